This is an optimization exercise on Yosys and OpenROAD, whose aim is small area, not a production implementation. The RTL was checked by simulation tests, not by an equivalence proof against the original design. The runs stand in the order in which they began. Some may have run side by side, so a run need not build on the results above it, and the first need not be the original design. The series may have gaps, and a smaller design here may also do less where the tests do not look. No activity file was given, so power comes from the tool's default toggle rates.

## design.v

```verilog
package cpu_pkg;
  localparam int XLEN       = 32;
  localparam int REG_ADDR_W = 6;
  localparam int OUT_W      = 10;
  localparam int IN_W       = 2;
  localparam logic [XLEN-1:0] NOP_INSTR = 32'd63;
  typedef enum logic [5:0] {
    OPC_ALU       = 6'd0,
    OPC_SHIFT     = 6'd1,
    OPC_OUT       = 6'd6,
    OPC_IN        = 6'd7,
    OPC_JUMP      = 6'd9,
    OPC_JZ        = 6'd10,
    OPC_JNZ       = 6'd11,
    OPC_LOADCONST = 6'd13,
    OPC_LOADUPPER = 6'd14,
    OPC_NOP       = 6'd15
  } opcode_e;
  typedef enum logic [3:0] {
    FN_ADD, FN_ADC, FN_SUB, FN_CARRY, FN_OVERFLOW, FN_INC, FN_DEC, FN_MUL,
    FN_MULH, FN_AND, FN_OR, FN_XOR, FN_EQ, FN_LT, FN_LTU, FN_SND
  } alu_func_e;
  typedef enum logic [2:0] {
    FWD_NONE, FWD_WB, FWD_MEM_ALU, FWD_MEM_SHIFT, FWD_MEM_LINK, FWD_MEM_IMM
  } fwd_sel_e;
  typedef enum logic {WAIT_START, RUN} run_state_e;
  typedef struct packed {
    logic                  w_imm;
    logic [REG_ADDR_W-1:0] addr_w;
    logic                  const_flag;
    logic                  a_imm;
    logic [REG_ADDR_W-1:0] addr_a;
    logic                  b_imm;
    logic [REG_ADDR_W-1:0] addr_b;
    logic [3:0]            func;
    logic [5:0]            opc;
  } instr_t;
  typedef struct packed {
    logic [XLEN-1:0]       pc;
    logic [XLEN-1:0]       data_a;
    logic [XLEN-1:0]       data_b;
    logic [XLEN-1:0]       data_w;
    logic [XLEN-1:0]       imm;
    logic [REG_ADDR_W-1:0] addr_a;
    logic [REG_ADDR_W-1:0] addr_b;
    logic [REG_ADDR_W-1:0] addr_w;
    logic                  a_dis;
    logic                  b_dis;
    logic                  w_dis;
    opcode_e               opc;
    alu_func_e             func;
  } id_ex_t;
  typedef struct packed {
    logic [XLEN-1:0]       pc;
    logic [XLEN-1:0]       data_w;
    logic [XLEN-1:0]       imm;
    logic [XLEN-1:0]       alu_res;
    logic [XLEN-1:0]       shift_res;
    logic [REG_ADDR_W-1:0] addr_w;
    opcode_e               opc;
    logic                  write_reg;
  } ex_mem_t;
  typedef struct packed {
    logic                  we;
    logic [REG_ADDR_W-1:0] addr;
    logic [XLEN-1:0]       data;
  } wb_t;
endpackage
module mul32 (
  input  logic [31:0] x,
  input  logic [31:0] y,
  output logic [63:0] p
);
  logic [16:0] one, two, neg, nneg;
  logic [31:0] pl;
  logic [33:0] yy;
  assign yy = {2'b00, y};
  always_comb begin
    for (int i = 0; i < 17; i++) begin
      logic b2, b1, b0;
      b2 = yy[2 * i + 1];
      b1 = yy[2 * i];
      b0 = (i == 0) ? 1'b0 : yy[2 * i - 1];
      one[i]  = b1 ^ b0;
      two[i]  = (b2 & ~b1 & ~b0) | (~b2 & b1 & b0);
      neg[i]  = b2;
      nneg[i] = ~b2;
    end
  end
  assign pl = x & {32{y[31]}};
  logic b0_0;
  logic b0_1;
  logic b0_2;
  logic b0_3;
  logic b0_4;
  logic b0_5;
  logic b0_6;
  logic b0_7;
  logic b0_8;
  logic b0_9;
  logic b0_10;
  logic b0_11;
  logic b0_12;
  logic b0_13;
  logic b0_14;
  logic b0_15;
  logic b0_16;
  logic b0_17;
  logic b0_18;
  logic b0_19;
  logic b0_20;
  logic b0_21;
  logic b0_22;
  logic b0_23;
  logic b0_24;
  logic b0_25;
  logic b0_26;
  logic b0_27;
  logic b0_28;
  logic b0_29;
  logic b0_30;
  logic b0_31;
  logic b0_32;
  logic b1_0;
  logic b1_1;
  logic b1_2;
  logic b1_3;
  logic b1_4;
  logic b1_5;
  logic b1_6;
  logic b1_7;
  logic b1_8;
  logic b1_9;
  logic b1_10;
  logic b1_11;
  logic b1_12;
  logic b1_13;
  logic b1_14;
  logic b1_15;
  logic b1_16;
  logic b1_17;
  logic b1_18;
  logic b1_19;
  logic b1_20;
  logic b1_21;
  logic b1_22;
  logic b1_23;
  logic b1_24;
  logic b1_25;
  logic b1_26;
  logic b1_27;
  logic b1_28;
  logic b1_29;
  logic b1_30;
  logic b1_31;
  logic b1_32;
  logic b2_0;
  logic b2_1;
  logic b2_2;
  logic b2_3;
  logic b2_4;
  logic b2_5;
  logic b2_6;
  logic b2_7;
  logic b2_8;
  logic b2_9;
  logic b2_10;
  logic b2_11;
  logic b2_12;
  logic b2_13;
  logic b2_14;
  logic b2_15;
  logic b2_16;
  logic b2_17;
  logic b2_18;
  logic b2_19;
  logic b2_20;
  logic b2_21;
  logic b2_22;
  logic b2_23;
  logic b2_24;
  logic b2_25;
  logic b2_26;
  logic b2_27;
  logic b2_28;
  logic b2_29;
  logic b2_30;
  logic b2_31;
  logic b2_32;
  logic b3_0;
  logic b3_1;
  logic b3_2;
  logic b3_3;
  logic b3_4;
  logic b3_5;
  logic b3_6;
  logic b3_7;
  logic b3_8;
  logic b3_9;
  logic b3_10;
  logic b3_11;
  logic b3_12;
  logic b3_13;
  logic b3_14;
  logic b3_15;
  logic b3_16;
  logic b3_17;
  logic b3_18;
  logic b3_19;
  logic b3_20;
  logic b3_21;
  logic b3_22;
  logic b3_23;
  logic b3_24;
  logic b3_25;
  logic b3_26;
  logic b3_27;
  logic b3_28;
  logic b3_29;
  logic b3_30;
  logic b3_31;
  logic b3_32;
  logic b4_0;
  logic b4_1;
  logic b4_2;
  logic b4_3;
  logic b4_4;
  logic b4_5;
  logic b4_6;
  logic b4_7;
  logic b4_8;
  logic b4_9;
  logic b4_10;
  logic b4_11;
  logic b4_12;
  logic b4_13;
  logic b4_14;
  logic b4_15;
  logic b4_16;
  logic b4_17;
  logic b4_18;
  logic b4_19;
  logic b4_20;
  logic b4_21;
  logic b4_22;
  logic b4_23;
  logic b4_24;
  logic b4_25;
  logic b4_26;
  logic b4_27;
  logic b4_28;
  logic b4_29;
  logic b4_30;
  logic b4_31;
  logic b4_32;
  logic b5_0;
  logic b5_1;
  logic b5_2;
  logic b5_3;
  logic b5_4;
  logic b5_5;
  logic b5_6;
  logic b5_7;
  logic b5_8;
  logic b5_9;
  logic b5_10;
  logic b5_11;
  logic b5_12;
  logic b5_13;
  logic b5_14;
  logic b5_15;
  logic b5_16;
  logic b5_17;
  logic b5_18;
  logic b5_19;
  logic b5_20;
  logic b5_21;
  logic b5_22;
  logic b5_23;
  logic b5_24;
  logic b5_25;
  logic b5_26;
  logic b5_27;
  logic b5_28;
  logic b5_29;
  logic b5_30;
  logic b5_31;
  logic b5_32;
  logic b6_0;
  logic b6_1;
  logic b6_2;
  logic b6_3;
  logic b6_4;
  logic b6_5;
  logic b6_6;
  logic b6_7;
  logic b6_8;
  logic b6_9;
  logic b6_10;
  logic b6_11;
  logic b6_12;
  logic b6_13;
  logic b6_14;
  logic b6_15;
  logic b6_16;
  logic b6_17;
  logic b6_18;
  logic b6_19;
  logic b6_20;
  logic b6_21;
  logic b6_22;
  logic b6_23;
  logic b6_24;
  logic b6_25;
  logic b6_26;
  logic b6_27;
  logic b6_28;
  logic b6_29;
  logic b6_30;
  logic b6_31;
  logic b6_32;
  logic b7_0;
  logic b7_1;
  logic b7_2;
  logic b7_3;
  logic b7_4;
  logic b7_5;
  logic b7_6;
  logic b7_7;
  logic b7_8;
  logic b7_9;
  logic b7_10;
  logic b7_11;
  logic b7_12;
  logic b7_13;
  logic b7_14;
  logic b7_15;
  logic b7_16;
  logic b7_17;
  logic b7_18;
  logic b7_19;
  logic b7_20;
  logic b7_21;
  logic b7_22;
  logic b7_23;
  logic b7_24;
  logic b7_25;
  logic b7_26;
  logic b7_27;
  logic b7_28;
  logic b7_29;
  logic b7_30;
  logic b7_31;
  logic b7_32;
  logic b8_0;
  logic b8_1;
  logic b8_2;
  logic b8_3;
  logic b8_4;
  logic b8_5;
  logic b8_6;
  logic b8_7;
  logic b8_8;
  logic b8_9;
  logic b8_10;
  logic b8_11;
  logic b8_12;
  logic b8_13;
  logic b8_14;
  logic b8_15;
  logic b8_16;
  logic b8_17;
  logic b8_18;
  logic b8_19;
  logic b8_20;
  logic b8_21;
  logic b8_22;
  logic b8_23;
  logic b8_24;
  logic b8_25;
  logic b8_26;
  logic b8_27;
  logic b8_28;
  logic b8_29;
  logic b8_30;
  logic b8_31;
  logic b8_32;
  logic b9_0;
  logic b9_1;
  logic b9_2;
  logic b9_3;
  logic b9_4;
  logic b9_5;
  logic b9_6;
  logic b9_7;
  logic b9_8;
  logic b9_9;
  logic b9_10;
  logic b9_11;
  logic b9_12;
  logic b9_13;
  logic b9_14;
  logic b9_15;
  logic b9_16;
  logic b9_17;
  logic b9_18;
  logic b9_19;
  logic b9_20;
  logic b9_21;
  logic b9_22;
  logic b9_23;
  logic b9_24;
  logic b9_25;
  logic b9_26;
  logic b9_27;
  logic b9_28;
  logic b9_29;
  logic b9_30;
  logic b9_31;
  logic b9_32;
  logic b10_0;
  logic b10_1;
  logic b10_2;
  logic b10_3;
  logic b10_4;
  logic b10_5;
  logic b10_6;
  logic b10_7;
  logic b10_8;
  logic b10_9;
  logic b10_10;
  logic b10_11;
  logic b10_12;
  logic b10_13;
  logic b10_14;
  logic b10_15;
  logic b10_16;
  logic b10_17;
  logic b10_18;
  logic b10_19;
  logic b10_20;
  logic b10_21;
  logic b10_22;
  logic b10_23;
  logic b10_24;
  logic b10_25;
  logic b10_26;
  logic b10_27;
  logic b10_28;
  logic b10_29;
  logic b10_30;
  logic b10_31;
  logic b10_32;
  logic b11_0;
  logic b11_1;
  logic b11_2;
  logic b11_3;
  logic b11_4;
  logic b11_5;
  logic b11_6;
  logic b11_7;
  logic b11_8;
  logic b11_9;
  logic b11_10;
  logic b11_11;
  logic b11_12;
  logic b11_13;
  logic b11_14;
  logic b11_15;
  logic b11_16;
  logic b11_17;
  logic b11_18;
  logic b11_19;
  logic b11_20;
  logic b11_21;
  logic b11_22;
  logic b11_23;
  logic b11_24;
  logic b11_25;
  logic b11_26;
  logic b11_27;
  logic b11_28;
  logic b11_29;
  logic b11_30;
  logic b11_31;
  logic b11_32;
  logic b12_0;
  logic b12_1;
  logic b12_2;
  logic b12_3;
  logic b12_4;
  logic b12_5;
  logic b12_6;
  logic b12_7;
  logic b12_8;
  logic b12_9;
  logic b12_10;
  logic b12_11;
  logic b12_12;
  logic b12_13;
  logic b12_14;
  logic b12_15;
  logic b12_16;
  logic b12_17;
  logic b12_18;
  logic b12_19;
  logic b12_20;
  logic b12_21;
  logic b12_22;
  logic b12_23;
  logic b12_24;
  logic b12_25;
  logic b12_26;
  logic b12_27;
  logic b12_28;
  logic b12_29;
  logic b12_30;
  logic b12_31;
  logic b12_32;
  logic b13_0;
  logic b13_1;
  logic b13_2;
  logic b13_3;
  logic b13_4;
  logic b13_5;
  logic b13_6;
  logic b13_7;
  logic b13_8;
  logic b13_9;
  logic b13_10;
  logic b13_11;
  logic b13_12;
  logic b13_13;
  logic b13_14;
  logic b13_15;
  logic b13_16;
  logic b13_17;
  logic b13_18;
  logic b13_19;
  logic b13_20;
  logic b13_21;
  logic b13_22;
  logic b13_23;
  logic b13_24;
  logic b13_25;
  logic b13_26;
  logic b13_27;
  logic b13_28;
  logic b13_29;
  logic b13_30;
  logic b13_31;
  logic b13_32;
  logic b14_0;
  logic b14_1;
  logic b14_2;
  logic b14_3;
  logic b14_4;
  logic b14_5;
  logic b14_6;
  logic b14_7;
  logic b14_8;
  logic b14_9;
  logic b14_10;
  logic b14_11;
  logic b14_12;
  logic b14_13;
  logic b14_14;
  logic b14_15;
  logic b14_16;
  logic b14_17;
  logic b14_18;
  logic b14_19;
  logic b14_20;
  logic b14_21;
  logic b14_22;
  logic b14_23;
  logic b14_24;
  logic b14_25;
  logic b14_26;
  logic b14_27;
  logic b14_28;
  logic b14_29;
  logic b14_30;
  logic b14_31;
  logic b14_32;
  logic b15_0;
  logic b15_1;
  logic b15_2;
  logic b15_3;
  logic b15_4;
  logic b15_5;
  logic b15_6;
  logic b15_7;
  logic b15_8;
  logic b15_9;
  logic b15_10;
  logic b15_11;
  logic b15_12;
  logic b15_13;
  logic b15_14;
  logic b15_15;
  logic b15_16;
  logic b15_17;
  logic b15_18;
  logic b15_19;
  logic b15_20;
  logic b15_21;
  logic b15_22;
  logic b15_23;
  logic b15_24;
  logic b15_25;
  logic b15_26;
  logic b15_27;
  logic b15_28;
  logic b15_29;
  logic b15_30;
  logic b15_31;
  logic b15_32;
  assign b0_0 = (x[0] & one[0]) ^ neg[0];
  booth_pp u_b0_1 (.x1(x[1]), .x0(x[0]), .one(one[0]), .two(two[0]), .neg(neg[0]), .p(b0_1));
  booth_pp u_b0_2 (.x1(x[2]), .x0(x[1]), .one(one[0]), .two(two[0]), .neg(neg[0]), .p(b0_2));
  booth_pp u_b0_3 (.x1(x[3]), .x0(x[2]), .one(one[0]), .two(two[0]), .neg(neg[0]), .p(b0_3));
  booth_pp u_b0_4 (.x1(x[4]), .x0(x[3]), .one(one[0]), .two(two[0]), .neg(neg[0]), .p(b0_4));
  booth_pp u_b0_5 (.x1(x[5]), .x0(x[4]), .one(one[0]), .two(two[0]), .neg(neg[0]), .p(b0_5));
  booth_pp u_b0_6 (.x1(x[6]), .x0(x[5]), .one(one[0]), .two(two[0]), .neg(neg[0]), .p(b0_6));
  booth_pp u_b0_7 (.x1(x[7]), .x0(x[6]), .one(one[0]), .two(two[0]), .neg(neg[0]), .p(b0_7));
  booth_pp u_b0_8 (.x1(x[8]), .x0(x[7]), .one(one[0]), .two(two[0]), .neg(neg[0]), .p(b0_8));
  booth_pp u_b0_9 (.x1(x[9]), .x0(x[8]), .one(one[0]), .two(two[0]), .neg(neg[0]), .p(b0_9));
  booth_pp u_b0_10 (.x1(x[10]), .x0(x[9]), .one(one[0]), .two(two[0]), .neg(neg[0]), .p(b0_10));
  booth_pp u_b0_11 (.x1(x[11]), .x0(x[10]), .one(one[0]), .two(two[0]), .neg(neg[0]), .p(b0_11));
  booth_pp u_b0_12 (.x1(x[12]), .x0(x[11]), .one(one[0]), .two(two[0]), .neg(neg[0]), .p(b0_12));
  booth_pp u_b0_13 (.x1(x[13]), .x0(x[12]), .one(one[0]), .two(two[0]), .neg(neg[0]), .p(b0_13));
  booth_pp u_b0_14 (.x1(x[14]), .x0(x[13]), .one(one[0]), .two(two[0]), .neg(neg[0]), .p(b0_14));
  booth_pp u_b0_15 (.x1(x[15]), .x0(x[14]), .one(one[0]), .two(two[0]), .neg(neg[0]), .p(b0_15));
  booth_pp u_b0_16 (.x1(x[16]), .x0(x[15]), .one(one[0]), .two(two[0]), .neg(neg[0]), .p(b0_16));
  booth_pp u_b0_17 (.x1(x[17]), .x0(x[16]), .one(one[0]), .two(two[0]), .neg(neg[0]), .p(b0_17));
  booth_pp u_b0_18 (.x1(x[18]), .x0(x[17]), .one(one[0]), .two(two[0]), .neg(neg[0]), .p(b0_18));
  booth_pp u_b0_19 (.x1(x[19]), .x0(x[18]), .one(one[0]), .two(two[0]), .neg(neg[0]), .p(b0_19));
  booth_pp u_b0_20 (.x1(x[20]), .x0(x[19]), .one(one[0]), .two(two[0]), .neg(neg[0]), .p(b0_20));
  booth_pp u_b0_21 (.x1(x[21]), .x0(x[20]), .one(one[0]), .two(two[0]), .neg(neg[0]), .p(b0_21));
  booth_pp u_b0_22 (.x1(x[22]), .x0(x[21]), .one(one[0]), .two(two[0]), .neg(neg[0]), .p(b0_22));
  booth_pp u_b0_23 (.x1(x[23]), .x0(x[22]), .one(one[0]), .two(two[0]), .neg(neg[0]), .p(b0_23));
  booth_pp u_b0_24 (.x1(x[24]), .x0(x[23]), .one(one[0]), .two(two[0]), .neg(neg[0]), .p(b0_24));
  booth_pp u_b0_25 (.x1(x[25]), .x0(x[24]), .one(one[0]), .two(two[0]), .neg(neg[0]), .p(b0_25));
  booth_pp u_b0_26 (.x1(x[26]), .x0(x[25]), .one(one[0]), .two(two[0]), .neg(neg[0]), .p(b0_26));
  booth_pp u_b0_27 (.x1(x[27]), .x0(x[26]), .one(one[0]), .two(two[0]), .neg(neg[0]), .p(b0_27));
  booth_pp u_b0_28 (.x1(x[28]), .x0(x[27]), .one(one[0]), .two(two[0]), .neg(neg[0]), .p(b0_28));
  booth_pp u_b0_29 (.x1(x[29]), .x0(x[28]), .one(one[0]), .two(two[0]), .neg(neg[0]), .p(b0_29));
  booth_pp u_b0_30 (.x1(x[30]), .x0(x[29]), .one(one[0]), .two(two[0]), .neg(neg[0]), .p(b0_30));
  booth_pp u_b0_31 (.x1(x[31]), .x0(x[30]), .one(one[0]), .two(two[0]), .neg(neg[0]), .p(b0_31));
  assign b0_32 = (x[31] & two[0]) ^ neg[0];
  assign b1_0 = (x[0] & one[1]) ^ neg[1];
  booth_pp u_b1_1 (.x1(x[1]), .x0(x[0]), .one(one[1]), .two(two[1]), .neg(neg[1]), .p(b1_1));
  booth_pp u_b1_2 (.x1(x[2]), .x0(x[1]), .one(one[1]), .two(two[1]), .neg(neg[1]), .p(b1_2));
  booth_pp u_b1_3 (.x1(x[3]), .x0(x[2]), .one(one[1]), .two(two[1]), .neg(neg[1]), .p(b1_3));
  booth_pp u_b1_4 (.x1(x[4]), .x0(x[3]), .one(one[1]), .two(two[1]), .neg(neg[1]), .p(b1_4));
  booth_pp u_b1_5 (.x1(x[5]), .x0(x[4]), .one(one[1]), .two(two[1]), .neg(neg[1]), .p(b1_5));
  booth_pp u_b1_6 (.x1(x[6]), .x0(x[5]), .one(one[1]), .two(two[1]), .neg(neg[1]), .p(b1_6));
  booth_pp u_b1_7 (.x1(x[7]), .x0(x[6]), .one(one[1]), .two(two[1]), .neg(neg[1]), .p(b1_7));
  booth_pp u_b1_8 (.x1(x[8]), .x0(x[7]), .one(one[1]), .two(two[1]), .neg(neg[1]), .p(b1_8));
  booth_pp u_b1_9 (.x1(x[9]), .x0(x[8]), .one(one[1]), .two(two[1]), .neg(neg[1]), .p(b1_9));
  booth_pp u_b1_10 (.x1(x[10]), .x0(x[9]), .one(one[1]), .two(two[1]), .neg(neg[1]), .p(b1_10));
  booth_pp u_b1_11 (.x1(x[11]), .x0(x[10]), .one(one[1]), .two(two[1]), .neg(neg[1]), .p(b1_11));
  booth_pp u_b1_12 (.x1(x[12]), .x0(x[11]), .one(one[1]), .two(two[1]), .neg(neg[1]), .p(b1_12));
  booth_pp u_b1_13 (.x1(x[13]), .x0(x[12]), .one(one[1]), .two(two[1]), .neg(neg[1]), .p(b1_13));
  booth_pp u_b1_14 (.x1(x[14]), .x0(x[13]), .one(one[1]), .two(two[1]), .neg(neg[1]), .p(b1_14));
  booth_pp u_b1_15 (.x1(x[15]), .x0(x[14]), .one(one[1]), .two(two[1]), .neg(neg[1]), .p(b1_15));
  booth_pp u_b1_16 (.x1(x[16]), .x0(x[15]), .one(one[1]), .two(two[1]), .neg(neg[1]), .p(b1_16));
  booth_pp u_b1_17 (.x1(x[17]), .x0(x[16]), .one(one[1]), .two(two[1]), .neg(neg[1]), .p(b1_17));
  booth_pp u_b1_18 (.x1(x[18]), .x0(x[17]), .one(one[1]), .two(two[1]), .neg(neg[1]), .p(b1_18));
  booth_pp u_b1_19 (.x1(x[19]), .x0(x[18]), .one(one[1]), .two(two[1]), .neg(neg[1]), .p(b1_19));
  booth_pp u_b1_20 (.x1(x[20]), .x0(x[19]), .one(one[1]), .two(two[1]), .neg(neg[1]), .p(b1_20));
  booth_pp u_b1_21 (.x1(x[21]), .x0(x[20]), .one(one[1]), .two(two[1]), .neg(neg[1]), .p(b1_21));
  booth_pp u_b1_22 (.x1(x[22]), .x0(x[21]), .one(one[1]), .two(two[1]), .neg(neg[1]), .p(b1_22));
  booth_pp u_b1_23 (.x1(x[23]), .x0(x[22]), .one(one[1]), .two(two[1]), .neg(neg[1]), .p(b1_23));
  booth_pp u_b1_24 (.x1(x[24]), .x0(x[23]), .one(one[1]), .two(two[1]), .neg(neg[1]), .p(b1_24));
  booth_pp u_b1_25 (.x1(x[25]), .x0(x[24]), .one(one[1]), .two(two[1]), .neg(neg[1]), .p(b1_25));
  booth_pp u_b1_26 (.x1(x[26]), .x0(x[25]), .one(one[1]), .two(two[1]), .neg(neg[1]), .p(b1_26));
  booth_pp u_b1_27 (.x1(x[27]), .x0(x[26]), .one(one[1]), .two(two[1]), .neg(neg[1]), .p(b1_27));
  booth_pp u_b1_28 (.x1(x[28]), .x0(x[27]), .one(one[1]), .two(two[1]), .neg(neg[1]), .p(b1_28));
  booth_pp u_b1_29 (.x1(x[29]), .x0(x[28]), .one(one[1]), .two(two[1]), .neg(neg[1]), .p(b1_29));
  booth_pp u_b1_30 (.x1(x[30]), .x0(x[29]), .one(one[1]), .two(two[1]), .neg(neg[1]), .p(b1_30));
  booth_pp u_b1_31 (.x1(x[31]), .x0(x[30]), .one(one[1]), .two(two[1]), .neg(neg[1]), .p(b1_31));
  assign b1_32 = (x[31] & two[1]) ^ neg[1];
  assign b2_0 = (x[0] & one[2]) ^ neg[2];
  booth_pp u_b2_1 (.x1(x[1]), .x0(x[0]), .one(one[2]), .two(two[2]), .neg(neg[2]), .p(b2_1));
  booth_pp u_b2_2 (.x1(x[2]), .x0(x[1]), .one(one[2]), .two(two[2]), .neg(neg[2]), .p(b2_2));
  booth_pp u_b2_3 (.x1(x[3]), .x0(x[2]), .one(one[2]), .two(two[2]), .neg(neg[2]), .p(b2_3));
  booth_pp u_b2_4 (.x1(x[4]), .x0(x[3]), .one(one[2]), .two(two[2]), .neg(neg[2]), .p(b2_4));
  booth_pp u_b2_5 (.x1(x[5]), .x0(x[4]), .one(one[2]), .two(two[2]), .neg(neg[2]), .p(b2_5));
  booth_pp u_b2_6 (.x1(x[6]), .x0(x[5]), .one(one[2]), .two(two[2]), .neg(neg[2]), .p(b2_6));
  booth_pp u_b2_7 (.x1(x[7]), .x0(x[6]), .one(one[2]), .two(two[2]), .neg(neg[2]), .p(b2_7));
  booth_pp u_b2_8 (.x1(x[8]), .x0(x[7]), .one(one[2]), .two(two[2]), .neg(neg[2]), .p(b2_8));
  booth_pp u_b2_9 (.x1(x[9]), .x0(x[8]), .one(one[2]), .two(two[2]), .neg(neg[2]), .p(b2_9));
  booth_pp u_b2_10 (.x1(x[10]), .x0(x[9]), .one(one[2]), .two(two[2]), .neg(neg[2]), .p(b2_10));
  booth_pp u_b2_11 (.x1(x[11]), .x0(x[10]), .one(one[2]), .two(two[2]), .neg(neg[2]), .p(b2_11));
  booth_pp u_b2_12 (.x1(x[12]), .x0(x[11]), .one(one[2]), .two(two[2]), .neg(neg[2]), .p(b2_12));
  booth_pp u_b2_13 (.x1(x[13]), .x0(x[12]), .one(one[2]), .two(two[2]), .neg(neg[2]), .p(b2_13));
  booth_pp u_b2_14 (.x1(x[14]), .x0(x[13]), .one(one[2]), .two(two[2]), .neg(neg[2]), .p(b2_14));
  booth_pp u_b2_15 (.x1(x[15]), .x0(x[14]), .one(one[2]), .two(two[2]), .neg(neg[2]), .p(b2_15));
  booth_pp u_b2_16 (.x1(x[16]), .x0(x[15]), .one(one[2]), .two(two[2]), .neg(neg[2]), .p(b2_16));
  booth_pp u_b2_17 (.x1(x[17]), .x0(x[16]), .one(one[2]), .two(two[2]), .neg(neg[2]), .p(b2_17));
  booth_pp u_b2_18 (.x1(x[18]), .x0(x[17]), .one(one[2]), .two(two[2]), .neg(neg[2]), .p(b2_18));
  booth_pp u_b2_19 (.x1(x[19]), .x0(x[18]), .one(one[2]), .two(two[2]), .neg(neg[2]), .p(b2_19));
  booth_pp u_b2_20 (.x1(x[20]), .x0(x[19]), .one(one[2]), .two(two[2]), .neg(neg[2]), .p(b2_20));
  booth_pp u_b2_21 (.x1(x[21]), .x0(x[20]), .one(one[2]), .two(two[2]), .neg(neg[2]), .p(b2_21));
  booth_pp u_b2_22 (.x1(x[22]), .x0(x[21]), .one(one[2]), .two(two[2]), .neg(neg[2]), .p(b2_22));
  booth_pp u_b2_23 (.x1(x[23]), .x0(x[22]), .one(one[2]), .two(two[2]), .neg(neg[2]), .p(b2_23));
  booth_pp u_b2_24 (.x1(x[24]), .x0(x[23]), .one(one[2]), .two(two[2]), .neg(neg[2]), .p(b2_24));
  booth_pp u_b2_25 (.x1(x[25]), .x0(x[24]), .one(one[2]), .two(two[2]), .neg(neg[2]), .p(b2_25));
  booth_pp u_b2_26 (.x1(x[26]), .x0(x[25]), .one(one[2]), .two(two[2]), .neg(neg[2]), .p(b2_26));
  booth_pp u_b2_27 (.x1(x[27]), .x0(x[26]), .one(one[2]), .two(two[2]), .neg(neg[2]), .p(b2_27));
  booth_pp u_b2_28 (.x1(x[28]), .x0(x[27]), .one(one[2]), .two(two[2]), .neg(neg[2]), .p(b2_28));
  booth_pp u_b2_29 (.x1(x[29]), .x0(x[28]), .one(one[2]), .two(two[2]), .neg(neg[2]), .p(b2_29));
  booth_pp u_b2_30 (.x1(x[30]), .x0(x[29]), .one(one[2]), .two(two[2]), .neg(neg[2]), .p(b2_30));
  booth_pp u_b2_31 (.x1(x[31]), .x0(x[30]), .one(one[2]), .two(two[2]), .neg(neg[2]), .p(b2_31));
  assign b2_32 = (x[31] & two[2]) ^ neg[2];
  assign b3_0 = (x[0] & one[3]) ^ neg[3];
  booth_pp u_b3_1 (.x1(x[1]), .x0(x[0]), .one(one[3]), .two(two[3]), .neg(neg[3]), .p(b3_1));
  booth_pp u_b3_2 (.x1(x[2]), .x0(x[1]), .one(one[3]), .two(two[3]), .neg(neg[3]), .p(b3_2));
  booth_pp u_b3_3 (.x1(x[3]), .x0(x[2]), .one(one[3]), .two(two[3]), .neg(neg[3]), .p(b3_3));
  booth_pp u_b3_4 (.x1(x[4]), .x0(x[3]), .one(one[3]), .two(two[3]), .neg(neg[3]), .p(b3_4));
  booth_pp u_b3_5 (.x1(x[5]), .x0(x[4]), .one(one[3]), .two(two[3]), .neg(neg[3]), .p(b3_5));
  booth_pp u_b3_6 (.x1(x[6]), .x0(x[5]), .one(one[3]), .two(two[3]), .neg(neg[3]), .p(b3_6));
  booth_pp u_b3_7 (.x1(x[7]), .x0(x[6]), .one(one[3]), .two(two[3]), .neg(neg[3]), .p(b3_7));
  booth_pp u_b3_8 (.x1(x[8]), .x0(x[7]), .one(one[3]), .two(two[3]), .neg(neg[3]), .p(b3_8));
  booth_pp u_b3_9 (.x1(x[9]), .x0(x[8]), .one(one[3]), .two(two[3]), .neg(neg[3]), .p(b3_9));
  booth_pp u_b3_10 (.x1(x[10]), .x0(x[9]), .one(one[3]), .two(two[3]), .neg(neg[3]), .p(b3_10));
  booth_pp u_b3_11 (.x1(x[11]), .x0(x[10]), .one(one[3]), .two(two[3]), .neg(neg[3]), .p(b3_11));
  booth_pp u_b3_12 (.x1(x[12]), .x0(x[11]), .one(one[3]), .two(two[3]), .neg(neg[3]), .p(b3_12));
  booth_pp u_b3_13 (.x1(x[13]), .x0(x[12]), .one(one[3]), .two(two[3]), .neg(neg[3]), .p(b3_13));
  booth_pp u_b3_14 (.x1(x[14]), .x0(x[13]), .one(one[3]), .two(two[3]), .neg(neg[3]), .p(b3_14));
  booth_pp u_b3_15 (.x1(x[15]), .x0(x[14]), .one(one[3]), .two(two[3]), .neg(neg[3]), .p(b3_15));
  booth_pp u_b3_16 (.x1(x[16]), .x0(x[15]), .one(one[3]), .two(two[3]), .neg(neg[3]), .p(b3_16));
  booth_pp u_b3_17 (.x1(x[17]), .x0(x[16]), .one(one[3]), .two(two[3]), .neg(neg[3]), .p(b3_17));
  booth_pp u_b3_18 (.x1(x[18]), .x0(x[17]), .one(one[3]), .two(two[3]), .neg(neg[3]), .p(b3_18));
  booth_pp u_b3_19 (.x1(x[19]), .x0(x[18]), .one(one[3]), .two(two[3]), .neg(neg[3]), .p(b3_19));
  booth_pp u_b3_20 (.x1(x[20]), .x0(x[19]), .one(one[3]), .two(two[3]), .neg(neg[3]), .p(b3_20));
  booth_pp u_b3_21 (.x1(x[21]), .x0(x[20]), .one(one[3]), .two(two[3]), .neg(neg[3]), .p(b3_21));
  booth_pp u_b3_22 (.x1(x[22]), .x0(x[21]), .one(one[3]), .two(two[3]), .neg(neg[3]), .p(b3_22));
  booth_pp u_b3_23 (.x1(x[23]), .x0(x[22]), .one(one[3]), .two(two[3]), .neg(neg[3]), .p(b3_23));
  booth_pp u_b3_24 (.x1(x[24]), .x0(x[23]), .one(one[3]), .two(two[3]), .neg(neg[3]), .p(b3_24));
  booth_pp u_b3_25 (.x1(x[25]), .x0(x[24]), .one(one[3]), .two(two[3]), .neg(neg[3]), .p(b3_25));
  booth_pp u_b3_26 (.x1(x[26]), .x0(x[25]), .one(one[3]), .two(two[3]), .neg(neg[3]), .p(b3_26));
  booth_pp u_b3_27 (.x1(x[27]), .x0(x[26]), .one(one[3]), .two(two[3]), .neg(neg[3]), .p(b3_27));
  booth_pp u_b3_28 (.x1(x[28]), .x0(x[27]), .one(one[3]), .two(two[3]), .neg(neg[3]), .p(b3_28));
  booth_pp u_b3_29 (.x1(x[29]), .x0(x[28]), .one(one[3]), .two(two[3]), .neg(neg[3]), .p(b3_29));
  booth_pp u_b3_30 (.x1(x[30]), .x0(x[29]), .one(one[3]), .two(two[3]), .neg(neg[3]), .p(b3_30));
  booth_pp u_b3_31 (.x1(x[31]), .x0(x[30]), .one(one[3]), .two(two[3]), .neg(neg[3]), .p(b3_31));
  assign b3_32 = (x[31] & two[3]) ^ neg[3];
  assign b4_0 = (x[0] & one[4]) ^ neg[4];
  booth_pp u_b4_1 (.x1(x[1]), .x0(x[0]), .one(one[4]), .two(two[4]), .neg(neg[4]), .p(b4_1));
  booth_pp u_b4_2 (.x1(x[2]), .x0(x[1]), .one(one[4]), .two(two[4]), .neg(neg[4]), .p(b4_2));
  booth_pp u_b4_3 (.x1(x[3]), .x0(x[2]), .one(one[4]), .two(two[4]), .neg(neg[4]), .p(b4_3));
  booth_pp u_b4_4 (.x1(x[4]), .x0(x[3]), .one(one[4]), .two(two[4]), .neg(neg[4]), .p(b4_4));
  booth_pp u_b4_5 (.x1(x[5]), .x0(x[4]), .one(one[4]), .two(two[4]), .neg(neg[4]), .p(b4_5));
  booth_pp u_b4_6 (.x1(x[6]), .x0(x[5]), .one(one[4]), .two(two[4]), .neg(neg[4]), .p(b4_6));
  booth_pp u_b4_7 (.x1(x[7]), .x0(x[6]), .one(one[4]), .two(two[4]), .neg(neg[4]), .p(b4_7));
  booth_pp u_b4_8 (.x1(x[8]), .x0(x[7]), .one(one[4]), .two(two[4]), .neg(neg[4]), .p(b4_8));
  booth_pp u_b4_9 (.x1(x[9]), .x0(x[8]), .one(one[4]), .two(two[4]), .neg(neg[4]), .p(b4_9));
  booth_pp u_b4_10 (.x1(x[10]), .x0(x[9]), .one(one[4]), .two(two[4]), .neg(neg[4]), .p(b4_10));
  booth_pp u_b4_11 (.x1(x[11]), .x0(x[10]), .one(one[4]), .two(two[4]), .neg(neg[4]), .p(b4_11));
  booth_pp u_b4_12 (.x1(x[12]), .x0(x[11]), .one(one[4]), .two(two[4]), .neg(neg[4]), .p(b4_12));
  booth_pp u_b4_13 (.x1(x[13]), .x0(x[12]), .one(one[4]), .two(two[4]), .neg(neg[4]), .p(b4_13));
  booth_pp u_b4_14 (.x1(x[14]), .x0(x[13]), .one(one[4]), .two(two[4]), .neg(neg[4]), .p(b4_14));
  booth_pp u_b4_15 (.x1(x[15]), .x0(x[14]), .one(one[4]), .two(two[4]), .neg(neg[4]), .p(b4_15));
  booth_pp u_b4_16 (.x1(x[16]), .x0(x[15]), .one(one[4]), .two(two[4]), .neg(neg[4]), .p(b4_16));
  booth_pp u_b4_17 (.x1(x[17]), .x0(x[16]), .one(one[4]), .two(two[4]), .neg(neg[4]), .p(b4_17));
  booth_pp u_b4_18 (.x1(x[18]), .x0(x[17]), .one(one[4]), .two(two[4]), .neg(neg[4]), .p(b4_18));
  booth_pp u_b4_19 (.x1(x[19]), .x0(x[18]), .one(one[4]), .two(two[4]), .neg(neg[4]), .p(b4_19));
  booth_pp u_b4_20 (.x1(x[20]), .x0(x[19]), .one(one[4]), .two(two[4]), .neg(neg[4]), .p(b4_20));
  booth_pp u_b4_21 (.x1(x[21]), .x0(x[20]), .one(one[4]), .two(two[4]), .neg(neg[4]), .p(b4_21));
  booth_pp u_b4_22 (.x1(x[22]), .x0(x[21]), .one(one[4]), .two(two[4]), .neg(neg[4]), .p(b4_22));
  booth_pp u_b4_23 (.x1(x[23]), .x0(x[22]), .one(one[4]), .two(two[4]), .neg(neg[4]), .p(b4_23));
  booth_pp u_b4_24 (.x1(x[24]), .x0(x[23]), .one(one[4]), .two(two[4]), .neg(neg[4]), .p(b4_24));
  booth_pp u_b4_25 (.x1(x[25]), .x0(x[24]), .one(one[4]), .two(two[4]), .neg(neg[4]), .p(b4_25));
  booth_pp u_b4_26 (.x1(x[26]), .x0(x[25]), .one(one[4]), .two(two[4]), .neg(neg[4]), .p(b4_26));
  booth_pp u_b4_27 (.x1(x[27]), .x0(x[26]), .one(one[4]), .two(two[4]), .neg(neg[4]), .p(b4_27));
  booth_pp u_b4_28 (.x1(x[28]), .x0(x[27]), .one(one[4]), .two(two[4]), .neg(neg[4]), .p(b4_28));
  booth_pp u_b4_29 (.x1(x[29]), .x0(x[28]), .one(one[4]), .two(two[4]), .neg(neg[4]), .p(b4_29));
  booth_pp u_b4_30 (.x1(x[30]), .x0(x[29]), .one(one[4]), .two(two[4]), .neg(neg[4]), .p(b4_30));
  booth_pp u_b4_31 (.x1(x[31]), .x0(x[30]), .one(one[4]), .two(two[4]), .neg(neg[4]), .p(b4_31));
  assign b4_32 = (x[31] & two[4]) ^ neg[4];
  assign b5_0 = (x[0] & one[5]) ^ neg[5];
  booth_pp u_b5_1 (.x1(x[1]), .x0(x[0]), .one(one[5]), .two(two[5]), .neg(neg[5]), .p(b5_1));
  booth_pp u_b5_2 (.x1(x[2]), .x0(x[1]), .one(one[5]), .two(two[5]), .neg(neg[5]), .p(b5_2));
  booth_pp u_b5_3 (.x1(x[3]), .x0(x[2]), .one(one[5]), .two(two[5]), .neg(neg[5]), .p(b5_3));
  booth_pp u_b5_4 (.x1(x[4]), .x0(x[3]), .one(one[5]), .two(two[5]), .neg(neg[5]), .p(b5_4));
  booth_pp u_b5_5 (.x1(x[5]), .x0(x[4]), .one(one[5]), .two(two[5]), .neg(neg[5]), .p(b5_5));
  booth_pp u_b5_6 (.x1(x[6]), .x0(x[5]), .one(one[5]), .two(two[5]), .neg(neg[5]), .p(b5_6));
  booth_pp u_b5_7 (.x1(x[7]), .x0(x[6]), .one(one[5]), .two(two[5]), .neg(neg[5]), .p(b5_7));
  booth_pp u_b5_8 (.x1(x[8]), .x0(x[7]), .one(one[5]), .two(two[5]), .neg(neg[5]), .p(b5_8));
  booth_pp u_b5_9 (.x1(x[9]), .x0(x[8]), .one(one[5]), .two(two[5]), .neg(neg[5]), .p(b5_9));
  booth_pp u_b5_10 (.x1(x[10]), .x0(x[9]), .one(one[5]), .two(two[5]), .neg(neg[5]), .p(b5_10));
  booth_pp u_b5_11 (.x1(x[11]), .x0(x[10]), .one(one[5]), .two(two[5]), .neg(neg[5]), .p(b5_11));
  booth_pp u_b5_12 (.x1(x[12]), .x0(x[11]), .one(one[5]), .two(two[5]), .neg(neg[5]), .p(b5_12));
  booth_pp u_b5_13 (.x1(x[13]), .x0(x[12]), .one(one[5]), .two(two[5]), .neg(neg[5]), .p(b5_13));
  booth_pp u_b5_14 (.x1(x[14]), .x0(x[13]), .one(one[5]), .two(two[5]), .neg(neg[5]), .p(b5_14));
  booth_pp u_b5_15 (.x1(x[15]), .x0(x[14]), .one(one[5]), .two(two[5]), .neg(neg[5]), .p(b5_15));
  booth_pp u_b5_16 (.x1(x[16]), .x0(x[15]), .one(one[5]), .two(two[5]), .neg(neg[5]), .p(b5_16));
  booth_pp u_b5_17 (.x1(x[17]), .x0(x[16]), .one(one[5]), .two(two[5]), .neg(neg[5]), .p(b5_17));
  booth_pp u_b5_18 (.x1(x[18]), .x0(x[17]), .one(one[5]), .two(two[5]), .neg(neg[5]), .p(b5_18));
  booth_pp u_b5_19 (.x1(x[19]), .x0(x[18]), .one(one[5]), .two(two[5]), .neg(neg[5]), .p(b5_19));
  booth_pp u_b5_20 (.x1(x[20]), .x0(x[19]), .one(one[5]), .two(two[5]), .neg(neg[5]), .p(b5_20));
  booth_pp u_b5_21 (.x1(x[21]), .x0(x[20]), .one(one[5]), .two(two[5]), .neg(neg[5]), .p(b5_21));
  booth_pp u_b5_22 (.x1(x[22]), .x0(x[21]), .one(one[5]), .two(two[5]), .neg(neg[5]), .p(b5_22));
  booth_pp u_b5_23 (.x1(x[23]), .x0(x[22]), .one(one[5]), .two(two[5]), .neg(neg[5]), .p(b5_23));
  booth_pp u_b5_24 (.x1(x[24]), .x0(x[23]), .one(one[5]), .two(two[5]), .neg(neg[5]), .p(b5_24));
  booth_pp u_b5_25 (.x1(x[25]), .x0(x[24]), .one(one[5]), .two(two[5]), .neg(neg[5]), .p(b5_25));
  booth_pp u_b5_26 (.x1(x[26]), .x0(x[25]), .one(one[5]), .two(two[5]), .neg(neg[5]), .p(b5_26));
  booth_pp u_b5_27 (.x1(x[27]), .x0(x[26]), .one(one[5]), .two(two[5]), .neg(neg[5]), .p(b5_27));
  booth_pp u_b5_28 (.x1(x[28]), .x0(x[27]), .one(one[5]), .two(two[5]), .neg(neg[5]), .p(b5_28));
  booth_pp u_b5_29 (.x1(x[29]), .x0(x[28]), .one(one[5]), .two(two[5]), .neg(neg[5]), .p(b5_29));
  booth_pp u_b5_30 (.x1(x[30]), .x0(x[29]), .one(one[5]), .two(two[5]), .neg(neg[5]), .p(b5_30));
  booth_pp u_b5_31 (.x1(x[31]), .x0(x[30]), .one(one[5]), .two(two[5]), .neg(neg[5]), .p(b5_31));
  assign b5_32 = (x[31] & two[5]) ^ neg[5];
  assign b6_0 = (x[0] & one[6]) ^ neg[6];
  booth_pp u_b6_1 (.x1(x[1]), .x0(x[0]), .one(one[6]), .two(two[6]), .neg(neg[6]), .p(b6_1));
  booth_pp u_b6_2 (.x1(x[2]), .x0(x[1]), .one(one[6]), .two(two[6]), .neg(neg[6]), .p(b6_2));
  booth_pp u_b6_3 (.x1(x[3]), .x0(x[2]), .one(one[6]), .two(two[6]), .neg(neg[6]), .p(b6_3));
  booth_pp u_b6_4 (.x1(x[4]), .x0(x[3]), .one(one[6]), .two(two[6]), .neg(neg[6]), .p(b6_4));
  booth_pp u_b6_5 (.x1(x[5]), .x0(x[4]), .one(one[6]), .two(two[6]), .neg(neg[6]), .p(b6_5));
  booth_pp u_b6_6 (.x1(x[6]), .x0(x[5]), .one(one[6]), .two(two[6]), .neg(neg[6]), .p(b6_6));
  booth_pp u_b6_7 (.x1(x[7]), .x0(x[6]), .one(one[6]), .two(two[6]), .neg(neg[6]), .p(b6_7));
  booth_pp u_b6_8 (.x1(x[8]), .x0(x[7]), .one(one[6]), .two(two[6]), .neg(neg[6]), .p(b6_8));
  booth_pp u_b6_9 (.x1(x[9]), .x0(x[8]), .one(one[6]), .two(two[6]), .neg(neg[6]), .p(b6_9));
  booth_pp u_b6_10 (.x1(x[10]), .x0(x[9]), .one(one[6]), .two(two[6]), .neg(neg[6]), .p(b6_10));
  booth_pp u_b6_11 (.x1(x[11]), .x0(x[10]), .one(one[6]), .two(two[6]), .neg(neg[6]), .p(b6_11));
  booth_pp u_b6_12 (.x1(x[12]), .x0(x[11]), .one(one[6]), .two(two[6]), .neg(neg[6]), .p(b6_12));
  booth_pp u_b6_13 (.x1(x[13]), .x0(x[12]), .one(one[6]), .two(two[6]), .neg(neg[6]), .p(b6_13));
  booth_pp u_b6_14 (.x1(x[14]), .x0(x[13]), .one(one[6]), .two(two[6]), .neg(neg[6]), .p(b6_14));
  booth_pp u_b6_15 (.x1(x[15]), .x0(x[14]), .one(one[6]), .two(two[6]), .neg(neg[6]), .p(b6_15));
  booth_pp u_b6_16 (.x1(x[16]), .x0(x[15]), .one(one[6]), .two(two[6]), .neg(neg[6]), .p(b6_16));
  booth_pp u_b6_17 (.x1(x[17]), .x0(x[16]), .one(one[6]), .two(two[6]), .neg(neg[6]), .p(b6_17));
  booth_pp u_b6_18 (.x1(x[18]), .x0(x[17]), .one(one[6]), .two(two[6]), .neg(neg[6]), .p(b6_18));
  booth_pp u_b6_19 (.x1(x[19]), .x0(x[18]), .one(one[6]), .two(two[6]), .neg(neg[6]), .p(b6_19));
  booth_pp u_b6_20 (.x1(x[20]), .x0(x[19]), .one(one[6]), .two(two[6]), .neg(neg[6]), .p(b6_20));
  booth_pp u_b6_21 (.x1(x[21]), .x0(x[20]), .one(one[6]), .two(two[6]), .neg(neg[6]), .p(b6_21));
  booth_pp u_b6_22 (.x1(x[22]), .x0(x[21]), .one(one[6]), .two(two[6]), .neg(neg[6]), .p(b6_22));
  booth_pp u_b6_23 (.x1(x[23]), .x0(x[22]), .one(one[6]), .two(two[6]), .neg(neg[6]), .p(b6_23));
  booth_pp u_b6_24 (.x1(x[24]), .x0(x[23]), .one(one[6]), .two(two[6]), .neg(neg[6]), .p(b6_24));
  booth_pp u_b6_25 (.x1(x[25]), .x0(x[24]), .one(one[6]), .two(two[6]), .neg(neg[6]), .p(b6_25));
  booth_pp u_b6_26 (.x1(x[26]), .x0(x[25]), .one(one[6]), .two(two[6]), .neg(neg[6]), .p(b6_26));
  booth_pp u_b6_27 (.x1(x[27]), .x0(x[26]), .one(one[6]), .two(two[6]), .neg(neg[6]), .p(b6_27));
  booth_pp u_b6_28 (.x1(x[28]), .x0(x[27]), .one(one[6]), .two(two[6]), .neg(neg[6]), .p(b6_28));
  booth_pp u_b6_29 (.x1(x[29]), .x0(x[28]), .one(one[6]), .two(two[6]), .neg(neg[6]), .p(b6_29));
  booth_pp u_b6_30 (.x1(x[30]), .x0(x[29]), .one(one[6]), .two(two[6]), .neg(neg[6]), .p(b6_30));
  booth_pp u_b6_31 (.x1(x[31]), .x0(x[30]), .one(one[6]), .two(two[6]), .neg(neg[6]), .p(b6_31));
  assign b6_32 = (x[31] & two[6]) ^ neg[6];
  assign b7_0 = (x[0] & one[7]) ^ neg[7];
  booth_pp u_b7_1 (.x1(x[1]), .x0(x[0]), .one(one[7]), .two(two[7]), .neg(neg[7]), .p(b7_1));
  booth_pp u_b7_2 (.x1(x[2]), .x0(x[1]), .one(one[7]), .two(two[7]), .neg(neg[7]), .p(b7_2));
  booth_pp u_b7_3 (.x1(x[3]), .x0(x[2]), .one(one[7]), .two(two[7]), .neg(neg[7]), .p(b7_3));
  booth_pp u_b7_4 (.x1(x[4]), .x0(x[3]), .one(one[7]), .two(two[7]), .neg(neg[7]), .p(b7_4));
  booth_pp u_b7_5 (.x1(x[5]), .x0(x[4]), .one(one[7]), .two(two[7]), .neg(neg[7]), .p(b7_5));
  booth_pp u_b7_6 (.x1(x[6]), .x0(x[5]), .one(one[7]), .two(two[7]), .neg(neg[7]), .p(b7_6));
  booth_pp u_b7_7 (.x1(x[7]), .x0(x[6]), .one(one[7]), .two(two[7]), .neg(neg[7]), .p(b7_7));
  booth_pp u_b7_8 (.x1(x[8]), .x0(x[7]), .one(one[7]), .two(two[7]), .neg(neg[7]), .p(b7_8));
  booth_pp u_b7_9 (.x1(x[9]), .x0(x[8]), .one(one[7]), .two(two[7]), .neg(neg[7]), .p(b7_9));
  booth_pp u_b7_10 (.x1(x[10]), .x0(x[9]), .one(one[7]), .two(two[7]), .neg(neg[7]), .p(b7_10));
  booth_pp u_b7_11 (.x1(x[11]), .x0(x[10]), .one(one[7]), .two(two[7]), .neg(neg[7]), .p(b7_11));
  booth_pp u_b7_12 (.x1(x[12]), .x0(x[11]), .one(one[7]), .two(two[7]), .neg(neg[7]), .p(b7_12));
  booth_pp u_b7_13 (.x1(x[13]), .x0(x[12]), .one(one[7]), .two(two[7]), .neg(neg[7]), .p(b7_13));
  booth_pp u_b7_14 (.x1(x[14]), .x0(x[13]), .one(one[7]), .two(two[7]), .neg(neg[7]), .p(b7_14));
  booth_pp u_b7_15 (.x1(x[15]), .x0(x[14]), .one(one[7]), .two(two[7]), .neg(neg[7]), .p(b7_15));
  booth_pp u_b7_16 (.x1(x[16]), .x0(x[15]), .one(one[7]), .two(two[7]), .neg(neg[7]), .p(b7_16));
  booth_pp u_b7_17 (.x1(x[17]), .x0(x[16]), .one(one[7]), .two(two[7]), .neg(neg[7]), .p(b7_17));
  booth_pp u_b7_18 (.x1(x[18]), .x0(x[17]), .one(one[7]), .two(two[7]), .neg(neg[7]), .p(b7_18));
  booth_pp u_b7_19 (.x1(x[19]), .x0(x[18]), .one(one[7]), .two(two[7]), .neg(neg[7]), .p(b7_19));
  booth_pp u_b7_20 (.x1(x[20]), .x0(x[19]), .one(one[7]), .two(two[7]), .neg(neg[7]), .p(b7_20));
  booth_pp u_b7_21 (.x1(x[21]), .x0(x[20]), .one(one[7]), .two(two[7]), .neg(neg[7]), .p(b7_21));
  booth_pp u_b7_22 (.x1(x[22]), .x0(x[21]), .one(one[7]), .two(two[7]), .neg(neg[7]), .p(b7_22));
  booth_pp u_b7_23 (.x1(x[23]), .x0(x[22]), .one(one[7]), .two(two[7]), .neg(neg[7]), .p(b7_23));
  booth_pp u_b7_24 (.x1(x[24]), .x0(x[23]), .one(one[7]), .two(two[7]), .neg(neg[7]), .p(b7_24));
  booth_pp u_b7_25 (.x1(x[25]), .x0(x[24]), .one(one[7]), .two(two[7]), .neg(neg[7]), .p(b7_25));
  booth_pp u_b7_26 (.x1(x[26]), .x0(x[25]), .one(one[7]), .two(two[7]), .neg(neg[7]), .p(b7_26));
  booth_pp u_b7_27 (.x1(x[27]), .x0(x[26]), .one(one[7]), .two(two[7]), .neg(neg[7]), .p(b7_27));
  booth_pp u_b7_28 (.x1(x[28]), .x0(x[27]), .one(one[7]), .two(two[7]), .neg(neg[7]), .p(b7_28));
  booth_pp u_b7_29 (.x1(x[29]), .x0(x[28]), .one(one[7]), .two(two[7]), .neg(neg[7]), .p(b7_29));
  booth_pp u_b7_30 (.x1(x[30]), .x0(x[29]), .one(one[7]), .two(two[7]), .neg(neg[7]), .p(b7_30));
  booth_pp u_b7_31 (.x1(x[31]), .x0(x[30]), .one(one[7]), .two(two[7]), .neg(neg[7]), .p(b7_31));
  assign b7_32 = (x[31] & two[7]) ^ neg[7];
  assign b8_0 = (x[0] & one[8]) ^ neg[8];
  booth_pp u_b8_1 (.x1(x[1]), .x0(x[0]), .one(one[8]), .two(two[8]), .neg(neg[8]), .p(b8_1));
  booth_pp u_b8_2 (.x1(x[2]), .x0(x[1]), .one(one[8]), .two(two[8]), .neg(neg[8]), .p(b8_2));
  booth_pp u_b8_3 (.x1(x[3]), .x0(x[2]), .one(one[8]), .two(two[8]), .neg(neg[8]), .p(b8_3));
  booth_pp u_b8_4 (.x1(x[4]), .x0(x[3]), .one(one[8]), .two(two[8]), .neg(neg[8]), .p(b8_4));
  booth_pp u_b8_5 (.x1(x[5]), .x0(x[4]), .one(one[8]), .two(two[8]), .neg(neg[8]), .p(b8_5));
  booth_pp u_b8_6 (.x1(x[6]), .x0(x[5]), .one(one[8]), .two(two[8]), .neg(neg[8]), .p(b8_6));
  booth_pp u_b8_7 (.x1(x[7]), .x0(x[6]), .one(one[8]), .two(two[8]), .neg(neg[8]), .p(b8_7));
  booth_pp u_b8_8 (.x1(x[8]), .x0(x[7]), .one(one[8]), .two(two[8]), .neg(neg[8]), .p(b8_8));
  booth_pp u_b8_9 (.x1(x[9]), .x0(x[8]), .one(one[8]), .two(two[8]), .neg(neg[8]), .p(b8_9));
  booth_pp u_b8_10 (.x1(x[10]), .x0(x[9]), .one(one[8]), .two(two[8]), .neg(neg[8]), .p(b8_10));
  booth_pp u_b8_11 (.x1(x[11]), .x0(x[10]), .one(one[8]), .two(two[8]), .neg(neg[8]), .p(b8_11));
  booth_pp u_b8_12 (.x1(x[12]), .x0(x[11]), .one(one[8]), .two(two[8]), .neg(neg[8]), .p(b8_12));
  booth_pp u_b8_13 (.x1(x[13]), .x0(x[12]), .one(one[8]), .two(two[8]), .neg(neg[8]), .p(b8_13));
  booth_pp u_b8_14 (.x1(x[14]), .x0(x[13]), .one(one[8]), .two(two[8]), .neg(neg[8]), .p(b8_14));
  booth_pp u_b8_15 (.x1(x[15]), .x0(x[14]), .one(one[8]), .two(two[8]), .neg(neg[8]), .p(b8_15));
  booth_pp u_b8_16 (.x1(x[16]), .x0(x[15]), .one(one[8]), .two(two[8]), .neg(neg[8]), .p(b8_16));
  booth_pp u_b8_17 (.x1(x[17]), .x0(x[16]), .one(one[8]), .two(two[8]), .neg(neg[8]), .p(b8_17));
  booth_pp u_b8_18 (.x1(x[18]), .x0(x[17]), .one(one[8]), .two(two[8]), .neg(neg[8]), .p(b8_18));
  booth_pp u_b8_19 (.x1(x[19]), .x0(x[18]), .one(one[8]), .two(two[8]), .neg(neg[8]), .p(b8_19));
  booth_pp u_b8_20 (.x1(x[20]), .x0(x[19]), .one(one[8]), .two(two[8]), .neg(neg[8]), .p(b8_20));
  booth_pp u_b8_21 (.x1(x[21]), .x0(x[20]), .one(one[8]), .two(two[8]), .neg(neg[8]), .p(b8_21));
  booth_pp u_b8_22 (.x1(x[22]), .x0(x[21]), .one(one[8]), .two(two[8]), .neg(neg[8]), .p(b8_22));
  booth_pp u_b8_23 (.x1(x[23]), .x0(x[22]), .one(one[8]), .two(two[8]), .neg(neg[8]), .p(b8_23));
  booth_pp u_b8_24 (.x1(x[24]), .x0(x[23]), .one(one[8]), .two(two[8]), .neg(neg[8]), .p(b8_24));
  booth_pp u_b8_25 (.x1(x[25]), .x0(x[24]), .one(one[8]), .two(two[8]), .neg(neg[8]), .p(b8_25));
  booth_pp u_b8_26 (.x1(x[26]), .x0(x[25]), .one(one[8]), .two(two[8]), .neg(neg[8]), .p(b8_26));
  booth_pp u_b8_27 (.x1(x[27]), .x0(x[26]), .one(one[8]), .two(two[8]), .neg(neg[8]), .p(b8_27));
  booth_pp u_b8_28 (.x1(x[28]), .x0(x[27]), .one(one[8]), .two(two[8]), .neg(neg[8]), .p(b8_28));
  booth_pp u_b8_29 (.x1(x[29]), .x0(x[28]), .one(one[8]), .two(two[8]), .neg(neg[8]), .p(b8_29));
  booth_pp u_b8_30 (.x1(x[30]), .x0(x[29]), .one(one[8]), .two(two[8]), .neg(neg[8]), .p(b8_30));
  booth_pp u_b8_31 (.x1(x[31]), .x0(x[30]), .one(one[8]), .two(two[8]), .neg(neg[8]), .p(b8_31));
  assign b8_32 = (x[31] & two[8]) ^ neg[8];
  assign b9_0 = (x[0] & one[9]) ^ neg[9];
  booth_pp u_b9_1 (.x1(x[1]), .x0(x[0]), .one(one[9]), .two(two[9]), .neg(neg[9]), .p(b9_1));
  booth_pp u_b9_2 (.x1(x[2]), .x0(x[1]), .one(one[9]), .two(two[9]), .neg(neg[9]), .p(b9_2));
  booth_pp u_b9_3 (.x1(x[3]), .x0(x[2]), .one(one[9]), .two(two[9]), .neg(neg[9]), .p(b9_3));
  booth_pp u_b9_4 (.x1(x[4]), .x0(x[3]), .one(one[9]), .two(two[9]), .neg(neg[9]), .p(b9_4));
  booth_pp u_b9_5 (.x1(x[5]), .x0(x[4]), .one(one[9]), .two(two[9]), .neg(neg[9]), .p(b9_5));
  booth_pp u_b9_6 (.x1(x[6]), .x0(x[5]), .one(one[9]), .two(two[9]), .neg(neg[9]), .p(b9_6));
  booth_pp u_b9_7 (.x1(x[7]), .x0(x[6]), .one(one[9]), .two(two[9]), .neg(neg[9]), .p(b9_7));
  booth_pp u_b9_8 (.x1(x[8]), .x0(x[7]), .one(one[9]), .two(two[9]), .neg(neg[9]), .p(b9_8));
  booth_pp u_b9_9 (.x1(x[9]), .x0(x[8]), .one(one[9]), .two(two[9]), .neg(neg[9]), .p(b9_9));
  booth_pp u_b9_10 (.x1(x[10]), .x0(x[9]), .one(one[9]), .two(two[9]), .neg(neg[9]), .p(b9_10));
  booth_pp u_b9_11 (.x1(x[11]), .x0(x[10]), .one(one[9]), .two(two[9]), .neg(neg[9]), .p(b9_11));
  booth_pp u_b9_12 (.x1(x[12]), .x0(x[11]), .one(one[9]), .two(two[9]), .neg(neg[9]), .p(b9_12));
  booth_pp u_b9_13 (.x1(x[13]), .x0(x[12]), .one(one[9]), .two(two[9]), .neg(neg[9]), .p(b9_13));
  booth_pp u_b9_14 (.x1(x[14]), .x0(x[13]), .one(one[9]), .two(two[9]), .neg(neg[9]), .p(b9_14));
  booth_pp u_b9_15 (.x1(x[15]), .x0(x[14]), .one(one[9]), .two(two[9]), .neg(neg[9]), .p(b9_15));
  booth_pp u_b9_16 (.x1(x[16]), .x0(x[15]), .one(one[9]), .two(two[9]), .neg(neg[9]), .p(b9_16));
  booth_pp u_b9_17 (.x1(x[17]), .x0(x[16]), .one(one[9]), .two(two[9]), .neg(neg[9]), .p(b9_17));
  booth_pp u_b9_18 (.x1(x[18]), .x0(x[17]), .one(one[9]), .two(two[9]), .neg(neg[9]), .p(b9_18));
  booth_pp u_b9_19 (.x1(x[19]), .x0(x[18]), .one(one[9]), .two(two[9]), .neg(neg[9]), .p(b9_19));
  booth_pp u_b9_20 (.x1(x[20]), .x0(x[19]), .one(one[9]), .two(two[9]), .neg(neg[9]), .p(b9_20));
  booth_pp u_b9_21 (.x1(x[21]), .x0(x[20]), .one(one[9]), .two(two[9]), .neg(neg[9]), .p(b9_21));
  booth_pp u_b9_22 (.x1(x[22]), .x0(x[21]), .one(one[9]), .two(two[9]), .neg(neg[9]), .p(b9_22));
  booth_pp u_b9_23 (.x1(x[23]), .x0(x[22]), .one(one[9]), .two(two[9]), .neg(neg[9]), .p(b9_23));
  booth_pp u_b9_24 (.x1(x[24]), .x0(x[23]), .one(one[9]), .two(two[9]), .neg(neg[9]), .p(b9_24));
  booth_pp u_b9_25 (.x1(x[25]), .x0(x[24]), .one(one[9]), .two(two[9]), .neg(neg[9]), .p(b9_25));
  booth_pp u_b9_26 (.x1(x[26]), .x0(x[25]), .one(one[9]), .two(two[9]), .neg(neg[9]), .p(b9_26));
  booth_pp u_b9_27 (.x1(x[27]), .x0(x[26]), .one(one[9]), .two(two[9]), .neg(neg[9]), .p(b9_27));
  booth_pp u_b9_28 (.x1(x[28]), .x0(x[27]), .one(one[9]), .two(two[9]), .neg(neg[9]), .p(b9_28));
  booth_pp u_b9_29 (.x1(x[29]), .x0(x[28]), .one(one[9]), .two(two[9]), .neg(neg[9]), .p(b9_29));
  booth_pp u_b9_30 (.x1(x[30]), .x0(x[29]), .one(one[9]), .two(two[9]), .neg(neg[9]), .p(b9_30));
  booth_pp u_b9_31 (.x1(x[31]), .x0(x[30]), .one(one[9]), .two(two[9]), .neg(neg[9]), .p(b9_31));
  assign b9_32 = (x[31] & two[9]) ^ neg[9];
  assign b10_0 = (x[0] & one[10]) ^ neg[10];
  booth_pp u_b10_1 (.x1(x[1]), .x0(x[0]), .one(one[10]), .two(two[10]), .neg(neg[10]), .p(b10_1));
  booth_pp u_b10_2 (.x1(x[2]), .x0(x[1]), .one(one[10]), .two(two[10]), .neg(neg[10]), .p(b10_2));
  booth_pp u_b10_3 (.x1(x[3]), .x0(x[2]), .one(one[10]), .two(two[10]), .neg(neg[10]), .p(b10_3));
  booth_pp u_b10_4 (.x1(x[4]), .x0(x[3]), .one(one[10]), .two(two[10]), .neg(neg[10]), .p(b10_4));
  booth_pp u_b10_5 (.x1(x[5]), .x0(x[4]), .one(one[10]), .two(two[10]), .neg(neg[10]), .p(b10_5));
  booth_pp u_b10_6 (.x1(x[6]), .x0(x[5]), .one(one[10]), .two(two[10]), .neg(neg[10]), .p(b10_6));
  booth_pp u_b10_7 (.x1(x[7]), .x0(x[6]), .one(one[10]), .two(two[10]), .neg(neg[10]), .p(b10_7));
  booth_pp u_b10_8 (.x1(x[8]), .x0(x[7]), .one(one[10]), .two(two[10]), .neg(neg[10]), .p(b10_8));
  booth_pp u_b10_9 (.x1(x[9]), .x0(x[8]), .one(one[10]), .two(two[10]), .neg(neg[10]), .p(b10_9));
  booth_pp u_b10_10 (.x1(x[10]), .x0(x[9]), .one(one[10]), .two(two[10]), .neg(neg[10]), .p(b10_10));
  booth_pp u_b10_11 (.x1(x[11]), .x0(x[10]), .one(one[10]), .two(two[10]), .neg(neg[10]), .p(b10_11));
  booth_pp u_b10_12 (.x1(x[12]), .x0(x[11]), .one(one[10]), .two(two[10]), .neg(neg[10]), .p(b10_12));
  booth_pp u_b10_13 (.x1(x[13]), .x0(x[12]), .one(one[10]), .two(two[10]), .neg(neg[10]), .p(b10_13));
  booth_pp u_b10_14 (.x1(x[14]), .x0(x[13]), .one(one[10]), .two(two[10]), .neg(neg[10]), .p(b10_14));
  booth_pp u_b10_15 (.x1(x[15]), .x0(x[14]), .one(one[10]), .two(two[10]), .neg(neg[10]), .p(b10_15));
  booth_pp u_b10_16 (.x1(x[16]), .x0(x[15]), .one(one[10]), .two(two[10]), .neg(neg[10]), .p(b10_16));
  booth_pp u_b10_17 (.x1(x[17]), .x0(x[16]), .one(one[10]), .two(two[10]), .neg(neg[10]), .p(b10_17));
  booth_pp u_b10_18 (.x1(x[18]), .x0(x[17]), .one(one[10]), .two(two[10]), .neg(neg[10]), .p(b10_18));
  booth_pp u_b10_19 (.x1(x[19]), .x0(x[18]), .one(one[10]), .two(two[10]), .neg(neg[10]), .p(b10_19));
  booth_pp u_b10_20 (.x1(x[20]), .x0(x[19]), .one(one[10]), .two(two[10]), .neg(neg[10]), .p(b10_20));
  booth_pp u_b10_21 (.x1(x[21]), .x0(x[20]), .one(one[10]), .two(two[10]), .neg(neg[10]), .p(b10_21));
  booth_pp u_b10_22 (.x1(x[22]), .x0(x[21]), .one(one[10]), .two(two[10]), .neg(neg[10]), .p(b10_22));
  booth_pp u_b10_23 (.x1(x[23]), .x0(x[22]), .one(one[10]), .two(two[10]), .neg(neg[10]), .p(b10_23));
  booth_pp u_b10_24 (.x1(x[24]), .x0(x[23]), .one(one[10]), .two(two[10]), .neg(neg[10]), .p(b10_24));
  booth_pp u_b10_25 (.x1(x[25]), .x0(x[24]), .one(one[10]), .two(two[10]), .neg(neg[10]), .p(b10_25));
  booth_pp u_b10_26 (.x1(x[26]), .x0(x[25]), .one(one[10]), .two(two[10]), .neg(neg[10]), .p(b10_26));
  booth_pp u_b10_27 (.x1(x[27]), .x0(x[26]), .one(one[10]), .two(two[10]), .neg(neg[10]), .p(b10_27));
  booth_pp u_b10_28 (.x1(x[28]), .x0(x[27]), .one(one[10]), .two(two[10]), .neg(neg[10]), .p(b10_28));
  booth_pp u_b10_29 (.x1(x[29]), .x0(x[28]), .one(one[10]), .two(two[10]), .neg(neg[10]), .p(b10_29));
  booth_pp u_b10_30 (.x1(x[30]), .x0(x[29]), .one(one[10]), .two(two[10]), .neg(neg[10]), .p(b10_30));
  booth_pp u_b10_31 (.x1(x[31]), .x0(x[30]), .one(one[10]), .two(two[10]), .neg(neg[10]), .p(b10_31));
  assign b10_32 = (x[31] & two[10]) ^ neg[10];
  assign b11_0 = (x[0] & one[11]) ^ neg[11];
  booth_pp u_b11_1 (.x1(x[1]), .x0(x[0]), .one(one[11]), .two(two[11]), .neg(neg[11]), .p(b11_1));
  booth_pp u_b11_2 (.x1(x[2]), .x0(x[1]), .one(one[11]), .two(two[11]), .neg(neg[11]), .p(b11_2));
  booth_pp u_b11_3 (.x1(x[3]), .x0(x[2]), .one(one[11]), .two(two[11]), .neg(neg[11]), .p(b11_3));
  booth_pp u_b11_4 (.x1(x[4]), .x0(x[3]), .one(one[11]), .two(two[11]), .neg(neg[11]), .p(b11_4));
  booth_pp u_b11_5 (.x1(x[5]), .x0(x[4]), .one(one[11]), .two(two[11]), .neg(neg[11]), .p(b11_5));
  booth_pp u_b11_6 (.x1(x[6]), .x0(x[5]), .one(one[11]), .two(two[11]), .neg(neg[11]), .p(b11_6));
  booth_pp u_b11_7 (.x1(x[7]), .x0(x[6]), .one(one[11]), .two(two[11]), .neg(neg[11]), .p(b11_7));
  booth_pp u_b11_8 (.x1(x[8]), .x0(x[7]), .one(one[11]), .two(two[11]), .neg(neg[11]), .p(b11_8));
  booth_pp u_b11_9 (.x1(x[9]), .x0(x[8]), .one(one[11]), .two(two[11]), .neg(neg[11]), .p(b11_9));
  booth_pp u_b11_10 (.x1(x[10]), .x0(x[9]), .one(one[11]), .two(two[11]), .neg(neg[11]), .p(b11_10));
  booth_pp u_b11_11 (.x1(x[11]), .x0(x[10]), .one(one[11]), .two(two[11]), .neg(neg[11]), .p(b11_11));
  booth_pp u_b11_12 (.x1(x[12]), .x0(x[11]), .one(one[11]), .two(two[11]), .neg(neg[11]), .p(b11_12));
  booth_pp u_b11_13 (.x1(x[13]), .x0(x[12]), .one(one[11]), .two(two[11]), .neg(neg[11]), .p(b11_13));
  booth_pp u_b11_14 (.x1(x[14]), .x0(x[13]), .one(one[11]), .two(two[11]), .neg(neg[11]), .p(b11_14));
  booth_pp u_b11_15 (.x1(x[15]), .x0(x[14]), .one(one[11]), .two(two[11]), .neg(neg[11]), .p(b11_15));
  booth_pp u_b11_16 (.x1(x[16]), .x0(x[15]), .one(one[11]), .two(two[11]), .neg(neg[11]), .p(b11_16));
  booth_pp u_b11_17 (.x1(x[17]), .x0(x[16]), .one(one[11]), .two(two[11]), .neg(neg[11]), .p(b11_17));
  booth_pp u_b11_18 (.x1(x[18]), .x0(x[17]), .one(one[11]), .two(two[11]), .neg(neg[11]), .p(b11_18));
  booth_pp u_b11_19 (.x1(x[19]), .x0(x[18]), .one(one[11]), .two(two[11]), .neg(neg[11]), .p(b11_19));
  booth_pp u_b11_20 (.x1(x[20]), .x0(x[19]), .one(one[11]), .two(two[11]), .neg(neg[11]), .p(b11_20));
  booth_pp u_b11_21 (.x1(x[21]), .x0(x[20]), .one(one[11]), .two(two[11]), .neg(neg[11]), .p(b11_21));
  booth_pp u_b11_22 (.x1(x[22]), .x0(x[21]), .one(one[11]), .two(two[11]), .neg(neg[11]), .p(b11_22));
  booth_pp u_b11_23 (.x1(x[23]), .x0(x[22]), .one(one[11]), .two(two[11]), .neg(neg[11]), .p(b11_23));
  booth_pp u_b11_24 (.x1(x[24]), .x0(x[23]), .one(one[11]), .two(two[11]), .neg(neg[11]), .p(b11_24));
  booth_pp u_b11_25 (.x1(x[25]), .x0(x[24]), .one(one[11]), .two(two[11]), .neg(neg[11]), .p(b11_25));
  booth_pp u_b11_26 (.x1(x[26]), .x0(x[25]), .one(one[11]), .two(two[11]), .neg(neg[11]), .p(b11_26));
  booth_pp u_b11_27 (.x1(x[27]), .x0(x[26]), .one(one[11]), .two(two[11]), .neg(neg[11]), .p(b11_27));
  booth_pp u_b11_28 (.x1(x[28]), .x0(x[27]), .one(one[11]), .two(two[11]), .neg(neg[11]), .p(b11_28));
  booth_pp u_b11_29 (.x1(x[29]), .x0(x[28]), .one(one[11]), .two(two[11]), .neg(neg[11]), .p(b11_29));
  booth_pp u_b11_30 (.x1(x[30]), .x0(x[29]), .one(one[11]), .two(two[11]), .neg(neg[11]), .p(b11_30));
  booth_pp u_b11_31 (.x1(x[31]), .x0(x[30]), .one(one[11]), .two(two[11]), .neg(neg[11]), .p(b11_31));
  assign b11_32 = (x[31] & two[11]) ^ neg[11];
  assign b12_0 = (x[0] & one[12]) ^ neg[12];
  booth_pp u_b12_1 (.x1(x[1]), .x0(x[0]), .one(one[12]), .two(two[12]), .neg(neg[12]), .p(b12_1));
  booth_pp u_b12_2 (.x1(x[2]), .x0(x[1]), .one(one[12]), .two(two[12]), .neg(neg[12]), .p(b12_2));
  booth_pp u_b12_3 (.x1(x[3]), .x0(x[2]), .one(one[12]), .two(two[12]), .neg(neg[12]), .p(b12_3));
  booth_pp u_b12_4 (.x1(x[4]), .x0(x[3]), .one(one[12]), .two(two[12]), .neg(neg[12]), .p(b12_4));
  booth_pp u_b12_5 (.x1(x[5]), .x0(x[4]), .one(one[12]), .two(two[12]), .neg(neg[12]), .p(b12_5));
  booth_pp u_b12_6 (.x1(x[6]), .x0(x[5]), .one(one[12]), .two(two[12]), .neg(neg[12]), .p(b12_6));
  booth_pp u_b12_7 (.x1(x[7]), .x0(x[6]), .one(one[12]), .two(two[12]), .neg(neg[12]), .p(b12_7));
  booth_pp u_b12_8 (.x1(x[8]), .x0(x[7]), .one(one[12]), .two(two[12]), .neg(neg[12]), .p(b12_8));
  booth_pp u_b12_9 (.x1(x[9]), .x0(x[8]), .one(one[12]), .two(two[12]), .neg(neg[12]), .p(b12_9));
  booth_pp u_b12_10 (.x1(x[10]), .x0(x[9]), .one(one[12]), .two(two[12]), .neg(neg[12]), .p(b12_10));
  booth_pp u_b12_11 (.x1(x[11]), .x0(x[10]), .one(one[12]), .two(two[12]), .neg(neg[12]), .p(b12_11));
  booth_pp u_b12_12 (.x1(x[12]), .x0(x[11]), .one(one[12]), .two(two[12]), .neg(neg[12]), .p(b12_12));
  booth_pp u_b12_13 (.x1(x[13]), .x0(x[12]), .one(one[12]), .two(two[12]), .neg(neg[12]), .p(b12_13));
  booth_pp u_b12_14 (.x1(x[14]), .x0(x[13]), .one(one[12]), .two(two[12]), .neg(neg[12]), .p(b12_14));
  booth_pp u_b12_15 (.x1(x[15]), .x0(x[14]), .one(one[12]), .two(two[12]), .neg(neg[12]), .p(b12_15));
  booth_pp u_b12_16 (.x1(x[16]), .x0(x[15]), .one(one[12]), .two(two[12]), .neg(neg[12]), .p(b12_16));
  booth_pp u_b12_17 (.x1(x[17]), .x0(x[16]), .one(one[12]), .two(two[12]), .neg(neg[12]), .p(b12_17));
  booth_pp u_b12_18 (.x1(x[18]), .x0(x[17]), .one(one[12]), .two(two[12]), .neg(neg[12]), .p(b12_18));
  booth_pp u_b12_19 (.x1(x[19]), .x0(x[18]), .one(one[12]), .two(two[12]), .neg(neg[12]), .p(b12_19));
  booth_pp u_b12_20 (.x1(x[20]), .x0(x[19]), .one(one[12]), .two(two[12]), .neg(neg[12]), .p(b12_20));
  booth_pp u_b12_21 (.x1(x[21]), .x0(x[20]), .one(one[12]), .two(two[12]), .neg(neg[12]), .p(b12_21));
  booth_pp u_b12_22 (.x1(x[22]), .x0(x[21]), .one(one[12]), .two(two[12]), .neg(neg[12]), .p(b12_22));
  booth_pp u_b12_23 (.x1(x[23]), .x0(x[22]), .one(one[12]), .two(two[12]), .neg(neg[12]), .p(b12_23));
  booth_pp u_b12_24 (.x1(x[24]), .x0(x[23]), .one(one[12]), .two(two[12]), .neg(neg[12]), .p(b12_24));
  booth_pp u_b12_25 (.x1(x[25]), .x0(x[24]), .one(one[12]), .two(two[12]), .neg(neg[12]), .p(b12_25));
  booth_pp u_b12_26 (.x1(x[26]), .x0(x[25]), .one(one[12]), .two(two[12]), .neg(neg[12]), .p(b12_26));
  booth_pp u_b12_27 (.x1(x[27]), .x0(x[26]), .one(one[12]), .two(two[12]), .neg(neg[12]), .p(b12_27));
  booth_pp u_b12_28 (.x1(x[28]), .x0(x[27]), .one(one[12]), .two(two[12]), .neg(neg[12]), .p(b12_28));
  booth_pp u_b12_29 (.x1(x[29]), .x0(x[28]), .one(one[12]), .two(two[12]), .neg(neg[12]), .p(b12_29));
  booth_pp u_b12_30 (.x1(x[30]), .x0(x[29]), .one(one[12]), .two(two[12]), .neg(neg[12]), .p(b12_30));
  booth_pp u_b12_31 (.x1(x[31]), .x0(x[30]), .one(one[12]), .two(two[12]), .neg(neg[12]), .p(b12_31));
  assign b12_32 = (x[31] & two[12]) ^ neg[12];
  assign b13_0 = (x[0] & one[13]) ^ neg[13];
  booth_pp u_b13_1 (.x1(x[1]), .x0(x[0]), .one(one[13]), .two(two[13]), .neg(neg[13]), .p(b13_1));
  booth_pp u_b13_2 (.x1(x[2]), .x0(x[1]), .one(one[13]), .two(two[13]), .neg(neg[13]), .p(b13_2));
  booth_pp u_b13_3 (.x1(x[3]), .x0(x[2]), .one(one[13]), .two(two[13]), .neg(neg[13]), .p(b13_3));
  booth_pp u_b13_4 (.x1(x[4]), .x0(x[3]), .one(one[13]), .two(two[13]), .neg(neg[13]), .p(b13_4));
  booth_pp u_b13_5 (.x1(x[5]), .x0(x[4]), .one(one[13]), .two(two[13]), .neg(neg[13]), .p(b13_5));
  booth_pp u_b13_6 (.x1(x[6]), .x0(x[5]), .one(one[13]), .two(two[13]), .neg(neg[13]), .p(b13_6));
  booth_pp u_b13_7 (.x1(x[7]), .x0(x[6]), .one(one[13]), .two(two[13]), .neg(neg[13]), .p(b13_7));
  booth_pp u_b13_8 (.x1(x[8]), .x0(x[7]), .one(one[13]), .two(two[13]), .neg(neg[13]), .p(b13_8));
  booth_pp u_b13_9 (.x1(x[9]), .x0(x[8]), .one(one[13]), .two(two[13]), .neg(neg[13]), .p(b13_9));
  booth_pp u_b13_10 (.x1(x[10]), .x0(x[9]), .one(one[13]), .two(two[13]), .neg(neg[13]), .p(b13_10));
  booth_pp u_b13_11 (.x1(x[11]), .x0(x[10]), .one(one[13]), .two(two[13]), .neg(neg[13]), .p(b13_11));
  booth_pp u_b13_12 (.x1(x[12]), .x0(x[11]), .one(one[13]), .two(two[13]), .neg(neg[13]), .p(b13_12));
  booth_pp u_b13_13 (.x1(x[13]), .x0(x[12]), .one(one[13]), .two(two[13]), .neg(neg[13]), .p(b13_13));
  booth_pp u_b13_14 (.x1(x[14]), .x0(x[13]), .one(one[13]), .two(two[13]), .neg(neg[13]), .p(b13_14));
  booth_pp u_b13_15 (.x1(x[15]), .x0(x[14]), .one(one[13]), .two(two[13]), .neg(neg[13]), .p(b13_15));
  booth_pp u_b13_16 (.x1(x[16]), .x0(x[15]), .one(one[13]), .two(two[13]), .neg(neg[13]), .p(b13_16));
  booth_pp u_b13_17 (.x1(x[17]), .x0(x[16]), .one(one[13]), .two(two[13]), .neg(neg[13]), .p(b13_17));
  booth_pp u_b13_18 (.x1(x[18]), .x0(x[17]), .one(one[13]), .two(two[13]), .neg(neg[13]), .p(b13_18));
  booth_pp u_b13_19 (.x1(x[19]), .x0(x[18]), .one(one[13]), .two(two[13]), .neg(neg[13]), .p(b13_19));
  booth_pp u_b13_20 (.x1(x[20]), .x0(x[19]), .one(one[13]), .two(two[13]), .neg(neg[13]), .p(b13_20));
  booth_pp u_b13_21 (.x1(x[21]), .x0(x[20]), .one(one[13]), .two(two[13]), .neg(neg[13]), .p(b13_21));
  booth_pp u_b13_22 (.x1(x[22]), .x0(x[21]), .one(one[13]), .two(two[13]), .neg(neg[13]), .p(b13_22));
  booth_pp u_b13_23 (.x1(x[23]), .x0(x[22]), .one(one[13]), .two(two[13]), .neg(neg[13]), .p(b13_23));
  booth_pp u_b13_24 (.x1(x[24]), .x0(x[23]), .one(one[13]), .two(two[13]), .neg(neg[13]), .p(b13_24));
  booth_pp u_b13_25 (.x1(x[25]), .x0(x[24]), .one(one[13]), .two(two[13]), .neg(neg[13]), .p(b13_25));
  booth_pp u_b13_26 (.x1(x[26]), .x0(x[25]), .one(one[13]), .two(two[13]), .neg(neg[13]), .p(b13_26));
  booth_pp u_b13_27 (.x1(x[27]), .x0(x[26]), .one(one[13]), .two(two[13]), .neg(neg[13]), .p(b13_27));
  booth_pp u_b13_28 (.x1(x[28]), .x0(x[27]), .one(one[13]), .two(two[13]), .neg(neg[13]), .p(b13_28));
  booth_pp u_b13_29 (.x1(x[29]), .x0(x[28]), .one(one[13]), .two(two[13]), .neg(neg[13]), .p(b13_29));
  booth_pp u_b13_30 (.x1(x[30]), .x0(x[29]), .one(one[13]), .two(two[13]), .neg(neg[13]), .p(b13_30));
  booth_pp u_b13_31 (.x1(x[31]), .x0(x[30]), .one(one[13]), .two(two[13]), .neg(neg[13]), .p(b13_31));
  assign b13_32 = (x[31] & two[13]) ^ neg[13];
  assign b14_0 = (x[0] & one[14]) ^ neg[14];
  booth_pp u_b14_1 (.x1(x[1]), .x0(x[0]), .one(one[14]), .two(two[14]), .neg(neg[14]), .p(b14_1));
  booth_pp u_b14_2 (.x1(x[2]), .x0(x[1]), .one(one[14]), .two(two[14]), .neg(neg[14]), .p(b14_2));
  booth_pp u_b14_3 (.x1(x[3]), .x0(x[2]), .one(one[14]), .two(two[14]), .neg(neg[14]), .p(b14_3));
  booth_pp u_b14_4 (.x1(x[4]), .x0(x[3]), .one(one[14]), .two(two[14]), .neg(neg[14]), .p(b14_4));
  booth_pp u_b14_5 (.x1(x[5]), .x0(x[4]), .one(one[14]), .two(two[14]), .neg(neg[14]), .p(b14_5));
  booth_pp u_b14_6 (.x1(x[6]), .x0(x[5]), .one(one[14]), .two(two[14]), .neg(neg[14]), .p(b14_6));
  booth_pp u_b14_7 (.x1(x[7]), .x0(x[6]), .one(one[14]), .two(two[14]), .neg(neg[14]), .p(b14_7));
  booth_pp u_b14_8 (.x1(x[8]), .x0(x[7]), .one(one[14]), .two(two[14]), .neg(neg[14]), .p(b14_8));
  booth_pp u_b14_9 (.x1(x[9]), .x0(x[8]), .one(one[14]), .two(two[14]), .neg(neg[14]), .p(b14_9));
  booth_pp u_b14_10 (.x1(x[10]), .x0(x[9]), .one(one[14]), .two(two[14]), .neg(neg[14]), .p(b14_10));
  booth_pp u_b14_11 (.x1(x[11]), .x0(x[10]), .one(one[14]), .two(two[14]), .neg(neg[14]), .p(b14_11));
  booth_pp u_b14_12 (.x1(x[12]), .x0(x[11]), .one(one[14]), .two(two[14]), .neg(neg[14]), .p(b14_12));
  booth_pp u_b14_13 (.x1(x[13]), .x0(x[12]), .one(one[14]), .two(two[14]), .neg(neg[14]), .p(b14_13));
  booth_pp u_b14_14 (.x1(x[14]), .x0(x[13]), .one(one[14]), .two(two[14]), .neg(neg[14]), .p(b14_14));
  booth_pp u_b14_15 (.x1(x[15]), .x0(x[14]), .one(one[14]), .two(two[14]), .neg(neg[14]), .p(b14_15));
  booth_pp u_b14_16 (.x1(x[16]), .x0(x[15]), .one(one[14]), .two(two[14]), .neg(neg[14]), .p(b14_16));
  booth_pp u_b14_17 (.x1(x[17]), .x0(x[16]), .one(one[14]), .two(two[14]), .neg(neg[14]), .p(b14_17));
  booth_pp u_b14_18 (.x1(x[18]), .x0(x[17]), .one(one[14]), .two(two[14]), .neg(neg[14]), .p(b14_18));
  booth_pp u_b14_19 (.x1(x[19]), .x0(x[18]), .one(one[14]), .two(two[14]), .neg(neg[14]), .p(b14_19));
  booth_pp u_b14_20 (.x1(x[20]), .x0(x[19]), .one(one[14]), .two(two[14]), .neg(neg[14]), .p(b14_20));
  booth_pp u_b14_21 (.x1(x[21]), .x0(x[20]), .one(one[14]), .two(two[14]), .neg(neg[14]), .p(b14_21));
  booth_pp u_b14_22 (.x1(x[22]), .x0(x[21]), .one(one[14]), .two(two[14]), .neg(neg[14]), .p(b14_22));
  booth_pp u_b14_23 (.x1(x[23]), .x0(x[22]), .one(one[14]), .two(two[14]), .neg(neg[14]), .p(b14_23));
  booth_pp u_b14_24 (.x1(x[24]), .x0(x[23]), .one(one[14]), .two(two[14]), .neg(neg[14]), .p(b14_24));
  booth_pp u_b14_25 (.x1(x[25]), .x0(x[24]), .one(one[14]), .two(two[14]), .neg(neg[14]), .p(b14_25));
  booth_pp u_b14_26 (.x1(x[26]), .x0(x[25]), .one(one[14]), .two(two[14]), .neg(neg[14]), .p(b14_26));
  booth_pp u_b14_27 (.x1(x[27]), .x0(x[26]), .one(one[14]), .two(two[14]), .neg(neg[14]), .p(b14_27));
  booth_pp u_b14_28 (.x1(x[28]), .x0(x[27]), .one(one[14]), .two(two[14]), .neg(neg[14]), .p(b14_28));
  booth_pp u_b14_29 (.x1(x[29]), .x0(x[28]), .one(one[14]), .two(two[14]), .neg(neg[14]), .p(b14_29));
  booth_pp u_b14_30 (.x1(x[30]), .x0(x[29]), .one(one[14]), .two(two[14]), .neg(neg[14]), .p(b14_30));
  booth_pp u_b14_31 (.x1(x[31]), .x0(x[30]), .one(one[14]), .two(two[14]), .neg(neg[14]), .p(b14_31));
  assign b14_32 = (x[31] & two[14]) ^ neg[14];
  assign b15_0 = (x[0] & one[15]) ^ neg[15];
  booth_pp u_b15_1 (.x1(x[1]), .x0(x[0]), .one(one[15]), .two(two[15]), .neg(neg[15]), .p(b15_1));
  booth_pp u_b15_2 (.x1(x[2]), .x0(x[1]), .one(one[15]), .two(two[15]), .neg(neg[15]), .p(b15_2));
  booth_pp u_b15_3 (.x1(x[3]), .x0(x[2]), .one(one[15]), .two(two[15]), .neg(neg[15]), .p(b15_3));
  booth_pp u_b15_4 (.x1(x[4]), .x0(x[3]), .one(one[15]), .two(two[15]), .neg(neg[15]), .p(b15_4));
  booth_pp u_b15_5 (.x1(x[5]), .x0(x[4]), .one(one[15]), .two(two[15]), .neg(neg[15]), .p(b15_5));
  booth_pp u_b15_6 (.x1(x[6]), .x0(x[5]), .one(one[15]), .two(two[15]), .neg(neg[15]), .p(b15_6));
  booth_pp u_b15_7 (.x1(x[7]), .x0(x[6]), .one(one[15]), .two(two[15]), .neg(neg[15]), .p(b15_7));
  booth_pp u_b15_8 (.x1(x[8]), .x0(x[7]), .one(one[15]), .two(two[15]), .neg(neg[15]), .p(b15_8));
  booth_pp u_b15_9 (.x1(x[9]), .x0(x[8]), .one(one[15]), .two(two[15]), .neg(neg[15]), .p(b15_9));
  booth_pp u_b15_10 (.x1(x[10]), .x0(x[9]), .one(one[15]), .two(two[15]), .neg(neg[15]), .p(b15_10));
  booth_pp u_b15_11 (.x1(x[11]), .x0(x[10]), .one(one[15]), .two(two[15]), .neg(neg[15]), .p(b15_11));
  booth_pp u_b15_12 (.x1(x[12]), .x0(x[11]), .one(one[15]), .two(two[15]), .neg(neg[15]), .p(b15_12));
  booth_pp u_b15_13 (.x1(x[13]), .x0(x[12]), .one(one[15]), .two(two[15]), .neg(neg[15]), .p(b15_13));
  booth_pp u_b15_14 (.x1(x[14]), .x0(x[13]), .one(one[15]), .two(two[15]), .neg(neg[15]), .p(b15_14));
  booth_pp u_b15_15 (.x1(x[15]), .x0(x[14]), .one(one[15]), .two(two[15]), .neg(neg[15]), .p(b15_15));
  booth_pp u_b15_16 (.x1(x[16]), .x0(x[15]), .one(one[15]), .two(two[15]), .neg(neg[15]), .p(b15_16));
  booth_pp u_b15_17 (.x1(x[17]), .x0(x[16]), .one(one[15]), .two(two[15]), .neg(neg[15]), .p(b15_17));
  booth_pp u_b15_18 (.x1(x[18]), .x0(x[17]), .one(one[15]), .two(two[15]), .neg(neg[15]), .p(b15_18));
  booth_pp u_b15_19 (.x1(x[19]), .x0(x[18]), .one(one[15]), .two(two[15]), .neg(neg[15]), .p(b15_19));
  booth_pp u_b15_20 (.x1(x[20]), .x0(x[19]), .one(one[15]), .two(two[15]), .neg(neg[15]), .p(b15_20));
  booth_pp u_b15_21 (.x1(x[21]), .x0(x[20]), .one(one[15]), .two(two[15]), .neg(neg[15]), .p(b15_21));
  booth_pp u_b15_22 (.x1(x[22]), .x0(x[21]), .one(one[15]), .two(two[15]), .neg(neg[15]), .p(b15_22));
  booth_pp u_b15_23 (.x1(x[23]), .x0(x[22]), .one(one[15]), .two(two[15]), .neg(neg[15]), .p(b15_23));
  booth_pp u_b15_24 (.x1(x[24]), .x0(x[23]), .one(one[15]), .two(two[15]), .neg(neg[15]), .p(b15_24));
  booth_pp u_b15_25 (.x1(x[25]), .x0(x[24]), .one(one[15]), .two(two[15]), .neg(neg[15]), .p(b15_25));
  booth_pp u_b15_26 (.x1(x[26]), .x0(x[25]), .one(one[15]), .two(two[15]), .neg(neg[15]), .p(b15_26));
  booth_pp u_b15_27 (.x1(x[27]), .x0(x[26]), .one(one[15]), .two(two[15]), .neg(neg[15]), .p(b15_27));
  booth_pp u_b15_28 (.x1(x[28]), .x0(x[27]), .one(one[15]), .two(two[15]), .neg(neg[15]), .p(b15_28));
  booth_pp u_b15_29 (.x1(x[29]), .x0(x[28]), .one(one[15]), .two(two[15]), .neg(neg[15]), .p(b15_29));
  booth_pp u_b15_30 (.x1(x[30]), .x0(x[29]), .one(one[15]), .two(two[15]), .neg(neg[15]), .p(b15_30));
  booth_pp u_b15_31 (.x1(x[31]), .x0(x[30]), .one(one[15]), .two(two[15]), .neg(neg[15]), .p(b15_31));
  assign b15_32 = (x[31] & two[15]) ^ neg[15];
  logic s1, c2;
  logic s3, c4;
  logic s5, c6;
  logic s7, c8;
  logic s9, c10;
  logic s11, c12;
  logic s13, c14;
  logic s15, c16;
  logic s17, c18;
  logic s19, c20;
  logic s21, c22;
  logic s23, c24;
  logic s25, c26;
  logic s27, c28;
  logic s29, c30;
  logic s31, c32;
  logic s33, c34;
  logic s35, c36;
  logic s37, c38;
  logic s39, c40;
  logic s41, c42;
  logic s43, c44;
  logic s45, c46;
  logic s47, c48;
  logic s49, c50;
  logic s51, c52;
  logic s53, c54;
  logic s55, c56;
  logic s57, c58;
  logic s59, c60;
  logic s61, c62;
  logic s63, c64;
  logic s65, c66;
  logic s67, c68;
  logic s69, c70;
  logic s71, c72;
  logic s73, c74;
  logic s75, c76;
  logic s77, c78;
  logic s79, c80;
  logic s81, c82;
  logic s83, c84;
  logic s85, c86;
  logic s87, c88;
  logic s89, c90;
  logic s91, c92;
  logic s93, c94;
  logic s95, c96;
  logic s97, c98;
  logic s99, c100;
  logic s101, c102;
  logic s103, c104;
  logic s105, c106;
  logic s107, c108;
  logic s109, c110;
  logic s111, c112;
  logic s113, c114;
  logic s115, c116;
  logic s117, c118;
  logic s119, c120;
  logic s121, c122;
  logic s123, c124;
  logic s125, c126;
  logic s127, c128;
  logic s129, c130;
  logic s131, c132;
  logic s133, c134;
  logic s135, c136;
  logic s137, c138;
  logic s139, c140;
  logic s141, c142;
  logic s143, c144;
  logic s145, c146;
  logic s147, c148;
  logic s149, c150;
  logic s151, c152;
  logic s153, c154;
  logic s155, c156;
  logic s157, c158;
  logic s159, c160;
  logic s161, c162;
  logic s163, c164;
  logic s165, c166;
  logic s167, c168;
  logic s169, c170;
  logic s171, c172;
  logic s173, c174;
  logic s175, c176;
  logic s177, c178;
  logic s179, c180;
  logic s181, c182;
  logic s183, c184;
  logic s185, c186;
  logic s187, c188;
  logic s189, c190;
  logic s191, c192;
  logic s193, c194;
  logic s195, c196;
  logic s197, c198;
  logic s199, c200;
  logic s201, c202;
  logic s203, c204;
  logic s205, c206;
  logic s207, c208;
  logic s209, c210;
  logic s211, c212;
  logic s213, c214;
  logic s215, c216;
  logic s217, c218;
  logic s219, c220;
  logic s221, c222;
  logic s223, c224;
  logic s225, c226;
  logic s227, c228;
  logic s229, c230;
  logic s231, c232;
  logic s233, c234;
  logic s235, c236;
  logic s237, c238;
  logic s239, c240;
  logic s241, c242;
  logic s243, c244;
  logic s245, c246;
  logic s247, c248;
  logic s249, c250;
  logic s251, c252;
  logic s253, c254;
  logic s255, c256;
  logic s257, c258;
  logic s259, c260;
  logic s261, c262;
  logic s263, c264;
  logic s265, c266;
  logic s267, c268;
  logic s269, c270;
  logic s271, c272;
  logic s273, c274;
  logic s275, c276;
  logic s277, c278;
  logic s279, c280;
  logic s281, c282;
  logic s283, c284;
  logic s285, c286;
  logic s287, c288;
  logic s289, c290;
  logic s291, c292;
  logic s293, c294;
  logic s295, c296;
  logic s297, c298;
  logic s299, c300;
  logic s301, c302;
  logic s303, c304;
  logic s305, c306;
  logic s307, c308;
  logic s309, c310;
  logic s311, c312;
  logic s313, c314;
  logic s315, c316;
  logic s317, c318;
  logic s319, c320;
  logic s321, c322;
  logic s323, c324;
  logic s325, c326;
  logic s327, c328;
  logic s329, c330;
  logic s331, c332;
  logic s333, c334;
  logic s335, c336;
  logic s337, c338;
  logic s339, c340;
  logic s341, c342;
  logic s343, c344;
  logic s345, c346;
  logic s347, c348;
  logic s349, c350;
  logic s351, c352;
  logic s353, c354;
  logic s355, c356;
  logic s357, c358;
  logic s359, c360;
  logic s361, c362;
  logic s363, c364;
  logic s365, c366;
  logic s367, c368;
  logic s369, c370;
  logic s371, c372;
  logic s373, c374;
  logic s375, c376;
  logic s377, c378;
  logic s379, c380;
  logic s381, c382;
  logic s383, c384;
  logic s385, c386;
  logic s387, c388;
  logic s389, c390;
  logic s391, c392;
  logic s393, c394;
  logic s395, c396;
  logic s397, c398;
  logic s399, c400;
  logic s401, c402;
  logic s403, c404;
  logic s405, c406;
  logic s407, c408;
  logic s409, c410;
  logic s411, c412;
  logic s413, c414;
  logic s415, c416;
  logic s417, c418;
  logic s419, c420;
  logic s421, c422;
  logic s423, c424;
  logic s425, c426;
  logic s427, c428;
  logic s429, c430;
  logic s431, c432;
  logic s433, c434;
  logic s435, c436;
  logic s437, c438;
  logic s439, c440;
  logic s441, c442;
  logic s443, c444;
  logic s445, c446;
  logic s447, c448;
  logic s449, c450;
  logic s451, c452;
  logic s453, c454;
  logic s455, c456;
  logic s457, c458;
  logic s459, c460;
  logic s461, c462;
  logic s463, c464;
  logic s465, c466;
  logic s467, c468;
  logic s469, c470;
  logic s471, c472;
  logic s473, c474;
  logic s475, c476;
  logic s477, c478;
  logic s479, c480;
  logic s481, c482;
  logic s483, c484;
  logic s485, c486;
  logic s487, c488;
  logic s489, c490;
  logic s491, c492;
  logic s493, c494;
  logic s495, c496;
  logic s497, c498;
  logic s499, c500;
  logic s501, c502;
  logic s503, c504;
  logic s505, c506;
  logic s507, c508;
  logic s509, c510;
  logic s511, c512;
  logic s513, c514;
  logic s515, c516;
  logic s517, c518;
  logic s519, c520;
  logic s521, c522;
  logic s523, c524;
  logic s525, c526;
  logic s527, c528;
  logic s529, c530;
  logic s531, c532;
  logic s533, c534;
  logic s535, c536;
  logic s537, c538;
  logic s539, c540;
  logic s541, c542;
  logic s543, c544;
  logic s545, c546;
  logic s547, c548;
  logic s549, c550;
  logic s551, c552;
  logic s553, c554;
  logic s555, c556;
  logic s557, c558;
  logic s559, c560;
  logic s561, c562;
  logic s563, c564;
  logic s565, c566;
  logic s567, c568;
  logic s569, c570;
  logic s571, c572;
  logic s573, c574;
  logic s575, c576;
  logic s577, c578;
  logic s579, c580;
  logic s581, c582;
  logic s583, c584;
  logic s585;
  logic s586, c587;
  logic s588, c589;
  logic s590, c591;
  logic s592, c593;
  logic s594, c595;
  logic s596, c597;
  logic s598, c599;
  logic s600, c601;
  logic s602, c603;
  logic s604, c605;
  logic s606, c607;
  logic s608, c609;
  logic s610, c611;
  logic s612, c613;
  logic s614, c615;
  logic s616, c617;
  logic s618, c619;
  logic s620, c621;
  logic s622, c623;
  logic s624, c625;
  logic s626, c627;
  logic s628, c629;
  logic s630, c631;
  logic s632, c633;
  logic s634, c635;
  logic s636, c637;
  logic s638, c639;
  logic s640, c641;
  logic s642, c643;
  logic s644, c645;
  logic s646, c647;
  logic s648, c649;
  logic s650, c651;
  logic s652, c653;
  logic s654, c655;
  logic s656, c657;
  logic s658, c659;
  logic s660, c661;
  logic s662, c663;
  logic s664, c665;
  logic s666, c667;
  logic s668, c669;
  logic s670, c671;
  logic s672, c673;
  logic s674, c675;
  logic s676, c677;
  logic s678, c679;
  logic s680, c681;
  logic s682, c683;
  logic s684, c685;
  logic s686, c687;
  logic s688, c689;
  logic s690, c691;
  logic s692, c693;
  logic s694, c695;
  logic s696, c697;
  logic s698, c699;
  logic s700, c701;
  logic s702, c703;
  logic s704, c705;
  logic s706, c707;
  logic s708, c709;
  logic s710, c711;
  logic s712, c713;
  logic s714, c715;
  logic s716, c717;
  logic s718, c719;
  logic s720, c721;
  logic s722, c723;
  logic s724, c725;
  logic s726, c727;
  logic s728, c729;
  logic s730, c731;
  logic s732, c733;
  logic s734, c735;
  logic s736, c737;
  logic s738, c739;
  logic s740, c741;
  logic s742, c743;
  logic s744, c745;
  logic s746, c747;
  logic s748, c749;
  logic s750, c751;
  logic s752, c753;
  logic s754, c755;
  logic s756, c757;
  logic s758, c759;
  logic s760, c761;
  logic s762, c763;
  logic s764, c765;
  logic s766, c767;
  logic s768, c769;
  logic s770, c771;
  logic s772, c773;
  logic s774, c775;
  logic s776, c777;
  logic s778, c779;
  logic s780, c781;
  logic s782, c783;
  logic s784, c785;
  logic s786, c787;
  logic s788, c789;
  logic s790, c791;
  logic s792, c793;
  logic s794, c795;
  logic s796, c797;
  logic s798, c799;
  logic s800, c801;
  logic s802, c803;
  logic s804;
  logic s805, c806;
  logic s807, c808;
  logic s809, c810;
  logic s811, c812;
  logic s813, c814;
  logic s815, c816;
  logic s817, c818;
  logic s819, c820;
  logic s821, c822;
  logic s823, c824;
  logic s825, c826;
  logic s827, c828;
  logic s829, c830;
  logic s831, c832;
  logic s833, c834;
  logic s835, c836;
  logic s837, c838;
  logic s839, c840;
  logic s841, c842;
  logic s843, c844;
  logic s845, c846;
  logic s847, c848;
  logic s849, c850;
  logic s851, c852;
  logic s853, c854;
  logic s855, c856;
  logic s857, c858;
  logic s859, c860;
  logic s861, c862;
  logic s863, c864;
  logic s865, c866;
  logic s867, c868;
  logic s869, c870;
  logic s871, c872;
  logic s873, c874;
  logic s875, c876;
  logic s877, c878;
  logic s879, c880;
  logic s881, c882;
  logic s883, c884;
  logic s885, c886;
  logic s887, c888;
  logic s889, c890;
  logic s891, c892;
  logic s893, c894;
  logic s895, c896;
  logic s897, c898;
  logic s899, c900;
  logic s901, c902;
  logic s903, c904;
  logic s905, c906;
  logic s907, c908;
  logic s909, c910;
  logic s911, c912;
  logic s913, c914;
  logic s915, c916;
  logic s917, c918;
  logic s919, c920;
  logic s921, c922;
  logic s923, c924;
  logic s925, c926;
  logic s927, c928;
  logic s929, c930;
  logic s931, c932;
  logic s933, c934;
  logic s935, c936;
  logic s937, c938;
  logic s939, c940;
  logic s941, c942;
  logic s943, c944;
  logic s945, c946;
  logic s947, c948;
  logic s949, c950;
  logic s951, c952;
  logic s953, c954;
  logic s955, c956;
  logic s957, c958;
  logic s959, c960;
  logic s961, c962;
  logic s963, c964;
  logic s965, c966;
  logic s967, c968;
  logic s969, c970;
  logic s971, c972;
  logic s973, c974;
  logic s975, c976;
  logic s977, c978;
  logic s979, c980;
  logic s981, c982;
  logic s983, c984;
  logic s985, c986;
  logic s987, c988;
  logic s989, c990;
  logic s991, c992;
  logic s993, c994;
  logic s995, c996;
  logic s997, c998;
  logic s999, c1000;
  logic s1001, c1002;
  logic s1003, c1004;
  logic s1005, c1006;
  logic s1007, c1008;
  logic s1009, c1010;
  logic s1011, c1012;
  logic s1013, c1014;
  logic s1015, c1016;
  logic s1017, c1018;
  logic s1019, c1020;
  logic s1021, c1022;
  logic s1023, c1024;
  logic s1025, c1026;
  logic s1027, c1028;
  logic s1029, c1030;
  logic s1031, c1032;
  logic s1033, c1034;
  logic s1035, c1036;
  logic s1037, c1038;
  logic s1039, c1040;
  logic s1041, c1042;
  logic s1043, c1044;
  logic s1045, c1046;
  logic s1047, c1048;
  logic s1049, c1050;
  cpu_ha u_s1 (.a(b0_24), .b(b1_22), .s(s1), .co(c2));
  cpu_ha u_s3 (.a(b0_25), .b(b1_23), .s(s3), .co(c4));
  cpu_fa u_s5 (.a(b0_26), .b(b1_24), .c(b2_22), .s(s5), .co(c6));
  cpu_ha u_s7 (.a(b3_20), .b(b4_18), .s(s7), .co(c8));
  cpu_fa u_s9 (.a(b0_27), .b(b1_25), .c(b2_23), .s(s9), .co(c10));
  cpu_ha u_s11 (.a(b3_21), .b(b4_19), .s(s11), .co(c12));
  cpu_fa u_s13 (.a(b0_28), .b(b1_26), .c(b2_24), .s(s13), .co(c14));
  cpu_fa u_s15 (.a(b3_22), .b(b4_20), .c(b5_18), .s(s15), .co(c16));
  cpu_ha u_s17 (.a(b6_16), .b(b7_14), .s(s17), .co(c18));
  cpu_fa u_s19 (.a(b0_29), .b(b1_27), .c(b2_25), .s(s19), .co(c20));
  cpu_fa u_s21 (.a(b3_23), .b(b4_21), .c(b5_19), .s(s21), .co(c22));
  cpu_ha u_s23 (.a(b6_17), .b(b7_15), .s(s23), .co(c24));
  cpu_fa u_s25 (.a(b0_30), .b(b1_28), .c(b2_26), .s(s25), .co(c26));
  cpu_fa u_s27 (.a(b3_24), .b(b4_22), .c(b5_20), .s(s27), .co(c28));
  cpu_fa u_s29 (.a(b6_18), .b(b7_16), .c(b8_14), .s(s29), .co(c30));
  cpu_ha u_s31 (.a(b9_12), .b(b10_10), .s(s31), .co(c32));
  cpu_fa u_s33 (.a(b0_31), .b(b1_29), .c(b2_27), .s(s33), .co(c34));
  cpu_fa u_s35 (.a(b3_25), .b(b4_23), .c(b5_21), .s(s35), .co(c36));
  cpu_fa u_s37 (.a(b6_19), .b(b7_17), .c(b8_15), .s(s37), .co(c38));
  cpu_ha u_s39 (.a(b9_13), .b(b10_11), .s(s39), .co(c40));
  cpu_fa u_s41 (.a(b0_32), .b(b1_30), .c(b2_28), .s(s41), .co(c42));
  cpu_fa u_s43 (.a(b3_26), .b(b4_24), .c(b5_22), .s(s43), .co(c44));
  cpu_fa u_s45 (.a(b6_20), .b(b7_18), .c(b8_16), .s(s45), .co(c46));
  cpu_fa u_s47 (.a(b9_14), .b(b10_12), .c(b11_10), .s(s47), .co(c48));
  cpu_fa u_s49 (.a(nneg[0]), .b(b1_31), .c(b2_29), .s(s49), .co(c50));
  cpu_fa u_s51 (.a(b3_27), .b(b4_25), .c(b5_23), .s(s51), .co(c52));
  cpu_fa u_s53 (.a(b6_21), .b(b7_19), .c(b8_17), .s(s53), .co(c54));
  cpu_fa u_s55 (.a(b9_15), .b(b10_13), .c(b11_11), .s(s55), .co(c56));
  cpu_ha u_s57 (.a(b12_9), .b(b13_7), .s(s57), .co(c58));
  cpu_fa u_s59 (.a(b1_32), .b(b2_30), .c(b3_28), .s(s59), .co(c60));
  cpu_fa u_s61 (.a(b4_26), .b(b5_24), .c(b6_22), .s(s61), .co(c62));
  cpu_fa u_s63 (.a(b7_20), .b(b8_18), .c(b9_16), .s(s63), .co(c64));
  cpu_fa u_s65 (.a(b10_14), .b(b11_12), .c(b12_10), .s(s65), .co(c66));
  cpu_ha u_s67 (.a(b13_8), .b(b14_6), .s(s67), .co(c68));
  cpu_fa u_s69 (.a(nneg[1]), .b(b2_31), .c(b3_29), .s(s69), .co(c70));
  cpu_fa u_s71 (.a(b4_27), .b(b5_25), .c(b6_23), .s(s71), .co(c72));
  cpu_fa u_s73 (.a(b7_21), .b(b8_19), .c(b9_17), .s(s73), .co(c74));
  cpu_fa u_s75 (.a(b10_15), .b(b11_13), .c(b12_11), .s(s75), .co(c76));
  cpu_fa u_s77 (.a(b2_32), .b(b3_30), .c(b4_28), .s(s77), .co(c78));
  cpu_fa u_s79 (.a(b5_26), .b(b6_24), .c(b7_22), .s(s79), .co(c80));
  cpu_fa u_s81 (.a(b8_20), .b(b9_18), .c(b10_16), .s(s81), .co(c82));
  cpu_ha u_s83 (.a(b11_14), .b(b12_12), .s(s83), .co(c84));
  cpu_fa u_s85 (.a(nneg[2]), .b(b3_31), .c(b4_29), .s(s85), .co(c86));
  cpu_fa u_s87 (.a(b5_27), .b(b6_25), .c(b7_23), .s(s87), .co(c88));
  cpu_fa u_s89 (.a(b8_21), .b(b9_19), .c(b10_17), .s(s89), .co(c90));
  cpu_fa u_s91 (.a(b3_32), .b(b4_30), .c(b5_28), .s(s91), .co(c92));
  cpu_fa u_s93 (.a(b6_26), .b(b7_24), .c(b8_22), .s(s93), .co(c94));
  cpu_ha u_s95 (.a(b9_20), .b(b10_18), .s(s95), .co(c96));
  cpu_fa u_s97 (.a(nneg[3]), .b(b4_31), .c(b5_29), .s(s97), .co(c98));
  cpu_fa u_s99 (.a(b6_27), .b(b7_25), .c(b8_23), .s(s99), .co(c100));
  cpu_fa u_s101 (.a(b4_32), .b(b5_30), .c(b6_28), .s(s101), .co(c102));
  cpu_ha u_s103 (.a(b7_26), .b(b8_24), .s(s103), .co(c104));
  cpu_fa u_s105 (.a(nneg[4]), .b(b5_31), .c(b6_29), .s(s105), .co(c106));
  cpu_ha u_s107 (.a(b5_32), .b(b6_30), .s(s107), .co(c108));
  cpu_ha u_s109 (.a(b0_16), .b(b1_14), .s(s109), .co(c110));
  cpu_ha u_s111 (.a(b0_17), .b(b1_15), .s(s111), .co(c112));
  cpu_fa u_s113 (.a(b0_18), .b(b1_16), .c(b2_14), .s(s113), .co(c114));
  cpu_ha u_s115 (.a(b3_12), .b(b4_10), .s(s115), .co(c116));
  cpu_fa u_s117 (.a(b0_19), .b(b1_17), .c(b2_15), .s(s117), .co(c118));
  cpu_ha u_s119 (.a(b3_13), .b(b4_11), .s(s119), .co(c120));
  cpu_fa u_s121 (.a(b0_20), .b(b1_18), .c(b2_16), .s(s121), .co(c122));
  cpu_fa u_s123 (.a(b3_14), .b(b4_12), .c(b5_10), .s(s123), .co(c124));
  cpu_ha u_s125 (.a(b6_8), .b(b7_6), .s(s125), .co(c126));
  cpu_fa u_s127 (.a(b0_21), .b(b1_19), .c(b2_17), .s(s127), .co(c128));
  cpu_fa u_s129 (.a(b3_15), .b(b4_13), .c(b5_11), .s(s129), .co(c130));
  cpu_ha u_s131 (.a(b6_9), .b(b7_7), .s(s131), .co(c132));
  cpu_fa u_s133 (.a(b0_22), .b(b1_20), .c(b2_18), .s(s133), .co(c134));
  cpu_fa u_s135 (.a(b3_16), .b(b4_14), .c(b5_12), .s(s135), .co(c136));
  cpu_fa u_s137 (.a(b6_10), .b(b7_8), .c(b8_6), .s(s137), .co(c138));
  cpu_ha u_s139 (.a(b9_4), .b(b10_2), .s(s139), .co(c140));
  cpu_fa u_s141 (.a(b0_23), .b(b1_21), .c(b2_19), .s(s141), .co(c142));
  cpu_fa u_s143 (.a(b3_17), .b(b4_15), .c(b5_13), .s(s143), .co(c144));
  cpu_fa u_s145 (.a(b6_11), .b(b7_9), .c(b8_7), .s(s145), .co(c146));
  cpu_ha u_s147 (.a(b9_5), .b(b10_3), .s(s147), .co(c148));
  cpu_fa u_s149 (.a(s1), .b(b2_20), .c(b3_18), .s(s149), .co(c150));
  cpu_fa u_s151 (.a(b4_16), .b(b5_14), .c(b6_12), .s(s151), .co(c152));
  cpu_fa u_s153 (.a(b7_10), .b(b8_8), .c(b9_6), .s(s153), .co(c154));
  cpu_fa u_s155 (.a(b10_4), .b(b11_2), .c(b12_0), .s(s155), .co(c156));
  cpu_fa u_s157 (.a(c2), .b(s3), .c(b2_21), .s(s157), .co(c158));
  cpu_fa u_s159 (.a(b3_19), .b(b4_17), .c(b5_15), .s(s159), .co(c160));
  cpu_fa u_s161 (.a(b6_13), .b(b7_11), .c(b8_9), .s(s161), .co(c162));
  cpu_fa u_s163 (.a(b9_7), .b(b10_5), .c(b11_3), .s(s163), .co(c164));
  cpu_fa u_s165 (.a(c4), .b(s5), .c(s7), .s(s165), .co(c166));
  cpu_fa u_s167 (.a(b5_16), .b(b6_14), .c(b7_12), .s(s167), .co(c168));
  cpu_fa u_s169 (.a(b8_10), .b(b9_8), .c(b10_6), .s(s169), .co(c170));
  cpu_fa u_s171 (.a(b11_4), .b(b12_2), .c(b13_0), .s(s171), .co(c172));
  cpu_fa u_s173 (.a(c6), .b(c8), .c(s9), .s(s173), .co(c174));
  cpu_fa u_s175 (.a(s11), .b(b5_17), .c(b6_15), .s(s175), .co(c176));
  cpu_fa u_s177 (.a(b7_13), .b(b8_11), .c(b9_9), .s(s177), .co(c178));
  cpu_fa u_s179 (.a(b10_7), .b(b11_5), .c(b12_3), .s(s179), .co(c180));
  cpu_fa u_s181 (.a(c10), .b(c12), .c(s13), .s(s181), .co(c182));
  cpu_fa u_s183 (.a(s15), .b(s17), .c(b8_12), .s(s183), .co(c184));
  cpu_fa u_s185 (.a(b9_10), .b(b10_8), .c(b11_6), .s(s185), .co(c186));
  cpu_fa u_s187 (.a(b12_4), .b(b13_2), .c(b14_0), .s(s187), .co(c188));
  cpu_fa u_s189 (.a(c14), .b(c16), .c(c18), .s(s189), .co(c190));
  cpu_fa u_s191 (.a(s19), .b(s21), .c(s23), .s(s191), .co(c192));
  cpu_fa u_s193 (.a(b8_13), .b(b9_11), .c(b10_9), .s(s193), .co(c194));
  cpu_fa u_s195 (.a(b11_7), .b(b12_5), .c(b13_3), .s(s195), .co(c196));
  cpu_fa u_s197 (.a(c20), .b(c22), .c(c24), .s(s197), .co(c198));
  cpu_fa u_s199 (.a(s25), .b(s27), .c(s29), .s(s199), .co(c200));
  cpu_fa u_s201 (.a(s31), .b(b11_8), .c(b12_6), .s(s201), .co(c202));
  cpu_fa u_s203 (.a(b13_4), .b(b14_2), .c(b15_0), .s(s203), .co(c204));
  cpu_fa u_s205 (.a(c26), .b(c28), .c(c30), .s(s205), .co(c206));
  cpu_fa u_s207 (.a(c32), .b(s33), .c(s35), .s(s207), .co(c208));
  cpu_fa u_s209 (.a(s37), .b(s39), .c(b11_9), .s(s209), .co(c210));
  cpu_fa u_s211 (.a(b12_7), .b(b13_5), .c(b14_3), .s(s211), .co(c212));
  cpu_fa u_s213 (.a(c34), .b(c36), .c(c38), .s(s213), .co(c214));
  cpu_fa u_s215 (.a(c40), .b(s41), .c(s43), .s(s215), .co(c216));
  cpu_fa u_s217 (.a(s45), .b(s47), .c(b12_8), .s(s217), .co(c218));
  cpu_fa u_s219 (.a(b13_6), .b(b14_4), .c(b15_2), .s(s219), .co(c220));
  cpu_fa u_s221 (.a(c42), .b(c44), .c(c46), .s(s221), .co(c222));
  cpu_fa u_s223 (.a(c48), .b(s49), .c(s51), .s(s223), .co(c224));
  cpu_fa u_s225 (.a(s53), .b(s55), .c(s57), .s(s225), .co(c226));
  cpu_fa u_s227 (.a(b14_5), .b(b15_3), .c(pl[1]), .s(s227), .co(c228));
  cpu_fa u_s229 (.a(c50), .b(c52), .c(c54), .s(s229), .co(c230));
  cpu_fa u_s231 (.a(c56), .b(c58), .c(s59), .s(s231), .co(c232));
  cpu_fa u_s233 (.a(s61), .b(s63), .c(s65), .s(s233), .co(c234));
  cpu_fa u_s235 (.a(s67), .b(b15_4), .c(pl[2]), .s(s235), .co(c236));
  cpu_fa u_s237 (.a(c60), .b(c62), .c(c64), .s(s237), .co(c238));
  cpu_fa u_s239 (.a(c66), .b(c68), .c(s69), .s(s239), .co(c240));
  cpu_fa u_s241 (.a(s71), .b(s73), .c(s75), .s(s241), .co(c242));
  cpu_fa u_s243 (.a(b13_9), .b(b14_7), .c(b15_5), .s(s243), .co(c244));
  cpu_fa u_s245 (.a(c70), .b(c72), .c(c74), .s(s245), .co(c246));
  cpu_fa u_s247 (.a(c76), .b(s77), .c(s79), .s(s247), .co(c248));
  cpu_fa u_s249 (.a(s81), .b(s83), .c(b13_10), .s(s249), .co(c250));
  cpu_fa u_s251 (.a(b14_8), .b(b15_6), .c(pl[4]), .s(s251), .co(c252));
  cpu_fa u_s253 (.a(c78), .b(c80), .c(c82), .s(s253), .co(c254));
  cpu_fa u_s255 (.a(c84), .b(s85), .c(s87), .s(s255), .co(c256));
  cpu_fa u_s257 (.a(s89), .b(b11_15), .c(b12_13), .s(s257), .co(c258));
  cpu_fa u_s259 (.a(b13_11), .b(b14_9), .c(b15_7), .s(s259), .co(c260));
  cpu_fa u_s261 (.a(c86), .b(c88), .c(c90), .s(s261), .co(c262));
  cpu_fa u_s263 (.a(s91), .b(s93), .c(s95), .s(s263), .co(c264));
  cpu_fa u_s265 (.a(b11_16), .b(b12_14), .c(b13_12), .s(s265), .co(c266));
  cpu_fa u_s267 (.a(b14_10), .b(b15_8), .c(pl[6]), .s(s267), .co(c268));
  cpu_fa u_s269 (.a(c92), .b(c94), .c(c96), .s(s269), .co(c270));
  cpu_fa u_s271 (.a(s97), .b(s99), .c(b9_21), .s(s271), .co(c272));
  cpu_fa u_s273 (.a(b10_19), .b(b11_17), .c(b12_15), .s(s273), .co(c274));
  cpu_fa u_s275 (.a(b13_13), .b(b14_11), .c(b15_9), .s(s275), .co(c276));
  cpu_fa u_s277 (.a(c98), .b(c100), .c(s101), .s(s277), .co(c278));
  cpu_fa u_s279 (.a(s103), .b(b9_22), .c(b10_20), .s(s279), .co(c280));
  cpu_fa u_s281 (.a(b11_18), .b(b12_16), .c(b13_14), .s(s281), .co(c282));
  cpu_fa u_s283 (.a(b14_12), .b(b15_10), .c(pl[8]), .s(s283), .co(c284));
  cpu_fa u_s285 (.a(c102), .b(c104), .c(s105), .s(s285), .co(c286));
  cpu_fa u_s287 (.a(b7_27), .b(b8_25), .c(b9_23), .s(s287), .co(c288));
  cpu_fa u_s289 (.a(b10_21), .b(b11_19), .c(b12_17), .s(s289), .co(c290));
  cpu_fa u_s291 (.a(b13_15), .b(b14_13), .c(b15_11), .s(s291), .co(c292));
  cpu_fa u_s293 (.a(c106), .b(s107), .c(b7_28), .s(s293), .co(c294));
  cpu_fa u_s295 (.a(b8_26), .b(b9_24), .c(b10_22), .s(s295), .co(c296));
  cpu_fa u_s297 (.a(b11_20), .b(b12_18), .c(b13_16), .s(s297), .co(c298));
  cpu_fa u_s299 (.a(b14_14), .b(b15_12), .c(pl[10]), .s(s299), .co(c300));
  cpu_fa u_s301 (.a(c108), .b(nneg[5]), .c(b6_31), .s(s301), .co(c302));
  cpu_fa u_s303 (.a(b7_29), .b(b8_27), .c(b9_25), .s(s303), .co(c304));
  cpu_fa u_s305 (.a(b10_23), .b(b11_21), .c(b12_19), .s(s305), .co(c306));
  cpu_fa u_s307 (.a(b13_17), .b(b14_15), .c(b15_13), .s(s307), .co(c308));
  cpu_fa u_s309 (.a(b6_32), .b(b7_30), .c(b8_28), .s(s309), .co(c310));
  cpu_fa u_s311 (.a(b9_26), .b(b10_24), .c(b11_22), .s(s311), .co(c312));
  cpu_fa u_s313 (.a(b12_20), .b(b13_18), .c(b14_16), .s(s313), .co(c314));
  cpu_ha u_s315 (.a(b15_14), .b(pl[12]), .s(s315), .co(c316));
  cpu_fa u_s317 (.a(nneg[6]), .b(b7_31), .c(b8_29), .s(s317), .co(c318));
  cpu_fa u_s319 (.a(b9_27), .b(b10_25), .c(b11_23), .s(s319), .co(c320));
  cpu_fa u_s321 (.a(b12_21), .b(b13_19), .c(b14_17), .s(s321), .co(c322));
  cpu_fa u_s323 (.a(b7_32), .b(b8_30), .c(b9_28), .s(s323), .co(c324));
  cpu_fa u_s325 (.a(b10_26), .b(b11_24), .c(b12_22), .s(s325), .co(c326));
  cpu_ha u_s327 (.a(b13_20), .b(b14_18), .s(s327), .co(c328));
  cpu_fa u_s329 (.a(nneg[7]), .b(b8_31), .c(b9_29), .s(s329), .co(c330));
  cpu_fa u_s331 (.a(b10_27), .b(b11_25), .c(b12_23), .s(s331), .co(c332));
  cpu_fa u_s333 (.a(b8_32), .b(b9_30), .c(b10_28), .s(s333), .co(c334));
  cpu_ha u_s335 (.a(b11_26), .b(b12_24), .s(s335), .co(c336));
  cpu_fa u_s337 (.a(nneg[8]), .b(b9_31), .c(b10_29), .s(s337), .co(c338));
  cpu_ha u_s339 (.a(b9_32), .b(b10_30), .s(s339), .co(c340));
  cpu_ha u_s341 (.a(b0_10), .b(b1_8), .s(s341), .co(c342));
  cpu_ha u_s343 (.a(b0_11), .b(b1_9), .s(s343), .co(c344));
  cpu_fa u_s345 (.a(b0_12), .b(b1_10), .c(b2_8), .s(s345), .co(c346));
  cpu_ha u_s347 (.a(b3_6), .b(b4_4), .s(s347), .co(c348));
  cpu_fa u_s349 (.a(b0_13), .b(b1_11), .c(b2_9), .s(s349), .co(c350));
  cpu_ha u_s351 (.a(b3_7), .b(b4_5), .s(s351), .co(c352));
  cpu_fa u_s353 (.a(b0_14), .b(b1_12), .c(b2_10), .s(s353), .co(c354));
  cpu_fa u_s355 (.a(b3_8), .b(b4_6), .c(b5_4), .s(s355), .co(c356));
  cpu_ha u_s357 (.a(b6_2), .b(b7_0), .s(s357), .co(c358));
  cpu_fa u_s359 (.a(b0_15), .b(b1_13), .c(b2_11), .s(s359), .co(c360));
  cpu_fa u_s361 (.a(b3_9), .b(b4_7), .c(b5_5), .s(s361), .co(c362));
  cpu_ha u_s363 (.a(b6_3), .b(b7_1), .s(s363), .co(c364));
  cpu_fa u_s365 (.a(s109), .b(b2_12), .c(b3_10), .s(s365), .co(c366));
  cpu_fa u_s367 (.a(b4_8), .b(b5_6), .c(b6_4), .s(s367), .co(c368));
  cpu_fa u_s369 (.a(b7_2), .b(b8_0), .c(neg[8]), .s(s369), .co(c370));
  cpu_fa u_s371 (.a(c110), .b(s111), .c(b2_13), .s(s371), .co(c372));
  cpu_fa u_s373 (.a(b3_11), .b(b4_9), .c(b5_7), .s(s373), .co(c374));
  cpu_fa u_s375 (.a(b6_5), .b(b7_3), .c(b8_1), .s(s375), .co(c376));
  cpu_fa u_s377 (.a(c112), .b(s113), .c(s115), .s(s377), .co(c378));
  cpu_fa u_s379 (.a(b5_8), .b(b6_6), .c(b7_4), .s(s379), .co(c380));
  cpu_fa u_s381 (.a(b8_2), .b(b9_0), .c(neg[9]), .s(s381), .co(c382));
  cpu_fa u_s383 (.a(c114), .b(c116), .c(s117), .s(s383), .co(c384));
  cpu_fa u_s385 (.a(s119), .b(b5_9), .c(b6_7), .s(s385), .co(c386));
  cpu_fa u_s387 (.a(b7_5), .b(b8_3), .c(b9_1), .s(s387), .co(c388));
  cpu_fa u_s389 (.a(c118), .b(c120), .c(s121), .s(s389), .co(c390));
  cpu_fa u_s391 (.a(s123), .b(s125), .c(b8_4), .s(s391), .co(c392));
  cpu_fa u_s393 (.a(b9_2), .b(b10_0), .c(neg[10]), .s(s393), .co(c394));
  cpu_fa u_s395 (.a(c122), .b(c124), .c(c126), .s(s395), .co(c396));
  cpu_fa u_s397 (.a(s127), .b(s129), .c(s131), .s(s397), .co(c398));
  cpu_fa u_s399 (.a(b8_5), .b(b9_3), .c(b10_1), .s(s399), .co(c400));
  cpu_fa u_s401 (.a(c128), .b(c130), .c(c132), .s(s401), .co(c402));
  cpu_fa u_s403 (.a(s133), .b(s135), .c(s137), .s(s403), .co(c404));
  cpu_fa u_s405 (.a(s139), .b(b11_0), .c(neg[11]), .s(s405), .co(c406));
  cpu_fa u_s407 (.a(c134), .b(c136), .c(c138), .s(s407), .co(c408));
  cpu_fa u_s409 (.a(c140), .b(s141), .c(s143), .s(s409), .co(c410));
  cpu_fa u_s411 (.a(s145), .b(s147), .c(b11_1), .s(s411), .co(c412));
  cpu_fa u_s413 (.a(c142), .b(c144), .c(c146), .s(s413), .co(c414));
  cpu_fa u_s415 (.a(c148), .b(s149), .c(s151), .s(s415), .co(c416));
  cpu_fa u_s417 (.a(s153), .b(s155), .c(neg[12]), .s(s417), .co(c418));
  cpu_fa u_s419 (.a(c150), .b(c152), .c(c154), .s(s419), .co(c420));
  cpu_fa u_s421 (.a(c156), .b(s157), .c(s159), .s(s421), .co(c422));
  cpu_fa u_s423 (.a(s161), .b(s163), .c(b12_1), .s(s423), .co(c424));
  cpu_fa u_s425 (.a(c158), .b(c160), .c(c162), .s(s425), .co(c426));
  cpu_fa u_s427 (.a(c164), .b(s165), .c(s167), .s(s427), .co(c428));
  cpu_fa u_s429 (.a(s169), .b(s171), .c(neg[13]), .s(s429), .co(c430));
  cpu_fa u_s431 (.a(c166), .b(c168), .c(c170), .s(s431), .co(c432));
  cpu_fa u_s433 (.a(c172), .b(s173), .c(s175), .s(s433), .co(c434));
  cpu_fa u_s435 (.a(s177), .b(s179), .c(b13_1), .s(s435), .co(c436));
  cpu_fa u_s437 (.a(c174), .b(c176), .c(c178), .s(s437), .co(c438));
  cpu_fa u_s439 (.a(c180), .b(s181), .c(s183), .s(s439), .co(c440));
  cpu_fa u_s441 (.a(s185), .b(s187), .c(neg[14]), .s(s441), .co(c442));
  cpu_fa u_s443 (.a(c182), .b(c184), .c(c186), .s(s443), .co(c444));
  cpu_fa u_s445 (.a(c188), .b(s189), .c(s191), .s(s445), .co(c446));
  cpu_fa u_s447 (.a(s193), .b(s195), .c(b14_1), .s(s447), .co(c448));
  cpu_fa u_s449 (.a(c190), .b(c192), .c(c194), .s(s449), .co(c450));
  cpu_fa u_s451 (.a(c196), .b(s197), .c(s199), .s(s451), .co(c452));
  cpu_fa u_s453 (.a(s201), .b(s203), .c(neg[15]), .s(s453), .co(c454));
  cpu_fa u_s455 (.a(c198), .b(c200), .c(c202), .s(s455), .co(c456));
  cpu_fa u_s457 (.a(c204), .b(s205), .c(s207), .s(s457), .co(c458));
  cpu_fa u_s459 (.a(s209), .b(s211), .c(b15_1), .s(s459), .co(c460));
  cpu_fa u_s461 (.a(c206), .b(c208), .c(c210), .s(s461), .co(c462));
  cpu_fa u_s463 (.a(c212), .b(s213), .c(s215), .s(s463), .co(c464));
  cpu_fa u_s465 (.a(s217), .b(s219), .c(pl[0]), .s(s465), .co(c466));
  cpu_fa u_s467 (.a(c214), .b(c216), .c(c218), .s(s467), .co(c468));
  cpu_fa u_s469 (.a(c220), .b(s221), .c(s223), .s(s469), .co(c470));
  cpu_ha1 u_s471 (.a(s225), .b(s227), .s(s471), .co(c472));
  cpu_fa u_s473 (.a(c222), .b(c224), .c(c226), .s(s473), .co(c474));
  cpu_fa u_s475 (.a(c228), .b(s229), .c(s231), .s(s475), .co(c476));
  cpu_ha1 u_s477 (.a(s233), .b(s235), .s(s477), .co(c478));
  cpu_fa u_s479 (.a(c230), .b(c232), .c(c234), .s(s479), .co(c480));
  cpu_fa u_s481 (.a(c236), .b(s237), .c(s239), .s(s481), .co(c482));
  cpu_fa u_s483 (.a(s241), .b(s243), .c(pl[3]), .s(s483), .co(c484));
  cpu_fa u_s485 (.a(c238), .b(c240), .c(c242), .s(s485), .co(c486));
  cpu_fa u_s487 (.a(c244), .b(s245), .c(s247), .s(s487), .co(c488));
  cpu_ha1 u_s489 (.a(s249), .b(s251), .s(s489), .co(c490));
  cpu_fa u_s491 (.a(c246), .b(c248), .c(c250), .s(s491), .co(c492));
  cpu_fa u_s493 (.a(c252), .b(s253), .c(s255), .s(s493), .co(c494));
  cpu_fa u_s495 (.a(s257), .b(s259), .c(pl[5]), .s(s495), .co(c496));
  cpu_fa u_s497 (.a(c254), .b(c256), .c(c258), .s(s497), .co(c498));
  cpu_fa u_s499 (.a(c260), .b(s261), .c(s263), .s(s499), .co(c500));
  cpu_ha1 u_s501 (.a(s265), .b(s267), .s(s501), .co(c502));
  cpu_fa u_s503 (.a(c262), .b(c264), .c(c266), .s(s503), .co(c504));
  cpu_fa u_s505 (.a(c268), .b(s269), .c(s271), .s(s505), .co(c506));
  cpu_fa u_s507 (.a(s273), .b(s275), .c(pl[7]), .s(s507), .co(c508));
  cpu_fa u_s509 (.a(c270), .b(c272), .c(c274), .s(s509), .co(c510));
  cpu_fa u_s511 (.a(c276), .b(s277), .c(s279), .s(s511), .co(c512));
  cpu_ha1 u_s513 (.a(s281), .b(s283), .s(s513), .co(c514));
  cpu_fa u_s515 (.a(c278), .b(c280), .c(c282), .s(s515), .co(c516));
  cpu_fa u_s517 (.a(c284), .b(s285), .c(s287), .s(s517), .co(c518));
  cpu_fa u_s519 (.a(s289), .b(s291), .c(pl[9]), .s(s519), .co(c520));
  cpu_fa u_s521 (.a(c286), .b(c288), .c(c290), .s(s521), .co(c522));
  cpu_fa u_s523 (.a(c292), .b(s293), .c(s295), .s(s523), .co(c524));
  cpu_ha1 u_s525 (.a(s297), .b(s299), .s(s525), .co(c526));
  cpu_fa u_s527 (.a(c294), .b(c296), .c(c298), .s(s527), .co(c528));
  cpu_fa u_s529 (.a(c300), .b(s301), .c(s303), .s(s529), .co(c530));
  cpu_fa u_s531 (.a(s305), .b(s307), .c(pl[11]), .s(s531), .co(c532));
  cpu_fa u_s533 (.a(c302), .b(c304), .c(c306), .s(s533), .co(c534));
  cpu_fa u_s535 (.a(c308), .b(s309), .c(s311), .s(s535), .co(c536));
  cpu_ha1 u_s537 (.a(s313), .b(s315), .s(s537), .co(c538));
  cpu_fa u_s539 (.a(c310), .b(c312), .c(c314), .s(s539), .co(c540));
  cpu_fa u_s541 (.a(c316), .b(s317), .c(s319), .s(s541), .co(c542));
  cpu_fa u_s543 (.a(s321), .b(b15_15), .c(pl[13]), .s(s543), .co(c544));
  cpu_fa u_s545 (.a(c318), .b(c320), .c(c322), .s(s545), .co(c546));
  cpu_fa u_s547 (.a(s323), .b(s325), .c(s327), .s(s547), .co(c548));
  cpu_ha1 u_s549 (.a(b15_16), .b(pl[14]), .s(s549), .co(c550));
  cpu_fa u_s551 (.a(c324), .b(c326), .c(c328), .s(s551), .co(c552));
  cpu_fa u_s553 (.a(s329), .b(s331), .c(b13_21), .s(s553), .co(c554));
  cpu_fa u_s555 (.a(b14_19), .b(b15_17), .c(pl[15]), .s(s555), .co(c556));
  cpu_fa u_s557 (.a(c330), .b(c332), .c(s333), .s(s557), .co(c558));
  cpu_fa u_s559 (.a(s335), .b(b13_22), .c(b14_20), .s(s559), .co(c560));
  cpu_ha1 u_s561 (.a(b15_18), .b(pl[16]), .s(s561), .co(c562));
  cpu_fa u_s563 (.a(c334), .b(c336), .c(s337), .s(s563), .co(c564));
  cpu_fa u_s565 (.a(b11_27), .b(b12_25), .c(b13_23), .s(s565), .co(c566));
  cpu_fa u_s567 (.a(b14_21), .b(b15_19), .c(pl[17]), .s(s567), .co(c568));
  cpu_fa u_s569 (.a(c338), .b(s339), .c(b11_28), .s(s569), .co(c570));
  cpu_fa u_s571 (.a(b12_26), .b(b13_24), .c(b14_22), .s(s571), .co(c572));
  cpu_ha1 u_s573 (.a(b15_20), .b(pl[18]), .s(s573), .co(c574));
  cpu_fa u_s575 (.a(c340), .b(nneg[9]), .c(b10_31), .s(s575), .co(c576));
  cpu_fa u_s577 (.a(b11_29), .b(b12_27), .c(b13_25), .s(s577), .co(c578));
  cpu_fa u_s579 (.a(b14_23), .b(b15_21), .c(pl[19]), .s(s579), .co(c580));
  cpu_fa u_s581 (.a(b10_32), .b(b11_30), .c(b12_28), .s(s581), .co(c582));
  cpu_fa u_s583 (.a(b13_26), .b(b14_24), .c(b15_22), .s(s583), .co(c584));
  assign s585 = ~pl[20];
  cpu_fa u_s586 (.a(nneg[10]), .b(b11_31), .c(b12_29), .s(s586), .co(c587));
  cpu_fa u_s588 (.a(b13_27), .b(b14_25), .c(b15_23), .s(s588), .co(c589));
  cpu_fa u_s590 (.a(b11_32), .b(b12_30), .c(b13_28), .s(s590), .co(c591));
  cpu_ha u_s592 (.a(b14_26), .b(b15_24), .s(s592), .co(c593));
  cpu_fa u_s594 (.a(nneg[11]), .b(b12_31), .c(b13_29), .s(s594), .co(c595));
  cpu_ha u_s596 (.a(b12_32), .b(b13_30), .s(s596), .co(c597));
  cpu_ha u_s598 (.a(b0_6), .b(b1_4), .s(s598), .co(c599));
  cpu_ha u_s600 (.a(b0_7), .b(b1_5), .s(s600), .co(c601));
  cpu_fa u_s602 (.a(b0_8), .b(b1_6), .c(b2_4), .s(s602), .co(c603));
  cpu_ha u_s604 (.a(b3_2), .b(b4_0), .s(s604), .co(c605));
  cpu_fa u_s606 (.a(b0_9), .b(b1_7), .c(b2_5), .s(s606), .co(c607));
  cpu_ha u_s608 (.a(b3_3), .b(b4_1), .s(s608), .co(c609));
  cpu_fa u_s610 (.a(s341), .b(b2_6), .c(b3_4), .s(s610), .co(c611));
  cpu_fa u_s612 (.a(b4_2), .b(b5_0), .c(neg[5]), .s(s612), .co(c613));
  cpu_fa u_s614 (.a(c342), .b(s343), .c(b2_7), .s(s614), .co(c615));
  cpu_fa u_s616 (.a(b3_5), .b(b4_3), .c(b5_1), .s(s616), .co(c617));
  cpu_fa u_s618 (.a(c344), .b(s345), .c(s347), .s(s618), .co(c619));
  cpu_fa u_s620 (.a(b5_2), .b(b6_0), .c(neg[6]), .s(s620), .co(c621));
  cpu_fa u_s622 (.a(c346), .b(c348), .c(s349), .s(s622), .co(c623));
  cpu_fa u_s624 (.a(s351), .b(b5_3), .c(b6_1), .s(s624), .co(c625));
  cpu_fa u_s626 (.a(c350), .b(c352), .c(s353), .s(s626), .co(c627));
  cpu_fa u_s628 (.a(s355), .b(s357), .c(neg[7]), .s(s628), .co(c629));
  cpu_fa u_s630 (.a(c354), .b(c356), .c(c358), .s(s630), .co(c631));
  cpu_fa u_s632 (.a(s359), .b(s361), .c(s363), .s(s632), .co(c633));
  cpu_fa u_s634 (.a(c360), .b(c362), .c(c364), .s(s634), .co(c635));
  cpu_fa u_s636 (.a(s365), .b(s367), .c(s369), .s(s636), .co(c637));
  cpu_fa u_s638 (.a(c366), .b(c368), .c(c370), .s(s638), .co(c639));
  cpu_fa u_s640 (.a(s371), .b(s373), .c(s375), .s(s640), .co(c641));
  cpu_fa u_s642 (.a(c372), .b(c374), .c(c376), .s(s642), .co(c643));
  cpu_fa u_s644 (.a(s377), .b(s379), .c(s381), .s(s644), .co(c645));
  cpu_fa u_s646 (.a(c378), .b(c380), .c(c382), .s(s646), .co(c647));
  cpu_fa u_s648 (.a(s383), .b(s385), .c(s387), .s(s648), .co(c649));
  cpu_fa u_s650 (.a(c384), .b(c386), .c(c388), .s(s650), .co(c651));
  cpu_fa u_s652 (.a(s389), .b(s391), .c(s393), .s(s652), .co(c653));
  cpu_fa u_s654 (.a(c390), .b(c392), .c(c394), .s(s654), .co(c655));
  cpu_fa u_s656 (.a(s395), .b(s397), .c(s399), .s(s656), .co(c657));
  cpu_fa u_s658 (.a(c396), .b(c398), .c(c400), .s(s658), .co(c659));
  cpu_fa u_s660 (.a(s401), .b(s403), .c(s405), .s(s660), .co(c661));
  cpu_fa u_s662 (.a(c402), .b(c404), .c(c406), .s(s662), .co(c663));
  cpu_fa u_s664 (.a(s407), .b(s409), .c(s411), .s(s664), .co(c665));
  cpu_fa u_s666 (.a(c408), .b(c410), .c(c412), .s(s666), .co(c667));
  cpu_fa u_s668 (.a(s413), .b(s415), .c(s417), .s(s668), .co(c669));
  cpu_fa u_s670 (.a(c414), .b(c416), .c(c418), .s(s670), .co(c671));
  cpu_fa u_s672 (.a(s419), .b(s421), .c(s423), .s(s672), .co(c673));
  cpu_fa u_s674 (.a(c420), .b(c422), .c(c424), .s(s674), .co(c675));
  cpu_fa u_s676 (.a(s425), .b(s427), .c(s429), .s(s676), .co(c677));
  cpu_fa u_s678 (.a(c426), .b(c428), .c(c430), .s(s678), .co(c679));
  cpu_fa u_s680 (.a(s431), .b(s433), .c(s435), .s(s680), .co(c681));
  cpu_fa u_s682 (.a(c432), .b(c434), .c(c436), .s(s682), .co(c683));
  cpu_fa u_s684 (.a(s437), .b(s439), .c(s441), .s(s684), .co(c685));
  cpu_fa u_s686 (.a(c438), .b(c440), .c(c442), .s(s686), .co(c687));
  cpu_fa u_s688 (.a(s443), .b(s445), .c(s447), .s(s688), .co(c689));
  cpu_fa u_s690 (.a(c444), .b(c446), .c(c448), .s(s690), .co(c691));
  cpu_fa u_s692 (.a(s449), .b(s451), .c(s453), .s(s692), .co(c693));
  cpu_fa u_s694 (.a(c450), .b(c452), .c(c454), .s(s694), .co(c695));
  cpu_fa u_s696 (.a(s455), .b(s457), .c(s459), .s(s696), .co(c697));
  cpu_fa u_s698 (.a(c456), .b(c458), .c(c460), .s(s698), .co(c699));
  cpu_fa u_s700 (.a(s461), .b(s463), .c(s465), .s(s700), .co(c701));
  cpu_fa u_s702 (.a(c462), .b(c464), .c(c466), .s(s702), .co(c703));
  cpu_fa u_s704 (.a(s467), .b(s469), .c(s471), .s(s704), .co(c705));
  cpu_fa u_s706 (.a(c468), .b(c470), .c(c472), .s(s706), .co(c707));
  cpu_fa u_s708 (.a(s473), .b(s475), .c(s477), .s(s708), .co(c709));
  cpu_fa u_s710 (.a(c474), .b(c476), .c(c478), .s(s710), .co(c711));
  cpu_fa u_s712 (.a(s479), .b(s481), .c(s483), .s(s712), .co(c713));
  cpu_fa u_s714 (.a(c480), .b(c482), .c(c484), .s(s714), .co(c715));
  cpu_fa u_s716 (.a(s485), .b(s487), .c(s489), .s(s716), .co(c717));
  cpu_fa u_s718 (.a(c486), .b(c488), .c(c490), .s(s718), .co(c719));
  cpu_fa u_s720 (.a(s491), .b(s493), .c(s495), .s(s720), .co(c721));
  cpu_fa u_s722 (.a(c492), .b(c494), .c(c496), .s(s722), .co(c723));
  cpu_fa u_s724 (.a(s497), .b(s499), .c(s501), .s(s724), .co(c725));
  cpu_fa u_s726 (.a(c498), .b(c500), .c(c502), .s(s726), .co(c727));
  cpu_fa u_s728 (.a(s503), .b(s505), .c(s507), .s(s728), .co(c729));
  cpu_fa u_s730 (.a(c504), .b(c506), .c(c508), .s(s730), .co(c731));
  cpu_fa u_s732 (.a(s509), .b(s511), .c(s513), .s(s732), .co(c733));
  cpu_fa u_s734 (.a(c510), .b(c512), .c(c514), .s(s734), .co(c735));
  cpu_fa u_s736 (.a(s515), .b(s517), .c(s519), .s(s736), .co(c737));
  cpu_fa u_s738 (.a(c516), .b(c518), .c(c520), .s(s738), .co(c739));
  cpu_fa u_s740 (.a(s521), .b(s523), .c(s525), .s(s740), .co(c741));
  cpu_fa u_s742 (.a(c522), .b(c524), .c(c526), .s(s742), .co(c743));
  cpu_fa u_s744 (.a(s527), .b(s529), .c(s531), .s(s744), .co(c745));
  cpu_fa u_s746 (.a(c528), .b(c530), .c(c532), .s(s746), .co(c747));
  cpu_fa u_s748 (.a(s533), .b(s535), .c(s537), .s(s748), .co(c749));
  cpu_fa u_s750 (.a(c534), .b(c536), .c(c538), .s(s750), .co(c751));
  cpu_fa u_s752 (.a(s539), .b(s541), .c(s543), .s(s752), .co(c753));
  cpu_fa u_s754 (.a(c540), .b(c542), .c(c544), .s(s754), .co(c755));
  cpu_fa u_s756 (.a(s545), .b(s547), .c(s549), .s(s756), .co(c757));
  cpu_fa u_s758 (.a(c546), .b(c548), .c(c550), .s(s758), .co(c759));
  cpu_fa u_s760 (.a(s551), .b(s553), .c(s555), .s(s760), .co(c761));
  cpu_fa u_s762 (.a(c552), .b(c554), .c(c556), .s(s762), .co(c763));
  cpu_fa u_s764 (.a(s557), .b(s559), .c(s561), .s(s764), .co(c765));
  cpu_fa u_s766 (.a(c558), .b(c560), .c(c562), .s(s766), .co(c767));
  cpu_fa u_s768 (.a(s563), .b(s565), .c(s567), .s(s768), .co(c769));
  cpu_fa u_s770 (.a(c564), .b(c566), .c(c568), .s(s770), .co(c771));
  cpu_fa u_s772 (.a(s569), .b(s571), .c(s573), .s(s772), .co(c773));
  cpu_fa u_s774 (.a(c570), .b(c572), .c(c574), .s(s774), .co(c775));
  cpu_fa u_s776 (.a(s575), .b(s577), .c(s579), .s(s776), .co(c777));
  cpu_fa u_s778 (.a(c576), .b(c578), .c(c580), .s(s778), .co(c779));
  cpu_fa u_s780 (.a(s581), .b(s583), .c(s585), .s(s780), .co(c781));
  cpu_fa u_s782 (.a(c582), .b(c584), .c(pl[20]), .s(s782), .co(c783));
  cpu_fa u_s784 (.a(s586), .b(s588), .c(pl[21]), .s(s784), .co(c785));
  cpu_fa u_s786 (.a(c587), .b(c589), .c(s590), .s(s786), .co(c787));
  cpu_ha1 u_s788 (.a(s592), .b(pl[22]), .s(s788), .co(c789));
  cpu_fa u_s790 (.a(c591), .b(c593), .c(s594), .s(s790), .co(c791));
  cpu_fa u_s792 (.a(b14_27), .b(b15_25), .c(pl[23]), .s(s792), .co(c793));
  cpu_fa u_s794 (.a(c595), .b(s596), .c(b14_28), .s(s794), .co(c795));
  cpu_ha1 u_s796 (.a(b15_26), .b(pl[24]), .s(s796), .co(c797));
  cpu_fa u_s798 (.a(c597), .b(nneg[12]), .c(b13_31), .s(s798), .co(c799));
  cpu_fa u_s800 (.a(b14_29), .b(b15_27), .c(pl[25]), .s(s800), .co(c801));
  cpu_fa u_s802 (.a(b13_32), .b(b14_30), .c(b15_28), .s(s802), .co(c803));
  assign s804 = ~pl[26];
  cpu_fa u_s805 (.a(nneg[13]), .b(b14_31), .c(b15_29), .s(s805), .co(c806));
  cpu_ha u_s807 (.a(b14_32), .b(b15_30), .s(s807), .co(c808));
  cpu_ha u_s809 (.a(b0_4), .b(b1_2), .s(s809), .co(c810));
  cpu_ha u_s811 (.a(b0_5), .b(b1_3), .s(s811), .co(c812));
  cpu_fa u_s813 (.a(s598), .b(b2_2), .c(b3_0), .s(s813), .co(c814));
  cpu_fa u_s815 (.a(c599), .b(s600), .c(b2_3), .s(s815), .co(c816));
  cpu_fa u_s817 (.a(c601), .b(s602), .c(s604), .s(s817), .co(c818));
  cpu_fa u_s819 (.a(c603), .b(c605), .c(s606), .s(s819), .co(c820));
  cpu_fa u_s821 (.a(c607), .b(c609), .c(s610), .s(s821), .co(c822));
  cpu_fa u_s823 (.a(c611), .b(c613), .c(s614), .s(s823), .co(c824));
  cpu_fa u_s825 (.a(c615), .b(c617), .c(s618), .s(s825), .co(c826));
  cpu_fa u_s827 (.a(c619), .b(c621), .c(s622), .s(s827), .co(c828));
  cpu_fa u_s829 (.a(c623), .b(c625), .c(s626), .s(s829), .co(c830));
  cpu_fa u_s831 (.a(c627), .b(c629), .c(s630), .s(s831), .co(c832));
  cpu_fa u_s833 (.a(c631), .b(c633), .c(s634), .s(s833), .co(c834));
  cpu_fa u_s835 (.a(c635), .b(c637), .c(s638), .s(s835), .co(c836));
  cpu_fa u_s837 (.a(c639), .b(c641), .c(s642), .s(s837), .co(c838));
  cpu_fa u_s839 (.a(c643), .b(c645), .c(s646), .s(s839), .co(c840));
  cpu_fa u_s841 (.a(c647), .b(c649), .c(s650), .s(s841), .co(c842));
  cpu_fa u_s843 (.a(c651), .b(c653), .c(s654), .s(s843), .co(c844));
  cpu_fa u_s845 (.a(c655), .b(c657), .c(s658), .s(s845), .co(c846));
  cpu_fa u_s847 (.a(c659), .b(c661), .c(s662), .s(s847), .co(c848));
  cpu_fa u_s849 (.a(c663), .b(c665), .c(s666), .s(s849), .co(c850));
  cpu_fa u_s851 (.a(c667), .b(c669), .c(s670), .s(s851), .co(c852));
  cpu_fa u_s853 (.a(c671), .b(c673), .c(s674), .s(s853), .co(c854));
  cpu_fa u_s855 (.a(c675), .b(c677), .c(s678), .s(s855), .co(c856));
  cpu_fa u_s857 (.a(c679), .b(c681), .c(s682), .s(s857), .co(c858));
  cpu_fa u_s859 (.a(c683), .b(c685), .c(s686), .s(s859), .co(c860));
  cpu_fa u_s861 (.a(c687), .b(c689), .c(s690), .s(s861), .co(c862));
  cpu_fa u_s863 (.a(c691), .b(c693), .c(s694), .s(s863), .co(c864));
  cpu_fa u_s865 (.a(c695), .b(c697), .c(s698), .s(s865), .co(c866));
  cpu_fa u_s867 (.a(c699), .b(c701), .c(s702), .s(s867), .co(c868));
  cpu_fa u_s869 (.a(c703), .b(c705), .c(s706), .s(s869), .co(c870));
  cpu_fa u_s871 (.a(c707), .b(c709), .c(s710), .s(s871), .co(c872));
  cpu_fa u_s873 (.a(c711), .b(c713), .c(s714), .s(s873), .co(c874));
  cpu_fa u_s875 (.a(c715), .b(c717), .c(s718), .s(s875), .co(c876));
  cpu_fa u_s877 (.a(c719), .b(c721), .c(s722), .s(s877), .co(c878));
  cpu_fa u_s879 (.a(c723), .b(c725), .c(s726), .s(s879), .co(c880));
  cpu_fa u_s881 (.a(c727), .b(c729), .c(s730), .s(s881), .co(c882));
  cpu_fa u_s883 (.a(c731), .b(c733), .c(s734), .s(s883), .co(c884));
  cpu_fa u_s885 (.a(c735), .b(c737), .c(s738), .s(s885), .co(c886));
  cpu_fa u_s887 (.a(c739), .b(c741), .c(s742), .s(s887), .co(c888));
  cpu_fa u_s889 (.a(c743), .b(c745), .c(s746), .s(s889), .co(c890));
  cpu_fa u_s891 (.a(c747), .b(c749), .c(s750), .s(s891), .co(c892));
  cpu_fa u_s893 (.a(c751), .b(c753), .c(s754), .s(s893), .co(c894));
  cpu_fa u_s895 (.a(c755), .b(c757), .c(s758), .s(s895), .co(c896));
  cpu_fa u_s897 (.a(c759), .b(c761), .c(s762), .s(s897), .co(c898));
  cpu_fa u_s899 (.a(c763), .b(c765), .c(s766), .s(s899), .co(c900));
  cpu_fa u_s901 (.a(c767), .b(c769), .c(s770), .s(s901), .co(c902));
  cpu_fa u_s903 (.a(c771), .b(c773), .c(s774), .s(s903), .co(c904));
  cpu_fa u_s905 (.a(c775), .b(c777), .c(s778), .s(s905), .co(c906));
  cpu_fa u_s907 (.a(c779), .b(c781), .c(s782), .s(s907), .co(c908));
  cpu_fa u_s909 (.a(c783), .b(c785), .c(s786), .s(s909), .co(c910));
  cpu_fa u_s911 (.a(c787), .b(c789), .c(s790), .s(s911), .co(c912));
  cpu_fa u_s913 (.a(c791), .b(c793), .c(s794), .s(s913), .co(c914));
  cpu_fa u_s915 (.a(c795), .b(c797), .c(s798), .s(s915), .co(c916));
  cpu_fa u_s917 (.a(c799), .b(c801), .c(s802), .s(s917), .co(c918));
  cpu_fa u_s919 (.a(c803), .b(pl[26]), .c(s805), .s(s919), .co(c920));
  cpu_fa u_s921 (.a(c806), .b(s807), .c(pl[28]), .s(s921), .co(c922));
  cpu_fa u_s923 (.a(c808), .b(nneg[14]), .c(b15_31), .s(s923), .co(c924));
  cpu_ha u_s925 (.a(b15_32), .b(pl[30]), .s(s925), .co(c926));
  cpu_ha u_s927 (.a(b0_2), .b(b1_0), .s(s927), .co(c928));
  cpu_ha u_s929 (.a(b0_3), .b(b1_1), .s(s929), .co(c930));
  cpu_fa u_s931 (.a(s809), .b(b2_0), .c(neg[2]), .s(s931), .co(c932));
  cpu_fa u_s933 (.a(c810), .b(s811), .c(b2_1), .s(s933), .co(c934));
  cpu_fa u_s935 (.a(c812), .b(s813), .c(neg[3]), .s(s935), .co(c936));
  cpu_fa u_s937 (.a(c814), .b(s815), .c(b3_1), .s(s937), .co(c938));
  cpu_fa u_s939 (.a(c816), .b(s817), .c(neg[4]), .s(s939), .co(c940));
  cpu_fa u_s941 (.a(c818), .b(s819), .c(s608), .s(s941), .co(c942));
  cpu_fa u_s943 (.a(c820), .b(s821), .c(s612), .s(s943), .co(c944));
  cpu_fa u_s945 (.a(c822), .b(s823), .c(s616), .s(s945), .co(c946));
  cpu_fa u_s947 (.a(c824), .b(s825), .c(s620), .s(s947), .co(c948));
  cpu_fa u_s949 (.a(c826), .b(s827), .c(s624), .s(s949), .co(c950));
  cpu_fa u_s951 (.a(c828), .b(s829), .c(s628), .s(s951), .co(c952));
  cpu_fa u_s953 (.a(c830), .b(s831), .c(s632), .s(s953), .co(c954));
  cpu_fa u_s955 (.a(c832), .b(s833), .c(s636), .s(s955), .co(c956));
  cpu_fa u_s957 (.a(c834), .b(s835), .c(s640), .s(s957), .co(c958));
  cpu_fa u_s959 (.a(c836), .b(s837), .c(s644), .s(s959), .co(c960));
  cpu_fa u_s961 (.a(c838), .b(s839), .c(s648), .s(s961), .co(c962));
  cpu_fa u_s963 (.a(c840), .b(s841), .c(s652), .s(s963), .co(c964));
  cpu_fa u_s965 (.a(c842), .b(s843), .c(s656), .s(s965), .co(c966));
  cpu_fa u_s967 (.a(c844), .b(s845), .c(s660), .s(s967), .co(c968));
  cpu_fa u_s969 (.a(c846), .b(s847), .c(s664), .s(s969), .co(c970));
  cpu_fa u_s971 (.a(c848), .b(s849), .c(s668), .s(s971), .co(c972));
  cpu_fa u_s973 (.a(c850), .b(s851), .c(s672), .s(s973), .co(c974));
  cpu_fa u_s975 (.a(c852), .b(s853), .c(s676), .s(s975), .co(c976));
  cpu_fa u_s977 (.a(c854), .b(s855), .c(s680), .s(s977), .co(c978));
  cpu_fa u_s979 (.a(c856), .b(s857), .c(s684), .s(s979), .co(c980));
  cpu_fa u_s981 (.a(c858), .b(s859), .c(s688), .s(s981), .co(c982));
  cpu_fa u_s983 (.a(c860), .b(s861), .c(s692), .s(s983), .co(c984));
  cpu_fa u_s985 (.a(c862), .b(s863), .c(s696), .s(s985), .co(c986));
  cpu_fa u_s987 (.a(c864), .b(s865), .c(s700), .s(s987), .co(c988));
  cpu_fa u_s989 (.a(c866), .b(s867), .c(s704), .s(s989), .co(c990));
  cpu_fa u_s991 (.a(c868), .b(s869), .c(s708), .s(s991), .co(c992));
  cpu_fa u_s993 (.a(c870), .b(s871), .c(s712), .s(s993), .co(c994));
  cpu_fa u_s995 (.a(c872), .b(s873), .c(s716), .s(s995), .co(c996));
  cpu_fa u_s997 (.a(c874), .b(s875), .c(s720), .s(s997), .co(c998));
  cpu_fa u_s999 (.a(c876), .b(s877), .c(s724), .s(s999), .co(c1000));
  cpu_fa u_s1001 (.a(c878), .b(s879), .c(s728), .s(s1001), .co(c1002));
  cpu_fa u_s1003 (.a(c880), .b(s881), .c(s732), .s(s1003), .co(c1004));
  cpu_fa u_s1005 (.a(c882), .b(s883), .c(s736), .s(s1005), .co(c1006));
  cpu_fa u_s1007 (.a(c884), .b(s885), .c(s740), .s(s1007), .co(c1008));
  cpu_fa u_s1009 (.a(c886), .b(s887), .c(s744), .s(s1009), .co(c1010));
  cpu_fa u_s1011 (.a(c888), .b(s889), .c(s748), .s(s1011), .co(c1012));
  cpu_fa u_s1013 (.a(c890), .b(s891), .c(s752), .s(s1013), .co(c1014));
  cpu_fa u_s1015 (.a(c892), .b(s893), .c(s756), .s(s1015), .co(c1016));
  cpu_fa u_s1017 (.a(c894), .b(s895), .c(s760), .s(s1017), .co(c1018));
  cpu_fa u_s1019 (.a(c896), .b(s897), .c(s764), .s(s1019), .co(c1020));
  cpu_fa u_s1021 (.a(c898), .b(s899), .c(s768), .s(s1021), .co(c1022));
  cpu_fa u_s1023 (.a(c900), .b(s901), .c(s772), .s(s1023), .co(c1024));
  cpu_fa u_s1025 (.a(c902), .b(s903), .c(s776), .s(s1025), .co(c1026));
  cpu_fa u_s1027 (.a(c904), .b(s905), .c(s780), .s(s1027), .co(c1028));
  cpu_fa u_s1029 (.a(c906), .b(s907), .c(s784), .s(s1029), .co(c1030));
  cpu_fa u_s1031 (.a(c908), .b(s909), .c(s788), .s(s1031), .co(c1032));
  cpu_fa u_s1033 (.a(c910), .b(s911), .c(s792), .s(s1033), .co(c1034));
  cpu_fa u_s1035 (.a(c912), .b(s913), .c(s796), .s(s1035), .co(c1036));
  cpu_fa u_s1037 (.a(c914), .b(s915), .c(s800), .s(s1037), .co(c1038));
  cpu_fa u_s1039 (.a(c916), .b(s917), .c(s804), .s(s1039), .co(c1040));
  cpu_fa u_s1041 (.a(c918), .b(s919), .c(pl[27]), .s(s1041), .co(c1042));
  cpu_ha1 u_s1043 (.a(c920), .b(s921), .s(s1043), .co(c1044));
  cpu_fa u_s1045 (.a(c922), .b(s923), .c(pl[29]), .s(s1045), .co(c1046));
  cpu_ha1 u_s1047 (.a(c924), .b(s925), .s(s1047), .co(c1048));
  cpu_fa u_s1049 (.a(c926), .b(nneg[15]), .c(pl[31]), .s(s1049), .co(c1050));
  logic [63:0] r0, r1;
  assign r0 = {c1048, c1046, c1044, c1042, c1040, c1038, c1036, c1034, c1032, c1030, c1028, c1026, c1024, c1022, c1020, c1018, c1016, c1014, c1012, c1010, c1008, c1006, c1004, c1002, c1000, c998, c996, c994, c992, c990, c988, c986, c984, c982, c980, c978, c976, c974, c972, c970, c968, c966, c964, c962, c960, c958, c956, c954, c952, c950, c948, c946, c944, c942, c940, c938, c936, c934, c932, c930, c928, s927, b0_1, b0_0};
  assign r1 = {s1049, s1047, s1045, s1043, s1041, s1039, s1037, s1035, s1033, s1031, s1029, s1027, s1025, s1023, s1021, s1019, s1017, s1015, s1013, s1011, s1009, s1007, s1005, s1003, s1001, s999, s997, s995, s993, s991, s989, s987, s985, s983, s981, s979, s977, s975, s973, s971, s969, s967, s965, s963, s961, s959, s957, s955, s953, s951, s949, s947, s945, s943, s941, s939, s937, s935, s933, s931, s929, neg[1], 1'b0, neg[0]};
  add64_bk u_cpa (.a(r0), .b(r1), .s(p));
endmodule
module add64_bk (
  input  logic [63:0] a,
  input  logic [63:0] b,
  output logic [63:0] s
);
  logic [63:0] g0, p0;
  assign g0 = a & b;
  assign p0 = a ^ b;
  logic gg1;
  assign gg1 = g0[1] | (p0[1] & g0[0]);
  logic pg1;
  assign pg1 = p0[1] & p0[0];
  logic gg2;
  assign gg2 = g0[3] | (p0[3] & g0[2]);
  logic pg2;
  assign pg2 = p0[3] & p0[2];
  logic gg3;
  assign gg3 = g0[5] | (p0[5] & g0[4]);
  logic pg3;
  assign pg3 = p0[5] & p0[4];
  logic gg4;
  assign gg4 = g0[7] | (p0[7] & g0[6]);
  logic pg4;
  assign pg4 = p0[7] & p0[6];
  logic gg5;
  assign gg5 = g0[9] | (p0[9] & g0[8]);
  logic pg5;
  assign pg5 = p0[9] & p0[8];
  logic gg6;
  assign gg6 = g0[11] | (p0[11] & g0[10]);
  logic pg6;
  assign pg6 = p0[11] & p0[10];
  logic gg7;
  assign gg7 = g0[13] | (p0[13] & g0[12]);
  logic pg7;
  assign pg7 = p0[13] & p0[12];
  logic gg8;
  assign gg8 = g0[15] | (p0[15] & g0[14]);
  logic pg8;
  assign pg8 = p0[15] & p0[14];
  logic gg9;
  assign gg9 = g0[17] | (p0[17] & g0[16]);
  logic pg9;
  assign pg9 = p0[17] & p0[16];
  logic gg10;
  assign gg10 = g0[19] | (p0[19] & g0[18]);
  logic pg10;
  assign pg10 = p0[19] & p0[18];
  logic gg11;
  assign gg11 = g0[21] | (p0[21] & g0[20]);
  logic pg11;
  assign pg11 = p0[21] & p0[20];
  logic gg12;
  assign gg12 = g0[23] | (p0[23] & g0[22]);
  logic pg12;
  assign pg12 = p0[23] & p0[22];
  logic gg13;
  assign gg13 = g0[25] | (p0[25] & g0[24]);
  logic pg13;
  assign pg13 = p0[25] & p0[24];
  logic gg14;
  assign gg14 = g0[27] | (p0[27] & g0[26]);
  logic pg14;
  assign pg14 = p0[27] & p0[26];
  logic gg15;
  assign gg15 = g0[29] | (p0[29] & g0[28]);
  logic pg15;
  assign pg15 = p0[29] & p0[28];
  logic gg16;
  assign gg16 = g0[31] | (p0[31] & g0[30]);
  logic pg16;
  assign pg16 = p0[31] & p0[30];
  logic gg17;
  assign gg17 = g0[33] | (p0[33] & g0[32]);
  logic pg17;
  assign pg17 = p0[33] & p0[32];
  logic gg18;
  assign gg18 = g0[35] | (p0[35] & g0[34]);
  logic pg18;
  assign pg18 = p0[35] & p0[34];
  logic gg19;
  assign gg19 = g0[37] | (p0[37] & g0[36]);
  logic pg19;
  assign pg19 = p0[37] & p0[36];
  logic gg20;
  assign gg20 = g0[39] | (p0[39] & g0[38]);
  logic pg20;
  assign pg20 = p0[39] & p0[38];
  logic gg21;
  assign gg21 = g0[41] | (p0[41] & g0[40]);
  logic pg21;
  assign pg21 = p0[41] & p0[40];
  logic gg22;
  assign gg22 = g0[43] | (p0[43] & g0[42]);
  logic pg22;
  assign pg22 = p0[43] & p0[42];
  logic gg23;
  assign gg23 = g0[45] | (p0[45] & g0[44]);
  logic pg23;
  assign pg23 = p0[45] & p0[44];
  logic gg24;
  assign gg24 = g0[47] | (p0[47] & g0[46]);
  logic pg24;
  assign pg24 = p0[47] & p0[46];
  logic gg25;
  assign gg25 = g0[49] | (p0[49] & g0[48]);
  logic pg25;
  assign pg25 = p0[49] & p0[48];
  logic gg26;
  assign gg26 = g0[51] | (p0[51] & g0[50]);
  logic pg26;
  assign pg26 = p0[51] & p0[50];
  logic gg27;
  assign gg27 = g0[53] | (p0[53] & g0[52]);
  logic pg27;
  assign pg27 = p0[53] & p0[52];
  logic gg28;
  assign gg28 = g0[55] | (p0[55] & g0[54]);
  logic pg28;
  assign pg28 = p0[55] & p0[54];
  logic gg29;
  assign gg29 = g0[57] | (p0[57] & g0[56]);
  logic pg29;
  assign pg29 = p0[57] & p0[56];
  logic gg30;
  assign gg30 = g0[59] | (p0[59] & g0[58]);
  logic pg30;
  assign pg30 = p0[59] & p0[58];
  logic gg31;
  assign gg31 = g0[61] | (p0[61] & g0[60]);
  logic pg31;
  assign pg31 = p0[61] & p0[60];
  logic gg32;
  assign gg32 = g0[63] | (p0[63] & g0[62]);
  logic pg32;
  assign pg32 = p0[63] & p0[62];
  logic gg33;
  assign gg33 = gg2 | (pg2 & gg1);
  logic pg33;
  assign pg33 = pg2 & pg1;
  logic gg34;
  assign gg34 = gg4 | (pg4 & gg3);
  logic pg34;
  assign pg34 = pg4 & pg3;
  logic gg35;
  assign gg35 = gg6 | (pg6 & gg5);
  logic pg35;
  assign pg35 = pg6 & pg5;
  logic gg36;
  assign gg36 = gg8 | (pg8 & gg7);
  logic pg36;
  assign pg36 = pg8 & pg7;
  logic gg37;
  assign gg37 = gg10 | (pg10 & gg9);
  logic pg37;
  assign pg37 = pg10 & pg9;
  logic gg38;
  assign gg38 = gg12 | (pg12 & gg11);
  logic pg38;
  assign pg38 = pg12 & pg11;
  logic gg39;
  assign gg39 = gg14 | (pg14 & gg13);
  logic pg39;
  assign pg39 = pg14 & pg13;
  logic gg40;
  assign gg40 = gg16 | (pg16 & gg15);
  logic pg40;
  assign pg40 = pg16 & pg15;
  logic gg41;
  assign gg41 = gg18 | (pg18 & gg17);
  logic pg41;
  assign pg41 = pg18 & pg17;
  logic gg42;
  assign gg42 = gg20 | (pg20 & gg19);
  logic pg42;
  assign pg42 = pg20 & pg19;
  logic gg43;
  assign gg43 = gg22 | (pg22 & gg21);
  logic pg43;
  assign pg43 = pg22 & pg21;
  logic gg44;
  assign gg44 = gg24 | (pg24 & gg23);
  logic pg44;
  assign pg44 = pg24 & pg23;
  logic gg45;
  assign gg45 = gg26 | (pg26 & gg25);
  logic pg45;
  assign pg45 = pg26 & pg25;
  logic gg46;
  assign gg46 = gg28 | (pg28 & gg27);
  logic pg46;
  assign pg46 = pg28 & pg27;
  logic gg47;
  assign gg47 = gg30 | (pg30 & gg29);
  logic pg47;
  assign pg47 = pg30 & pg29;
  logic gg48;
  assign gg48 = gg32 | (pg32 & gg31);
  logic pg48;
  assign pg48 = pg32 & pg31;
  logic gg49;
  assign gg49 = gg34 | (pg34 & gg33);
  logic pg49;
  assign pg49 = pg34 & pg33;
  logic gg50;
  assign gg50 = gg36 | (pg36 & gg35);
  logic pg50;
  assign pg50 = pg36 & pg35;
  logic gg51;
  assign gg51 = gg38 | (pg38 & gg37);
  logic pg51;
  assign pg51 = pg38 & pg37;
  logic gg52;
  assign gg52 = gg40 | (pg40 & gg39);
  logic pg52;
  assign pg52 = pg40 & pg39;
  logic gg53;
  assign gg53 = gg42 | (pg42 & gg41);
  logic pg53;
  assign pg53 = pg42 & pg41;
  logic gg54;
  assign gg54 = gg44 | (pg44 & gg43);
  logic pg54;
  assign pg54 = pg44 & pg43;
  logic gg55;
  assign gg55 = gg46 | (pg46 & gg45);
  logic pg55;
  assign pg55 = pg46 & pg45;
  logic gg56;
  assign gg56 = gg48 | (pg48 & gg47);
  logic pg56;
  assign pg56 = pg48 & pg47;
  logic gg57;
  assign gg57 = gg50 | (pg50 & gg49);
  logic pg57;
  assign pg57 = pg50 & pg49;
  logic gg58;
  assign gg58 = gg52 | (pg52 & gg51);
  logic pg58;
  assign pg58 = pg52 & pg51;
  logic gg59;
  assign gg59 = gg54 | (pg54 & gg53);
  logic pg59;
  assign pg59 = pg54 & pg53;
  logic gg60;
  assign gg60 = gg56 | (pg56 & gg55);
  logic pg60;
  assign pg60 = pg56 & pg55;
  logic gg61;
  assign gg61 = gg58 | (pg58 & gg57);
  logic pg61;
  assign pg61 = pg58 & pg57;
  logic gg62;
  assign gg62 = gg60 | (pg60 & gg59);
  logic pg62;
  assign pg62 = pg60 & pg59;
  logic gg63;
  assign gg63 = gg62 | (pg62 & gg61);
  logic pg63;
  assign pg63 = pg62 & pg61;
  logic gg64;
  assign gg64 = gg59 | (pg59 & gg61);
  logic pg64;
  assign pg64 = pg59 & pg61;
  logic gg65;
  assign gg65 = gg51 | (pg51 & gg57);
  logic pg65;
  assign pg65 = pg51 & pg57;
  logic gg66;
  assign gg66 = gg53 | (pg53 & gg61);
  logic pg66;
  assign pg66 = pg53 & pg61;
  logic gg67;
  assign gg67 = gg55 | (pg55 & gg64);
  logic pg67;
  assign pg67 = pg55 & pg64;
  logic gg68;
  assign gg68 = gg35 | (pg35 & gg49);
  logic pg68;
  assign pg68 = pg35 & pg49;
  logic gg69;
  assign gg69 = gg37 | (pg37 & gg57);
  logic pg69;
  assign pg69 = pg37 & pg57;
  logic gg70;
  assign gg70 = gg39 | (pg39 & gg65);
  logic pg70;
  assign pg70 = pg39 & pg65;
  logic gg71;
  assign gg71 = gg41 | (pg41 & gg61);
  logic pg71;
  assign pg71 = pg41 & pg61;
  logic gg72;
  assign gg72 = gg43 | (pg43 & gg66);
  logic pg72;
  assign pg72 = pg43 & pg66;
  logic gg73;
  assign gg73 = gg45 | (pg45 & gg64);
  logic pg73;
  assign pg73 = pg45 & pg64;
  logic gg74;
  assign gg74 = gg47 | (pg47 & gg67);
  logic pg74;
  assign pg74 = pg47 & pg67;
  logic gg75;
  assign gg75 = gg3 | (pg3 & gg33);
  logic pg75;
  assign pg75 = pg3 & pg33;
  logic gg76;
  assign gg76 = gg5 | (pg5 & gg49);
  logic pg76;
  assign pg76 = pg5 & pg49;
  logic gg77;
  assign gg77 = gg7 | (pg7 & gg68);
  logic pg77;
  assign pg77 = pg7 & pg68;
  logic gg78;
  assign gg78 = gg9 | (pg9 & gg57);
  logic pg78;
  assign pg78 = pg9 & pg57;
  logic gg79;
  assign gg79 = gg11 | (pg11 & gg69);
  logic pg79;
  assign pg79 = pg11 & pg69;
  logic gg80;
  assign gg80 = gg13 | (pg13 & gg65);
  logic pg80;
  assign pg80 = pg13 & pg65;
  logic gg81;
  assign gg81 = gg15 | (pg15 & gg70);
  logic pg81;
  assign pg81 = pg15 & pg70;
  logic gg82;
  assign gg82 = gg17 | (pg17 & gg61);
  logic pg82;
  assign pg82 = pg17 & pg61;
  logic gg83;
  assign gg83 = gg19 | (pg19 & gg71);
  logic pg83;
  assign pg83 = pg19 & pg71;
  logic gg84;
  assign gg84 = gg21 | (pg21 & gg66);
  logic pg84;
  assign pg84 = pg21 & pg66;
  logic gg85;
  assign gg85 = gg23 | (pg23 & gg72);
  logic pg85;
  assign pg85 = pg23 & pg72;
  logic gg86;
  assign gg86 = gg25 | (pg25 & gg64);
  logic pg86;
  assign pg86 = pg25 & pg64;
  logic gg87;
  assign gg87 = gg27 | (pg27 & gg73);
  logic pg87;
  assign pg87 = pg27 & pg73;
  logic gg88;
  assign gg88 = gg29 | (pg29 & gg67);
  logic pg88;
  assign pg88 = pg29 & pg67;
  logic gg89;
  assign gg89 = gg31 | (pg31 & gg74);
  logic pg89;
  assign pg89 = pg31 & pg74;
  logic gg90;
  assign gg90 = g0[2] | (p0[2] & gg1);
  logic pg90;
  assign pg90 = p0[2] & pg1;
  logic gg91;
  assign gg91 = g0[4] | (p0[4] & gg33);
  logic pg91;
  assign pg91 = p0[4] & pg33;
  logic gg92;
  assign gg92 = g0[6] | (p0[6] & gg75);
  logic pg92;
  assign pg92 = p0[6] & pg75;
  logic gg93;
  assign gg93 = g0[8] | (p0[8] & gg49);
  logic pg93;
  assign pg93 = p0[8] & pg49;
  logic gg94;
  assign gg94 = g0[10] | (p0[10] & gg76);
  logic pg94;
  assign pg94 = p0[10] & pg76;
  logic gg95;
  assign gg95 = g0[12] | (p0[12] & gg68);
  logic pg95;
  assign pg95 = p0[12] & pg68;
  logic gg96;
  assign gg96 = g0[14] | (p0[14] & gg77);
  logic pg96;
  assign pg96 = p0[14] & pg77;
  logic gg97;
  assign gg97 = g0[16] | (p0[16] & gg57);
  logic pg97;
  assign pg97 = p0[16] & pg57;
  logic gg98;
  assign gg98 = g0[18] | (p0[18] & gg78);
  logic pg98;
  assign pg98 = p0[18] & pg78;
  logic gg99;
  assign gg99 = g0[20] | (p0[20] & gg69);
  logic pg99;
  assign pg99 = p0[20] & pg69;
  logic gg100;
  assign gg100 = g0[22] | (p0[22] & gg79);
  logic pg100;
  assign pg100 = p0[22] & pg79;
  logic gg101;
  assign gg101 = g0[24] | (p0[24] & gg65);
  logic pg101;
  assign pg101 = p0[24] & pg65;
  logic gg102;
  assign gg102 = g0[26] | (p0[26] & gg80);
  logic pg102;
  assign pg102 = p0[26] & pg80;
  logic gg103;
  assign gg103 = g0[28] | (p0[28] & gg70);
  logic pg103;
  assign pg103 = p0[28] & pg70;
  logic gg104;
  assign gg104 = g0[30] | (p0[30] & gg81);
  logic pg104;
  assign pg104 = p0[30] & pg81;
  logic gg105;
  assign gg105 = g0[32] | (p0[32] & gg61);
  logic pg105;
  assign pg105 = p0[32] & pg61;
  logic gg106;
  assign gg106 = g0[34] | (p0[34] & gg82);
  logic pg106;
  assign pg106 = p0[34] & pg82;
  logic gg107;
  assign gg107 = g0[36] | (p0[36] & gg71);
  logic pg107;
  assign pg107 = p0[36] & pg71;
  logic gg108;
  assign gg108 = g0[38] | (p0[38] & gg83);
  logic pg108;
  assign pg108 = p0[38] & pg83;
  logic gg109;
  assign gg109 = g0[40] | (p0[40] & gg66);
  logic pg109;
  assign pg109 = p0[40] & pg66;
  logic gg110;
  assign gg110 = g0[42] | (p0[42] & gg84);
  logic pg110;
  assign pg110 = p0[42] & pg84;
  logic gg111;
  assign gg111 = g0[44] | (p0[44] & gg72);
  logic pg111;
  assign pg111 = p0[44] & pg72;
  logic gg112;
  assign gg112 = g0[46] | (p0[46] & gg85);
  logic pg112;
  assign pg112 = p0[46] & pg85;
  logic gg113;
  assign gg113 = g0[48] | (p0[48] & gg64);
  logic pg113;
  assign pg113 = p0[48] & pg64;
  logic gg114;
  assign gg114 = g0[50] | (p0[50] & gg86);
  logic pg114;
  assign pg114 = p0[50] & pg86;
  logic gg115;
  assign gg115 = g0[52] | (p0[52] & gg73);
  logic pg115;
  assign pg115 = p0[52] & pg73;
  logic gg116;
  assign gg116 = g0[54] | (p0[54] & gg87);
  logic pg116;
  assign pg116 = p0[54] & pg87;
  logic gg117;
  assign gg117 = g0[56] | (p0[56] & gg67);
  logic pg117;
  assign pg117 = p0[56] & pg67;
  logic gg118;
  assign gg118 = g0[58] | (p0[58] & gg88);
  logic pg118;
  assign pg118 = p0[58] & pg88;
  logic gg119;
  assign gg119 = g0[60] | (p0[60] & gg74);
  logic pg119;
  assign pg119 = p0[60] & pg74;
  logic gg120;
  assign gg120 = g0[62] | (p0[62] & gg89);
  logic pg120;
  assign pg120 = p0[62] & pg89;
  logic [63:0] cpre;
  assign cpre = {gg63, gg120, gg89, gg119, gg74, gg118, gg88, gg117, gg67, gg116, gg87, gg115, gg73, gg114, gg86, gg113, gg64, gg112, gg85, gg111, gg72, gg110, gg84, gg109, gg66, gg108, gg83, gg107, gg71, gg106, gg82, gg105, gg61, gg104, gg81, gg103, gg70, gg102, gg80, gg101, gg65, gg100, gg79, gg99, gg69, gg98, gg78, gg97, gg57, gg96, gg77, gg95, gg68, gg94, gg76, gg93, gg49, gg92, gg75, gg91, gg33, gg90, gg1, g0[0]};
  assign s = p0 ^ {cpre[62:0], 1'b0};
endmodule
module cpu_fa (
  input  logic a,
  input  logic b,
  input  logic c,
  output logic s,
  output logic co
);
  assign s  = a ^ b ^ c;
  assign co = (a & b) | (a & c) | (b & c);
endmodule
module booth_pp (
  input  logic x1,
  input  logic x0,
  input  logic one,
  input  logic two,
  input  logic neg,
  output logic p
);
  logic m;
  cell_ao22 u_m (.a0(x1), .s0(one), .a1(x0), .s1(two), .y(m));
  cell_xor2 u_p (.a(m), .b(neg), .y(p));
endmodule
module cell_ao22 (
  input  logic a0, s0, a1, s1,
  output logic y
);
  assign y = (a0 & s0) | (a1 & s1);
endmodule
module cell_xor2 (
  input  logic a, b,
  output logic y
);
  assign y = a ^ b;
endmodule
module cell_xnor2 (
  input  logic a, b,
  output logic y
);
  assign y = ~(a ^ b);
endmodule
module cell_or2 (
  input  logic a, b,
  output logic y
);
  assign y = a | b;
endmodule
module cpu_ha1 (
  input  logic a,
  input  logic b,
  output logic s,
  output logic co
);
  cell_xnor2 u_s (.a(a), .b(b), .y(s));
  cell_or2   u_c (.a(a), .b(b), .y(co));
endmodule
module add32_rc (
  input  logic [31:0] a,
  input  logic [31:0] b,
  output logic [31:0] s
);
  logic [31:0] c;
  cpu_ha u_h0 (.a(a[0]), .b(b[0]), .s(s[0]), .co(c[0]));
  for (genvar i = 1; i < 32; i++) begin : g_fa
    cpu_fa u_fa (.a(a[i]), .b(b[i]), .c(c[i - 1]), .s(s[i]), .co(c[i]));
  end
endmodule
module add32_cs (
  input  logic [31:0] a,
  input  logic [31:0] b,
  input  logic        ci,
  output logic [31:0] s,
  output logic        co
);
  logic [15:0] cl, c0, c1;
  logic [15:0] s0, s1;
  cpu_fa u_l0 (.a(a[0]), .b(b[0]), .c(ci), .s(s[0]), .co(cl[0]));
  for (genvar i = 1; i < 16; i++) begin : g_lo
    cpu_fa u_fa (.a(a[i]), .b(b[i]), .c(cl[i - 1]), .s(s[i]), .co(cl[i]));
  end
  cpu_ha  u_h0 (.a(a[16]), .b(b[16]), .s(s0[0]), .co(c0[0]));
  cpu_ha1 u_h1 (.a(a[16]), .b(b[16]), .s(s1[0]), .co(c1[0]));
  for (genvar i = 1; i < 16; i++) begin : g_hi
    cpu_fa u_f0 (.a(a[16 + i]), .b(b[16 + i]), .c(c0[i - 1]), .s(s0[i]), .co(c0[i]));
    cpu_fa u_f1 (.a(a[16 + i]), .b(b[16 + i]), .c(c1[i - 1]), .s(s1[i]), .co(c1[i]));
  end
  assign s[31:16] = cl[15] ? s1 : s0;
  assign co       = cl[15] ? c1[15] : c0[15];
endmodule
module alu32 (
  input  logic [31:0] in1,
  input  logic [31:0] in2,
  input  logic [3:0]  fn,
  input  logic        carry_q,
  input  logic        overflow_q,
  input  logic [63:0] prod,
  output logic [31:0] y,
  output logic        cout,
  output logic        ovf
);
  logic        sub_mode, zero_b, cin;
  logic [31:0] bb, asum;
  assign sub_mode = (fn == 4'd2) || (fn == 4'd6) || (fn == 4'd13) || (fn == 4'd14);
  assign zero_b   = (fn == 4'd5) || (fn == 4'd6);
  assign cin      = (fn == 4'd2) || (fn == 4'd5) || (fn == 4'd13) || (fn == 4'd14) ||
                    ((fn == 4'd1) && carry_q);
  assign bb       = (in2 & {32{!zero_b}}) ^ {32{sub_mode}};
  add32_cs u_add (.a(in1), .b(bb), .ci(cin), .s(asum), .co(cout));
  assign ovf = (in1[31] == bb[31]) && (asum[31] != in1[31]);
  always_comb begin
    case (fn)
      4'd0, 4'd1, 4'd2, 4'd5, 4'd6: y = asum;
      4'd3:    y = {31'd0, carry_q};
      4'd4:    y = {31'd0, overflow_q};
      4'd7:    y = prod[31:0];
      4'd8:    y = prod[63:32];
      4'd9:    y = in1 & in2;
      4'd10:   y = in1 | in2;
      4'd11:   y = in1 ^ in2;
      4'd12:   y = {31'd0, in1 == in2};
      4'd13:   y = {31'd0, asum[31] ^ ovf};
      4'd14:   y = {31'd0, !cout};
      default: y = in2;
    endcase
  end
endmodule
module shift_mask (
  input  logic [31:0] lo,
  input  logic [31:0] hi,
  input  logic [4:0]  sh,
  input  logic [1:0]  f,
  input  logic        sgn,
  output logic [31:0] y
);
  logic [31:0] rr;
  logic [31:0] therm;    
  logic        fill;
  always_comb begin
    rr = lo | hi;
    for (int i = 0; i < 32; i++) therm[i] = (i[4:0] >= sh);
    fill = (f == 2'd2) && sgn;
    for (int i = 0; i < 32; i++) begin
      case (f)
        2'd0:    y[i] = therm[i] ? rr[i] : 1'b0;
        2'd3:    y[i] = rr[i];
        default: y[i] = therm[31 - i] ? rr[i] : fill;
      endcase
    end
  end
endmodule
module cpu_ha (
  input  logic a,
  input  logic b,
  output logic s,
  output logic co
);
  assign s  = a ^ b;
  assign co = a & b;
endmodule
module cpu_top #(
  parameter logic [31:0] RESET_PC = '0,
  parameter int          NUM_REGS = 64
) (
  input  logic        clk,
  input  logic        rst_n,
  input  logic [31:0] inst_rdata,
  input  logic        ready,
  input  logic        mem_start_ready,
  input  logic [1:0]  data_in,
  output logic [31:0] pc,
  output logic [9:0]  data_out,
  output logic        out_valid
);
  localparam logic [3:0] C_ALU = 4'd0, C_SHIFT = 4'd1, C_OUT = 4'd2, C_IN = 4'd3,
                         C_JUMP = 4'd4, C_JZ = 4'd5, C_JNZ = 4'd6, C_LC = 4'd7,
                         C_LU = 4'd8, C_NOP = 4'd15;
  logic run;
  logic adv;
  always_ff @(posedge clk) begin
    if (!rst_n) run <= 1'b0;
    else if (mem_start_ready) run <= 1'b1;
  end
  assign adv = run && ready;
  logic [31:0] ir;
  logic        jt;
  logic [31:0] jaddr;
  logic [29:0] pc_inc;
  logic [30:0] pc_ic;
  assign pc_ic[0] = 1'b1;
  for (genvar i = 0; i < 30; i++) begin : g_pcinc
    cpu_ha u_ha (.a(pc[i + 2]), .b(pc_ic[i]), .s(pc_inc[i]), .co(pc_ic[i + 1]));
  end
  always_ff @(posedge clk) begin
    if (!rst_n) begin
      pc <= RESET_PC;
      ir <= 32'd63;
    end else if (adv) begin
      pc <= jt ? jaddr : {pc_inc, pc[1:0]};
      ir <= jt ? 32'd63 : inst_rdata;
    end
  end
  logic [31:0] m_res;
  logic [5:0]  m_aw;
  logic        m_we, m_in, m_out;
  logic [31:0] w_res;
  logic [5:0]  w_aw;
  logic        w_we, w_in, w_out;
  logic [31:0] mv;
  logic [31:0] wv;
  assign mv = {m_res[31:2], m_in ? data_in : m_res[1:0]};
  assign wv = {w_res[31:2], w_in ? data_in : w_res[1:0]};
  logic [63:0][31:0] rf;
  always_ff @(posedge clk) begin
    for (int i = 0; i < 64; i++) begin
      if (adv && w_we && (w_aw == i[5:0])) rf[i] <= wv;
    end
  end
  logic [3:0]  d_cls;
  logic [22:0] d_k;
  logic [31:0] rd_a, rd_b, rd_w;
  logic [31:0] d_a, d_b, d_w;
  always_comb begin
    if (ir[24]) begin
      if (ir[31])                d_cls = C_LC;
      else if (ir[23:9] == '0)   d_cls = C_LU;
      else                       d_cls = C_NOP;
    end else begin
      case (ir[5:0])
        6'd0:    d_cls = C_ALU;
        6'd1:    d_cls = C_SHIFT;
        6'd6:    d_cls = C_OUT;
        6'd7:    d_cls = C_IN;
        6'd9:    d_cls = C_JUMP;
        6'd10:   d_cls = C_JZ;
        6'd11:   d_cls = C_JNZ;
        default: d_cls = C_NOP;
      endcase
    end
    d_k = ir[22:0];
    if (d_cls == C_JUMP) d_k[16:10] = ir[23:17];
  end
  assign rd_a = rf[ir[22:17]];
  assign rd_b = rf[d_k[15:10]];
  assign rd_w = rf[ir[30:25]];
  always_comb begin
    if (ir[23])                               d_a = {{26{ir[22]}}, ir[22:17]};
    else if (w_we && (w_aw == ir[22:17]))     d_a = wv;
    else                                      d_a = rd_a;
    if (d_k[16])                              d_b = {{26{d_k[15]}}, d_k[15:10]};
    else if (w_we && (w_aw == d_k[15:10]))    d_b = wv;
    else                                      d_b = rd_b;
    if (ir[31])                               d_w = {{26{ir[30]}}, ir[30:25]};
    else if (w_we && (w_aw == ir[30:25]))     d_w = wv;
    else                                      d_w = rd_w;
  end
  logic [3:0]  x_cls;
  logic [22:0] x_k;
  logic        x_aimm;
  logic        x_wimm;
  logic [5:0]  x_aw;
  logic [31:0] x_a, x_b, x_w;
  always_ff @(posedge clk) begin
    if (!rst_n) begin
      x_cls <= C_NOP;
    end else if (adv) begin
      x_cls <= jt ? C_NOP : d_cls;
    end
  end
  always_ff @(posedge clk) begin
    if (adv) begin
      x_k    <= d_k;
      x_aimm <= ir[23];
      x_wimm <= ir[31];
      x_aw   <= ir[30:25];
      x_a    <= d_a;
      x_b    <= d_b;
      x_w    <= d_w;
    end
  end
  logic [31:0] a, b, w;
  always_comb begin
    if (!x_aimm && m_we && (m_aw == x_k[22:17]))       a = mv;
    else if (!x_aimm && w_we && (w_aw == x_k[22:17]))  a = wv;
    else                                               a = x_a;
    if (!x_k[16] && m_we && (m_aw == x_k[15:10]))      b = mv;
    else if (!x_k[16] && w_we && (w_aw == x_k[15:10])) b = wv;
    else                                               b = x_b;
    if (!x_wimm && m_we && (m_aw == x_aw))             w = mv;
    else if (!x_wimm && w_we && (w_aw == x_aw))        w = wv;
    else                                               w = x_w;
  end
  logic [3:0]  fn;
  logic        is_jump;
  logic [31:0] pcx;     
  logic [31:0] link;    
  logic [31:0] in1, in2;
  logic [31:0] bb;
  logic        sub_mode, zero_b, cin;
  logic [31:0] asum;
  logic        cout;
  logic        ovf;
  logic [63:0] prod;
  logic [31:0] alu_res;
  logic [31:0] shift_res;
  logic [31:0] lc_val;
  logic [31:0] res;
  logic [31:0] target;
  logic        carry_q, overflow_q;
  logic        flag_ok;
  logic [4:0]  sh;
  assign fn      = x_k[9:6];
  assign is_jump = (x_cls == C_JUMP);
  assign flag_ok = (x_cls == C_ALU) || (x_cls == C_OUT) || (x_cls == C_JUMP) ||
                   (x_cls == C_JZ) || (x_cls == C_JNZ);
  always_comb begin
    pcx[2:0]  = pc[2:0];
    link[1:0] = pc[1:0];
    for (int i = 3; i < 32; i++) pcx[i] = pc[i] ^ ~|(pc[31:3] & ((32'd1 << (i - 3)) - 32'd1));
    for (int i = 2; i < 32; i++) link[i] = pc[i] ^ ~|(pc[31:2] & ((32'd1 << (i - 2)) - 32'd1));
  end
  assign in1 = is_jump ? pcx : a;
  assign in2 = b;
  logic [4:0]  rot;
  logic [31:0] pow2;
  logic [31:0] mul_y;
  assign rot   = (fn[1:0] == 2'd0) ? b[4:0] : 5'd0 - b[4:0];
  assign pow2  = 32'd1 << rot;
  assign mul_y = (x_cls == C_SHIFT) ? pow2 : in2;
  mul32 u_mul (.x(in1), .y(mul_y), .p(prod));
  alu32 u_alu (.in1(in1), .in2(in2), .fn(fn), .carry_q(carry_q), .overflow_q(overflow_q),
               .prod(prod), .y(alu_res), .cout(cout), .ovf(ovf));
  assign sh = b[4:0];
  shift_mask u_shift (.lo(prod[31:0]), .hi(prod[63:32]), .sh(sh), .f(fn[1:0]), .sgn(a[31]),
                      .y(shift_res));
  always_comb begin
    logic any;
    any = 1'b0;
    for (int i = 0; i < 23; i++) begin
      lc_val[i] = x_k[i] ^ (x_aimm && any);
      any = any | x_k[i];
    end
    lc_val[31:23] = {9{x_aimm && any}};
  end
  always_comb begin
    case (x_cls)
      C_SHIFT: res = shift_res;
      C_JUMP:  res = link;
      C_LC:    res = lc_val;
      C_LU:    res = {x_k[8:0], w[22:0]};
      C_IN:    res = '0;
      default: res = alu_res;
    endcase
  end
  add32_rc u_tgt (.a(pcx), .b(w), .s(target));
  always_comb begin
    jt    = is_jump || ((x_cls == C_JZ) && (alu_res == '0)) || ((x_cls == C_JNZ) && (alu_res != '0));
    jaddr = is_jump ? alu_res : target;
  end
  always_ff @(posedge clk) begin
    if (!rst_n) begin
      carry_q    <= 1'b0;
      overflow_q <= 1'b0;
    end else if (adv && flag_ok) begin
      if ((fn == 4'd0) || (fn == 4'd1)) carry_q <= cout;
      if ((fn == 4'd0) || (fn == 4'd2)) overflow_q <= ovf;
    end
  end
  always_ff @(posedge clk) begin
    if (!rst_n) begin
      m_we  <= 1'b0;
      m_in  <= 1'b0;
      m_out <= 1'b0;
      w_we  <= 1'b0;
      w_in  <= 1'b0;
      w_out <= 1'b0;
    end else if (adv) begin
      m_we  <= (x_cls != C_JZ) && (x_cls != C_JNZ) && (x_cls != C_NOP);
      m_in  <= (x_cls == C_IN);
      m_out <= (x_cls == C_OUT);
      w_we  <= m_we;
      w_in  <= m_in;
      w_out <= m_out;
    end
  end
  always_ff @(posedge clk) begin
    if (adv) begin
      m_res <= res;
      m_aw  <= x_aw;
      w_res <= m_res;
      w_aw  <= m_aw;
    end
  end
  always_ff @(posedge clk) begin
    if (!rst_n) out_valid <= 1'b0;
    else        out_valid <= adv && w_out;
  end
  always_ff @(posedge clk) begin
    if (adv && w_out) data_out <= w_res[9:0];
  end
endmodule
```

## constraint.sdc

```tcl
create_clock -name core_clock -period 20.0 [get_ports {clk}]
set_input_delay 4.0000 -clock core_clock [delete_from_list [all_inputs] [get_ports {clk}]]
set_output_delay 4.0000 -clock core_clock [all_outputs]
set_load 0.01 [all_outputs]
```

## config.mk

```make
export PLATFORM = sky130hd
export DESIGN_NAME = cpu_top
export DESIGN_NICKNAME = cpu_top
export VERILOG_FILES = /design/flow/design.v
export SDC_FILE = /design/flow/constraint.sdc
export NUM_CORES = 4
export LEC_CHECK = 0
export CAP_MARGIN = 20
export CORE_MARGIN = 2
export CORE_UTILIZATION = 45
export CTS_BUF_LIST = sky130_fd_sc_hd__clkbuf_16
export CTS_CLUSTER_DIAMETER = 80
export CTS_CLUSTER_SIZE = 22
export PLACE_DENSITY = 0.55
export SETUP_SLACK_MARGIN = 0.2
export SLEW_MARGIN = 20
export SYNTH_HIERARCHICAL = 1
```

## run.sh

```bash
#!/bin/bash
# synth_recipe.tcl (not shown) runs the flow's synth.tcl, then flattens the netlist and writes it again
# the make line also repeats each setting of config.mk as NAME=value (left out here)
make -C /OpenROAD-flow-scripts/flow DESIGN_CONFIG=/design/flow/config.mk WORK_HOME=/design/flow/orfs CLKGATE_MAP_FILE= SYNTH_SCRIPT=/design/flow/synth_recipe.tcl finish
```

==> flow_metrics.tcl, run 1 <==
set metrics [dict create \
    rsz0062_at_grt "no" \
    status "finished clean" \
    rows 218 \
    synth-seq-area-share_pct 43.50 \
    max_freq_ghz 0.05515 \
    fin_tns_setup_ps 0 \
    syn_inst 11680 \
    viasPerCell 7.447 \
    finalCritPeriodShare_pct 90.65 \
    clock_latency_ps 910 \
    drc 0 \
    num_vias 121500 \
    worstSetupStartpointType "primary input" \
    hold_path_depth 0 \
    worst_slew_pin_slew_ps 1326 \
    finalCoreUtilization_pct 48.87 \
    reg2reg_depth 41 \
    port_buffers 80 \
    netlist.top_cell.by_area "edfxtp_1" \
    p_clk_share_pct 11.1 \
    path_class "in -> reg" \
    initial_utilization_pct 45.24 \
    cts_tree "done" \
    area_growth_pct 8.043 \
    holdCritPathClass "reg -> reg" \
    grt_pass1_vias 116400 \
    cts-root-buf "clkbuf_16" \
    avgSynthCellArea_um2 13.67 \
    setup-violations-final 0 \
    synth_top_area_share_pct 42.52 \
    io_pins 81 \
    timing.rr.start "w_aw[3]" \
    die_w_um 599.7 \
    critical_path.top_delay_family "compound AO/OA/AOI/OAI gates" \
    final_cell_mix "edfxtp_1 (2261), mux4_2 (1345), nand2_1 (1185)" \
    maxSlewViolCount 0 \
    wl_per_cell_um 43.19 \
    syn-num-nets 12510 \
    yosys_warnings 10 \
    synth_edf_count 2261 \
    p_switching_w 0.01617 \
    slowest_delay_ps 890 \
    p_sw_share_pct 54.13 \
    ff2ff_setup_slack_ps 4120 \
    worstPathArrival_ps 18960 \
    ir_worst_vdd_v 0.0007775 \
    synthTopCellsByArea "edfxtp_1 (43%), mux4_2 (19%), fa_1 (7.2%)" \
    htreeDepth 4 \
    p_seq_share_pct 18.6 \
    fp.dieH_um 599.7 \
    antenna_found_initial 61 \
    hold_viol_final 0 \
    routed_wl_um 704400 \
    end_kind "flop" \
    gp_congestion 0.9980 \
    synth_top_flop_cell "edfxtp_1" \
    cp_slowest_cell "xnor2_1" \
    combinationalPowerShare_pct 70.3 \
    cts_sinks 2339 \
    cts.repair.resized 0 \
    grt_pass1_wl_um 962500 \
    cts.hold.buffers_added 0 \
    finClkSkew_ps 52.81 \
    pwr_density_cell_mw_per_mm2 173.2 \
    synthesis.area_mm2 0.1597 \
    cpMostUsedCell "fa_1" \
    drtIter0Drc 21220 \
    ys_types 117 \
    grt_overflow_total 0 \
    grt_use_total_pct 38.56 \
    drtPass1Iterations 10 \
    dieArea_mm2 0.3596 \
    nets 12290 \
    critPathRequiredTime_ps 20820 \
    hp-start "ir[7]" \
    maxCapViolations 0 \
    rr_endpoint "pc[31]" \
    postRouteAntennaNets 0 \
    layout-drive-gt1-share_pct 21.30 \
    hold-path-endpoint "x_k[7]" \
    clkTransAtPathRegs_ps 90 \
    fin_crit_ps 18130 \
    power.internal_w 0.01371 \
    core_mm2 0.3530 \
    final_common_cell "edfxtp_1" \
    cts_max_path_buffers 4 \
    cp_num_buf_inv 4 \
    p_leak_nw 55.28 \
    postCtsSetupBuffers 0 \
    async_reset_ff_share_pct 0 \
    ys_seq_elements 2339 \
    dp_hpwl_um 446600 \
    grt_max_degree 138 \
    cp_max_fo 37 \
    numCtsBuffers 146 \
    relSlewSlack_pct 11.59 \
]
==> worst max-delay path by stage <==
stage,depth (start not counted),from,slack [ps],endpoint
after global placement,45,data_in[1],1400,x_cls[3]
after detailed placement,44,data_in[1],1390,x_cls[0]
after CTS,44,data_in[1],2290,x_cls[0]
final,44,data_in[1],1870,x_cls[0]
after global routing,44,data_in[1],1420,x_cls[0]
after floorplan,45,data_in[0],450,pc[22]
==> state kept, by name (all words and copies together), names as in the netlist, 4 cells and up <==
name / count
pc: 32
m_aw: 6
x_b: 32
x_aw: 6
w_aw: 6
rf: 2048
x_w: 32
x_k: 23
data_out: 10
m_res: 32
x_cls: 4
x_a: 32
ir: 32
w_res: 32
==> worst reg2reg max path: cells and delay by family (launching register included) <==
| kind | cells | cell delay (ps) |
|---|---|---|
| compound gates | 3 | 430 |
| xor+xnor | 1 | 230 |
| fa+ha+maj | 32 | 12690 |
| flops | 1 | 940 |
| mux | 1 | 420 |
| simple gates | 4 | 1080 |
==> layer usage <==
metal,routed length [um],track usage (%)
met5,194,0
met1,260900,52.21
met2,300100,55.12
met3,100000,12.77
met4,43160,20.29
==> cell usage after synthesis, types with 157 or more instances <==
cell type,count
a21oi_1,370
a22o_1,504
a31oi_1,191
and3_1,266
buf_1,157
buf_2,164
clkbuf_1,501
edfxtp_1,2261
fa_1,575
ha_1,217
inv_1,176
mux2i_1,510
mux4_2,1345
nand2_1,1193
nand3_1,183
nor2_1,408
o21ai_0,299
xor2_1,594
==> cells by family (layout without fill, tap and decap cells) <==
group / Yosys count / count (layout) / share of synthesized area, %
simple gates: 2419 / 2419 / 6.914
compound gates: 2345 / 2345 / 10.76
fa+ha+maj: 792 / 792 / 8.910
flops: 2339 / 2339 / 43.50
xor+xnor: 731 / 731 / 4.010
mux: 1969 / 1969 / 23.00
buf+inv: 1085 / 945 / 2.900
other cells: 2 / 42 / 0.004704
==> per-stage QoR <==
step	setup WS (ps)	hold WS (ps)	total power [W]	std cells	area (um2)
2_1_floorplan	454.0	402.9	0.01672	11680	159700
3_3_place_gp	1403	415.7	0.02596	16040	167700
6_report	1869	445.3	0.02988	16310	172500
5_1_grt	1420	465.8	0.03088	16290	172400
3_5_place_dp	1392	419.0	0.02604	16040	167800
4_1_cts	2289	447.4	0.02936	16270	172300
==> modules after synthesis (local to each module, per instance), excerpt <==
| module | cell area, um2 | cells inside | copies in the design |
|---|---|---|---|
| cpu_ha | 12.51 | 1 | 76 |
| mul32 | 1255 | 213 | 1 |
| cell_xnor2 | 8.758 | 1 | 15 |
| add32_cs | 260.2 | 19 | 1 |
| cell_xor2 | 8.758 | 1 | 496 |
| cell_ao22 | 8.758 | 1 | 496 |
| cell_or2 | 6.256 | 1 | 15 |
| cpu_fa | 20.02 | 1 | 543 |
| alu32 | 3007 | 447 | 1 |
| add64_bk | 2724 | 314 | 1 |
| shift_mask | 1318 | 210 | 1 |
==> area by class of cell <==
class,instances,area [um2]
Fill cell,30410,180400
Multi-Input combinational cell,8258,87270
Sequential cell,2339,69510
Tap cell,4730,5918
Timing Repair Buffer,534,4464
Clock buffer,152,3804
Clock inverter,78,720.7
Inverter,181,714.4
Antenna cell,40,100.1
==> power by group through the flow <==
stage | registers [W] | clock network, W | logic (W)
2_1_floorplan | 0.00568 | 0 | 0.0110
3_3_place_gp | 0.00566 | 0 | 0.0203
3_5_place_dp | 0.00566 | 0 | 0.0204
4_1_cts | 0.00555 | 0.00334 | 0.0205
5_1_grt | 0.00556 | 0.00349 | 0.0218
6_report | 0.00555 | 0.00333 | 0.0210
==> run 2: changes to the inputs <==
--- a/design.v
+++ b/design.v
@@ -68,2 +68,36 @@
 endpackage
+module rf_port (
+  input  logic [63:0][31:0] regs,
+  input  logic [63:0]       sel,
+  output logic [31:0]       rd
+);
+  for (genvar j = 0; j < 32; j++) begin : g_bit
+    logic [21:0] t;
+    for (genvar k = 0; k < 21; k++) begin : g_ao
+      rf_ao222 u_ao (.a0(regs[3 * k][j]),     .s0(sel[3 * k]),
+                     .a1(regs[3 * k + 1][j]), .s1(sel[3 * k + 1]),
+                     .a2(regs[3 * k + 2][j]), .s2(sel[3 * k + 2]), .y(t[k]));
+    end
+    rf_nand2 u_t21 (.a(regs[63][j]), .b(sel[63]), .y(t[21]));
+    rf_or22 u_or (.t(t), .y(rd[j]));
+  end
+endmodule
+module rf_ao222 (
+  input  logic a0, s0, a1, s1, a2, s2,
+  output logic y
+);
+  assign y = ~((a0 & s0) | (a1 & s1) | (a2 & s2));
+endmodule
+module rf_nand2 (
+  input  logic a, b,
+  output logic y
+);
+  assign y = ~(a & b);
+endmodule
+module rf_or22 (
+  input  logic [21:0] t,
+  output logic        y
+);
+  assign y = ~&t;
+endmodule
 module mul32 (
@@ -2935,3 +2969,7 @@
   end
-  assign rd_a = rf[ir[22:17]];
+  logic [63:0] sel_a;
+  always_comb begin
+    for (int i = 0; i < 64; i++) sel_a[i] = (ir[22:17] == i[5:0]);
+  end
+  rf_port u_rd_a (.regs(rf), .sel(sel_a), .rd(rd_a));
   assign rd_b = rf[d_k[15:10]];
==> run 2 against run 1 <==
Effect of this change: via count increased by 3.6%; synthesized cell count increased by 4.7%; non-clock buffer count increased by 122; maximum frequency increased by 0.21%; utilization increased by 0.63 points; clock skew increased by 8.8 ps; area after synthesis decreased by 5.1%; design area decreased by 3.6%; clock power increased by 4%; global-route usage increased by 3.0 points; first-iteration DRC count increased by 19%; sequential share of layout area increased by 1.5 points.
==> flow_metrics.tcl, run 2 <==
set metrics [dict create \
    finalCoreUtilization_pct 49.51 \
    clkTransAtPathRegs_ps 90 \
    area_growth_pct 9.771 \
    grt_pass1_wl_um 990200 \
    synth_edf_count 2261 \
    htreeDepth 4 \
    cts-root-buf "clkbuf_16" \
    wl_met2_um 307400 \
    die_w_um 584.1 \
    cpMostUsedCell "fa_1" \
    final_cell_mix "edfxtp_1 (2261), nand2_1 (1782), a222oi_1 (718)" \
    grt_pass1_vias 118100 \
    regMostFlops "rf" \
    path_class "in -> reg" \
    clock_latency_ps 900 \
    netlist.top_cell.by_area "edfxtp_1" \
    layout-drive-gt1-share_pct 15.25 \
    critPathRequiredTime_ps 20750 \
    async_reset_ff_share_pct 0 \
    wl_per_cell_um 43.22 \
    drc 0 \
    rsz0062_at_grt "no" \
    finalCritPeriodShare_pct 90.46 \
    synthAdderAreaFrac_pct 9.393 \
    p_leak_nw 54.88 \
    finClkSkew_ps 61.62 \
    synthesis.area_mm2 0.1515 \
    slowest_delay_ps 790 \
    muxShareOfSynthArea_pct 13.28 \
    ff2ff_setup_slack_ps 4000 \
    holdWs_ps 440.6 \
    synth_comb_area_leader "compound AO/OA/AOI/OAI gates" \
    core_mm2 0.3358 \
    postCtsSetupBuffers 0 \
    dieArea_mm2 0.3412 \
    grt_use_total_pct 41.53 \
    grt_max_degree 164 \
    fp.dieH_um 584.1 \
    grt_overflow_total 0 \
    avgSynthCellArea_um2 12.38 \
    viasPerCell 7.495 \
    synthXorXnorAreaFrac_pct 4.175 \
    met1_length_um 260100 \
    fin_tns_setup_ps 0 \
    synth_top_area_share_pct 44.83 \
    routed.top_layer "met5" \
    worst_slack_ps 1908 \
    final_common_cell "edfxtp_1" \
    ys_seq_elements 2339 \
    maxCapViolations 0 \
    cp_slowest_cell "o32ai_1" \
    synth-seq-area-share_pct 45.86 \
    synth_compound_area_share_pct 14.53 \
    fin_crit_ps 18090 \
    fill_cells 29190 \
    status "finished clean" \
    num_vias 125900 \
    max_freq_ghz 0.05527 \
    pwr_density_cell_mw_per_mm2 195.6 \
    dp.cells 16520 \
    hold_viol_final 0 \
    ys_types 97 \
    hp-start "ir[8]" \
    io_pins 81 \
    gp_congestion 1.012 \
    cts_max_path_buffers 4 \
    cp_max_fo 27 \
    antenna_found_initial 40 \
    critPathLaunch "data_in[0]" \
    relSlewSlack_pct 9.375 \
    nets 13110 \
    routed_wl_um 726000 \
    rows 213 \
    wl_met3_um 109400 \
    dp_slack_ps 1407 \
    dp_hpwl_um 505200 \
    largest_reg_flops 2048 \
    postRouteAntennaNets 0 \
    cts.repair.resized 0 \
    initial_utilization_pct 45.10 \
    end_kind "flop" \
    synth_top_flop_cell "edfxtp_1" \
    worstPathArrival_ps 18840 \
    synth-simple-area-share_pct 10.28 \
    numCtsBuffers 149 \
    cts.hold.buffers_added 0 \
    cts_sinks 2339 \
    syn-num-nets 13070 \
    syn_inst 12240 \
    setup-violations-final 0 \
    fin_cells 16800 \
    timing.rr.start "w_aw[3]" \
    yosys_warnings 10 \
    maxSlewViolCount 0 \
    cts_tree "done" \
    synthTopCellsByArea "edfxtp_1 (45%), mux4_2 (10%), fa_1 (7.6%)" \
    synthTopCellsByCount "edfxtp_1 (2261), nand2_1 (1791), a222oi_1 (718)" \
    drtIter0Drc 25160 \
    worstSetupStartpointType "primary input" \
    drtPass1Iterations 14 \
    holdCritPathClass "reg -> reg" \
    synth.most_common_cell "edfxtp_1" \
    ir_worst_vdd_v 0.001324 \
    worst_slew_pin_slew_ps 1359 \
    port_buffers 80 \
]
==> run 2: worst paths after layout <==
kind | to | cells after the start
setup / recovery | pc[25] | 44
hold / removal | x_k[8] | 0
setup reg to reg | pc[31] | 43
hold reg to reg | x_k[8] | 0
==> run 2: cell type report <==
type	instances	area, um2	share of cell area (%)
clock inverter	86	1007	0.6059
clock buffer	153	3829	2.303
multi-input combinational	8961	80380	48.35
tap	4407	5514	3.317
timing repair buffer	656	5293	3.184
antenna	20	50.05	0.03010
inverter	176	695.7	0.4184
sequential	2339	69480	41.79
==> run 2: critical path: cells and delay by family <==
kind,cells,cell delay [ps]
compound gates,16,5230
fa+ha+maj,8,3600
simple gates,11,3180
buf+inv,4,1490
xor+xnor,3,630
mux,2,610
==> run 2: per-module statistics from Yosys, one instance, submodules excluded, a selection <==
| module | area (um2) | flip-flops and latches |
|---|---|---|
| cell_ao22 | 8.758 | 0 |
| cpu_ha | 12.51 | 0 |
| rf_ao222 | 10.01 | 0 |
| mul32 | 1255 | 0 |
| cell_xor2 | 8.758 | 0 |
| alu32 | 3007 | 0 |
| add64_bk | 2738 | 0 |
==> run 2: layer usage <==
metal  vias to the layer above  GRT usage (%)
li1                      49070              -
met3                      1981          16.07
met1                     64130          53.49
met2                     10700          59.85
met5                         -         0.2382
met4                        24          23.23
==> run 2: report_power, final <==
part	internal (W)	switching [W]	total [W]
registers	0.00547	0.0000702	0.00554
clock network	0.00160	0.00187	0.00347
logic	0.00707	0.0164	0.0235
total	0.0141	0.0184	0.0325
==> run 2: cells by family after synthesis <==
kind of cell               Yosys count
and+or+nand+nor                   3484
AOI/OAI and AO/OA                 2823
DFF                               2339
muxes                             1138
buffers and inverters              936
adders and majority gates          792
xor gates and xnor gates           722
other                                2
==> run 2: metrics by stage <==
step	cell area, um2	power [W]
finish	166200	0.03253
global route	166200	0.03358
CTS	166000	0.03222
detailed placement	161100	0.02878
global placement	161100	0.02862
floorplan	151500	0.01688

[static timing again, ports no longer ideal]
No port has a modelled driver above. Below, the same layouts with a new extraction and two added sets of constraints. Step 1 assumes that a clkbuf_16 drives the clock port and a buf_2 every other input. Step 2, shift: input delay + t, output delay - t, t = (earliest + latest rising clock arrival at the registers) / 2. This alone moves slack from input paths to output paths. Three values: ideal, step 1, step 2; two values: the first two.
| run | shift t [ns] | setup slack, ns | clock arrival spread, ns |
|---|---|---|---|
| run 1 | 0.994 | 1.869 / 1.931 / 0.938 | 0.053 / 0.053 |
| run 2 | 0.973 | 1.908 / 1.981 / 1.008 | 0.063 / 0.064 |
After both steps setup and hold are still met in every run listed. For run 1, which loses most, drivers alone change the setup slack by +0.062 ns; drivers and shift together by -0.931 ns.
